What follows belongs to an exercise in optimizing a design on an open flow for small area and few clock cycles; a production flow would make more cautious choices.
RTL that was checked went through simulation tests only; none was proved equivalent to the original.
Order is by start time. A run may have started before the one above it ended, and the first run may already hold edits.
Some runs may be left out. An edit can pass the tests and still lose a function that they never use.
No functional check of the RTL was part of runs 2 and 3.
Power and IR drop assume default switching activity.

[design/flow/constraint.sdc]
create_clock -name core_clock -period 12.0 [get_ports {clk}]
set_input_delay 2.4000 -clock core_clock [delete_from_list [all_inputs] [get_ports {clk}]]
set_output_delay 2.4000 -clock core_clock [all_outputs]
set_load 0.01 [all_outputs]
[design/flow/config.mk]
export PLATFORM = sky130hd
export DESIGN_NAME = cache_2way
export DESIGN_NICKNAME = cache_2way
export VERILOG_FILES = /design/flow/design.v
export SDC_FILE = /design/flow/constraint.sdc
export NUM_CORES = 8
export LEC_CHECK = 0
export CAP_MARGIN = 20
export CORE_MARGIN = 2
export CORE_UTILIZATION = 30
export SLEW_MARGIN = 20
[design/flow/design.v]
module cache_2way #(
  parameter int SET_W = 2,
  parameter int CNT_W = 16
) (
  input  logic             clk,
  input  logic             proc_reset,
  input  logic             proc_read,
  input  logic             proc_write,
  input  logic [29:0]      proc_addr,
  input  logic [31:0]      proc_wdata,
  output logic             proc_stall,
  output logic [31:0]      proc_rdata,
  output logic             mem_read,
  output logic             mem_write,
  output logic [27:0]      mem_addr,
  output logic [127:0]     mem_wdata,
  input  logic [127:0]     mem_rdata,
  input  logic             mem_ready,
  output logic [CNT_W-1:0] hit_cnt,
  output logic [CNT_W-1:0] miss_cnt
);
  localparam int TAG_W = 28 - SET_W;
  localparam int SETS  = 1 << SET_W;
  typedef enum logic [1:0] {
    S_COMPARE   = 2'd0,
    S_WRITEBACK = 2'd1,
    S_ALLOCATE  = 2'd2
  } state_t;
  state_t state_q, state_d;
  logic [SETS-1:0]  valid_q [2];
  logic [SETS-1:0]  dirty_q [2];
  logic [TAG_W-1:0] tag_q   [2][SETS];
  logic [127:0]     data_q  [2][SETS];
  logic [SETS-1:0]  lru_q;
  logic             victim_q;
  logic [SET_W-1:0] set_idx;
  logic [TAG_W-1:0] tag_in;
  logic [6:0]       word_bit;
  logic             req;
  logic             hit0, hit1, hit, hit_way;
  logic             victim, victim_dirty;
  logic [127:0]     hit_line;
  logic             hit_evt, miss_evt, wb_evt, fill_evt;
  assign set_idx  = proc_addr[SET_W+1:2];
  assign tag_in   = proc_addr[29:SET_W+2];
  assign word_bit = {proc_addr[1:0], 5'b0};
  assign req      = proc_read | proc_write;
  assign hit0    = valid_q[0][set_idx] && (tag_q[0][set_idx] == tag_in);
  assign hit1    = valid_q[1][set_idx] && (tag_q[1][set_idx] == tag_in);
  assign hit     = req && (hit0 || hit1);
  assign hit_way = hit0 ? 1'b0 : 1'b1;
  assign hit_line   = data_q[hit_way][set_idx];
  assign proc_rdata = hit_line[word_bit +: 32];
  always_comb begin
    victim = lru_q[set_idx];
    if (!valid_q[0][set_idx])
      victim = 1'b0;
    else if (!valid_q[1][set_idx])
      victim = 1'b1;
  end
  assign victim_dirty = valid_q[victim][set_idx] && dirty_q[victim][set_idx];
  always_ff @(posedge clk or posedge proc_reset) begin
    if (proc_reset)
      state_q <= S_COMPARE;
    else
      state_q <= state_d;
  end
  always_comb begin
    state_d    = state_q;
    proc_stall = 1'b0;
    hit_evt    = 1'b0;
    miss_evt   = 1'b0;
    wb_evt     = 1'b0;
    fill_evt   = 1'b0;
    case (state_q)
      S_COMPARE: begin
        if (req) begin
          if (hit) begin
            hit_evt = 1'b1;
          end else begin
            miss_evt   = 1'b1;
            proc_stall = 1'b1;
            state_d    = victim_dirty ? S_WRITEBACK : S_ALLOCATE;
          end
        end
      end
      S_WRITEBACK: begin
        proc_stall = 1'b1;
        if (mem_ready) begin
          wb_evt  = 1'b1;
          state_d = S_ALLOCATE;
        end
      end
      S_ALLOCATE: begin
        proc_stall = 1'b1;
        if (mem_ready) begin
          fill_evt = 1'b1;
          state_d  = S_COMPARE;
        end
      end
      default: state_d = S_COMPARE;
    endcase
  end
  always_ff @(posedge clk or posedge proc_reset) begin
    if (proc_reset) begin
      mem_read  <= 1'b0;
      mem_write <= 1'b0;
      mem_addr  <= '0;
      mem_wdata <= '0;
      victim_q  <= 1'b0;
      lru_q     <= '0;
      hit_cnt   <= '0;
      miss_cnt  <= '0;
      for (int w = 0; w < 2; w++) begin
        valid_q[w] <= '0;
        dirty_q[w] <= '0;
        for (int s = 0; s < SETS; s++) begin
          tag_q[w][s]  <= '0;
          data_q[w][s] <= '0;
        end
      end
    end else begin
      if (hit_evt) begin
        if (proc_write) begin
          data_q[hit_way][set_idx][word_bit +: 32] <= proc_wdata;
          dirty_q[hit_way][set_idx]                <= 1'b1;
        end
        lru_q[set_idx] <= ~hit_way;
        if (hit_cnt != '1)
          hit_cnt <= hit_cnt + 1'b1;
      end
      if (miss_evt) begin
        victim_q <= victim;
        if (miss_cnt != '1)
          miss_cnt <= miss_cnt + 1'b1;
        if (victim_dirty) begin
          mem_write <= 1'b1;
          mem_addr  <= {tag_q[victim][set_idx], set_idx};
          mem_wdata <= data_q[victim][set_idx];
        end else begin
          mem_read <= 1'b1;
          mem_addr <= proc_addr[29:2];
        end
      end
      if (wb_evt) begin
        dirty_q[victim_q][set_idx] <= 1'b0;
        mem_write                  <= 1'b0;
        mem_read                   <= 1'b1;
        mem_addr                   <= proc_addr[29:2];
      end
      if (fill_evt) begin
        data_q[victim_q][set_idx]  <= mem_rdata;
        tag_q[victim_q][set_idx]   <= tag_in;
        valid_q[victim_q][set_idx] <= 1'b1;
        dirty_q[victim_q][set_idx] <= 1'b0;
        lru_q[set_idx]             <= ~victim_q;
        mem_read                   <= 1'b0;
      end
    end
  end
endmodule
[design/flow/run.sh]
#!/bin/bash
# synth_recipe.tcl (not shown) runs the flow's synth.tcl, then flattens the netlist and writes it again
# the make line also repeats each setting of config.mk as NAME=value (left out here)
make -C /OpenROAD-flow-scripts/flow DESIGN_CONFIG=/design/flow/config.mk WORK_HOME=/design/flow/orfs CLKGATE_MAP_FILE= SYNTH_SCRIPT=/design/flow/synth_recipe.tcl finish
==> flow_summary_export.csv, run 1 <==
group,metric,value,unit
yosys,synth_sequential_area_ratio,45.48,%
worst_setup_path,worst-r2r-cell-count,15,
worst_setup_path,setup.worst_path.end_class,"output port",
layout,finalNetCount,9015,
global_route,grt_pass1_wl,610.0,mm
yosys,netlist_instances,8938,
sta,post-route-period-util,98.93,%
sta,final_max_slew_viol_count,0,
yosys,avgSynthCellArea,8.896,um2
layout,commonest_non_fill_non_tap_cells_in_the_layout,"1450 x sky130_fd_sc_hd__nand2_1, 1445 x sky130_fd_sc_hd__dfrtp_1, 743 x sky130_fd_sc_hd__nor2_1, 552 x sky130_fd_sc_hd__o21ai_0, 537 x sky130_fd_sc_hd__a22oi_1",
layout,layout_commonest_cell,"sky130_fd_sc_hd__nand2_1",
die,die_h,518.8,um
die,area_enclosed_by_the_die_boundary,269200,um2
clocking,cts_hold_buffers,0,
global_route,grt_pass1_vias,78037,
sta,slew_headroom,14.42,%
sta,worstMarginPinSlew,1280,ps
sta,post_route_minimum_period,11870,ps
yosys,yosys_register_bits,1445,
drt,dr.first_iter.drc_count,15022,
clocking,cts-buffers-inserted,173,
clocking,postCtsSetupBuffers,0,
layout,post_route_cells_drive_above_1_share,9.913,%
sta,unrepaired_setup_endpoints_after_global_routing,"false",
pwr,total_power,24220,uW
die,core.rowCount,189,
clocking,cts_repair_resize_count,0,
place,gp_congestion,0.9885,
die,starting_utilization_of_the_core_area,30.07,%
pwr,share_seq_of_total_power,38.6,%
pwr,portion_of_total_power_attributed_to_combinational_logic,38.2,%
worst_setup_path,critPathMaxFanout,32,
sta,timing_hold_violations_final,0,
outcome,outcome,"complete, no violations",
sta,worst_hold_slack,473.5,ps
worst_setup_path,reg2reg_setup_slack,4660,ps
drt,route.final.wire_length,435.2,mm
pwr,netSwitchingPower,10120,uW
sta,setup_tns,0,ps
yosys,synth_top_flop_cell,"sky130_fd_sc_hd__dfrtp_1",
worst_setup_path,worstReg2RegEnd,"data_q[5][0]",
worst_setup_path,critPathArrivalTime,9470,ps
worst_setup_path,critPathLaunchType,"primary input",
yosys,synth.largest_area_cell,"sky130_fd_sc_hd__dfrtp_1",
yosys,yosysUniqueCellTypes,88,
drt,detailroute.via_count,82407,
yosys,synth-edff-count,0,
drt,vias_per_cell,6.589,
job,max_cap_viol_count,0,
sta,clock.fmax,84.23,MHz
layout,num-fill-cells,26718,
worst_setup_path,required,9600,ps
yosys,yosys.area.top_type_share,45.48,%
die,ioPinCount,418,
pwr,max-vdd-ir-drop,0.0002349,V
min_path,worst_hold_path_type,"flip-flop to flip-flop",
layout,area_delta_synth_final,17.37,%
place,port_buffers,417,
global_route,globalRoute.totalOverflow,0,
pwr,power.density_cell_area,259.5,nW/um2
min_path,worst_hold_path.num_cells,2,
pwr,p_sw_share,41.77,%
clocking,worst_skew_pair.late_latency,900,ps
pwr,leakage,0.03785,uW
drt,number_of_nets_with_antenna_violations_after_routing,0,
yosys,netlist_top_cells_area,"sky130_fd_sc_hd__dfrtp_1 45%, sky130_fd_sc_hd__nand2_1 6.9%, sky130_fd_sc_hd__a22oi_1 5.1%, sky130_fd_sc_hd__clkbuf_1 3.8%, sky130_fd_sc_hd__nor2_1 3.6%",
clocking,max-clock-path-buffers,3,
min_path,endpoint_worst_hold,"data_q[6][96]",
clocking,clock_sinks,1445,
sta,setup_viol,0,
pwr,power.internal,14100,uW
sta,clock_skew,80.35,ps
yosys,synth-warning-count,5,
die,core_area,264400,um2
layout,multi_input_comb_area,39760,um2
yosys,share_of_synthesized_flip_flops_with_an_asynchronous_set_or_reset,100.0,%
clocking,cts_max_level,4,
yosys,mappedNetlistNets,9151,
global_route,grt_start_max_net_pins,174,
drt,drc_errors,0,
worst_setup_path,timing_worst_setup_path_type,"primary input to output port",
worst_setup_path,rr_startpoint,"tag_q[3][10]",
die,floorplan.die.width,518.8,um
drt,firstDrtPassIters,12,
clocking,cts.root.buffer_cell,"sky130_fd_sc_hd__clkbuf_16",
place,place_hpwl,262.7,mm
layout,final-seq-area,36160,um2
min_path,timing.hold.worst.start,"data_q[6][96]",
pwr,share_clk_of_total_power,23.2,%
global_route,grt.total_usage,31.08,%
drt,detail_route.wl_per_cell,34.80,um
clocking,cts_tree,"built",
global_route,grt_antenna_before_repair,91,
clocking,clkTransAtPathRegs,60,ps
yosys,post_synth_instance_area,79510,um2
-- cells by family (layout without fill, tap and decap cells) --
logic type	after synthesis	after routing	share of synthesized area, %
other cells	0	35	0
simple gates	2922	2922	15.63
mux	357	357	4.928
xor+xnor	43	43	0.4736
buf+inv	1072	1072	5.312
flops	1445	1445	45.48
compound gates	3081	3081	27.89
fa+ha+maj	18	18	0.2833
-- worst max path at each step --
| stage | startpoint | to | slack (ps) | depth (start not counted) |
|---|---|---|---|---|
| after floorplan | proc_reset | data_q[0][0] | -10400 | 1 |
| after global placement | proc_addr[2] | proc_rdata[15] | 340 | 18 |
| after detailed placement | proc_addr[2] | proc_rdata[20] | 430 | 18 |
| after CTS | proc_addr[2] | proc_rdata[20] | 380 | 18 |
| after global routing | proc_addr[2] | proc_rdata[30] | 110 | 18 |
| final | proc_addr[2] | proc_rdata[26] | 130 | 18 |
-- per-layer routing --
| metal | GRT usage, % | wire length [um] | part of all wire (%) | vias up |
|---|---|---|---|---|
| met5 | 0.3023 | 606 | 0.14 | - |
| met4 | 22.94 | 38710 | 8.9 | 80 |
| met3 | 13.65 | 69220 | 16 | 1928 |
| met2 | 41.91 | 169800 | 39 | 7435 |
| met1 | 38.81 | 156900 | 36 | 40095 |
| li1 | - | - | - | 32869 |
-- through the flow --
stage | setup slack [ps] | std cells | utilization (%) | instance area (um2)
6_report | 127.8 | 12506 | 35.30 | 93320
3_5_place_dp | 431.4 | 12160 | 33.01 | 87280
4_1_cts | 379.3 | 12471 | 35.26 | 93230
2_1_floorplan | -10400 | 8938 | - | 79520
5_1_grt | 111.9 | 12487 | 35.28 | 93270
3_3_place_gp | 341.9 | 12158 | 33.00 | 87250
-- critical path, stage by stage --
cell and delay (ps):
sky130_fd_sc_hd__clkdlybuf4s50_1 570, sky130_fd_sc_hd__buf_4 310, sky130_fd_sc_hd__clkinv_1 180, sky130_fd_sc_hd__ha_4 330, sky130_fd_sc_hd__a222oi_1 420, sky130_fd_sc_hd__xnor2_1 110
sky130_fd_sc_hd__nor4_1 750, sky130_fd_sc_hd__buf_4 240, sky130_fd_sc_hd__a22oi_1 110, sky130_fd_sc_hd__or4_4 620, sky130_fd_sc_hd__nor3_4 220, sky130_fd_sc_hd__buf_12 300
sky130_fd_sc_hd__buf_4 290, sky130_fd_sc_hd__mux2_2 370, sky130_fd_sc_hd__a222oi_1 830, sky130_fd_sc_hd__a21oi_1 510, sky130_fd_sc_hd__a21o_1 350, sky130_fd_sc_hd__clkdlybuf4s50_1 490
-- power by group through the flow --
stage          combinational, uW  clock [uW]  sequential [uW]
2_1_floorplan               5310           0             8700
3_3_place_gp                8740           0             9240
3_5_place_dp                8950           0             9280
4_1_cts                     8970        5650             9230
5_1_grt                     9810        5840             9570
6_report                    9250        5620             9360
-- layout make-up --
type / count / share of cell area (%)
Multi-Input combinational cell: 6421 / 42.60
Sequential cell: 1445 / 38.75
Timing Repair Buffer: 717 / 7.261
Clock buffer: 249 / 5.320
Tap cell: 3533 / 4.737
Clock inverter: 62 / 1.054
Inverter: 44 / 0.1837
Antenna cell: 35 / 0.09385
-- registers in the layout (all words and copies together), names as in the netlist --
signal     flops
mem_wdata    128
miss_cnt      16
mem_write      1
mem_read       1
hit_cnt       16
valid_q        8
tag_q        208
mem_addr      28
data_q      1024
lru_q          4
victim_q       1
dirty_q        8
state_q        2
-- Yosys cell counts, types with 39 or more instances --
cell type,instances
sky130_fd_sc_hd__nor2_1,753
sky130_fd_sc_hd__inv_1,39
sky130_fd_sc_hd__buf_2,97
sky130_fd_sc_hd__and2_1,186
sky130_fd_sc_hd__a22o_1,57
sky130_fd_sc_hd__o21ai_0,552
sky130_fd_sc_hd__clkbuf_1,798
sky130_fd_sc_hd__a221o_1,194
sky130_fd_sc_hd__a31oi_1,168
sky130_fd_sc_hd__a21oi_1,527
sky130_fd_sc_hd__a22oi_1,537
sky130_fd_sc_hd__o22a_1,51
sky130_fd_sc_hd__buf_1,116
sky130_fd_sc_hd__mux2_2,206
sky130_fd_sc_hd__nor3_1,61
sky130_fd_sc_hd__a2bb2oi_1,268
sky130_fd_sc_hd__dfrtp_1,1445
sky130_fd_sc_hd__mux2i_1,144
sky130_fd_sc_hd__nand3_1,307
sky130_fd_sc_hd__nand2_1,1455
sky130_fd_sc_hd__a32oi_1,87
sky130_fd_sc_hd__a221oi_1,198
sky130_fd_sc_hd__a222oi_1,214
Testbench counts, summed over its fixed seeds: cycles 95,981.
==> inputs of run 2 (changes only) <==
==> design/flow/design.v (replaced) <==
module cache_2way #(
  parameter int SET_W = 2,
  parameter int CNT_W = 16
) (
  input  logic             clk,
  input  logic             proc_reset,
  input  logic             proc_read,
  input  logic             proc_write,
  input  logic [29:0]      proc_addr,
  input  logic [31:0]      proc_wdata,
  output logic             proc_stall,
  output logic [31:0]      proc_rdata,
  output logic             mem_read,
  output logic             mem_write,
  output logic [27:0]      mem_addr,
  output logic [127:0]     mem_wdata,
  input  logic [127:0]     mem_rdata,
  input  logic             mem_ready,
  output logic [CNT_W-1:0] hit_cnt,
  output logic [CNT_W-1:0] miss_cnt
);
  localparam int TAG_W = 28 - SET_W;
  localparam int SETS  = 1 << SET_W;
  logic [SETS-1:0]  valid_q [2];
  logic [SETS-1:0]  dirty_q [2];
  logic [TAG_W-1:0] tag_q   [2][SETS];
  logic [127:0]     data_q  [2][SETS];
  logic [SETS-1:0]  lru_q;
  logic             missed_q;    
  logic [SET_W-1:0] set_idx;
  logic [SETS-1:0]  set_oh;
  logic [TAG_W-1:0] tag_in;
  logic [1:0]       word;
  logic [3:0]       word_oh;
  logic             req;
  logic [TAG_W-1:0] tag0, tag1, victim_tag;
  logic             hit0, hit1, hit, hit_way;
  logic             victim, victim_dirty, miss, fill, done;
  logic             sel_way;
  logic [2*SETS-1:0] line_oh;
  logic [127:0]     sel_line;
  logic [7:0]       rd_oh;
  assign set_idx = proc_addr[SET_W+1:2];
  assign tag_in  = proc_addr[29:SET_W+2];
  assign word    = proc_addr[1:0];
  assign req     = proc_read | proc_write;
  always_comb begin
    for (int s = 0; s < SETS; s++) set_oh[s] = (set_idx == s[SET_W-1:0]);
    for (int k = 0; k < 4; k++)    word_oh[k] = (word == k[1:0]);
  end
  logic [SETS*TAG_W-1:0] tags0, tags1;
  always_comb
    for (int s = 0; s < SETS; s++) begin
      tags0[s*TAG_W +: TAG_W] = tag_q[0][s];
      tags1[s*TAG_W +: TAG_W] = tag_q[1][s];
    end
  ao_sel #(.N(SETS), .W(TAG_W)) u_tag0 (.d(tags0), .sel(set_oh), .q(tag0));
  ao_sel #(.N(SETS), .W(TAG_W)) u_tag1 (.d(tags1), .sel(set_oh), .q(tag1));
  assign hit0    = valid_q[0][set_idx] && (tag0 == tag_in);
  assign hit1    = valid_q[1][set_idx] && (tag1 == tag_in);
  assign hit     = req && (hit0 || hit1);
  assign hit_way = ~hit0;
  always_comb begin
    victim = lru_q[set_idx];
    if (!valid_q[0][set_idx])
      victim = 1'b0;
    else if (!valid_q[1][set_idx])
      victim = 1'b1;
  end
  assign victim_dirty = dirty_q[victim][set_idx];
  assign victim_tag   = victim ? tag1 : tag0;
  assign miss         = req && !hit;
  assign mem_write = miss && victim_dirty;
  assign mem_read  = miss && !victim_dirty;
  assign mem_addr  = victim_dirty ? {victim_tag, set_idx} : proc_addr[29:2];
  assign fill       = mem_read && mem_ready;
  assign done       = hit || fill;
  assign proc_stall = req && !done;
  assign sel_way = hit ? hit_way : victim;
  always_comb
    for (int w = 0; w < 2; w++)
      for (int s = 0; s < SETS; s++)
        line_oh[w*SETS+s] = set_oh[s] && (sel_way == w[0]);
  logic [2*SETS*128-1:0] lines;
  always_comb
    for (int w = 0; w < 2; w++)
      for (int s = 0; s < SETS; s++)
        lines[(w*SETS+s)*128 +: 128] = data_q[w][s];
  ao_sel #(.N(2*SETS), .W(128)) u_line (.d(lines), .sel(line_oh), .q(sel_line));
  assign mem_wdata = sel_line;
  always_comb
    for (int k = 0; k < 4; k++) begin
      rd_oh[k]     = hit && word_oh[k];
      rd_oh[4 + k] = !hit && word_oh[k];
    end
  ao_sel #(.N(8), .W(32)) u_rdata (.d({mem_rdata, sel_line}), .sel(rd_oh), .q(proc_rdata));
  logic [3:0]   wsel;    
  logic [7:0]   wd_oh;
  logic [127:0] wdat;
  always_comb
    for (int k = 0; k < 4; k++) begin
      wsel[k]      = proc_write && word_oh[k];
      wd_oh[k]     = fill && !wsel[k];
      wd_oh[4 + k] = !(fill && !wsel[k]);
    end
  ao_sel2 #(.W(32)) u_wd0 (.a(mem_rdata[0*32 +: 32]), .b(proc_wdata), .sa(wd_oh[0]), .sb(wd_oh[4]), .q(wdat[0*32 +: 32]));
  ao_sel2 #(.W(32)) u_wd1 (.a(mem_rdata[1*32 +: 32]), .b(proc_wdata), .sa(wd_oh[1]), .sb(wd_oh[5]), .q(wdat[1*32 +: 32]));
  ao_sel2 #(.W(32)) u_wd2 (.a(mem_rdata[2*32 +: 32]), .b(proc_wdata), .sa(wd_oh[2]), .sb(wd_oh[6]), .q(wdat[2*32 +: 32]));
  ao_sel2 #(.W(32)) u_wd3 (.a(mem_rdata[3*32 +: 32]), .b(proc_wdata), .sa(wd_oh[3]), .sb(wd_oh[7]), .q(wdat[3*32 +: 32]));
  always_ff @(posedge clk) begin
    for (int w = 0; w < 2; w++)
      for (int s = 0; s < SETS; s++) begin
        if (fill && victim == w[0] && set_oh[s])
          tag_q[w][s] <= tag_in;
        for (int k = 0; k < 4; k++)
          if (set_oh[s] && ((fill && victim == w[0]) || (hit && wsel[k] && hit_way == w[0])))
            data_q[w][s][32*k +: 32] <= wdat[32*k +: 32];
      end
  end
  always_ff @(posedge clk or posedge proc_reset) begin
    if (proc_reset) begin
      valid_q[0] <= '0;
      valid_q[1] <= '0;
      dirty_q[0] <= '0;
      dirty_q[1] <= '0;
      lru_q      <= '0;
      missed_q   <= 1'b0;
      hit_cnt    <= '0;
      miss_cnt   <= '0;
    end else begin
      if (done) begin
        missed_q <= 1'b0;
        if (hit_cnt != '1)
          hit_cnt <= hit_cnt + 1'b1;
      end else if (miss && !missed_q) begin
        missed_q <= 1'b1;
        if (miss_cnt != '1)
          miss_cnt <= miss_cnt + 1'b1;
      end
      if (hit) begin
        lru_q[set_idx] <= ~hit_way;
        if (proc_write)
          dirty_q[hit_way][set_idx] <= 1'b1;
      end
      if (mem_write && mem_ready)
        dirty_q[victim][set_idx] <= 1'b0;
      if (fill) begin
        valid_q[victim][set_idx] <= 1'b1;
        dirty_q[victim][set_idx] <= proc_write;
        lru_q[set_idx]           <= ~victim;
      end
    end
  end
endmodule
module ao_sel #(
  parameter int N = 2,
  parameter int W = 1
) (
  input  logic [N*W-1:0] d,
  input  logic [N-1:0]   sel,
  output logic [W-1:0]   q
);
  always_comb begin
    q = '0;
    for (int i = 0; i < N; i++)
      q = q | (d[i*W +: W] & {W{sel[i]}});
  end
endmodule
module ao_sel2 #(
  parameter int W = 1
) (
  input  logic [W-1:0] a,
  input  logic [W-1:0] b,
  input  logic         sa,
  input  logic         sb,
  output logic [W-1:0] q
);
  assign q = (a & {W{sa}}) | (b & {W{sb}});
endmodule
==> design/flow/flow/run.sh (new file) <==
#!/bin/bash
# The standard layout, with plain buf_1 cells as the port buffers instead of the
# delay buffers buffer_ports picks by default.
set -euo pipefail
export BUFFER_PORTS_ARGS="-buffer_cell sky130_fd_sc_hd__buf_1"
bash standard.sh finish > standard.log 2>&1
==> design/flow/standard.sh (new file) <==
#!/bin/bash
# synth_recipe.tcl (not shown) runs the flow's synth.tcl, then flattens the netlist and writes it again
# the make line also repeats each setting of config.mk as NAME=value (left out here)
make -C /OpenROAD-flow-scripts/flow DESIGN_CONFIG=/design/flow/config.mk WORK_HOME=/design/flow/orfs CLKGATE_MAP_FILE= SYNTH_SCRIPT=/design/flow/synth_recipe.tcl "${@:-finish}"
--- a/design/flow/config.mk
+++ b/design/flow/config.mk
@@ -7,5 +7,10 @@
 export LEC_CHECK = 0
 export CAP_MARGIN = 20
 export CORE_MARGIN = 2
-export CORE_UTILIZATION = 30
+export CORE_UTILIZATION = 55
+export CTS_BUF_LIST = sky130_fd_sc_hd__clkbuf_16
+export CTS_CLUSTER_DIAMETER = 60
+export CTS_CLUSTER_SIZE = 30
+export SETUP_SLACK_MARGIN = 0.2
 export SLEW_MARGIN = 20
+export SYNTH_HIERARCHICAL = 1
removed: design/flow/run.sh
==> run 2 against run 1 <==
  * Routed wire length decreased by 61%
  * Highest routed layer unchanged
  * Clock power down 38%
  * Sequential power shrank about 40%
  * Final area is 39% lower
  * Still clean on timing, DRC and antenna
==> flow_summary_export.csv, run 2 <==
group,metric,value,unit
outcome,outcome,"complete, no violations",
sta,clock.fmax,90.49,MHz
global_route,globalRoute.totalOverflow,0,
yosys,synth_sequential_area_ratio,74.94,%
clocking,clkTransAtPathRegs,80,ps
sta,worstMarginPinSlew,1094,ps
layout,layout.core_utilization,62.12,%
drt,met2WireLength,78.49,mm
sta,slew_headroom,26.89,%
layout,flip_flop_count_of_the_largest_register_all_copies_and_words_added,1024,
die,ioPinCount,418,
global_route,grt.total_usage,35.16,%
yosys,netlist_top_cells_area,"sky130_fd_sc_hd__edfxtp_1 72%, sky130_fd_sc_hd__a22oi_1 11%, sky130_fd_sc_hd__buf_6 3.0%, sky130_fd_sc_hd__dfrtp_1 2.6%, sky130_fd_sc_hd__nand4_1 2.2%",
layout,top_regs,"data_q x1024, tag_q x208",
yosys,synth_top_flop_cell,"sky130_fd_sc_hd__edfxtp_1",
layout,area_delta_synth_final,11.69,%
worst_setup_path,critical-path-max-stage-delay,810,ps
worst_setup_path,worstReg2RegEnd,"data_q[4][69]",
yosys,share_of_synthesized_flip_flops_with_an_asynchronous_set_or_reset,4.125,%
clocking,cts-buffers-inserted,92,
die,floorplan.die.width,308.9,um
yosys,yosysUniqueCellTypes,56,
drt,detailroute.via_count,32858,
global_route,grt_pass1_wl,235.9,mm
sta,setup_tns,0,ps
die,starting_utilization_of_the_core_area,55.62,%
place,gp_congestion,0.9435,
place,place_hpwl,107.8,mm
worst_setup_path,required,9600,ps
clocking,cts.root.buffer_cell,"sky130_fd_sc_hd__clkbuf_16",
worst_setup_path,critPathLaunchType,"primary input",
pwr,leakage,0.01819,uW
worst_setup_path,reg2reg_setup_slack,6600,ps
yosys,synth-edff-count,1232,
global_route,grt_pass1_vias,32047,
sta,final_max_slew_viol_count,0,
yosys,synth-warning-count,14,
clocking,worst_skew_pair.late_latency,690,ps
drt,wl_met3,19.93,mm
layout,finalNetCount,3631,
worst_setup_path,setup.worst_path.end_class,"output port",
drt,number_of_nets_with_antenna_violations_after_routing,0,
clocking,clock_sinks,1285,
clocking,cts_hold_buffers,0,
drt,route.final.wire_length,169.7,mm
worst_setup_path,timing_worst_setup_path_type,"primary input to output port",
die,core_area,91940,um2
worst_setup_path,worst-r2r-cell-count,12,
yosys,yosys_register_bits,1285,
global_route,grt_antenna_before_repair,7,
drt,dr.first_iter.drc_count,5052,
yosys,netlist_instances,3012,
worst_setup_path,crit_path_cell_trace,"buf_1, ha_2, buf_4, a22oi_1, nand2_1, xor2_1, nor4_1, nand4_1, nor3_2, buf_4, mux2_2, and2_4, buf_4, a22oi_1, nand4_1, a22oi_1, nand4_1, buf_1",
min_path,worst_hold_path_type,"flip-flop to flip-flop",
clocking,max-clock-path-buffers,3,
place,port_buffers,417,
job,max_cap_viol_count,0,
drt,top_layer,"met5",
sta,clock_skew,36.22,ps
clocking,postCtsSetupBuffers,0,
drt,drc_errors,0,
sta,post-route-period-util,92.09,%
pwr,max-vdd-ir-drop,0.0001557,V
yosys,most_instantiated_library_cell_after_synthesis,"sky130_fd_sc_hd__edfxtp_1",
layout,layout_commonest_cell,"sky130_fd_sc_hd__edfxtp_1",
sta,setup_viol,0,
drt,detail_route.wirelength.met1,62.18,mm
yosys,synth.largest_area_cell,"sky130_fd_sc_hd__edfxtp_1",
drt,detail_route.wl_per_cell,35.69,um
drt,vias_per_cell,6.912,
die,die_h,308.9,um
min_path,timing.hold.worst.start,"valid_q[1][2]",
sta,post_route_minimum_period,11050,ps
clocking,cts_repair_resize_count,0,
worst_setup_path,crit_buf_inv,5,
worst_setup_path,critPathMaxFanout,56,
sta,timing_hold_violations_final,0,
yosys,yosys.area.top_type_share,72.34,%
die,core.rowCount,111,
yosys,post_synth_most_frequent_cells,"1232 x sky130_fd_sc_hd__edfxtp_1, 744 x sky130_fd_sc_hd__a22oi_1, 178 x sky130_fd_sc_hd__nand4_1",
die,area_enclosed_by_the_die_boundary,95430,um2
drt,firstDrtPassIters,6,
worst_setup_path,rr_startpoint,"tag_q[0][0]",
clocking,cts_tree,"built",
layout,num-fill-cells,6869,
yosys,mappedNetlistNets,3213,
min_path,endpoint_worst_hold,"valid_q[1][2]",
global_route,grt_start_max_net_pins,57,
clocking,cts_max_level,3,
pwr,power.density_cell_area,217.3,nW/um2
sta,unrepaired_setup_endpoints_after_global_routing,"false",
layout,max_flop_register,"data_q",
layout,commonest_non_fill_non_tap_cells_in_the_layout,"1232 x sky130_fd_sc_hd__edfxtp_1, 744 x sky130_fd_sc_hd__a22oi_1, 417 x sky130_fd_sc_hd__buf_1, 178 x sky130_fd_sc_hd__nand4_1, 122 x sky130_fd_sc_hd__a22o_1",
yosys,avgSynthCellArea,16.98,um2
worst_setup_path,timing.critical_path.max_delay_family,"simple AND/OR/NAND/NOR gates",
yosys,post_synth_instance_area,51140,um2
worst_setup_path,critPathArrivalTime,8650,ps
min_path,worst_hold_path.num_cells,1,
worst_setup_path,critPathSlowestCell,"sky130_fd_sc_hd__ha_2",
layout,post_route_cells_drive_above_1_share,11.15,%
## run 2: cell count changes in the layout (fill, tap and decap cells not counted), moves of 203 or more
cell / before / now
sky130_fd_sc_hd__mux2_2: 206 / 3
sky130_fd_sc_hd__dfrtp_1: 1445 / 53
sky130_fd_sc_hd__edfxtp_1: 0 / 1232
sky130_fd_sc_hd__clkdlybuf4s50_1: 408 / 0
sky130_fd_sc_hd__buf_1: 0 / 417
sky130_fd_sc_hd__a22oi_1: 537 / 744
sky130_fd_sc_hd__a21oi_1: 522 / 3
sky130_fd_sc_hd__nand2_1: 1450 / 102
sky130_fd_sc_hd__nand3_1: 295 / 14
sky130_fd_sc_hd__o21ai_0: 552 / 33
sky130_fd_sc_hd__a2bb2oi_1: 268 / 1
sky130_fd_sc_hd__nor2_1: 743 / 16
sky130_fd_sc_hd__a222oi_1: 214 / 0
## run 2: layout make-up
cell class / count / area [um2] / share of cell area (%)
Antenna cell: 3 / 7.507 / 0.01314
Clock buffer: 93 / 2327 / 4.075
Clock inverter: 79 / 1101 / 1.928
Inverter: 15 / 56.30 / 0.09858
Multi-Input combinational cell: 1501 / 11090 / 19.42
Sequential cell: 1285 / 38320 / 67.10
Tap cell: 1243 / 1555 / 2.723
Timing Repair Buffer: 535 / 2651 / 4.642
## run 2: where the power goes
part	total [uW]	switching [uW]	internal, uW
registers	5660	117	5540
logic	3280	2450	834
clock network	3470	1780	1690
total	12400	4350	8060
## run 2: stage by stage
stage / setup WS [ps] / power [uW] / area [um2] / std cells / hold slack (ps)
6_report: 949.6 / 12410 / 57110 / 4754 / 472.4
5_1_grt: 762.2 / 12750 / 57110 / 4752 / 490.3
4_1_cts: 1068 / 12390 / 57110 / 4751 / 471.8
3_5_place_dp: 1078 / 8978 / 53680 / 4579 / 452.4
3_3_place_gp: 1181 / 8915 / 53670 / 4579 / 448.4
2_1_floorplan: 3392 / 7586 / 51140 / 3012 / 433.7
## run 2: worst max path at each step
stage                       from        endpoint  cells after the start
floorplan           proc_addr[2]  proc_rdata[30]                     20
global placement    proc_addr[3]  proc_rdata[15]                     18
detailed placement  proc_addr[3]  proc_rdata[15]                     18
CTS                 proc_addr[3]  proc_rdata[15]                     18
global route        proc_addr[3]  proc_rdata[29]                     18
finish              proc_addr[3]  proc_rdata[11]                     18
## run 2: logic make-up after synthesis
family | share of synthesized area, %
buf+inv | 4.000
xor+xnor | 1.404
flops | 74.94
mux | 0.7952
compound gates | 13.99
fa+ha+maj | 0.1468
simple gates | 4.730
## run 2: per-layer routing
| metal | global-route usage, % | vias up |
|---|---|---|
| met4 | 16.26 | 10 |
| li1 | - | 13446 |
| met3 | 9.071 | 391 |
| met2 | 54.86 | 2296 |
| met1 | 46.71 | 16715 |
| met5 | 0 | - |
==> inputs of run 3 (changes only) <==
--- a/design/flow/config.mk
+++ b/design/flow/config.mk
@@ -8,9 +8,9 @@
 export CAP_MARGIN = 20
 export CORE_MARGIN = 2
 export CORE_UTILIZATION = 55
-export CTS_BUF_LIST = sky130_fd_sc_hd__clkbuf_16
-export CTS_CLUSTER_DIAMETER = 60
-export CTS_CLUSTER_SIZE = 30
+export CTS_BUF_LIST = sky130_fd_sc_hd__clkbuf_8
+export CTS_CLUSTER_DIAMETER = 50
+export CTS_CLUSTER_SIZE = 18
 export SETUP_SLACK_MARGIN = 0.2
 export SLEW_MARGIN = 20
 export SYNTH_HIERARCHICAL = 1
==> run 3 against run 2 <==
  * Fmax increased by 0.67%
  * Area after synthesis unchanged
  * Largest power group unchanged
  * Combinational power hardly changed
  * Final cell count is 1.5% higher
==> flow_summary_export.csv, run 3 <==
group,metric,value,unit
yosys,synth-edff-count,1232,
sta,unrepaired_setup_endpoints_after_global_routing,"false",
global_route,grt_start_max_net_pins,57,
layout,top_regs,"data_q x1024, tag_q x208",
die,core_area,91940,um2
layout,final-seq-area,38320,um2
drt,route.final.wire_length,170.6,mm
layout,area_delta_synth_final,10.65,%
worst_setup_path,required,9600,ps
sta,setup_viol,0,
yosys,yosysUniqueCellTypes,56,
drt,firstDrtPassIters,6,
clocking,worst_skew_pair.late_latency,860,ps
sta,timing_hold_violations_final,0,
drt,detail_route.wl_per_cell,35.36,um
clocking,max-clock-path-buffers,3,
place,gp_congestion,0.9435,
layout,commonest_non_fill_non_tap_cells_in_the_layout,"1232 x sky130_fd_sc_hd__edfxtp_1, 744 x sky130_fd_sc_hd__a22oi_1, 417 x sky130_fd_sc_hd__buf_1, 178 x sky130_fd_sc_hd__nand4_1, 134 x sky130_fd_sc_hd__clkbuf_8",
layout,flip_flop_count_of_the_largest_register_all_copies_and_words_added,1024,
die,area_enclosed_by_the_die_boundary,95430,um2
worst_setup_path,setup.worst_path.end_class,"output port",
worst_setup_path,critPathMaxFanout,56,
place,place_hpwl,107.8,mm
sta,slew_headroom,25.29,%
worst_setup_path,critical-path-max-stage-delay,800,ps
clocking,cts_max_level,4,
pwr,power.density_cell_area,211.6,nW/um2
clocking,cts_hold_buffers,0,
yosys,synth_sequential_area_ratio,74.94,%
worst_setup_path,crit_path_cell_trace,"buf_1, ha_2, buf_4, a22oi_1, nand2_1, xor2_1, nor4_1, nand4_1, nor3_2, buf_4, mux2_2, and2_4, buf_4, a22oi_1, nand4_1, a22oi_1, nand4_1, buf_1",
sta,post_route_minimum_period,10980,ps
yosys,synth_top_flop_cell,"sky130_fd_sc_hd__edfxtp_1",
die,die_h,308.9,um
clocking,postCtsSetupBuffers,0,
layout,layout_commonest_cell,"sky130_fd_sc_hd__edfxtp_1",
yosys,yosys.area.top_type_share,72.34,%
worst_setup_path,timing_worst_setup_path_type,"primary input to output port",
clocking,clkTransAtPathRegs,70,ps
drt,number_of_nets_with_antenna_violations_after_routing,0,
pwr,max-vdd-ir-drop,0.0001725,V
sta,clock_skew,40.05,ps
layout,max_flop_register,"data_q",
worst_setup_path,crit_buf_inv,5,
sta,final_max_slew_viol_count,0,
drt,drc_errors,0,
die,ioPinCount,418,
yosys,synth-warning-count,14,
job,max_cap_viol_count,0,
yosys,share_of_synthesized_flip_flops_with_an_asynchronous_set_or_reset,4.125,%
yosys,post_synth_most_frequent_cells,"1232 x sky130_fd_sc_hd__edfxtp_1, 744 x sky130_fd_sc_hd__a22oi_1, 178 x sky130_fd_sc_hd__nand4_1",
clocking,cts_tree,"built",
worst_setup_path,critPathLaunchType,"primary input",
global_route,grt.total_usage,35.46,%
layout,finalNetCount,3669,
yosys,synth.largest_area_cell,"sky130_fd_sc_hd__edfxtp_1",
outcome,outcome,"complete, no violations",
yosys,netlist_top_cells_area,"sky130_fd_sc_hd__edfxtp_1 72%, sky130_fd_sc_hd__a22oi_1 11%, sky130_fd_sc_hd__buf_6 3.0%, sky130_fd_sc_hd__dfrtp_1 2.6%, sky130_fd_sc_hd__nand4_1 2.2%",
clocking,clock_sinks,1285,
drt,detailroute.via_count,33122,
global_route,grt_pass1_wl,237.2,mm
sta,worstMarginPinSlew,1118,ps
pwr,leakage,0.01803,uW
layout,multi_input_comb_area,11090,um2
sta,clock.fmax,91.10,MHz
worst_setup_path,timing.critical_path.max_delay_family,"simple AND/OR/NAND/NOR gates",
place,port_buffers,417,
layout,post_route_cells_drive_above_1_share,12.20,%
global_route,grt_antenna_before_repair,8,
layout,num-fill-cells,6943,
drt,vias_per_cell,6.866,
sta,setup_tns,0,ps
clocking,cts_repair_resize_count,0,
die,floorplan.die.width,308.9,um
sta,post-route-period-util,91.47,%
min_path,worst_hold_path_type,"flip-flop to flip-flop",
die,starting_utilization_of_the_core_area,55.62,%
yosys,yosys_register_bits,1285,
pwr,total_power,11970,uW
global_route,globalRoute.totalOverflow,0,
worst_setup_path,critPathArrivalTime,8580,ps
yosys,netlist_instances,3012,
clocking,cts.root.buffer_cell,"sky130_fd_sc_hd__clkbuf_8",
global_route,grt_pass1_vias,32385,
worst_setup_path,critPathSlowestCell,"sky130_fd_sc_hd__ha_2",
clocking,cts-buffers-inserted,130,
yosys,post_synth_instance_area,51140,um2
yosys,avgSynthCellArea,16.98,um2
die,core.rowCount,111,
yosys,most_instantiated_library_cell_after_synthesis,"sky130_fd_sc_hd__edfxtp_1",
yosys,mappedNetlistNets,3213,
drt,dr.first_iter.drc_count,4881,
run 3: cell counts after synthesis:
Identical to the previous run, type by type.
run 3: through the flow:
stage | hold slack, ps | cell area, um2 | worst slack, ps | instances | util, %
after CTS | 470.5 | 56570 | 1062 | 4818 | 61.53
after detailed placement | 452.4 | 53680 | 1078 | 4579 | 58.38
after global placement | 448.4 | 53670 | 1181 | 4579 | 58.38
after global routing | 492.2 | 56570 | 761.3 | 4821 | 61.53
final | 464.8 | 56580 | 1023 | 4824 | 61.54
after floorplan | 433.7 | 51140 | 3392 | 3012 | -
run 3: cell families after synthesis:
family                     share of synthesized area, %
muxes                                            0.7952
AOI/OAI and AO/OA                                 13.99
xor gates and xnor gates                          1.404
buffers and inverters                             4.000
adders and majority gates                        0.1468
and+or+nand+nor                                   4.730
DFF                                               74.94
run 3: path summary, 6_finish.rpt:
| path | startpoint | to | slack (ps) | cells after the start |
|---|---|---|---|---|
| min in group asynchronous | proc_reset | hit_cnt[12] | 1690 | 3 |
| max in group asynchronous | proc_reset | lru_q[3] | 9810 | 3 |
| setup reg to reg | tag_q[2][0] | data_q[2][69] | 6730 | 12 |
| setup / recovery | proc_addr[3] | proc_rdata[29] | 1020 | 18 |
| hold reg to reg | valid_q[1][2] | valid_q[1][2] | 460 | 1 |
| hold / removal | valid_q[1][2] | valid_q[1][2] | 460 | 1 |
run 3: power by group:
part           total, uW  switching, uW  internal (uW)  leakage [uW]
sequential          5660            117           5540        0.0118
combinational       3280           2450            834       0.00471
clock               3030           1650           1380       0.00149
total              12000           4220           7750        0.0180
run 3: per-layer routing:
layer | track usage [%] | vias up | routed length (um) | share of wire [%]
li1 | - | 13511 | - | -
met3 | 9.496 | 400 | 20450 | 12
met2 | 54.42 | 2287 | 77970 | 46
met5 | 0 | - | 78 | 0.046
met1 | 46.85 | 16912 | 62580 | 37
met4 | 18.38 | 12 | 9487 | 5.6
run 3: final cells by class:
class	instances	share of cell area [%]
sequential	1285	67.73
multi-input combinational	1501	19.61
timing repair buffer	535	4.686
clock buffer	134	3.259
tap	1243	2.749
clock inverter	105	1.844
inverter	15	0.09951
antenna	6	0.02654
==> inputs of run 4 (changes only) <==
--- a/design/flow/design.v
+++ b/design/flow/design.v
@@ -95,28 +95,43 @@
     end
   ao_sel #(.N(8), .W(32)) u_rdata (.d({mem_rdata, sel_line}), .sel(rd_oh), .q(proc_rdata));
   logic [3:0]   wsel;    
-  logic [7:0]   wd_oh;
   logic [127:0] wdat;
   always_comb
-    for (int k = 0; k < 4; k++) begin
-      wsel[k]      = proc_write && word_oh[k];
-      wd_oh[k]     = fill && !wsel[k];
-      wd_oh[4 + k] = !(fill && !wsel[k]);
-    end
-  ao_sel2 #(.W(32)) u_wd0 (.a(mem_rdata[0*32 +: 32]), .b(proc_wdata), .sa(wd_oh[0]), .sb(wd_oh[4]), .q(wdat[0*32 +: 32]));
-  ao_sel2 #(.W(32)) u_wd1 (.a(mem_rdata[1*32 +: 32]), .b(proc_wdata), .sa(wd_oh[1]), .sb(wd_oh[5]), .q(wdat[1*32 +: 32]));
-  ao_sel2 #(.W(32)) u_wd2 (.a(mem_rdata[2*32 +: 32]), .b(proc_wdata), .sa(wd_oh[2]), .sb(wd_oh[6]), .q(wdat[2*32 +: 32]));
-  ao_sel2 #(.W(32)) u_wd3 (.a(mem_rdata[3*32 +: 32]), .b(proc_wdata), .sa(wd_oh[3]), .sb(wd_oh[7]), .q(wdat[3*32 +: 32]));
-  always_ff @(posedge clk) begin
+    for (int k = 0; k < 4; k++)
+      wsel[k] = proc_write && word_oh[k];
+  for (genvar k = 0; k < 4; k++) begin : g_wd
+    ao_sel2 #(.W(32)) u_wd (.a(proc_wdata), .b(mem_rdata[k*32 +: 32]), .sa(wsel[k]), .sb(!wsel[k]),
+                            .q(wdat[k*32 +: 32]));
+  end
+  logic [127:0]     data_d [2][SETS];
+  logic [TAG_W-1:0] tag_d  [2][SETS];
+  logic             tag_en [2][SETS];
+  logic [3:0]       data_en [2][SETS];
+  always_comb
     for (int w = 0; w < 2; w++)
       for (int s = 0; s < SETS; s++) begin
-        if (fill && victim == w[0] && set_oh[s])
-          tag_q[w][s] <= tag_in;
+        tag_en[w][s] = fill && victim == w[0] && set_oh[s];
         for (int k = 0; k < 4; k++)
-          if (set_oh[s] && ((fill && victim == w[0]) || (hit && wsel[k] && hit_way == w[0])))
-            data_q[w][s][32*k +: 32] <= wdat[32*k +: 32];
+          data_en[w][s][k] = set_oh[s] &&
+                             ((fill && victim == w[0]) || (hit && wsel[k] && hit_way == w[0]));
       end
+  for (genvar w = 0; w < 2; w++) begin : g_way
+    for (genvar s = 0; s < SETS; s++) begin : g_set
+      ao_sel2 #(.W(TAG_W)) u_tag (.a(tag_in), .b(tag_q[w][s]), .sa(tag_en[w][s]),
+                                  .sb(!tag_en[w][s]), .q(tag_d[w][s]));
+      for (genvar k = 0; k < 4; k++) begin : g_word
+        ao_sel2 #(.W(32)) u_data (.a(wdat[k*32 +: 32]), .b(data_q[w][s][k*32 +: 32]),
+                                  .sa(data_en[w][s][k]), .sb(!data_en[w][s][k]),
+                                  .q(data_d[w][s][k*32 +: 32]));
+      end
+    end
   end
+  always_ff @(posedge clk)
+    for (int w = 0; w < 2; w++)
+      for (int s = 0; s < SETS; s++) begin
+        tag_q[w][s]  <= tag_d[w][s];
+        data_q[w][s] <= data_d[w][s];
+      end
   always_ff @(posedge clk or posedge proc_reset) begin
     if (proc_reset) begin
       valid_q[0] <= '0;
--- a/design/flow/config.mk
+++ b/design/flow/config.mk
@@ -8,9 +8,9 @@
 export CAP_MARGIN = 20
 export CORE_MARGIN = 2
 export CORE_UTILIZATION = 55
-export CTS_BUF_LIST = sky130_fd_sc_hd__clkbuf_8
-export CTS_CLUSTER_DIAMETER = 50
-export CTS_CLUSTER_SIZE = 18
+export CTS_BUF_LIST = sky130_fd_sc_hd__clkbuf_16
+export CTS_CLUSTER_DIAMETER = 120
+export CTS_CLUSTER_SIZE = 28
 export SETUP_SLACK_MARGIN = 0.2
 export SLEW_MARGIN = 20
 export SYNTH_HIERARCHICAL = 1
==> run 4 against run 3 <==
  * Still clean
  * Final cell count is 24% higher
  * Worst hold slack better by 9.8 ps
  * Setup slack worse by 210 ps
  * First-iteration DRC count is 25% higher
  * Fmax is 1.9% lower
  * Sequential share of layout area is 19 points lower
  * Clock-buffer cell count is 82 lower
  * Critical path depth stayed put
  * Register-to-register slack better by 540 ps
  * Power is 25% higher
  * Sequential power is 31% higher
==> flow_summary_export.csv, run 4 <==
group,metric,value,unit
pwr,power.density_cell_area,280.1,nW/um2
die,floorplan.die.width,313.1,um
min_path,worst_hold_path_type,"flip-flop to flip-flop",
drt,detail_route.wl_per_cell,33.87,um
drt,number_of_nets_with_antenna_violations_after_routing,0,
yosys,yosys.area.top_type_share,46.94,%
sta,post-route-period-util,93.23,%
die,ioPinCount,418,
yosys,post_synth_most_frequent_cells,"1241 x sky130_fd_sc_hd__a22o_1, 1232 x sky130_fd_sc_hd__dfxtp_1, 744 x sky130_fd_sc_hd__a22oi_1",
place,place_hpwl,128.1,mm
worst_setup_path,critical-path-max-stage-delay,860,ps
worst_setup_path,setup.worst_path.end_class,"output port",
drt,firstDrtPassIters,6,
worst_setup_path,critPathArrivalTime,8790,ps
place,gp_congestion,0.9868,
worst_setup_path,path_depth,18,
pwr,max-vdd-ir-drop,0.0001813,V
layout,post_layout_nonfiller_instances,5968,
layout,layout_commonest_cell,"sky130_fd_sc_hd__a22o_1",
sta,unrepaired_setup_endpoints_after_global_routing,"false",
drt,detailroute.via_count,43426,
global_route,globalRoute.totalOverflow,0,
worst_setup_path,rr_startpoint,"tag_q[6][25]",
worst_setup_path,critPathLaunchType,"primary input",
place,post-place-cells,5894,
worst_setup_path,critPathCapture,"proc_rdata[30]",
die,die_h,313.1,um
yosys,netlist_instances,4547,
clocking,clock_sinks,1285,
yosys,synth.largest_area_cell,"sky130_fd_sc_hd__dfxtp_1",
global_route,grt.total_usage,39.32,%
worst_setup_path,critPathLaunch,"proc_addr[3]",
sta,worstMarginPinSlew,1256,ps
layout,final-seq-area,25990,um2
die,core_area,94870,um2
layout,stdcell_area,53620,um2
worst_setup_path,crit_path_cell_trace,"buf_1, inv_1, ha_4, a22oi_1, nand2_1, xor2_1, nor4_1, nand4_1, nor3_1, o21ai_1, mux2i_1, nor2_4, buf_4, a22oi_1, nand4_1, a22oi_1, nand4_1, buf_1",
layout,max_flop_register,"data_q",
yosys,yosys_register_bits,1285,
yosys,netlist_top_cells_area,"sky130_fd_sc_hd__dfxtp_1 47%, sky130_fd_sc_hd__a22o_1 21%, sky130_fd_sc_hd__a22oi_1 11%, sky130_fd_sc_hd__buf_6 8.0%, sky130_fd_sc_hd__dfrtp_1 2.5%",
drt,vias_per_cell,7.276,
yosys,yosysUniqueCellTypes,48,
clocking,max-clock-path-buffers,3,
drt,drc_errors,0,
global_route,grt_start_max_net_pins,77,
clocking,cts-buffers-inserted,51,
job,max_cap_viol_count,0,
sta,setup_tns,0,ps
sta,worst_hold_slack,474.6,ps
die,area_enclosed_by_the_die_boundary,98010,um2
clocking,cts_repair_resize_count,0,
clocking,cts_tree,"built",
layout,layout.core_utilization,56.52,%
global_route,grt_pass1_vias,40336,
drt,dr.first_iter.drc_count,6122,
worst_setup_path,worst-r2r-cell-count,10,
global_route,grt_pass1_wl,290.0,mm
pwr,leakage,0.02240,uW
worst_setup_path,timing.critical_path.max_delay_family,"simple AND/OR/NAND/NOR gates",
worst_setup_path,timing_worst_setup_path_type,"primary input to output port",
layout,num-fill-cells,8292,
yosys,synth_sequential_area_ratio,49.47,%
clocking,postCtsSetupBuffers,0,
sta,clock_skew,29.68,ps
sta,final_max_slew_viol_count,0,
worst_setup_path,reg2reg_setup_slack,7270,ps
sta,setup_viol,0,
global_route,grt_antenna_before_repair,10,
yosys,most_instantiated_library_cell_after_synthesis,"sky130_fd_sc_hd__a22o_1",
clocking,worst_skew_pair.late_latency,720,ps
worst_setup_path,crit_buf_inv,4,
clocking,cts_hold_buffers,0,
yosys,post_synth_instance_area,52540,um2
worst_setup_path,critPathMaxFanout,76,
layout,finalNetCount,4888,
sta,post_route_minimum_period,11190,ps
worst_setup_path,critPathSlowestCell,"sky130_fd_sc_hd__ha_4",
die,core.rowCount,113,
sta,slew_headroom,15.94,%
layout,area_delta_synth_final,2.062,%
yosys,synth-edff-count,0,
worst_setup_path,required,9600,ps
clocking,cts_max_level,2,
layout,top_regs,"data_q x1024, tag_q x208",
yosys,mappedNetlistNets,4748,
clocking,cts.root.buffer_cell,"sky130_fd_sc_hd__clkbuf_16",
die,starting_utilization_of_the_core_area,55.38,%
yosys,synth-warning-count,24,
sta,clock.fmax,89.38,MHz
layout,flip_flop_count_of_the_largest_register_all_copies_and_words_added,1024,
place,placement.cell_area,52120,um2
drt,route.final.wire_length,202.2,mm
min_path,timing.hold.worst.start,"valid_q[0][2]",
place,port_buffers,417,
layout,commonest_non_fill_non_tap_cells_in_the_layout,"1240 x sky130_fd_sc_hd__a22o_1, 1232 x sky130_fd_sc_hd__dfxtp_1, 744 x sky130_fd_sc_hd__a22oi_1, 417 x sky130_fd_sc_hd__buf_1, 174 x sky130_fd_sc_hd__nand4_1",
layout,multi_input_comb_area,21910,um2
sta,timing_hold_violations_final,0,
outcome,outcome,"complete, no violations",
clocking,clkTransAtPathRegs,110,ps
yosys,synth_top_flop_cell,"sky130_fd_sc_hd__dfxtp_1",
yosys,avgSynthCellArea,11.55,um2
worst_setup_path,worstReg2RegEnd,"data_q[6][95]",
layout,post_route_cells_drive_above_1_share,7.877,%
yosys,share_of_synthesized_flip_flops_with_an_asynchronous_set_or_reset,4.125,%
run 4: logic make-up after synthesis:
kind of cell	Yosys count	share of synthesized area, %
flops	1285	49.47
buf+inv	483	9.138
xor+xnor	82	1.367
mux	9	0.2500
compound gates	2176	34.60
simple gates	506	5.037
fa+ha+maj	6	0.1429
run 4: per-layer routing:
layer  global-route usage, %  part of all wire, %  vias to the layer above
li1                        -                    -                    18354
met2                   58.51                   44                     2699
met1                   54.23                   41                    21893
met4                   15.92                  4.4                       14
met3                   10.39                   11                      466
met5                       0                0.046                        -
run 4: through the flow:
stage / power (uW) / setup slack (ps)
detailed placement: 12720 / 942.0
CTS: 14850 / 930.9
global placement: 12660 / 950.3
global route: 15680 / 609.6
finish: 15020 / 812.3
floorplan: 10900 / 3343
run 4: layout make-up:
cell class                      count  area share [%]
Inverter                           26          0.1820
Clock buffer                       52           2.427
Tap cell                         1265           2.952
Antenna cell                        6         0.02800
Clock inverter                     11          0.1097
Sequential cell                  1285           48.47
Timing Repair Buffer              544           4.970
Multi-Input combinational cell   2779           40.86
run 4: report_power, final:
| group | leakage (uW) | switching [uW] | internal [uW] |
|---|---|---|---|
| sequential | 0.0110 | 1110 | 6310 |
| clock | 0.000696 | 1360 | 789 |
| combinational | 0.0107 | 3190 | 2250 |
run 4: how the worst min path moves through the flow:
stage	endpoint	depth (start not counted)
finish	valid_q[0][2]	1
global route	data_q[6][82]	1
CTS	valid_q[0][2]	1
detailed placement	valid_q[0][0]	1
global placement	valid_q[0][3]	1
floorplan	valid_q[0][2]	1
Testbench counts for the RTL of run 4, summed over its fixed seeds: cycles 72,443.
==> inputs of run 5 (changes only) <==
--- a/design/flow/config.mk
+++ b/design/flow/config.mk
@@ -8,9 +8,9 @@
 export CAP_MARGIN = 20
 export CORE_MARGIN = 2
 export CORE_UTILIZATION = 55
-export CTS_BUF_LIST = sky130_fd_sc_hd__clkbuf_16
-export CTS_CLUSTER_DIAMETER = 120
-export CTS_CLUSTER_SIZE = 28
+export CTS_BUF_LIST = sky130_fd_sc_hd__clkbuf_8
+export CTS_CLUSTER_DIAMETER = 100
+export CTS_CLUSTER_SIZE = 16
 export SETUP_SLACK_MARGIN = 0.2
 export SLEW_MARGIN = 20
 export SYNTH_HIERARCHICAL = 1
==> run 5 against run 4 <==
  * Routed wire length grew 0.37%
  * Clock skew is 23 ps higher
  * Fmax rose by 0.39%
  * Still clean
  * Final area barely moved
  * Critical endpoint is now proc_rdata[31]
  * Setup slack improved by 44 ps
  * Core utilization about the same
  * Synthesized cell count unchanged
  * Global-route usage rose by 0.27 points
  * Sequential share of layout area about the same
  * Largest cell class unchanged
==> flow_summary_export.csv, run 5 <==
group,metric,value,unit
worst_setup_path,critPathMaxFanout,76,
global_route,groute.layer.met1.usage,54.17,%
drt,firstDrtPassIters,6,
die,ioPinCount,418,
yosys,most_instantiated_library_cell_after_synthesis,"sky130_fd_sc_hd__a22o_1",
sta,post_route_minimum_period,11140,ps
yosys,mappedNetlistNets,4748,
place,port_buffers,417,
min_path,worst_hold_path_type,"flip-flop to flip-flop",
yosys,synth-warning-count,24,
outcome,outcome,"complete, no violations",
drt,detail_route.wl_per_cell,33.74,um
layout,commonest_non_fill_non_tap_cells_in_the_layout,"1240 x sky130_fd_sc_hd__a22o_1, 1232 x sky130_fd_sc_hd__dfxtp_1, 744 x sky130_fd_sc_hd__a22oi_1, 417 x sky130_fd_sc_hd__buf_1, 174 x sky130_fd_sc_hd__nand4_1",
sta,clock.fmax,89.74,MHz
sta,setup_tns,0,ps
yosys,share_of_synthesized_flip_flops_with_an_asynchronous_set_or_reset,4.125,%
clocking,clock_sinks,1285,
worst_setup_path,timing_worst_setup_path_type,"primary input to output port",
worst_setup_path,required,9600,ps
pwr,leakage,0.02243,uW
sta,clock_skew,52.38,ps
clocking,postCtsSetupBuffers,0,
place,place_hpwl,128.1,mm
global_route,globalRoute.totalOverflow,0,
yosys,yosys.area.top_type_share,46.94,%
clocking,cts-buffers-inserted,90,
global_route,gr-max-usage-layer,"met2",
layout,finalNetCount,4927,
layout,layout_commonest_cell,"sky130_fd_sc_hd__a22o_1",
sta,final_max_slew_viol_count,0,
clocking,cts_hold_buffers,0,
min_path,worst_hold_path.num_cells,1,
layout,post_layout_nonfiller_instances,6014,
global_route,grt_pass1_wl,291.8,mm
yosys,synth_top_flop_cell,"sky130_fd_sc_hd__dfxtp_1",
yosys,netlist_instances,4547,
worst_setup_path,worst-r2r-cell-count,10,
drt,route.final.wire_length,202.9,mm
die,area_enclosed_by_the_die_boundary,98010,um2
die,core_area,94870,um2
drt,drc_errors,0,
drt,number_of_nets_with_antenna_violations_after_routing,0,
sta,setup_viol,0,
yosys,synth_sequential_area_ratio,49.47,%
yosys,yosys_register_bits,1285,
sta,post-route-period-util,92.87,%
place,post-place-cells,5894,
sta,timing_hold_violations_final,0,
global_route,use_met2,58.48,%
yosys,post_synth_most_frequent_cells,"1241 x sky130_fd_sc_hd__a22o_1, 1232 x sky130_fd_sc_hd__dfxtp_1, 744 x sky130_fd_sc_hd__a22oi_1",
clocking,cts.root.buffer_cell,"sky130_fd_sc_hd__clkbuf_8",
clocking,worst_skew_pair.late_latency,820,ps
drt,vias_per_cell,7.263,
worst_setup_path,critPathLaunchType,"primary input",
clocking,max-clock-path-buffers,3,
global_route,grt_pass1_vias,40766,
yosys,netlist_top_cells_area,"sky130_fd_sc_hd__dfxtp_1 47%, sky130_fd_sc_hd__a22o_1 21%, sky130_fd_sc_hd__a22oi_1 11%, sky130_fd_sc_hd__buf_6 8.0%, sky130_fd_sc_hd__dfrtp_1 2.5%",
yosys,post_synth_instance_area,52540,um2
die,starting_utilization_of_the_core_area,55.38,%
worst_setup_path,setup.worst_path.end_class,"output port",
layout,post_route_cells_drive_above_1_share,8.750,%
pwr,max-vdd-ir-drop,0.0001513,V
place,gp_congestion,0.9868,
pwr,total_power,15000,uW
layout,max_flop_register,"data_q",
sta,unrepaired_setup_endpoints_after_global_routing,"false",
die,floorplan.die.width,313.1,um
layout,stdcell_area,53630,um2
clocking,cts_tree,"built",
drt,detailroute.via_count,43680,
place,placement.cell_area,52120,um2
clocking,cts_max_level,3,
clocking,clkTransAtPathRegs,90,ps
sta,worst_hold_slack,477.5,ps
yosys,synth-edff-count,0,
die,die_h,313.1,um
worst_setup_path,critPathArrivalTime,8740,ps
job,max_cap_viol_count,0,
global_route,grt.total_usage,39.59,%
sta,worstMarginPinSlew,1219,ps
global_route,global_route.usage.met3,10.96,%
clocking,cts_repair_resize_count,0,
sta,slew_headroom,18.41,%
yosys,synth.largest_area_cell,"sky130_fd_sc_hd__dfxtp_1",
layout,flip_flop_count_of_the_largest_register_all_copies_and_words_added,1024,
drt,dr.first_iter.drc_count,6512,
die,core.rowCount,113,
layout,top_regs,"data_q x1024, tag_q x208",
global_route,grt_start_max_net_pins,77,
pwr,power.density_cell_area,279.7,nW/um2
yosys,yosysUniqueCellTypes,48,
global_route,grt_antenna_before_repair,11,
layout,area_delta_synth_final,2.084,%
yosys,avgSynthCellArea,11.55,um2
## run 5: cell counts after synthesis
Identical to the previous run, type by type.
## run 5: cell type report
class | count | area, um2
multi-input cells | 2779 | 21910
clock buffers | 92 | 1266
fillers | 8331 | 41240
inverters | 26 | 97.59
diodes | 6 | 15.01
well taps | 1265 | 1583
clock inverters | 17 | 118.9
flip-flops and latches | 1285 | 25990
repair buffers | 544 | 2658
## run 5: worst paths after layout
check | from | slack (ps) | end
min reg2reg | data_q[3][41] | 480 | data_q[3][41]
min in group asynchronous | proc_reset | 1750 | miss_cnt[4]
max | proc_addr[3] | 860 | proc_rdata[31]
max in group asynchronous | proc_reset | 9710 | hit_cnt[0]
max reg2reg | tag_q[6][25] | 7320 | data_q[7][71]
min | data_q[3][41] | 480 | data_q[3][41]
## run 5: logic make-up (layout without fill, tap and decap cells)
logic type,after synthesis,in the layout,share of synthesized area (%)
xor+xnor,82,82,1.367
other cells,0,6,0
fa+ha+maj,6,6,0.1429
compound gates,2176,2176,34.60
buf+inv,483,679,9.138
mux,9,9,0.2500
flops,1285,1285,49.47
simple gates,506,506,5.037
## run 5: through the flow
| step | utilization, % | setup slack [ps] |
|---|---|---|
| 6_report | 56.53 | 856.2 |
| 5_1_grt | 56.53 | 605.7 |
| 4_1_cts | 56.40 | 921.6 |
| 3_5_place_dp | 54.94 | 942.0 |
| 3_3_place_gp | 54.94 | 950.3 |
| 2_1_floorplan | - | 3343 |
## run 5: worst max-delay path, cell delays in order
cell	delay, ps
sky130_fd_sc_hd__buf_1	290
sky130_fd_sc_hd__inv_1	270
sky130_fd_sc_hd__ha_4	860
sky130_fd_sc_hd__a22oi_1	220
sky130_fd_sc_hd__nand2_1	160
sky130_fd_sc_hd__xor2_1	80
sky130_fd_sc_hd__nor4_1	590
sky130_fd_sc_hd__nand4_1	280
sky130_fd_sc_hd__nor3_1	450
sky130_fd_sc_hd__o21ai_1	280
sky130_fd_sc_hd__mux2i_1	440
sky130_fd_sc_hd__and2_4	710
sky130_fd_sc_hd__buf_4	430
sky130_fd_sc_hd__a22oi_1	150
sky130_fd_sc_hd__nand4_1	300
sky130_fd_sc_hd__a22oi_1	350
sky130_fd_sc_hd__nand4_1	220
sky130_fd_sc_hd__buf_1	170
## run 5: layer usage
layer  vias up  part of all wire (%)
met5         -                 0.039
met2      2756                    43
met4        12                   4.7
met3       542                    11
met1     21936                    41
li1      18434                     -
## run 5: power by group
part	switching (uW)	internal (uW)	total, uW
Combinational	3190	2250	5440
Sequential	1110	6310	7420
Clock	1420	722	2140
==> inputs of run 6 (changes only) <==
--- a/design/flow/config.mk
+++ b/design/flow/config.mk
@@ -10,7 +10,6 @@
 export CORE_UTILIZATION = 55
 export CTS_BUF_LIST = sky130_fd_sc_hd__clkbuf_8
 export CTS_CLUSTER_DIAMETER = 100
-export CTS_CLUSTER_SIZE = 16
-export SETUP_SLACK_MARGIN = 0.2
+export CTS_CLUSTER_SIZE = 14
 export SLEW_MARGIN = 20
 export SYNTH_HIERARCHICAL = 1
==> run 6 against run 5 <==
  * Die area did not move
  * Fmax fell by 1.0%
  * Critical path depth did not move
  * Synthesized cell count did not move
  * Combinational power barely moved
  * Setup slack got worse by 120 ps
  * Critical endpoint is now proc_rdata[30]
  * Register-to-register slack got worse by 50 ps
  * Final area rose by 0.29%
  * Clock power rose by 4%
  * Largest cell class unchanged
  * Final cell count rose by 0.20%
==> flow_summary_export.csv, run 6 <==
group,metric,value,unit
outcome,outcome,"complete, no violations",
clocking,cts.root.buffer_cell,"sky130_fd_sc_hd__clkbuf_8",
yosys,synth-edff-count,0,
yosys,synth_top_flop_cell,"sky130_fd_sc_hd__dfxtp_1",
pwr,max-vdd-ir-drop,0.0001450,V
min_path,worst_hold_path_type,"flip-flop to flip-flop",
drt,drc_errors,0,
drt,firstDrtPassIters,7,
yosys,synth-compound-area-share,34.60,%
layout,finalNetCount,4939,
worst_setup_path,reg2reg_setup_slack,7270,ps
yosys,most_instantiated_library_cell_after_synthesis,"sky130_fd_sc_hd__a22o_1",
layout,num-fill-cells,8320,
global_route,grt_pass1_wl,292.2,mm
yosys,synth-warning-count,24,
yosys,synth_sequential_area_ratio,49.47,%
sta,clock.fmax,88.80,MHz
sta,slew_headroom,20.40,%
yosys,avgSynthCellArea,11.55,um2
drt,vias_per_cell,7.259,
worst_setup_path,setup.worst_path.end_class,"output port",
drt,route.final.wire_length,203.2,mm
worst_setup_path,critPathArrivalTime,8860,ps
yosys,share_of_synthesized_flip_flops_with_an_asynchronous_set_or_reset,4.125,%
place,place_hpwl,128.1,mm
layout,commonest_non_fill_non_tap_cells_in_the_layout,"1240 x sky130_fd_sc_hd__a22o_1, 1232 x sky130_fd_sc_hd__dfxtp_1, 744 x sky130_fd_sc_hd__a22oi_1, 417 x sky130_fd_sc_hd__buf_1, 174 x sky130_fd_sc_hd__nand4_1",
global_route,grt_pass1_vias,40900,
clocking,worst_skew_pair.late_latency,850,ps
yosys,mappedNetlistNets,4748,
yosys,post_synthesis_simple_gate_area_fraction,5.037,%
worst_setup_path,worst-r2r-cell-count,10,
yosys,post_synth_most_frequent_cells,"1241 x sky130_fd_sc_hd__a22o_1, 1232 x sky130_fd_sc_hd__dfxtp_1, 744 x sky130_fd_sc_hd__a22oi_1",
layout,layout_commonest_cell,"sky130_fd_sc_hd__a22o_1",
sta,setup_tns,0,ps
worst_setup_path,timing_worst_setup_path_type,"primary input to output port",
global_route,grt_antenna_before_repair,10,
layout,layout.core_utilization,56.70,%
sta,post-route-period-util,93.85,%
global_route,globalRoute.totalOverflow,0,
worst_setup_path,worstReg2RegEnd,"data_q[6][75]",
die,floorplan.die.width,313.1,um
clocking,cts_max_level,3,
worst_setup_path,rr_startpoint,"tag_q[6][25]",
global_route,grt.total_usage,39.65,%
die,core_area,94870,um2
drt,detailroute.via_count,43742,
worst_setup_path,critPathMaxFanout,76,
pwr,power.density_cell_area,280.5,nW/um2
die,area_enclosed_by_the_die_boundary,98010,um2
sta,setup_viol,0,
sta,timing_hold_violations_final,0,
sta,clock_skew,47.93,ps
clocking,clock_sinks,1285,
min_path,worst_hold_path.num_cells,1,
layout,post_layout_nonfiller_instances,6026,
die,ioPinCount,418,
clocking,cts-buffers-inserted,101,
drt,number_of_nets_with_antenna_violations_after_routing,0,
yosys,synth_comb_area_leader,"compound AO/OA/AOI/OAI gates",
yosys,yosys-mux-area-fraction,0.2501,%
worst_setup_path,critPathLaunchType,"primary input",
yosys,netlist_top_cells_area,"sky130_fd_sc_hd__dfxtp_1 47%, sky130_fd_sc_hd__a22o_1 21%, sky130_fd_sc_hd__a22oi_1 11%, sky130_fd_sc_hd__buf_6 8.0%, sky130_fd_sc_hd__dfrtp_1 2.5%",
layout,area_delta_synth_final,2.381,%
clocking,cts_repair_resize_count,0,
layout,flip_flop_count_of_the_largest_register_all_copies_and_words_added,1024,
job,max_cap_viol_count,0,
die,die_h,313.1,um
sta,worstMarginPinSlew,1194,ps
clocking,cts_tree,"built",
yosys,post_synth_instance_area,52540,um2
yosys,yosys.area_share.xor_xnor,1.367,%
drt,detail_route.wl_per_cell,33.72,um
yosys,yosys.area.top_type_share,46.94,%
worst_setup_path,required,9600,ps
clocking,clkTransAtPathRegs,100,ps
global_route,grt_start_max_net_pins,77,
yosys,yosys_register_bits,1285,
clocking,max-clock-path-buffers,3,
sta,final_max_slew_viol_count,0,
layout,stdcell_area,53790,um2
layout,top_regs,"data_q x1024, tag_q x208",
clocking,postCtsSetupBuffers,0,
sta,post_route_minimum_period,11260,ps
min_path,timing.hold.worst.start,"valid_q[0][1]",
die,starting_utilization_of_the_core_area,55.38,%
place,post-place-cells,5894,
min_path,endpoint_worst_hold,"valid_q[0][1]",
clocking,cts_hold_buffers,0,
yosys,netlist_instances,4547,
place,placement.cell_area,52120,um2
drt,dr.first_iter.drc_count,6314,
layout,post_route_cells_drive_above_1_share,8.936,%
yosys,yosysUniqueCellTypes,48,
yosys,synthAdderAreaFrac,0.1429,%
pwr,leakage,0.02254,uW
die,core.rowCount,113,
layout,max_flop_register,"data_q",
yosys,synth.largest_area_cell,"sky130_fd_sc_hd__dfxtp_1",
place,port_buffers,417,
sta,unrepaired_setup_endpoints_after_global_routing,"false",
place,gp_congestion,0.9868,
## run 6: cell count changes in the layout (fill, tap and decap cells not counted), moves of 2 or more
cell,change
sky130_fd_sc_hd__clkbuf_8,+10
sky130_fd_sc_hd__clkinvlp_4,-3
sky130_fd_sc_hd__inv_1,+3
sky130_fd_sc_hd__inv_6,+2
## run 6: metal layers
layer	GRT usage [%]	routed length [um]	up-vias
met4	16.88	9303	12
li1	-	-	18453
met5	0	80	-
met3	10.56	22860	530
met2	58.87	88560	2821
met1	54.43	82370	21926
## run 6: where the power goes
part | total [uW] | switching, uW | leakage [uW] | internal, uW
Combinational | 5450 | 3200 | 0.0107 | 2250
Sequential | 7420 | 1110 | 0.0110 | 6310
Clock | 2220 | 1440 | 0.000833 | 775
## run 6: worst max-delay path, stage by stage
cell and delay (ps):
sky130_fd_sc_hd__buf_1 300, sky130_fd_sc_hd__inv_1 270, sky130_fd_sc_hd__ha_4 840, sky130_fd_sc_hd__a22oi_1 220
sky130_fd_sc_hd__nand2_1 150, sky130_fd_sc_hd__xor2_1 90, sky130_fd_sc_hd__nor4_1 630, sky130_fd_sc_hd__nand4_1 280
sky130_fd_sc_hd__nor3_1 470, sky130_fd_sc_hd__o21ai_1 280, sky130_fd_sc_hd__mux2i_1 260, sky130_fd_sc_hd__nor2_4 720
sky130_fd_sc_hd__buf_4 680, sky130_fd_sc_hd__a22oi_1 200, sky130_fd_sc_hd__nand4_1 280, sky130_fd_sc_hd__a22oi_1 300
sky130_fd_sc_hd__nand4_1 210, sky130_fd_sc_hd__buf_1 170
## run 6: logic make-up after synthesis
family / count (synthesis)
AOI/OAI and AO/OA: 2176
buffers and inverters: 483
and+or+nand+nor: 506
DFF: 1285
adders and majority gates: 6
muxes: 9
xor gates and xnor gates: 82
## run 6: layout make-up
class                      instances  area, um2  share of cell area [%]
timing repair buffer             545       2685                   4.992
inverter                          26      97.59                  0.1814
antenna                            5      12.51                 0.02326
clock inverter                    19      106.4                  0.1977
multi-input combinational       2779      21910                   40.74
tap                             1265       1583                   2.942
clock buffer                     102       1404                   2.610
sequential                      1285      25990                   48.32
## run 6: per-stage QoR
step	total power [uW]	hold WS, ps	worst slack, ps
final	15090	473.9	738.2
after global placement	12660	447.2	950.3
after CTS	14930	474.9	920.9
after detailed placement	12720	448.1	942.0
after global routing	15760	485.6	606.0
after floorplan	10900	428.7	3343
## run 6: how the worst max path moves through the flow
stage | from | end | slack (ps)
after floorplan | proc_addr[2] | proc_rdata[30] | 3340
after global placement | proc_addr[3] | proc_rdata[18] | 950
after detailed placement | proc_addr[3] | proc_rdata[18] | 940
after CTS | proc_addr[3] | proc_rdata[18] | 920
after global routing | proc_addr[3] | proc_rdata[31] | 610
final | proc_addr[3] | proc_rdata[30] | 740
==> inputs of run 7 (changes only) <==
--- a/design/flow/config.mk
+++ b/design/flow/config.mk
@@ -8,8 +8,8 @@
 export CAP_MARGIN = 20
 export CORE_MARGIN = 2
 export CORE_UTILIZATION = 55
-export CTS_BUF_LIST = sky130_fd_sc_hd__clkbuf_8
+export CTS_BUF_LIST = sky130_fd_sc_hd__clkbuf_16
 export CTS_CLUSTER_DIAMETER = 100
-export CTS_CLUSTER_SIZE = 14
+export CTS_CLUSTER_SIZE = 24
 export SLEW_MARGIN = 20
 export SYNTH_HIERARCHICAL = 1
==> run 7 against run 6 <==
  * Critical path depth unchanged
  * Non-clock buffer count shrank 1
  * Global-route usage fell by 0.30 points
  * Core utilization up 0.068 points
  * Clock power increased by 5%
  * Clock-buffer cell count down 41
  * Fmax rose by 0.68%
  * Worst hold slack worse by 2.1 ps
  * Final area up 0.12%
  * Routed wire length fell by 0.54%
  * Critical path type unchanged
  * Largest cell class unchanged
==> flow_summary_export.csv, run 7 <==
group,metric,value,unit
clocking,max-clock-path-buffers,3,
sta,final_max_slew_viol_count,0,
sta,clock_skew,35.25,ps
yosys,mappedNetlistNets,4748,
yosys,synth_sequential_area_ratio,49.47,%
layout,layout.core_utilization,56.77,%
layout,post_layout_nonfiller_instances,5977,
worst_setup_path,timing_worst_setup_path_type,"primary input to output port",
sta,post-route-period-util,93.22,%
clocking,cts-buffers-inserted,60,
drt,dr.first_iter.drc_count,6114,
drt,firstDrtPassIters,6,
global_route,grt_antenna_before_repair,12,
sta,post_route_minimum_period,11190,ps
sta,worstMarginPinSlew,1278,ps
worst_setup_path,rr_startpoint,"tag_q[6][6]",
worst_setup_path,crit_path_cell_trace,"buf_1, inv_1, ha_4, a22oi_1, nand2_1, xor2_1, nor4_1, nand4_1, nor3_1, o21ai_1, mux2i_1, nor2_4, buf_4, a22oi_1, nand4_1, a22oi_1, nand4_1, buf_1",
min_path,timing.hold.worst.start,"valid_q[0][2]",
layout,stdcell_area,53860,um2
yosys,netlist_top_cells_area,"sky130_fd_sc_hd__dfxtp_1 47%, sky130_fd_sc_hd__a22o_1 21%, sky130_fd_sc_hd__a22oi_1 11%, sky130_fd_sc_hd__buf_6 8.0%, sky130_fd_sc_hd__dfrtp_1 2.5%",
worst_setup_path,critPathSlowestCell,"sky130_fd_sc_hd__ha_4",
yosys,most_instantiated_library_cell_after_synthesis,"sky130_fd_sc_hd__a22o_1",
place,gp_congestion,0.9868,
global_route,grt_start_max_net_pins,77,
layout,post_route_cells_drive_above_1_share,8.073,%
drt,detailroute.via_count,43479,
layout,multi_input_comb_area,21910,um2
clocking,clock_sinks,1285,
yosys,netlist_instances,4547,
drt,detail_route.wl_per_cell,33.81,um
clocking,cts_tree,"built",
worst_setup_path,critical-path-max-stage-delay,860,ps
clocking,cts_hold_buffers,0,
yosys,post_synth_most_frequent_cells,"1241 x sky130_fd_sc_hd__a22o_1, 1232 x sky130_fd_sc_hd__dfxtp_1, 744 x sky130_fd_sc_hd__a22oi_1",
die,area_enclosed_by_the_die_boundary,98010,um2
layout,area_delta_synth_final,2.505,%
pwr,power.density_cell_area,281.9,nW/um2
global_route,global_route.usage.met3,10.80,%
clocking,worst_skew_pair.late_latency,720,ps
clocking,cts_max_level,2,
die,core_area,94870,um2
global_route,grt_pass1_vias,40415,
layout,final-seq-area,25990,um2
layout,layout_commonest_cell,"sky130_fd_sc_hd__a22o_1",
drt,drc_errors,0,
yosys,yosys.area.top_type_share,46.94,%
layout,commonest_non_fill_non_tap_cells_in_the_layout,"1240 x sky130_fd_sc_hd__a22o_1, 1232 x sky130_fd_sc_hd__dfxtp_1, 744 x sky130_fd_sc_hd__a22oi_1, 417 x sky130_fd_sc_hd__buf_1, 174 x sky130_fd_sc_hd__nand4_1",
worst_setup_path,required,9600,ps
place,port_buffers,417,
sta,slew_headroom,14.49,%
yosys,avgSynthCellArea,11.55,um2
place,post-place-cells,5894,
sta,setup_viol,0,
pwr,leakage,0.02251,uW
global_route,use_met2,58.18,%
clocking,clkTransAtPathRegs,100,ps
worst_setup_path,worstReg2RegEnd,"data_q[6][95]",
sta,setup_tns,0,ps
drt,number_of_nets_with_antenna_violations_after_routing,0,
die,floorplan.die.width,313.1,um
yosys,synth-edff-count,0,
min_path,worst_hold_path.num_cells,1,
layout,finalNetCount,4897,
global_route,grt_pass1_wl,290.1,mm
yosys,share_of_synthesized_flip_flops_with_an_asynchronous_set_or_reset,4.125,%
drt,route.final.wire_length,202.1,mm
worst_setup_path,reg2reg_setup_slack,7300,ps
place,placement.cell_area,52120,um2
min_path,worst_hold_path_type,"flip-flop to flip-flop",
global_route,globalRoute.totalOverflow,0,
worst_setup_path,critPathLaunchType,"primary input",
global_route,gr-max-usage-layer,"met2",
yosys,synth.largest_area_cell,"sky130_fd_sc_hd__dfxtp_1",
global_route,groute.layer.met1.usage,54.03,%
yosys,post_synth_instance_area,52540,um2
die,die_h,313.1,um
layout,max_flop_register,"data_q",
yosys,synth-warning-count,24,
die,ioPinCount,418,
drt,vias_per_cell,7.274,
pwr,max-vdd-ir-drop,0.0001454,V
worst_setup_path,setup.worst_path.end_class,"output port",
layout,flip_flop_count_of_the_largest_register_all_copies_and_words_added,1024,
worst_setup_path,worst-r2r-cell-count,10,
die,core.rowCount,113,
global_route,grt.total_usage,39.35,%
clocking,postCtsSetupBuffers,0,
sta,clock.fmax,89.40,MHz
outcome,outcome,"complete, no violations",
worst_setup_path,critPathMaxFanout,76,
clocking,cts.root.buffer_cell,"sky130_fd_sc_hd__clkbuf_16",
yosys,synth_top_flop_cell,"sky130_fd_sc_hd__dfxtp_1",
min_path,endpoint_worst_hold,"valid_q[0][2]",
layout,num-fill-cells,8266,
layout,top_regs,"data_q x1024, tag_q x208",
place,place_hpwl,128.1,mm
sta,unrepaired_setup_endpoints_after_global_routing,"false",
die,starting_utilization_of_the_core_area,55.38,%
job,max_cap_viol_count,0,
worst_setup_path,critPathArrivalTime,8790,ps
clocking,cts_repair_resize_count,0,
yosys,yosys_register_bits,1285,
yosys,yosysUniqueCellTypes,48,
sta,timing_hold_violations_final,0,
==> run 7: cell counts after synthesis <==
Identical to the previous run, type by type.
==> run 7: cell type report <==
| class | count | share of cell area (%) |
|---|---|---|
| Antenna cell | 5 | 0.02323 |
| Clock inverter | 12 | 0.1440 |
| Timing Repair Buffer | 544 | 4.935 |
| Multi-Input combinational cell | 2779 | 40.68 |
| Inverter | 26 | 0.1812 |
| Sequential cell | 1285 | 48.26 |
| Clock buffer | 61 | 2.834 |
| Tap cell | 1265 | 2.939 |
==> run 7: how the worst max path moves through the flow <==
| stage | from | endpoint | slack [ps] | cells past startpoint |
|---|---|---|---|---|
| after floorplan | proc_addr[2] | proc_rdata[30] | 3340 | 21 |
| after global placement | proc_addr[3] | proc_rdata[18] | 950 | 18 |
| after detailed placement | proc_addr[3] | proc_rdata[18] | 940 | 18 |
| after CTS | proc_addr[3] | proc_rdata[18] | 920 | 18 |
| after global routing | proc_addr[3] | proc_rdata[31] | 600 | 19 |
| final | proc_addr[3] | proc_rdata[30] | 810 | 18 |
==> run 7: per-stage QoR <==
step	power, uW	setup WS [ps]	hold WS [ps]
6_report	15180	814.0	471.8
5_1_grt	15850	596.9	486.6
4_1_cts	15010	921.3	476.2
3_5_place_dp	12720	942.0	448.1
3_3_place_gp	12660	950.3	447.2
2_1_floorplan	10900	3343	428.7
==> run 7: kinds of logic (layout without fill, tap and decap cells) <==
kind of cell | Yosys count | in the layout | synth area share (%)
compound gates | 2176 | 2176 | 34.60
flops | 1285 | 1285 | 49.47
simple gates | 506 | 506 | 5.037
buf+inv | 483 | 643 | 9.138
xor+xnor | 82 | 82 | 1.367
mux | 9 | 9 | 0.2500
fa+ha+maj | 6 | 6 | 0.1429
other cells | 0 | 5 | 0
==> run 7: where the power goes <==
| part | switching [uW] | internal (uW) |
|---|---|---|
| combinational | 3190 | 2250 |
| clock | 1400 | 918 |
| sequential | 1110 | 6310 |
==> run 7: worst max-delay path, delay by kind of cell <==
| family | cells | cell delay [ps] |
|---|---|---|
| AOI/OAI and AO/OA | 4 | 990 |
| xor gates and xnor gates | 1 | 80 |
| adders and majority gates | 1 | 860 |
| buffers and inverters | 4 | 1430 |
| muxes | 1 | 260 |
| and+or+nand+nor | 7 | 2680 |
==> run 7: metal layers <==
metal / wire length, um / up-vias
li1: - / 18392
met1: 82810 / 21942
met2: 87470 / 2655
met3: 22380 / 472
met4: 9288 / 18
met5: 118 / -
==> inputs of run 8 (changes only) <==
==> design/flow/config.mk (replaced) <==
export PLATFORM = sky130hd
export DESIGN_NAME = cache_2way
export DESIGN_NICKNAME = cache_2way
export VERILOG_FILES = /design/flow/design.v
export SDC_FILE = /design/flow/constraint.sdc
export NUM_CORES = 8
export LEC_CHECK = 0
export CAP_MARGIN = 5
export CORE_MARGIN = 2
export CORE_UTILIZATION = 65
export CTS_BUF_LIST = sky130_fd_sc_hd__clkbuf_16
export CTS_CLUSTER_DIAMETER = 100
export CTS_CLUSTER_SIZE = 24
export SLEW_MARGIN = 5
export SYNTH_HIERARCHICAL = 1
==> run 8 against run 7 <==
  * Still clean
  * Routed wire length fell by 2.4%
  * Sequential share of layout area rose by 0.34 points
  * Core utilization rose by 9.8 points
  * Clock-buffer cell count did not move
  * Clock power fell by 2%
  * Critical path type unchanged
  * Largest cell class unchanged
  * Highest routed layer unchanged
==> flow_summary_export.csv, run 8 <==
group,metric,value,unit
clocking,clkTransAtPathRegs,90,ps
die,die_h,288.3,um
min_path,timing.hold.worst.start,"data_q[6][35]",
die,core.rowCount,104,
drt,vias_per_cell,7.708,
layout,top_regs,"data_q x1024, tag_q x208",
place,port_buffers,417,
yosys,avgSynthCellArea,11.55,um2
worst_setup_path,setup.worst_path.end_class,"output port",
layout,commonest_non_fill_non_tap_cells_in_the_layout,"1240 x sky130_fd_sc_hd__a22o_1, 1232 x sky130_fd_sc_hd__dfxtp_1, 744 x sky130_fd_sc_hd__a22oi_1, 417 x sky130_fd_sc_hd__buf_1, 174 x sky130_fd_sc_hd__nand4_1",
min_path,endpoint_worst_hold,"data_q[6][35]",
sta,setup_tns,0,ps
worst_setup_path,rr_startpoint,"lru_q[3]",
yosys,post_synth_instance_area,52540,um2
worst_setup_path,critPathMaxFanout,60,
yosys,synth-compound-area-share,34.60,%
worst_setup_path,critPathLaunchType,"primary input",
drt,number_of_nets_with_antenna_violations_after_routing,0,
layout,finalNetCount,4891,
yosys,synth.largest_area_cell,"sky130_fd_sc_hd__dfxtp_1",
min_path,worst_hold_path.num_cells,1,
global_route,gr-max-usage-layer,"met2",
sta,clock.fmax,88.94,MHz
pwr,p_sw_share,37.67,%
layout,flip_flop_count_of_the_largest_register_all_copies_and_words_added,1024,
sta,post_route_minimum_period,11240,ps
drt,detail_route.wl_per_cell,34.18,um
worst_setup_path,reg2reg_setup_slack,7450,ps
worst_setup_path,critPathSlowestCell,"sky130_fd_sc_hd__and2_4",
pwr,share_seq_of_total_power,49.1,%
worst_setup_path,required,9600,ps
worst_setup_path,crit_buf_inv,6,
sta,timing_hold_violations_final,0,
worst_setup_path,worstReg2RegEnd,"data_q[5][96]",
layout,post_route_cells_drive_above_1_share,7.786,%
yosys,post_synth_most_frequent_cells,"1241 x sky130_fd_sc_hd__a22o_1, 1232 x sky130_fd_sc_hd__dfxtp_1, 744 x sky130_fd_sc_hd__a22oi_1",
yosys,netlist_top_cells_area,"sky130_fd_sc_hd__dfxtp_1 47%, sky130_fd_sc_hd__a22o_1 21%, sky130_fd_sc_hd__a22oi_1 11%, sky130_fd_sc_hd__buf_6 8.0%, sky130_fd_sc_hd__dfrtp_1 2.5%",
yosys,synthAdderAreaFrac,0.1429,%
pwr,power.internal,9454,uW
layout,post_layout_nonfiller_instances,5768,
yosys,share_of_synthesized_flip_flops_with_an_asynchronous_set_or_reset,4.125,%
clocking,cts_max_level,2,
yosys,yosysUniqueCellTypes,48,
pwr,max-vdd-ir-drop,0.0001839,V
yosys,netlist_instances,4547,
outcome,outcome,"complete, no violations",
worst_setup_path,timing_worst_setup_path_type,"primary input to output port",
worst_setup_path,timing.critical_path.max_delay_family,"simple AND/OR/NAND/NOR gates",
global_route,grt.total_usage,45.29,%
clocking,worst_skew_pair.late_latency,690,ps
yosys,synth_top_flop_cell,"sky130_fd_sc_hd__dfxtp_1",
worst_setup_path,critical-path-max-stage-delay,800,ps
global_route,grt_pass1_wl,283.6,mm
clocking,cts-buffers-inserted,59,
global_route,groute.layer.met1.usage,60.68,%
clocking,cts.root.buffer_cell,"sky130_fd_sc_hd__clkbuf_16",
worst_setup_path,crit_path_cell_trace,"buf_1, inv_1, ha_2, buf_4, a22oi_1, nand2_1, xor2_1, nor4_1, nand2_1, nor3_1, buf_4, o21ai_1, mux2_2, and2_4, buf_4, a22oi_1, nand4_1, a22oi_1, nand4_1, buf_1",
yosys,yosys.area.top_type_share,46.94,%
global_route,grt_antenna_before_repair,14,
sta,worstMarginPinSlew,1414,ps
global_route,grt_pass1_vias,41445,
yosys,yosys_register_bits,1285,
clocking,clock_sinks,1285,
pwr,portion_of_total_power_attributed_to_combinational_logic,36.0,%
die,core_area,80290,um2
sta,setup_viol,0,
drt,route.final.wire_length,197.1,mm
global_route,globalRoute.totalOverflow,0,
global_route,use_met2,66.68,%
global_route,grt_start_max_net_pins,72,
clocking,cts_tree,"built",
global_route,global_route.usage.met3,12.73,%
die,area_enclosed_by_the_die_boundary,83120,um2
clocking,max-clock-path-buffers,3,
drt,drc_errors,0,
layout,max_flop_register,"data_q",
yosys,synth-edff-count,0,
sta,unrepaired_setup_endpoints_after_global_routing,"false",
sta,clock_skew,26.69,ps
yosys,most_instantiated_library_cell_after_synthesis,"sky130_fd_sc_hd__a22o_1",
sta,post-route-period-util,93.70,%
drt,detailroute.via_count,44457,
sta,final_max_slew_viol_count,0,
clocking,postCtsSetupBuffers,0,
yosys,yosys-mux-area-fraction,0.2501,%
die,starting_utilization_of_the_core_area,65.44,%
die,floorplan.die.width,288.3,um
drt,dr.first_iter.drc_count,6910,
worst_setup_path,worst-r2r-cell-count,9,
yosys,synth-warning-count,24,
layout,layout.core_utilization,66.61,%
die,ioPinCount,418,
worst_setup_path,critPathArrivalTime,8840,ps
clocking,cts_repair_resize_count,0,
pwr,netSwitchingPower,5713,uW
pwr,share_clk_of_total_power,14.9,%
yosys,mappedNetlistNets,4748,
place,place_hpwl,123.7,mm
clocking,cts_hold_buffers,0,
yosys,post_synthesis_simple_gate_area_fraction,5.037,%
yosys,synth_sequential_area_ratio,49.47,%
yosys,yosys.area_share.xor_xnor,1.367,%
min_path,worst_hold_path_type,"flip-flop to flip-flop",
pwr,leakage,0.02244,uW
place,post-place-cells,5689,
job,max_cap_viol_count,0,
layout,layout_commonest_cell,"sky130_fd_sc_hd__a22o_1",
yosys,synth_comb_area_leader,"compound AO/OA/AOI/OAI gates",
drt,firstDrtPassIters,8,
layout,area_delta_synth_final,1.786,%
sta,slew_headroom,5.191,%
place,gp_congestion,0.9959,
pwr,power.density_cell_area,283.6,nW/um2
[run 8: cell counts after synthesis]
Identical to the previous run, type by type.
[run 8: per-stage QoR]
stage | total power (uW) | setup WS (ps) | instance area (um2) | hold WS, ps
6_report | 15170 | 756.1 | 53480 | 477.4
5_1_grt | 15750 | 640.6 | 53480 | 487.2
4_1_cts | 14950 | 1007 | 53460 | 474.8
3_5_place_dp | 12710 | 1039 | 51890 | 451.2
3_3_place_gp | 12610 | 1177 | 51890 | 448.8
2_1_floorplan | 10900 | 3343 | 52540 | 428.7
[run 8: power groups by stage]
stage / combinational [uW] / sequential, uW / clock, uW
detailed placement: 5280 / 7430 / 0
floorplan: 3730 / 7180 / 0
global route: 5720 / 7630 / 2400
finish: 5460 / 7440 / 2270
global placement: 5160 / 7440 / 0
CTS: 5300 / 7380 / 2260
[run 8: logic make-up (layout without fill, tap and decap cells)]
| family | count (synthesis) | after routing |
|---|---|---|
| AO/OA/AOI/OAI | 2176 | 2176 |
| XOR/XNOR | 82 | 82 |
| adder cells (fa/ha/maj) | 6 | 6 |
| buffers and inverters | 483 | 637 |
| flip-flops | 1285 | 1285 |
| multiplexers | 9 | 9 |
| other | 0 | 7 |
| AND/OR/NAND/NOR | 506 | 506 |
[run 8: final cells by class]
cell class | instances | area (um2)
diodes | 7 | 17.52
multi-input cells | 2779 | 21850
clock buffers | 61 | 1526
clock inverters | 11 | 46.29
flip-flops and latches | 1285 | 25990
fillers | 6344 | 26810
repair buffers | 539 | 2619
inverters | 26 | 97.59
well taps | 1060 | 1326
[run 8: worst max-delay path by stage]
| stage | startpoint | to | depth (start not counted) |
|---|---|---|---|
| finish | proc_addr[2] | proc_rdata[13] | 20 |
| global route | proc_addr[2] | proc_rdata[13] | 19 |
| CTS | proc_addr[2] | proc_rdata[13] | 19 |
| detailed placement | proc_addr[2] | proc_rdata[13] | 19 |
| global placement | proc_addr[2] | proc_rdata[13] | 19 |
| floorplan | proc_addr[2] | proc_rdata[30] | 21 |
[run 8: per-layer routing]
layer	vias to the layer above	routed length [um]
li1	18370	-
met1	21968	75410
met2	3401	84080
met3	706	25830
met4	12	11590
met5	-	226
==> inputs of run 9 (changes only) <==
==> design/flow/flow/run.sh (replaced) <==
#!/bin/bash
# The standard layout, with plain buf_1 cells as the port buffers instead of the
# delay buffers buffer_ports picks by default, and with power recovery (downsizing
# of gates off the critical paths) after global routing.
set -euo pipefail
export BUFFER_PORTS_ARGS="-buffer_cell sky130_fd_sc_hd__buf_1"
export RECOVER_POWER=100
bash standard.sh finish > standard.log 2>&1
==> run 9 against run 8 <==
  * Area after synthesis stayed put
  * Clock skew is 0.59 ps lower
  * Core utilization shrank 0.24 points
  * Register-to-register slack lost 2500 ps
  * Setup slack got worse by 270 ps
  * Fmax down 2.3%
  * Critical endpoint is now proc_rdata[17]
  * Clock-buffer cell count is the same
  * Now fails the layout checks on max-capacitance violations, max-slew violations
==> flow_summary_export.csv, run 9 <==
group,metric,value,unit
pwr,netSwitchingPower,5713,uW
worst_setup_path,timing_worst_setup_path_type,"primary input to output port",
layout,finalNetCount,4891,
clocking,worst_skew_pair.late_latency,690,ps
sta,final_max_slew_viol_count,1252,
yosys,yosys-mux-area-fraction,0.2501,%
place,place_hpwl,123.7,mm
die,core.rowCount,104,
clocking,cts_repair_resize_count,0,
drt,firstDrtPassIters,9,
place,port_buffers,417,
layout,commonest_non_fill_non_tap_cells_in_the_layout,"1241 x sky130_fd_sc_hd__a22o_1, 1232 x sky130_fd_sc_hd__dfxtp_1, 744 x sky130_fd_sc_hd__a22oi_1, 397 x sky130_fd_sc_hd__buf_1, 174 x sky130_fd_sc_hd__nand4_1",
layout,layout_commonest_cell,"sky130_fd_sc_hd__a22o_1",
yosys,synth_sequential_area_ratio,49.47,%
drt,detail_route.wl_per_cell,34.20,um
clocking,cts_max_level,2,
yosys,post_synth_instance_area,52540,um2
clocking,cts.root.buffer_cell,"sky130_fd_sc_hd__clkbuf_16",
sta,unrepaired_setup_endpoints_after_global_routing,"false",
yosys,share_of_synthesized_flip_flops_with_an_asynchronous_set_or_reset,4.125,%
global_route,globalRoute.totalOverflow,0,
worst_setup_path,critPathLaunchType,"primary input",
layout,flip_flop_count_of_the_largest_register_all_copies_and_words_added,1024,
yosys,synth.largest_area_cell,"sky130_fd_sc_hd__dfxtp_1",
sta,slew_headroom,-126.3,%
drt,detailroute.via_count,44480,
clocking,postCtsSetupBuffers,0,
clocking,clock_sinks,1285,
layout,post_route_cells_drive_above_1_share,6.594,%
pwr,power.density_cell_area,284.6,nW/um2
worst_setup_path,required,9600,ps
clocking,cts_hold_buffers,0,
place,gp_congestion,0.9959,
drt,dr.first_iter.drc_count,6824,
pwr,power.internal,9451,uW
worst_setup_path,critPathMaxFanout,35,
pwr,share_seq_of_total_power,49.1,%
drt,drc_errors,0,
die,core_area,80290,um2
clocking,max-clock-path-buffers,3,
yosys,synthAdderAreaFrac,0.1429,%
die,starting_utilization_of_the_core_area,65.44,%
sta,post-route-period-util,95.92,%
die,area_enclosed_by_the_die_boundary,83120,um2
worst_setup_path,critPathArrivalTime,9110,ps
pwr,portion_of_total_power_attributed_to_combinational_logic,36.0,%
pwr,share_clk_of_total_power,14.9,%
yosys,synth-warning-count,24,
yosys,netlist_top_cells_area,"sky130_fd_sc_hd__dfxtp_1 47%, sky130_fd_sc_hd__a22o_1 21%, sky130_fd_sc_hd__a22oi_1 11%, sky130_fd_sc_hd__buf_6 8.0%, sky130_fd_sc_hd__dfrtp_1 2.5%",
yosys,yosys_register_bits,1285,
layout,layout.core_utilization,66.36,%
yosys,synth_comb_area_leader,"compound AO/OA/AOI/OAI gates",
outcome,outcome,"complete, but fails checks",
global_route,grt_antenna_before_repair,14,
yosys,synth-compound-area-share,34.60,%
global_route,grt.total_usage,45.29,%
global_route,grt_pass1_vias,41445,
yosys,netlist_instances,4547,
clocking,cts-buffers-inserted,59,
die,floorplan.die.width,288.3,um
yosys,yosys.area.top_type_share,46.94,%
layout,max_flop_register,"data_q",
sta,worst_hold_slack,479.0,ps
clocking,clkTransAtPathRegs,90,ps
yosys,most_instantiated_library_cell_after_synthesis,"sky130_fd_sc_hd__a22o_1",
yosys,post_synthesis_simple_gate_area_fraction,5.037,%
yosys,post_synth_most_frequent_cells,"1241 x sky130_fd_sc_hd__a22o_1, 1232 x sky130_fd_sc_hd__dfxtp_1, 744 x sky130_fd_sc_hd__a22oi_1",
yosys,synth_top_flop_cell,"sky130_fd_sc_hd__dfxtp_1",
yosys,yosysUniqueCellTypes,48,
die,die_h,288.3,um
yosys,avgSynthCellArea,11.55,um2
sta,timing_hold_violations_final,0,
sta,clock_skew,26.10,ps
clocking,cts_tree,"built",
drt,vias_per_cell,7.709,
yosys,synth-edff-count,0,
sta,setup_viol,0,
pwr,max-vdd-ir-drop,0.0001819,V
sta,setup_tns,0,ps
yosys,yosys.area_share.xor_xnor,1.367,%
layout,area_delta_synth_final,1.415,%
die,ioPinCount,418,
outcome,checkFailReasons,"max-capacitance violations, max-slew violations",
drt,route.final.wire_length,197.3,mm
pwr,p_sw_share,37.67,%
global_route,grt_pass1_wl,283.6,mm
drt,number_of_nets_with_antenna_violations_after_routing,0,
layout,top_regs,"data_q x1024, tag_q x208",
min_path,worst_hold_path_type,"flip-flop to flip-flop",
job,max_cap_viol_count,43,
sta,worstMarginPinSlew,3393,ps
sta,post_route_minimum_period,11510,ps
yosys,mappedNetlistNets,4748,
pwr,leakage,0.02226,uW
global_route,grt_start_max_net_pins,72,
sta,clock.fmax,86.88,MHz
worst_setup_path,setup.worst_path.end_class,"output port",
run 9: layout make-up:
cell class                      instances  area [um2]
Antenna cell                            9       22.52
Tap cell                             1060        1326
Clock inverter                         11       46.29
Multi-Input combinational cell       2779       21780
Timing Repair Buffer                  539        2496
Inverter                               26       97.59
Sequential cell                      1285       25990
Clock buffer                           61        1526
Fill cell                            6398       27000
run 9: worst max-delay path, stage by stage:
cell                       delay (ps)
sky130_fd_sc_hd__clkbuf_1         340
sky130_fd_sc_hd__inv_1            250
sky130_fd_sc_hd__ha_2             820
sky130_fd_sc_hd__clkbuf_1         580
sky130_fd_sc_hd__a22oi_1          210
sky130_fd_sc_hd__nand2_1          160
sky130_fd_sc_hd__xor2_1            90
sky130_fd_sc_hd__nor4_1           560
sky130_fd_sc_hd__nand2_1          110
sky130_fd_sc_hd__nor3_1           200
sky130_fd_sc_hd__buf_4            210
sky130_fd_sc_hd__o21ai_1          260
sky130_fd_sc_hd__mux2_1           470
sky130_fd_sc_hd__nor2_4           150
sky130_fd_sc_hd__buf_4            490
sky130_fd_sc_hd__clkbuf_2         800
sky130_fd_sc_hd__a22oi_1          210
sky130_fd_sc_hd__nand4_1          170
sky130_fd_sc_hd__a22oi_1          170
sky130_fd_sc_hd__nand4_1          270
sky130_fd_sc_hd__buf_1            170
run 9: power groups by stage:
stage	registers (uW)	logic (uW)	clock network, uW
floorplan	7180	3730	0
CTS	7380	5300	2260
finish	7440	5460	2270
global route	7630	5710	2400
global placement	7440	5160	0
detailed placement	7430	5280	0
run 9: path summary, 6_finish.rpt:
path / from / end / slack (ps) / cells past startpoint
setup / recovery: proc_addr[2] / proc_rdata[17] / 490 / 21
max in group asynchronous: proc_reset / dirty_q[0][0] / 7360 / 3
min in group asynchronous: proc_reset / miss_cnt[2] / 2860 / 3
hold reg to reg: data_q[6][35] / data_q[6][35] / 480 / 1
hold / removal: data_q[6][35] / data_q[6][35] / 480 / 1
setup reg to reg: lru_q[2] / data_q[4][127] / 4960 / 8
run 9: per-layer routing:
metal / track usage [%] / part of all wire, %
met1: 60.68 / 38
met2: 66.68 / 43
met3: 12.73 / 13
met4: 23.37 / 5.8
met5: 1.023 / 0.15
run 9: through the flow:
stage / worst slack [ps] / cell area, um2 / power, uW / std cells
3_3_place_gp: 1177 / 51890 / 12610 / 5689
3_5_place_dp: 1039 / 51890 / 12710 / 5689
6_report: 489.4 / 53280 / 15160 / 5770
2_1_floorplan: 3343 / 52540 / 10900 / 4547
4_1_cts: 1007 / 53460 / 14950 / 5761
5_1_grt: 330.2 / 53280 / 15740 / 5768
run 9: kinds of logic after synthesis:
family	count (synthesis)
adders and majority gates	6
DFF	1285
AOI/OAI and AO/OA	2176
xor gates and xnor gates	82
muxes	9
and+or+nand+nor	506
buffers and inverters	483
==> inputs of run 10 (changes only) <==
--- a/design/flow/design.v
+++ b/design/flow/design.v
@@ -39,7 +39,6 @@
   logic             sel_way;
   logic [2*SETS-1:0] line_oh;
   logic [127:0]     sel_line;
-  logic [7:0]       rd_oh;
   assign set_idx = proc_addr[SET_W+1:2];
   assign tag_in  = proc_addr[29:SET_W+2];
   assign word    = proc_addr[1:0];
@@ -76,24 +75,29 @@
   assign fill       = mem_read && mem_ready;
   assign done       = hit || fill;
   assign proc_stall = req && !done;
+  logic fwd;
   assign sel_way = hit ? hit_way : victim;
+  assign fwd     = !hit && !victim_dirty;
   always_comb
     for (int w = 0; w < 2; w++)
       for (int s = 0; s < SETS; s++)
-        line_oh[w*SETS+s] = set_oh[s] && (sel_way == w[0]);
-  logic [2*SETS*128-1:0] lines;
-  always_comb
+        line_oh[w*SETS+s] = set_oh[s] && (sel_way == w[0]) && !fwd;
+  logic [(2*SETS+1)*128-1:0] lines;
+  always_comb begin
     for (int w = 0; w < 2; w++)
       for (int s = 0; s < SETS; s++)
         lines[(w*SETS+s)*128 +: 128] = data_q[w][s];
-  ao_sel #(.N(2*SETS), .W(128)) u_line (.d(lines), .sel(line_oh), .q(sel_line));
+    lines[2*SETS*128 +: 128] = mem_rdata;
+  end
+  logic [8:0]   lsel;
+  logic [127:0] ln_a, ln_b, ln_c;
+  assign lsel = {fwd, line_oh};
+  aoi_sel #(.N(3), .W(128)) u_line_a (.d(lines[0*128 +: 3*128]), .sel(lsel[2:0]), .q(ln_a));
+  aoi_sel #(.N(3), .W(128)) u_line_b (.d(lines[3*128 +: 3*128]), .sel(lsel[5:3]), .q(ln_b));
+  aoi_sel #(.N(3), .W(128)) u_line_c (.d(lines[6*128 +: 3*128]), .sel(lsel[8:6]), .q(ln_c));
+  nand3_v #(.W(128)) u_line (.a(ln_a), .b(ln_b), .c(ln_c), .q(sel_line));
   assign mem_wdata = sel_line;
-  always_comb
-    for (int k = 0; k < 4; k++) begin
-      rd_oh[k]     = hit && word_oh[k];
-      rd_oh[4 + k] = !hit && word_oh[k];
-    end
-  ao_sel #(.N(8), .W(32)) u_rdata (.d({mem_rdata, sel_line}), .sel(rd_oh), .q(proc_rdata));
+  ao_sel #(.N(4), .W(32)) u_rdata (.d(sel_line), .sel(word_oh), .q(proc_rdata));
   logic [3:0]   wsel;    
   logic [127:0] wdat;
   always_comb
@@ -181,6 +185,32 @@
       q = q | (d[i*W +: W] & {W{sel[i]}});
   end
 endmodule
+module aoi_sel #(
+  parameter int N = 2,
+  parameter int W = 1
+) (
+  input  logic [N*W-1:0] d,
+  input  logic [N-1:0]   sel,
+  output logic [W-1:0]   q
+);
+  logic [W-1:0] o;
+  always_comb begin
+    o = '0;
+    for (int i = 0; i < N; i++)
+      o = o | (d[i*W +: W] & {W{sel[i]}});
+  end
+  assign q = ~o;
+endmodule
+module nand3_v #(
+  parameter int W = 1
+) (
+  input  logic [W-1:0] a,
+  input  logic [W-1:0] b,
+  input  logic [W-1:0] c,
+  output logic [W-1:0] q
+);
+  assign q = ~(a & b & c);
+endmodule
 module ao_sel2 #(
   parameter int W = 1
 ) (
==> design/flow/flow/run.sh (replaced) <==
#!/bin/bash
# The standard layout, with plain buf_1 cells as the port buffers instead of the
# delay buffers buffer_ports picks by default.
set -euo pipefail
export BUFFER_PORTS_ARGS="-buffer_cell sky130_fd_sc_hd__buf_1"
bash standard.sh finish > standard.log 2>&1
==> run 10 against run 9 <==
  * Now clean on timing, DRC and antenna
  * Critical path depth is 2 lower
  * Fmax increased by 4.3%
  * Sequential share of layout area up 0.42 points
  * Power is 2.1% higher
  * Clock-buffer cell count down 1
  * Global-route usage increased by 0.85 points
==> flow_summary_export.csv, run 10 <==
group,metric,value,unit
yosys,post_synth_instance_area,51860,um2
layout,layout_commonest_cell,"sky130_fd_sc_hd__a22o_1",
pwr,max-vdd-ir-drop,0.0003672,V
layout,max_flop_register,"data_q",
pwr,leakage,0.02267,uW
sta,post_route_minimum_period,11030,ps
place,placement.cell_area,51260,um2
clocking,cts-buffers-inserted,59,
drt,number_of_nets_with_antenna_violations_after_routing,0,
yosys,synth.largest_area_cell,"sky130_fd_sc_hd__dfxtp_1",
worst_setup_path,required,9600,ps
worst_setup_path,timing_worst_setup_path_type,"primary input to output port",
yosys,netlist_top_cells_area,"sky130_fd_sc_hd__dfxtp_1 48%, sky130_fd_sc_hd__a22o_1 21%, sky130_fd_sc_hd__buf_6 8.3%, sky130_fd_sc_hd__a222oi_1 7.4%, sky130_fd_sc_hd__dfrtp_1 2.6%",
sta,worst_hold_slack,477.0,ps
worst_setup_path,setup.worst_path.end_class,"output port",
die,die_h,286.5,um
sta,setup_tns,0,ps
worst_setup_path,critPathSlowestCell,"sky130_fd_sc_hd__and2_4",
yosys,yosys_register_bits,1285,
yosys,synth-warning-count,24,
worst_setup_path,critPathArrivalTime,8630,ps
worst_setup_path,critPathMaxFanout,62,
job,max_cap_viol_count,0,
min_path,worst_hold_path_type,"flip-flop to flip-flop",
clocking,clkTransAtPathRegs,90,ps
worst_setup_path,critical-path-max-stage-delay,860,ps
clocking,max-clock-path-buffers,3,
sta,setup_viol,0,
outcome,outcome,"complete, no violations",
drt,firstDrtPassIters,12,
layout,stdcell_area,52830,um2
sta,unrepaired_setup_endpoints_after_global_routing,"false",
sta,clock_skew,43.03,ps
yosys,synth_sequential_area_ratio,50.12,%
clocking,postCtsSetupBuffers,0,
yosys,netlist_instances,4347,
layout,area_delta_synth_final,1.875,%
pwr,power.density_cell_area,293.0,nW/um2
drt,route.final.wire_length,198.1,mm
layout,commonest_non_fill_non_tap_cells_in_the_layout,"1242 x sky130_fd_sc_hd__a22o_1, 1232 x sky130_fd_sc_hd__dfxtp_1, 417 x sky130_fd_sc_hd__buf_1, 384 x sky130_fd_sc_hd__a222oi_1, 192 x sky130_fd_sc_hd__nand2_1",
global_route,globalRoute.totalOverflow,0,
clocking,cts_hold_buffers,0,
clocking,cts_tree,"built",
drt,drc_errors,0,
global_route,grt_start_max_net_pins,129,
worst_setup_path,critical_path.most_common_cell,"sky130_fd_sc_hd__nand2_1",
yosys,share_of_synthesized_flip_flops_with_an_asynchronous_set_or_reset,4.125,%
global_route,grt.total_usage,46.14,%
clocking,worst_skew_pair.late_latency,720,ps
drt,detail_route.wl_per_cell,35.66,um
sta,timing_hold_violations_final,0,
drt,vias_per_cell,7.922,
sta,worstMarginPinSlew,1223,ps
yosys,avgSynthCellArea,11.93,um2
die,area_enclosed_by_the_die_boundary,82060,um2
global_route,grt_pass1_vias,41455,
drt,detailroute.via_count,44022,
layout,finalNetCount,4697,
worst_setup_path,critPathLaunchType,"primary input",
clocking,clock_sinks,1285,
yosys,synth-edff-count,0,
yosys,yosys.area.top_type_share,47.56,%
place,port_buffers,417,
global_route,grt_pass1_wl,284.4,mm
die,floorplan.die.width,286.5,um
layout,flip_flop_count_of_the_largest_register_all_copies_and_words_added,1024,
die,core_area,79000,um2
die,ioPinCount,418,
yosys,most_instantiated_library_cell_after_synthesis,"sky130_fd_sc_hd__a22o_1",
sta,clock.fmax,90.64,MHz
clocking,cts_repair_resize_count,0,
sta,final_max_slew_viol_count,0,
layout,layout.core_utilization,66.87,%
global_route,grt_antenna_before_repair,12,
pwr,total_power,15480,uW
yosys,mappedNetlistNets,4548,
clocking,cts_max_level,2,
yosys,post_synth_most_frequent_cells,"1242 x sky130_fd_sc_hd__a22o_1, 1232 x sky130_fd_sc_hd__dfxtp_1, 384 x sky130_fd_sc_hd__a222oi_1",
place,gp_congestion,0.9299,
sta,post-route-period-util,91.94,%
clocking,cts.root.buffer_cell,"sky130_fd_sc_hd__clkbuf_16",
layout,top_regs,"data_q x1024, tag_q x208",
worst_setup_path,crit_path_cell_trace,"buf_1, inv_1, ha_4, a22oi_1, nand2_1, xor2_1, nor4_1, nand4_1, nor3_1, buf_4, nand2_1, nand2_1, and2_4, buf_4, a222oi_1, nand3_1, a22oi_1, nand2_1, buf_1",
yosys,yosysUniqueCellTypes,59,
sta,slew_headroom,18.35,%
die,starting_utilization_of_the_core_area,65.64,%
drt,dr.first_iter.drc_count,8161,
die,core.rowCount,103,
layout,post_route_cells_drive_above_1_share,8.150,%
place,place_hpwl,113.6,mm
yosys,synth_top_flop_cell,"sky130_fd_sc_hd__dfxtp_1",
-- run 10: where the power goes --
| part | switching (uW) | internal (uW) |
|---|---|---|
| combinational | 3420 | 2350 |
| sequential | 1130 | 6310 |
| clock | 1370 | 898 |
-- run 10: worst paths after layout --
kind,endpoint,slack (ps),startpoint,cells after the start
worst min-delay path,data_q[5][79],480,data_q[5][79],1
min in group asynchronous,miss_cnt[3],1870,proc_reset,3
worst max-delay path,proc_rdata[2],970,proc_addr[3],19
max in group asynchronous,dirty_q[1][2],9650,proc_reset,3
worst max register to register,tag_q[3][3],7420,lru_q[3],9
worst min register to register,data_q[5][79],480,data_q[5][79],1
-- run 10: worst max-delay path: cells and delay by family --
kind                     cells  cell delay [ps]
adder cells (fa/ha/maj)      1              460
AND/OR/NAND/NOR              9             3350
buffers and inverters        5             1530
AO/OA/AOI/OAI                3              590
XOR/XNOR                     1              210
-- run 10: cell type report --
class,instances,area [um2]
Antenna cell,4,10.01
Clock buffer,60,1501
Tap cell,1050,1314
Inverter,23,86.33
Clock inverter,8,60.06
Sequential cell,1285,25990
Multi-Input combinational cell,2580,21250
Fill cell,6275,26170
Timing Repair Buffer,547,2616
-- run 10: cell families (layout without fill, tap and decap cells) --
logic type               count (synthesis)  in the layout  synth area share [%]
AO/OA/AOI/OAI                         1980           1980                 34.19
flip-flops                            1285           1285                 50.12
AND/OR/NAND/NOR                        505            505                 4.780
buffers and inverters                  482            638                 9.173
XOR/XNOR                                82             82                 1.385
multiplexers                             7              7                0.2123
adder cells (fa/ha/maj)                  6              6                0.1448
other                                    0              4                     0
-- run 10: per-layer routing --
metal | GRT usage (%) | up-vias | share of wire, %
met1 | 59.79 | 21308 | 36
met3 | 16.97 | 768 | 16
met5 | 0 | - | 0.058
li1 | - | 17993 | -
met2 | 64.67 | 3941 | 41
met4 | 29.63 | 12 | 7.3
-- run 10: stage by stage --
stage          std cells  setup WS [ps]
3_5_place_dp        5485           1303
3_3_place_gp        5485           1500
5_1_grt             5557          897.7
2_1_floorplan       4347           3443
6_report            5557          967.5
4_1_cts             5553           1268
Testbench counts for the RTL of run 10, summed over its fixed seeds: cycles 72,443.
==> inputs of run 11 (changes only) <==
--- a/design/flow/design.v
+++ b/design/flow/design.v
@@ -33,7 +33,7 @@
   logic [1:0]       word;
   logic [3:0]       word_oh;
   logic             req;
-  logic [TAG_W-1:0] tag0, tag1, victim_tag;
+  logic [TAG_W-1:0] tag0, tag1;
   logic             hit0, hit1, hit, hit_way;
   logic             victim, victim_dirty, miss, fill, done;
   logic             sel_way;
@@ -67,11 +67,13 @@
       victim = 1'b1;
   end
   assign victim_dirty = dirty_q[victim][set_idx];
-  assign victim_tag   = victim ? tag1 : tag0;
   assign miss         = req && !hit;
   assign mem_write = miss && victim_dirty;
   assign mem_read  = miss && !victim_dirty;
-  assign mem_addr  = victim_dirty ? {victim_tag, set_idx} : proc_addr[29:2];
+  logic [2:0] at_sel;
+  assign at_sel = {!victim_dirty, victim_dirty && victim, victim_dirty && !victim};
+  ao_sel #(.N(3), .W(TAG_W)) u_atag (.d({tag_in, tag1, tag0}), .sel(at_sel), .q(mem_addr[27:SET_W]));
+  assign mem_addr[SET_W-1:0] = set_idx;
   assign fill       = mem_read && mem_ready;
   assign done       = hit || fill;
   assign proc_stall = req && !done;
==> run 11 against run 10 <==
  * Still clean
  * Clock-buffer cell count rose by 1
  * Sequential share of layout area rose by 0.061 points
  * Power fell by 6.5%
  * Combinational power is 16% lower
  * Sequential cell count did not move
  * Final cell count fell by 0.52%
  * Clock power is essentially flat
  * Routed wire length down 0.82%
  * Setup slack worse by 270 ps
  * Register-to-register slack lost 160 ps
  * First-iteration DRC count increased by 4.8%
  * Non-clock buffer count decreased by 7
==> flow_summary_export.csv, run 11 <==
group,metric,value,unit
sta,post-route-period-util,94.22,%
drt,firstDrtPassIters,15,
worst_setup_path,crit_path_cell_trace,"buf_1, inv_1, ha_4, a22oi_1, nand2_1, xor2_1, nor4_1, nand4_1, nor3_1, nand2_1, a21oi_4, buf_4, a222oi_1, nand3_1, a22oi_1, nand2_1, buf_1",
clocking,clkTransAtPathRegs,90,ps
place,post-place-cells,5441,
yosys,netlist_top_cells_area,"sky130_fd_sc_hd__dfxtp_1 48%, sky130_fd_sc_hd__a22o_1 21%, sky130_fd_sc_hd__buf_6 8.4%, sky130_fd_sc_hd__a222oi_1 7.9%, sky130_fd_sc_hd__dfrtp_1 2.6%",
global_route,grt_antenna_before_repair,19,
clocking,cts_repair_resize_count,0,
worst_setup_path,critPathLaunchType,"primary input",
sta,timing_hold_violations_final,0,
layout,max_flop_register,"data_q",
worst_setup_path,timing_worst_setup_path_type,"primary input to output port",
yosys,synth.largest_area_cell,"sky130_fd_sc_hd__dfxtp_1",
layout,post_layout_nonfiller_instances,5528,
pwr,share_clk_of_total_power,15.7,%
yosys,netlist_instances,4306,
yosys,post_synth_most_frequent_cells,"1240 x sky130_fd_sc_hd__a22o_1, 1232 x sky130_fd_sc_hd__dfxtp_1, 410 x sky130_fd_sc_hd__a222oi_1",
worst_setup_path,crit_buf_inv,4,
pwr,power.density_cell_area,274.4,nW/um2
worst_setup_path,critical_path.most_common_cell,"sky130_fd_sc_hd__nand2_1",
pwr,portion_of_total_power_attributed_to_combinational_logic,33.4,%
clocking,cts_tree,"built",
die,ioPinCount,418,
global_route,grt_pass1_vias,40019,
sta,slew_headroom,10.50,%
place,gp_congestion,0.9301,
yosys,yosys.area.top_type_share,47.66,%
global_route,grt_start_max_net_pins,69,
pwr,netSwitchingPower,5248,uW
yosys,yosys_register_bits,1285,
layout,area_delta_synth_final,1.958,%
die,starting_utilization_of_the_core_area,65.62,%
worst_setup_path,rr_startpoint,"tag_q[0][8]",
worst_setup_path,critPathArrivalTime,8910,ps
sta,setup_tns,0,ps
pwr,leakage,0.02281,uW
layout,top_regs,"data_q x1024, tag_q x208",
global_route,grt.total_usage,45.50,%
yosys,synth-edff-count,0,
drt,detailroute.via_count,43475,
drt,route.final.wire_length,196.5,mm
worst_setup_path,critPathSlowestCell,"sky130_fd_sc_hd__buf_4",
clocking,worst_skew_pair.late_latency,690,ps
sta,worstMarginPinSlew,1341,ps
sta,clock.fmax,88.45,MHz
global_route,globalRoute.totalOverflow,0,
min_path,worst_hold_path_type,"flip-flop to flip-flop",
yosys,synth-warning-count,25,
pwr,power.internal,9232,uW
clocking,cts-buffers-inserted,59,
worst_setup_path,critPathMaxFanout,64,
layout,finalNetCount,4653,
layout,post_route_cells_drive_above_1_share,8.186,%
clocking,cts_hold_buffers,0,
yosys,share_of_synthesized_flip_flops_with_an_asynchronous_set_or_reset,4.125,%
pwr,max-vdd-ir-drop,0.0001780,V
yosys,post_synth_instance_area,51750,um2
die,core.rowCount,103,
drt,detail_route.wl_per_cell,35.55,um
clocking,clock_sinks,1285,
die,die_h,286.2,um
layout,layout_commonest_cell,"sky130_fd_sc_hd__a22o_1",
place,place_hpwl,116.3,mm
sta,unrepaired_setup_endpoints_after_global_routing,"false",
clocking,postCtsSetupBuffers,0,
place,port_buffers,417,
layout,commonest_non_fill_non_tap_cells_in_the_layout,"1240 x sky130_fd_sc_hd__a22o_1, 1232 x sky130_fd_sc_hd__dfxtp_1, 417 x sky130_fd_sc_hd__buf_1, 410 x sky130_fd_sc_hd__a222oi_1, 168 x sky130_fd_sc_hd__a22oi_1",
yosys,avgSynthCellArea,12.02,um2
worst_setup_path,setup.worst_path.end_class,"output port",
worst_setup_path,reg2reg_setup_slack,7260,ps
yosys,yosysUniqueCellTypes,60,
worst_setup_path,timing.critical_path.max_delay_family,"simple AND/OR/NAND/NOR gates",
sta,setup_viol,0,
worst_setup_path,worstReg2RegEnd,"tag_q[7][0]",
worst_setup_path,critical-path-max-stage-delay,850,ps
clocking,max-clock-path-buffers,3,
yosys,mappedNetlistNets,4507,
worst_setup_path,worst-r2r-cell-count,12,
drt,drc_errors,0,
die,area_enclosed_by_the_die_boundary,81890,um2
global_route,grt_pass1_wl,280.4,mm
min_path,worst_hold_path.num_cells,1,
clocking,cts.root.buffer_cell,"sky130_fd_sc_hd__clkbuf_16",
worst_setup_path,required,9600,ps
outcome,outcome,"complete, no violations",
pwr,share_seq_of_total_power,50.9,%
drt,vias_per_cell,7.865,
die,core_area,78870,um2
yosys,synth_sequential_area_ratio,50.22,%
pwr,p_sw_share,36.24,%
sta,clock_skew,27.23,ps
die,floorplan.die.width,286.2,um
yosys,most_instantiated_library_cell_after_synthesis,"sky130_fd_sc_hd__a22o_1",
sta,final_max_slew_viol_count,0,
min_path,endpoint_worst_hold,"data_q[0][34]",
layout,flip_flop_count_of_the_largest_register_all_copies_and_words_added,1024,
clocking,cts_max_level,2,
drt,number_of_nets_with_antenna_violations_after_routing,0,
job,max_cap_viol_count,0,
sta,post_route_minimum_period,11310,ps
yosys,synth_top_flop_cell,"sky130_fd_sc_hd__dfxtp_1",
drt,dr.first_iter.drc_count,8554,
min_path,timing.hold.worst.start,"data_q[0][34]",
==> run 11: changes by cell type after synthesis, sizes merged, moves of 13 or more <==
cell / change
a31oi: -31
a222oi: +26
a21oi: +13
and2: -22
nand2: -49
inv: +28
==> run 11: cell families (layout without fill, tap and decap cells) <==
family / after synthesis / in the layout / synth area share [%]
muxes: 7 / 7 / 0.2756
other: 0 / 19 / 0
and+or+nand+nor: 432 / 432 / 4.139
DFF: 1285 / 1285 / 50.22
adders and majority gates: 6 / 6 / 0.1451
xor gates and xnor gates: 82 / 82 / 1.388
AOI/OAI and AO/OA: 1987 / 1987 / 34.38
buffers and inverters: 507 / 660 / 9.453
==> run 11: metal layers <==
| metal | GRT usage [%] | up-vias | part of all wire [%] |
|---|---|---|---|
| li1 | - | 17905 | - |
| met1 | 60.64 | 21106 | 37 |
| met2 | 62.30 | 3726 | 40 |
| met3 | 16.21 | 720 | 16 |
| met4 | 28.99 | 18 | 7.5 |
| met5 | 0.8721 | - | 0.10 |
==> run 11: area by class of cell <==
| type | count | area [um2] |
|---|---|---|
| Antenna cell | 19 | 47.55 |
| Clock buffer | 61 | 1526 |
| Clock inverter | 7 | 38.79 |
| Fill cell | 6260 | 26110 |
| Inverter | 52 | 197.7 |
| Multi-Input combinational cell | 2514 | 21080 |
| Sequential cell | 1285 | 25990 |
| Tap cell | 1050 | 1314 |
| Timing Repair Buffer | 540 | 2576 |
==> run 11: how the worst max path moves through the flow <==
stage,start,endpoint,cells past startpoint
2_1_floorplan,proc_addr[2],proc_rdata[30],19
3_5_place_dp,proc_addr[3],proc_rdata[5],17
4_1_cts,proc_addr[3],proc_rdata[5],17
5_1_grt,proc_addr[3],proc_rdata[27],17
6_report,proc_addr[3],proc_rdata[27],17
3_3_place_gp,proc_addr[3],proc_rdata[5],17
==> run 11: worst register-to-register path, stage by stage, from the launching register on <==
cell and delay (ps):
sky130_fd_sc_hd__dfxtp_1 330, sky130_fd_sc_hd__a22oi_1 190, sky130_fd_sc_hd__nand2_1 110, sky130_fd_sc_hd__xor2_1 170, sky130_fd_sc_hd__nor4_1 630, sky130_fd_sc_hd__nand4_1 410, sky130_fd_sc_hd__o32ai_4 770, sky130_fd_sc_hd__nor4_2 240
sky130_fd_sc_hd__buf_4 240, sky130_fd_sc_hd__nand2_1 70, sky130_fd_sc_hd__buf_4 380, sky130_fd_sc_hd__inv_1 660, sky130_fd_sc_hd__a22o_2 460
==> run 11: stage by stage <==
step	power (uW)	setup slack [ps]	cell area [um2]	utilization [%]	hold slack (ps)
3_3_place_gp	11910	1102	51150	64.86	449.4
5_1_grt	15020	749.2	52740	66.87	486.7
4_1_cts	14220	1081	52720	66.84	479.1
6_report	14480	693.9	52770	66.90	476.2
2_1_floorplan	10440	3628	51750	-	428.7
3_5_place_dp	12000	1088	51150	64.86	452.1
==> run 11: power groups by stage <==
stage          clock network [uW]  logic [uW]  registers (uW)
2_1_floorplan                   0        3330            7110
3_3_place_gp                    0        4530            7380
3_5_place_dp                    0        4650            7350
4_1_cts                      2260        4650            7310
5_1_grt                      2410        5050            7550
6_report                     2270        4840            7370
Testbench counts for the RTL of run 11, summed over its fixed seeds: cycles 72,443.
==> inputs of run 12 (changes only) <==
==> design/flow/config.mk (replaced) <==
export PLATFORM = sky130hd
export DESIGN_NAME = cache_2way
export DESIGN_NICKNAME = cache_2way
export VERILOG_FILES = /design/flow/design.v
export SDC_FILE = /design/flow/constraint.sdc
export NUM_CORES = 8
export LEC_CHECK = 0
export CAP_MARGIN = 20
export CORE_MARGIN = 2
export CORE_UTILIZATION = 55
export CTS_BUF_LIST = sky130_fd_sc_hd__clkbuf_16
export CTS_CLUSTER_DIAMETER = 100
export CTS_CLUSTER_SIZE = 24
export SLEW_MARGIN = 20
export SYNTH_HIERARCHICAL = 1
==> run 12 against run 11 <==
  * Still clean
  * First-iteration DRC count shrank 13%
  * Via count fell by 1.5%
  * Sequential share of layout area decreased by 0.38 points
  * Fmax is 3.5% higher
  * Non-clock buffer count fell by 5
  * Area after synthesis unchanged
  * Final area increased by 0.77%
  * Setup slack gained 380 ps
  * Clock skew fell by 7.2 ps
  * Routed wire length rose by 4.0%
  * Core utilization fell by 9.9 points
  * Power rose by 0.29%
  * Highest routed layer unchanged
==> flow_summary_export.csv, run 12 <==
group,metric,value,unit
sta,post_route_minimum_period,10930,ps
clocking,worst_skew_pair.late_latency,730,ps
sta,unrepaired_setup_endpoints_after_global_routing,"false",
clocking,cts_hold_buffers,0,
job,max_cap_viol_count,0,
layout,layout_commonest_cell,"sky130_fd_sc_hd__a22o_1",
clocking,cts-buffers-inserted,59,
yosys,yosys_register_bits,1285,
yosys,yosys.area.top_type_share,47.66,%
pwr,max-vdd-ir-drop,0.0001492,V
clocking,max-clock-path-buffers,3,
place,placement.cell_area,51510,um2
layout,layout.core_utilization,56.97,%
worst_setup_path,critPathArrivalTime,8530,ps
layout,max_flop_register,"data_q",
sta,setup_viol,0,
die,die_h,310.8,um
drt,firstDrtPassIters,9,
place,place_hpwl,122.7,mm
yosys,most_instantiated_library_cell_after_synthesis,"sky130_fd_sc_hd__a22o_1",
pwr,leakage,0.02281,uW
sta,setup_tns,0,ps
layout,post_route_cells_drive_above_1_share,8.172,%
drt,vias_per_cell,7.491,
place,port_buffers,417,
yosys,synth-warning-count,25,
sta,slew_headroom,12.50,%
yosys,synth-compound-area-share,34.38,%
drt,route.final.wire_length,204.4,mm
drt,drc_errors,0,
die,starting_utilization_of_the_core_area,55.45,%
sta,worstMarginPinSlew,1312,ps
pwr,power.density_cell_area,273.1,nW/um2
global_route,grt_pass1_vias,39302,
yosys,synth_top_flop_cell,"sky130_fd_sc_hd__dfxtp_1",
global_route,grt.total_usage,40.17,%
clocking,cts_max_level,2,
yosys,netlist_instances,4306,
yosys,synth.largest_area_cell,"sky130_fd_sc_hd__dfxtp_1",
place,gp_congestion,0.8788,
yosys,yosys-mux-area-fraction,0.2756,%
yosys,synth_sequential_area_ratio,50.22,%
yosys,yosysUniqueCellTypes,60,
place,dpl_worst_slack,1323,ps
worst_setup_path,timing_worst_setup_path_type,"primary input to output port",
layout,area_delta_synth_final,2.744,%
drt,number_of_nets_with_antenna_violations_after_routing,0,
clocking,clkTransAtPathRegs,100,ps
die,floorplan.die.width,310.8,um
worst_setup_path,critPathCapture,"proc_rdata[28]",
global_route,grt_pass1_wl,291.1,mm
worst_setup_path,critPathLaunchType,"primary input",
die,core.rowCount,112,
sta,final_max_slew_viol_count,0,
global_route,globalRoute.totalOverflow,0,
sta,clock_skew,20.07,ps
layout,top_regs,"data_q x1024, tag_q x208",
layout,stdcell_area,53170,um2
worst_setup_path,critPathMaxFanout,93,
layout,finalNetCount,4648,
outcome,outcome,"complete, no violations",
yosys,share_of_synthesized_flip_flops_with_an_asynchronous_set_or_reset,4.125,%
die,core_area,93330,um2
drt,dr.first_iter.drc_count,7484,
yosys,avgSynthCellArea,12.02,um2
worst_setup_path,critPathLaunch,"proc_addr[3]",
yosys,yosys.area_share.xor_xnor,1.388,%
global_route,grt_antenna_before_repair,17,
clocking,clock_sinks,1285,
global_route,grt_start_max_net_pins,129,
yosys,post_synth_most_frequent_cells,"1240 x sky130_fd_sc_hd__a22o_1, 1232 x sky130_fd_sc_hd__dfxtp_1, 410 x sky130_fd_sc_hd__a222oi_1",
sta,post-route-period-util,91.05,%
layout,flip_flop_count_of_the_largest_register_all_copies_and_words_added,1024,
worst_setup_path,worst-r2r-cell-count,12,
yosys,netlist_top_cells_area,"sky130_fd_sc_hd__dfxtp_1 48%, sky130_fd_sc_hd__a22o_1 21%, sky130_fd_sc_hd__buf_6 8.4%, sky130_fd_sc_hd__a222oi_1 7.9%, sky130_fd_sc_hd__dfrtp_1 2.6%",
min_path,worst_hold_path_type,"flip-flop to flip-flop",
yosys,post_synth_instance_area,51750,um2
die,ioPinCount,418,
clocking,cts_repair_resize_count,0,
worst_setup_path,rr_startpoint,"tag_q[2][8]",
yosys,synth_comb_area_leader,"compound AO/OA/AOI/OAI gates",
drt,detail_route.wl_per_cell,35.74,um
worst_setup_path,reg2reg_setup_slack,6850,ps
yosys,mappedNetlistNets,4507,
layout,commonest_non_fill_non_tap_cells_in_the_layout,"1240 x sky130_fd_sc_hd__a22o_1, 1232 x sky130_fd_sc_hd__dfxtp_1, 417 x sky130_fd_sc_hd__buf_1, 410 x sky130_fd_sc_hd__a222oi_1, 168 x sky130_fd_sc_hd__a22oi_1",
die,area_enclosed_by_the_die_boundary,96570,um2
yosys,synthAdderAreaFrac,0.1451,%
yosys,synth-edff-count,0,
clocking,cts.root.buffer_cell,"sky130_fd_sc_hd__clkbuf_16",
worst_setup_path,worstReg2RegEnd,"tag_q[5][4]",
drt,detailroute.via_count,42834,
sta,timing_hold_violations_final,0,
sta,final_critical_path_setup_slack,1074,ps
clocking,cts_tree,"built",
yosys,post_synthesis_simple_gate_area_fraction,4.139,%
worst_setup_path,required,9600,ps
worst_setup_path,setup.worst_path.end_class,"output port",
sta,clock.fmax,91.52,MHz
clocking,postCtsSetupBuffers,0,
run 12: changes by cell type in the layout (fill, tap and decap cells not counted), moves of 3 or more:
cell	previous run	this run
sky130_fd_sc_hd__diode_2	19	10
sky130_fd_sc_hd__buf_12	7	12
sky130_fd_sc_hd__buf_4	116	100
sky130_fd_sc_hd__nor2_2	7	0
sky130_fd_sc_hd__ha_2	3	0
sky130_fd_sc_hd__ha_4	1	4
sky130_fd_sc_hd__inv_1	55	49
sky130_fd_sc_hd__clkinv_1	1	4
sky130_fd_sc_hd__nor2_4	11	18
sky130_fd_sc_hd__buf_16	0	3
run 12: area by class of cell:
cell class                      count  area [um2]
Clock buffer                       61        1526
Multi-Input combinational cell   2514       21150
Timing Repair Buffer              535        2680
Inverter                           52       197.7
Sequential cell                  1285       25990
Fill cell                        8122       40160
Tap cell                         1254        1569
Antenna cell                       10       25.02
Clock inverter                      7       32.53
run 12: logic make-up after synthesis:
logic type / after synthesis
buffers and inverters: 507
adder cells (fa/ha/maj): 6
AO/OA/AOI/OAI: 1987
flip-flops: 1285
XOR/XNOR: 82
AND/OR/NAND/NOR: 432
multiplexers: 7
run 12: critical path, stage by stage:
cell and delay [ps]:
sky130_fd_sc_hd__buf_1 430, sky130_fd_sc_hd__inv_1 220, sky130_fd_sc_hd__ha_4 410, sky130_fd_sc_hd__a22oi_1 270
sky130_fd_sc_hd__nand2_1 110, sky130_fd_sc_hd__xor2_1 170, sky130_fd_sc_hd__nor4_1 570, sky130_fd_sc_hd__nand4_1 390
sky130_fd_sc_hd__nor3_1 300, sky130_fd_sc_hd__buf_4 200, sky130_fd_sc_hd__nand2_1 310, sky130_fd_sc_hd__a21oi_4 730
sky130_fd_sc_hd__buf_12 580, sky130_fd_sc_hd__buf_4 410, sky130_fd_sc_hd__a222oi_1 140, sky130_fd_sc_hd__nand3_1 190
sky130_fd_sc_hd__a22oi_1 260, sky130_fd_sc_hd__nand2_1 150, sky130_fd_sc_hd__buf_1 160
run 12: worst min path at each step:
stage	from	end	slack (ps)	cells after the start
floorplan	valid_q[0][2]	valid_q[0][2]	430	1
global placement	valid_q[0][2]	valid_q[0][2]	450	1
detailed placement	data_q[7][111]	data_q[7][111]	450	1
CTS	valid_q[0][2]	valid_q[0][2]	480	1
global route	data_q[4][13]	data_q[4][13]	490	1
finish	valid_q[0][2]	valid_q[0][2]	470	1
run 12: where the power goes:
part | leakage [uW] | switching, uW | internal [uW]
registers | 0.0110 | 1080 | 6260
logic | 0.0111 | 2800 | 2070
clock network | 0.000786 | 1400 | 909
run 12: routing by layer:
metal  track usage, %  vias to the layer above  part of all wire [%]
li1                 -                    17874                     -
met1            55.31                    21286                    40
met2            57.00                     3198                    41
met3            12.88                      466                    14
met4            18.76                       10                   5.2
met5                0                        -                 0.034
run 12: metrics by stage:
stage               power (uW)  std cells  hold WS, ps
detailed placement       12070       5636        452.1
global placement         12020       5634        446.4
finish                   14520       5718        474.1
global route             15130       5712        489.1
floorplan                10440       4306        428.7
CTS                      14360       5704        478.2
==> inputs of run 13 (changes only) <==
==> design/flow/config.mk (replaced) <==
export PLATFORM = sky130hd
export DESIGN_NAME = cache_2way
export DESIGN_NICKNAME = cache_2way
export VERILOG_FILES = /design/flow/design.v
export SDC_FILE = /design/flow/constraint.sdc
export NUM_CORES = 8
export LEC_CHECK = 0
export CAP_MARGIN = 5
export CORE_MARGIN = 2
export CORE_UTILIZATION = 65
export CTS_BUF_LIST = sky130_fd_sc_hd__clkbuf_16
export CTS_CLUSTER_DIAMETER = 120
export CTS_CLUSTER_SIZE = 26
export SLEW_MARGIN = 5
export SYNTH_HIERARCHICAL = 1
==> run 13 against run 12 <==
  * Register-to-register slack better by 330 ps
  * Critical path depth decreased by 2
  * Sequential share of layout area is 0.49 points higher
  * Power fell by 0.66%
  * Combinational power about the same
  * Synthesized cell count stayed put
  * Sequential cell count unchanged
  * Fmax decreased by 4.4%
  * Clock-buffer cell count is 4 lower
  * Worst hold slack improved by 4.7 ps
  * Setup slack worse by 500 ps
  * Largest power group unchanged
  * Highest routed layer unchanged
==> flow_summary_export.csv, run 13 <==
group,metric,value,unit
outcome,outcome,"complete, no violations",
pwr,total_power,14430,uW
sta,post_route_minimum_period,11420,ps
layout,commonest_non_fill_non_tap_cells_in_the_layout,"1240 x sky130_fd_sc_hd__a22o_1, 1232 x sky130_fd_sc_hd__dfxtp_1, 417 x sky130_fd_sc_hd__buf_1, 410 x sky130_fd_sc_hd__a222oi_1, 168 x sky130_fd_sc_hd__a22oi_1",
yosys,synth-warning-count,25,
clocking,cts_tree,"built",
layout,layout_commonest_cell,"sky130_fd_sc_hd__a22o_1",
worst_setup_path,critical-path-max-stage-delay,890,ps
clocking,postCtsSetupBuffers,0,
job,max_cap_viol_count,0,
clocking,cts.root.buffer_cell,"sky130_fd_sc_hd__clkbuf_16",
die,floorplan.die.width,286.2,um
yosys,synth_top_flop_cell,"sky130_fd_sc_hd__dfxtp_1",
worst_setup_path,crit_path_cell_trace,"buf_1, inv_1, ha_4, a22oi_1, nand2_1, xor2_1, nor4_1, nand4_1, nor3_1, nand2_1, a21oi_4, buf_4, a222oi_1, nand3_1, a22oi_1, nand2_1, buf_1",
sta,setup_tns,0,ps
clocking,cts_max_level,2,
place,gp_congestion,0.9301,
global_route,grt_antenna_before_repair,21,
clocking,worst_skew_pair.late_latency,700,ps
die,ioPinCount,418,
drt,drc_errors,0,
sta,setup_viol,0,
die,core_area,78870,um2
worst_setup_path,required,9600,ps
die,area_enclosed_by_the_die_boundary,81890,um2
layout,flip_flop_count_of_the_largest_register_all_copies_and_words_added,1024,
yosys,share_of_synthesized_flip_flops_with_an_asynchronous_set_or_reset,4.125,%
yosys,avgSynthCellArea,12.02,um2
pwr,leakage,0.02275,uW
sta,unrepaired_setup_endpoints_after_global_routing,"false",
yosys,yosys.area_share.xor_xnor,1.388,%
global_route,globalRoute.totalOverflow,0,
yosys,synth-compound-area-share,34.38,%
worst_setup_path,setup.worst_path.end_class,"output port",
die,die_h,286.2,um
layout,post_layout_nonfiller_instances,5518,
global_route,grt_pass1_wl,280.8,mm
worst_setup_path,critical_path.most_common_cell,"sky130_fd_sc_hd__nand2_1",
worst_setup_path,crit_buf_inv,4,
yosys,yosys.area.top_type_share,47.66,%
yosys,netlist_top_cells_area,"sky130_fd_sc_hd__dfxtp_1 48%, sky130_fd_sc_hd__a22o_1 21%, sky130_fd_sc_hd__buf_6 8.4%, sky130_fd_sc_hd__a222oi_1 7.9%, sky130_fd_sc_hd__dfrtp_1 2.6%",
yosys,mappedNetlistNets,4507,
yosys,yosys_register_bits,1285,
clocking,clock_sinks,1285,
die,core.rowCount,103,
sta,final_max_slew_viol_count,0,
drt,vias_per_cell,7.903,
global_route,grt_pass1_vias,40106,
place,place_hpwl,116.3,mm
die,starting_utilization_of_the_core_area,65.62,%
worst_setup_path,critPathArrivalTime,9020,ps
worst_setup_path,timing_worst_setup_path_type,"primary input to output port",
drt,detailroute.via_count,43611,
global_route,grt.total_usage,45.64,%
worst_setup_path,timing.critical_path.max_delay_family,"simple AND/OR/NAND/NOR gates",
drt,number_of_nets_with_antenna_violations_after_routing,0,
drt,dr.first_iter.drc_count,8775,
worst_setup_path,critPathMaxFanout,64,
yosys,synth_comb_area_leader,"compound AO/OA/AOI/OAI gates",
clocking,cts_repair_resize_count,0,
clocking,cts_hold_buffers,0,
sta,post-route-period-util,95.20,%
layout,max_flop_register,"data_q",
clocking,clkTransAtPathRegs,100,ps
min_path,worst_hold_path_type,"flip-flop to flip-flop",
layout,layout.core_utilization,66.75,%
yosys,synth_sequential_area_ratio,50.22,%
yosys,yosysUniqueCellTypes,60,
yosys,post_synth_instance_area,51750,um2
layout,post_route_cells_drive_above_1_share,8.107,%
pwr,max-vdd-ir-drop,0.0001943,V
worst_setup_path,critPathSlowestCell,"sky130_fd_sc_hd__buf_4",
sta,clock_skew,39.75,ps
clocking,max-clock-path-buffers,3,
clocking,cts-buffers-inserted,55,
sta,worstMarginPinSlew,1370,ps
sta,slew_headroom,8.668,%
yosys,yosys-mux-area-fraction,0.2756,%
sta,clock.fmax,87.53,MHz
worst_setup_path,critPathLaunchType,"primary input",
yosys,synthAdderAreaFrac,0.1451,%
layout,area_delta_synth_final,1.731,%
yosys,synth.largest_area_cell,"sky130_fd_sc_hd__dfxtp_1",
drt,route.final.wire_length,197.5,mm
yosys,synth-edff-count,0,
layout,finalNetCount,4649,
yosys,most_instantiated_library_cell_after_synthesis,"sky130_fd_sc_hd__a22o_1",
yosys,netlist_instances,4306,
pwr,power.density_cell_area,274.0,nW/um2
place,post-place-cells,5441,
place,port_buffers,417,
global_route,grt_start_max_net_pins,69,
layout,top_regs,"data_q x1024, tag_q x208",
drt,detail_route.wl_per_cell,35.78,um
yosys,post_synth_most_frequent_cells,"1240 x sky130_fd_sc_hd__a22o_1, 1232 x sky130_fd_sc_hd__dfxtp_1, 410 x sky130_fd_sc_hd__a222oi_1",
drt,firstDrtPassIters,8,
sta,timing_hold_violations_final,0,
yosys,post_synthesis_simple_gate_area_fraction,4.139,%
## run 13: cell types whose count changed in the layout (fill, tap and decap cells not counted), moves of 3 or more
| cell | delta |
|---|---|
| sky130_fd_sc_hd__buf_12 | -5 |
| sky130_fd_sc_hd__buf_16 | -3 |
| sky130_fd_sc_hd__buf_4 | +16 |
| sky130_fd_sc_hd__clkbuf_16 | -4 |
| sky130_fd_sc_hd__clkinv_1 | -3 |
| sky130_fd_sc_hd__diode_2 | +5 |
| sky130_fd_sc_hd__ha_2 | +3 |
| sky130_fd_sc_hd__ha_4 | -3 |
| sky130_fd_sc_hd__inv_1 | +4 |
| sky130_fd_sc_hd__nor2_2 | +7 |
| sky130_fd_sc_hd__nor2_4 | -7 |
## run 13: logic make-up (layout without fill, tap and decap cells)
kind of cell / count (synthesis) / after routing
xor gates and xnor gates: 82 / 82
other: 0 / 15
AOI/OAI and AO/OA: 1987 / 1987
muxes: 7 / 7
and+or+nand+nor: 432 / 432
DFF: 1285 / 1285
adders and majority gates: 6 / 6
buffers and inverters: 507 / 654
## run 13: worst paths after layout
check,end,start,cells after the start,slack [ps]
min in group asynchronous,hit_cnt[0],proc_reset,2,1970
min,data_q[3][104],data_q[3][104],1,480
max in group asynchronous,hit_cnt[13],proc_reset,2,9350
max reg2reg,tag_q[7][0],tag_q[0][8],12,7180
max,proc_rdata[5],proc_addr[3],17,580
min reg2reg,data_q[3][104],data_q[3][104],1,480
## run 13: stage by stage
step | setup slack [ps] | hold WS, ps | cell area, um2
detailed placement | 1088 | 452.1 | 51150
global route | 705.9 | 488.2 | 52630
floorplan | 3628 | 428.7 | 51750
finish | 575.4 | 478.7 | 52650
CTS | 1070 | 479.7 | 52610
global placement | 1102 | 449.4 | 51150
## run 13: worst register-to-register path: cells and delay by family, from the launching register on
family	cells	cell delay [ps]
AO/OA/AOI/OAI	3	1430
XOR/XNOR	1	170
buffers and inverters	3	1290
flip-flops	1	330
AND/OR/NAND/NOR	5	1510
## run 13: layout make-up
type                            instances  area (um2)
Tap cell                             1050        1314
Multi-Input combinational cell       2514       21080
Sequential cell                      1285       25990
Timing Repair Buffer                  540        2576
Clock buffer                           57        1426
Inverter                               52       197.7
Antenna cell                           15       37.54
Clock inverter                          5       31.28
Fill cell                            6280       26220
## run 13: power by group
part	switching (uW)	internal, uW	leakage [uW]
Combinational	2790	2060	0.0110
Sequential	1110	6260	0.0110
Clock	1360	854	0.000731
## run 13: metal layers
layer	vias up	global-route usage, %	share of wire, %
li1	17873	-	-
met1	21307	60.25	37
met2	3654	62.78	41
met3	745	17.31	15
met4	32	28.43	7.2
met5	-	0	0.11

-- what the ideal ports hide --
In the flow no input, the clock included, has a driving cell. The finished layouts below were timed again as built, in two steps.
Step 1 sets driving cells, clkbuf_16 on the clock port and buf_2 on the other inputs (assumed; they add their load-dependent delay and slew).
Step 2 times the ports against the registers' clock, not the clock port: input delays grow and output delays shrink by t, the midpoint of the rising clock arrivals with the driver on.
Three values: ideal ports, drivers, drivers and shift; two values: the first two.
| run | t (ns) | setup slack, ns | worst hold slack (ns) | cell pins on the clock port's net |
|---|---|---|---|---|
| run 1 | 0.958 | 0.128 / 0.097 / 0.097 | 0.473 / 0.473 / 0.473 | 1 |
| run 2 | 0.742 | 0.950 / 0.927 / 0.927 | 0.472 / 0.472 / 0.472 | 1 |
| run 3 | 0.912 | 1.023 / 1.001 / 1.001 | 0.465 / 0.465 / 0.465 | 1 |
| run 4 | 0.776 | 0.812 / 0.789 / 0.789 | 0.475 / 0.475 / 0.475 | 1 |
| run 5 | 0.867 | 0.856 / 0.833 / 0.833 | 0.478 / 0.478 / 0.478 | 1 |
| run 6 | 0.891 | 0.738 / 0.715 / 0.715 | 0.474 / 0.474 / 0.474 | 1 |
| run 7 | 0.780 | 0.814 / 0.791 / 0.791 | 0.472 / 0.472 / 0.472 | 1 |
| run 8 | 0.744 | 0.756 / 0.730 / 0.730 | 0.477 / 0.477 / 0.477 | 1 |
| run 9 | 0.742 | 0.489 / 0.469 / 0.469 | 0.479 / 0.479 / 0.479 | 1 |
| run 10 | 0.766 | 0.968 / 0.944 / 0.944 | 0.477 / 0.477 / 0.477 | 1 |
| run 11 | 0.750 | 0.694 / 0.668 / 0.668 | 0.476 / 0.476 / 0.476 | 1 |
| run 12 | 0.794 | 1.074 / 1.047 / 1.047 | 0.474 / 0.474 / 0.474 | 1 |
| run 13 | 0.755 | 0.575 / 0.550 / 0.550 | 0.479 / 0.479 / 0.479 | 1 |
For run 1, which loses most, drivers alone change the setup slack by -0.031 ns; drivers and shift together by -0.031 ns.
